Background: an optimization exercise with open tools, aiming at small area, a short achievable clock period and few clock cycles per item. Do not read the settings as production practice. At most, simulation tests tie the RTL to the original design; equivalence was not proved. The runs stand in the order in which they began. Some may have run side by side, so a run need not build on the results above it, and the first need not be the original design. Some runs may be left out. An edit can pass the tests and still lose a function that they never use. The RTL of run 3 was laid out without a check of its function.

==> flow/design.v <==
`timescale 1ns / 1ps
package pag_pkg;
    localparam int PIXEL_LEVELS = 256;
    localparam int PIX_W        = 8;
    localparam logic [PIX_W-1:0] PIXEL_MAX = PIX_W'(PIXEL_LEVELS - 1);
    localparam logic [7:0] CLIP_MAX = 8'hFF;
    localparam int ADDR_W = 4;
    localparam int DATA_W = 32;
    localparam int Q_W       = 24;             
    localparam int V_W       = 26;             
    localparam int ACC_W     = V_W + DATA_W;   
    localparam int FRAC_INT  = 16;
    localparam int FRAC_DIV  = 32;
    localparam int DIV_STEPS = 8;              
    localparam int ZERO_DIV_FACTOR = 100000;
    localparam logic signed [ACC_W-1:0] TOP_INT = ACC_W'(64'sd255 <<< FRAC_INT);
    localparam logic signed [ACC_W-1:0] TOP_DIV = ACC_W'(64'sd255 <<< FRAC_DIV);
    typedef enum logic [2:0] {
        OP_ADD     = 3'd0,
        OP_SUB     = 3'd1,
        OP_ABSDIFF = 3'd2,
        OP_MUL     = 3'd3,
        OP_DIV     = 3'd4,
        OP_PASS    = 3'd5
    } pag_op_t;
    typedef enum logic [1:0] {
        REG_GAIN      = 2'd0,
        REG_OFFSET    = 2'd1,
        REG_OPERATION = 2'd2
    } pag_reg_t;
    localparam logic [DATA_W-1:0] GAIN_RESET   = 32'h0001_0000;
    localparam logic [DATA_W-1:0] OFFSET_RESET = 32'h0000_0000;
    typedef struct packed {
        logic [PIX_W-1:0]        b;
        logic [PIX_W-1:0]        rem;
        logic [Q_W-1:0]          q;
        logic signed [V_W-1:0]   v;
        logic                    use_q;
    } pag_div_t;
    typedef struct packed {
        logic signed [ACC_W-1:0] acc;
        logic                    use_q;
    } pag_acc_t;
    typedef struct packed {
        logic mul;
        logic add;
    } pag_mac_ctl_t;
endpackage
`timescale 1ns / 1ps
module pag_div_stage
(
    input  logic                 clk,
    input  logic                 rst_n,
    input  logic                 en,
    input  logic                 valid_in,
    input  logic [pag_pkg::DIV_STEPS-1:0] num,
    input  pag_pkg::pag_div_t             din,
    output logic                 valid,
    output pag_pkg::pag_div_t             dout
);
    logic     valid_reg;
    pag_pkg::pag_div_t data_reg;
    pag_pkg::pag_div_t data_next;
    always_comb
    begin
        logic [pag_pkg::PIX_W-1:0] rem;
        logic [pag_pkg::PIX_W:0]   trial;
        logic [pag_pkg::Q_W-1:0]   q;
        rem       = din.rem;
        q         = din.q;
        data_next = din;
        for (int i = pag_pkg::DIV_STEPS - 1; i >= 0; i--)
        begin
            trial = {rem, num[i]};
            if (trial >= {1'b0, din.b})
            begin
                trial = trial - {1'b0, din.b};
                q     = {q[pag_pkg::Q_W-2:0], 1'b1};
            end
            else
            begin
                q = {q[pag_pkg::Q_W-2:0], 1'b0};
            end
            rem = trial[pag_pkg::PIX_W-1:0];
        end
        data_next.rem = rem;
        data_next.q   = q;
    end
    always_ff @(posedge clk or negedge rst_n)
    begin
        if (!rst_n)
        begin
            valid_reg <= 1'b0;
        end
        else if (en)
        begin
            valid_reg <= valid_in;
        end
    end
    always_ff @(posedge clk)
    begin
        if (en)
        begin
            data_reg <= data_next;
        end
    end
    assign valid = valid_reg;
    assign dout  = data_reg;
endmodule
`timescale 1ns / 1ps
module pag_mac
(
    input  logic              clk,
    input  logic              rst_n,
    input  pag_pkg::pag_mac_ctl_t      en,
    input  logic              valid_in,
    input  pag_pkg::pag_div_t          din,
    input  logic [pag_pkg::DATA_W-1:0] gain,
    input  logic [pag_pkg::DATA_W-1:0] offset,
    output pag_pkg::pag_mac_ctl_t      valid,
    output pag_pkg::pag_acc_t          dout
);
    pag_pkg::pag_mac_ctl_t            valid_reg;
    logic signed [pag_pkg::ACC_W-1:0] prod_reg;
    logic signed [pag_pkg::ACC_W-1:0] prod_next;
    logic                    use_q_reg;
    pag_pkg::pag_acc_t                acc_reg;
    pag_pkg::pag_acc_t                acc_next;
    always_comb
    begin
        logic signed [pag_pkg::V_W-1:0]    m;
        logic signed [pag_pkg::DATA_W-1:0] g;
        g = $signed(gain);
        if (din.use_q)
        begin
            m = $signed({{(pag_pkg::V_W-pag_pkg::Q_W){1'b0}}, din.q});
        end
        else
        begin
            m = din.v;
        end
        prod_next = m * g;
    end
    always_comb
    begin
        logic signed [pag_pkg::ACC_W-1:0] off_int;
        logic signed [pag_pkg::ACC_W-1:0] off_div;
        off_int = pag_pkg::ACC_W'($signed(offset));
        off_div = pag_pkg::ACC_W'($signed({offset, {pag_pkg::FRAC_INT{1'b0}}}));
        acc_next.use_q = use_q_reg;
        acc_next.acc   = prod_reg + (use_q_reg ? off_div : off_int);
    end
    always_ff @(posedge clk or negedge rst_n)
    begin
        if (!rst_n)
        begin
            valid_reg <= '0;
        end
        else
        begin
            if (en.mul)
            begin
                valid_reg.mul <= valid_in;
            end
            if (en.add)
            begin
                valid_reg.add <= valid_reg.mul;
            end
        end
    end
    always_ff @(posedge clk)
    begin
        if (en.mul)
        begin
            prod_reg  <= prod_next;
            use_q_reg <= din.use_q;
        end
        if (en.add)
        begin
            acc_reg <= acc_next;
        end
    end
    assign valid = valid_reg;
    assign dout  = acc_reg;
endmodule
`timescale 1ns / 1ps
module pag_clip
(
    input  logic       clk,
    input  logic       rst_n,
    input  logic       en,
    input  logic       valid_in,
    input  pag_pkg::pag_acc_t   din,
    output logic       valid,
    output logic [7:0] pix
);
    logic       valid_reg;
    logic [7:0] pix_reg;
    logic [7:0] pix_next;
    always_comb
    begin
        logic at_top;
        at_top = din.use_q ? (din.acc >= pag_pkg::TOP_DIV) : (din.acc >= pag_pkg::TOP_INT);
        if (din.acc <= 0)
        begin
            pix_next = 8'd0;
        end
        else if (at_top)
        begin
            pix_next = pag_pkg::CLIP_MAX;
        end
        else if (din.use_q)
        begin
            pix_next = din.acc[pag_pkg::FRAC_DIV +: 8];
        end
        else
        begin
            pix_next = din.acc[pag_pkg::FRAC_INT +: 8];
        end
    end
    always_ff @(posedge clk or negedge rst_n)
    begin
        if (!rst_n)
        begin
            valid_reg <= 1'b0;
        end
        else if (en)
        begin
            valid_reg <= valid_in;
        end
    end
    always_ff @(posedge clk)
    begin
        if (en)
        begin
            pix_reg <= pix_next;
        end
    end
    assign valid = valid_reg;
    assign pix   = pix_reg;
endmodule
`timescale 1ns / 1ps
module pixel_arithmetic_gain_offset
(
    input  logic              clk,
    input  logic              rst_n,
    input  logic              psel,
    input  logic              penable,
    input  logic              pwrite,
    input  logic [pag_pkg::ADDR_W-1:0] paddr,
    input  logic [pag_pkg::DATA_W-1:0] pwdata,
    output logic [pag_pkg::DATA_W-1:0] prdata,
    output logic              pready,
    input  logic              s_axis_tvalid,
    output logic              s_axis_tready,
    input  logic [15:0]       s_axis_tdata,    
    output logic              m_axis_tvalid,
    input  logic              m_axis_tready,
    output logic [7:0]        m_axis_tdata     
);
    logic [pag_pkg::DATA_W-1:0] gain_reg;
    logic [pag_pkg::DATA_W-1:0] offset_reg;
    logic [2:0]        operation_reg;
    assign pready = 1'b1;
    always_ff @(posedge clk or negedge rst_n)
    begin
        if (!rst_n)
        begin
            gain_reg      <= pag_pkg::GAIN_RESET;
            offset_reg    <= pag_pkg::OFFSET_RESET;
            operation_reg <= pag_pkg::OP_PASS;
        end
        else if (psel && penable && pwrite && pready)
        begin
            case (paddr[3:2])
                pag_pkg::REG_GAIN:      gain_reg      <= pwdata;
                pag_pkg::REG_OFFSET:    offset_reg    <= pwdata;
                pag_pkg::REG_OPERATION: operation_reg <= pwdata[2:0];
                default:       ;
            endcase
        end
    end
    always_comb
    begin
        case (paddr[3:2])
            pag_pkg::REG_GAIN:      prdata = gain_reg;
            pag_pkg::REG_OFFSET:    prdata = offset_reg;
            pag_pkg::REG_OPERATION: prdata = {{(pag_pkg::DATA_W-3){1'b0}}, operation_reg};
            default:       prdata = '0;
        endcase
    end
    logic         v_div0, v_div1, v_div2, v_out;
    logic         en_div0, en_div1, en_div2, en_out;
    pag_pkg::pag_mac_ctl_t v_mac;
    pag_pkg::pag_mac_ctl_t en_mac;
    assign en_out     = !v_out || m_axis_tready;
    assign en_mac.add = !v_mac.add || en_out;
    assign en_mac.mul = !v_mac.mul || en_mac.add;
    assign en_div2    = !v_div2 || en_mac.mul;
    assign en_div1    = !v_div1 || en_div2;
    assign en_div0    = !v_div0 || en_div1;
    assign s_axis_tready = en_div0;
    logic [pag_pkg::PIX_W-1:0] pix_a;
    logic [pag_pkg::PIX_W-1:0] pix_b;
    pag_pkg::pag_div_t         div_in;
    assign pix_a = (s_axis_tdata[7:0]  > pag_pkg::PIXEL_MAX) ? pag_pkg::PIXEL_MAX : s_axis_tdata[7:0];
    assign pix_b = (s_axis_tdata[15:8] > pag_pkg::PIXEL_MAX) ? pag_pkg::PIXEL_MAX : s_axis_tdata[15:8];
    always_comb
    begin
        logic signed [pag_pkg::V_W-1:0] a_ext;
        logic signed [pag_pkg::V_W-1:0] b_ext;
        a_ext = $signed({{(pag_pkg::V_W-pag_pkg::PIX_W){1'b0}}, pix_a});
        b_ext = $signed({{(pag_pkg::V_W-pag_pkg::PIX_W){1'b0}}, pix_b});
        div_in.b     = pix_b;
        div_in.rem   = '0;
        div_in.q     = '0;
        div_in.use_q = 1'b0;
        case (operation_reg)
            pag_pkg::OP_ADD:     div_in.v = a_ext + b_ext;
            pag_pkg::OP_SUB:     div_in.v = a_ext - b_ext;
            pag_pkg::OP_ABSDIFF: div_in.v = (pix_a >= pix_b) ? (a_ext - b_ext) : (b_ext - a_ext);
            pag_pkg::OP_MUL:     div_in.v = $signed(pag_pkg::V_W'(16'(pix_a) * 16'(pix_b)));
            pag_pkg::OP_DIV:
            begin
                div_in.v     = $signed(pag_pkg::V_W'(32'(pix_a) * pag_pkg::ZERO_DIV_FACTOR));
                div_in.use_q = (pix_b != '0);
            end
            default:    div_in.v = a_ext;
        endcase
    end
    pag_pkg::pag_div_t div0_out, div1_out, div2_out;
    pag_div_stage u_div0 (
        .clk      (clk),
        .rst_n    (rst_n),
        .en       (en_div0),
        .valid_in (s_axis_tvalid),
        .num      (pix_a),
        .din      (div_in),
        .valid    (v_div0),
        .dout     (div0_out)
    );
    pag_div_stage u_div1 (
        .clk      (clk),
        .rst_n    (rst_n),
        .en       (en_div1),
        .valid_in (v_div0),
        .num      ('0),
        .din      (div0_out),
        .valid    (v_div1),
        .dout     (div1_out)
    );
    pag_div_stage u_div2 (
        .clk      (clk),
        .rst_n    (rst_n),
        .en       (en_div2),
        .valid_in (v_div1),
        .num      ('0),
        .din      (div1_out),
        .valid    (v_div2),
        .dout     (div2_out)
    );
    pag_pkg::pag_acc_t mac_out;
    pag_mac u_mac (
        .clk      (clk),
        .rst_n    (rst_n),
        .en       (en_mac),
        .valid_in (v_div2),
        .din      (div2_out),
        .gain     (gain_reg),
        .offset   (offset_reg),
        .valid    (v_mac),
        .dout     (mac_out)
    );
    pag_clip u_clip (
        .clk      (clk),
        .rst_n    (rst_n),
        .en       (en_out),
        .valid_in (v_mac.add),
        .din      (mac_out),
        .valid    (v_out),
        .pix      (m_axis_tdata)
    );
    assign m_axis_tvalid = v_out;
endmodule
==> flow/run.sh <==
#!/bin/bash
# synth_recipe.tcl (not shown) runs the flow's synth.tcl, then flattens the netlist and writes it again
# the make line also repeats each setting of config.mk as NAME=value (left out here)
make -C /OpenROAD-flow-scripts/flow DESIGN_CONFIG=/design/flow/config.mk WORK_HOME=/design/flow/orfs CLKGATE_MAP_FILE= SYNTH_SCRIPT=/design/flow/synth_recipe.tcl finish
==> flow/config.mk <==
export PLATFORM = sky130hd
export DESIGN_NAME = pixel_arithmetic_gain_offset
export DESIGN_NICKNAME = pixel_arithmetic_gain_offset
export VERILOG_FILES = /design/flow/design.v
export SDC_FILE = /design/flow/constraint.sdc
export NUM_CORES = 4
export LEC_CHECK = 0
export CAP_MARGIN = 20
export CORE_MARGIN = 2
export CORE_UTILIZATION = 40
export PLACE_DENSITY = 0.6
export SLEW_MARGIN = 20
==> flow/constraint.sdc <==
create_clock -name core_clock -period 20.0 [get_ports {clk}]
set_input_delay 4.0000 -clock core_clock [delete_from_list [all_inputs] [get_ports {clk}]]
set_output_delay 4.0000 -clock core_clock [all_outputs]
set_load 0.01 [all_outputs]
==> metrics.yaml, run 1 <==
vias: 43098
cts.sinks: 360
dp.cells: 8041
syn_area_per_cell_um2: 9.555
synthFlopType: "edfxtp_1"
num_rows: 139
holdBufCountCts: 0
h-tree-depth: 2
start_kind: "input pin"
antenna_found_initial: 1
initial_utilization_pct: 40.39
max_cap_violations: 0
cts_inserted_buffers: 42
boundaryPins: 102
drt-total-wl_mm: 158.8
via_per_inst: 5.305
cp_max_fo: 7
ys_async_sr_fraction_pct: 20.28
crit_top_cell: "ha_1"
gp_congestion: 0.9085
multi_input_area_um2: 43030
die_height_um: 385.1
fin_nets: 7665
synthToLayoutAreaGrowth_pct: 9.709
layout-drive-gt1-share_pct: 8.636
syn-num-nets: 7559
slowest_delay_ps: 510
die_area_um2: 148300
cts_tree: "done"
core_um2: 143800
chipWidth_um: 385.1
period_minus_slack_ps: 18840
period_share_pct: 94.18
seqCellArea_um2: 10450
grtUsageTotal_pct: 21.77
setup_viol: 0
synth_area_leaders: "fa_1 (32%), edfxtp_1 (15%), ha_1 (11%)"
cp_data_arrival_time_ps: 19150
grt_pass1_vias: 45191
final_area_um2: 63740
dp_hpwl_mm: 120.4
hold_viol_final: 0
synth_top_cell_by_area: "fa_1"
cts_buffer_depth: 3
grt-ovfl-total: 0
grt_pass1_wl_mm: 252.1
cp_slowest_cell: "clkdlybuf4s50_1"
post_drt_wl_per_cell_um: 19.55
synth_top_area_share_pct: 31.56
worstMarginPinSlew_ps: 1058
io_buffer_count: 98
cts.clk_slew.worst_paths_ps: 60
slew_violations: 0
post-route-drc-count: 0
postRouteAntennaNets: 0
rsz0062_at_grt: "no"
placed_area_um2: 62120
syn_inst: 6080
skew_ps: 22.47
min-delay-path-class: "register to register"
grt_max_degree: 69
synth_most_common_cell: "inv_1"
final-instance-count-excl-fill: 8124
cp.required_ps: 20320
synth_cell_types: 93
clock-root-buffer: "clkbuf_16"
ys_ff_latch: 360
end_kind: "register"
drt_iter0_drc: 2698
crit_type: "input pin to register"
status: "no timing/DRC/antenna violations"
yosysSeqAreaShare_pct: 17.99
slew_headroom_pct: 29.45
synthTopCellsByCount: "inv_1 (1032), fa_1 (916), nand2_1 (801), ha_1 (504), edfxtp_1 (287)"
first_pass_iters: 6
yosys_warnings: 4
synth_area_um2: 58100
nFillCells: 13712
synth_edf_count: 287
fmax_ghz: 0.05309
worstSkewPairLatency_ps: 590
-- path summary, 6_finish.rpt --
check | endpoint | from | slack [ps] | cells past startpoint
max in group asynchronous | offset_reg[26] | rst_n | 15580 | 2
max | u_div0.data_reg[54] | s_axis_tdata[7] | 1160 | 81
min reg2reg | u_div2.data_reg[18] | u_div1.data_reg[18] | 420 | 0
min in group asynchronous | gain_reg[7] | rst_n | 3200 | 1
max reg2reg | u_div1.data_reg[53] | u_div0.data_reg[60] | 1660 | 83
min | u_div2.data_reg[18] | u_div1.data_reg[18] | 420 | 0
-- cell usage in the layout (no fill, tap or decap), drive strengths merged, types with 56 or more instances in the layout --
master and count:
inv 1036, fa 916, nand2 801, ha 504, edfxtp 287, nor2 245, a21oi 238, nor2b 222
buf 204, o21ai 190, mux2 172, xnor2 170, a21o 115, and2 100, clkdlybuf4s50 96, nand2b 81
xor2 71, dfrtp 70, mux2i 65, clkbuf 56
-- critical path: cells and delay by family --
| family | cells | cell delay, ps |
|---|---|---|
| AO/OA/AOI/OAI | 43 | 8060 |
| adder cells (fa/ha/maj) | 9 | 2370 |
| AND/OR/NAND/NOR | 15 | 2190 |
| buffers and inverters | 11 | 1480 |
| multiplexers | 3 | 1040 |
-- final cells by class --
type,count,area share [%]
clock buffer,56,1.894
sequential,360,16.40
clock inverter,20,0.4024
inverter,1040,6.143
timing repair buffer,300,3.907
antenna,3,0.01178
tap,1903,3.736
multi-input combinational,4442,67.51
-- layer usage --
layer | share of wire [%] | global-route usage, %
met1 | 44 | 29.56
met2 | 46 | 35.70
met3 | 7.4 | 4.081
met4 | 2.6 | 5.657
met5 | 0 | 0
-- stage by stage --
step	utilization, %	TNS [ps]	setup slack [ps]	hold WS (ps)
floorplan	-	0	85.52	400.3
global placement	43.19	-539.1	-97.91	400.5
detailed placement	43.19	-1618	-219.4	404.5
CTS	44.21	0	308.8	417.8
global route	44.31	0	37.86	421.7
finish	44.31	0	1164	415.4
-- kinds of logic (layout without fill, tap and decap cells) --
logic type                 count (synthesis)  after routing  share of synthesized area, %
DFF                                      360            360                         17.99
buffers and inverters                   1278           1416                         8.296
adders and majority gates               1420           1420                         42.42
AOI/OAI and AO/OA                        841            841                         9.373
and+or+nand+nor                         1702           1702                         13.82
muxes                                    237            237                         4.467
other                                      1              4                      0.006455
xor gates and xnor gates                 241            241                         3.633
-- what timing repair did --
item	4_1_cts	5_1_grt
endpoints found under the setup margin	0	19
endpoints found under the hold margin	0	0
setup buffers	0	4
gates resized for setup	0	40
Testbench counts, summed over its fixed seeds: cycles 25,152, items 24,576.
Power of run 1 is not shown: default switching activity piles up to over one toggle a cycle in this logic, so the estimate is an artifact.
--- run 2: outline of the changes from run 1 ---
flow/design.v: 384 -> 3088 lines; modules unchanged: 0
  pag_div_stage: edited, 60 -> 885 lines, not shown
  pag_mac: edited, 75 -> 1485 lines, shown in part
  pag_fa: new, 10 lines
  pag_ha: new, 9 lines
  pag_clip: edited, 55 -> 411 lines
  pixel_arithmetic_gain_offset: edited, 142 -> 273 lines
  code outside the modules changed too, not shown
==> module pag_mac, changes in run 2, first 54 of 1559 lines <==
@@ -1,75 +1,1485 @@
-module pag_mac
-(
-    input  logic              clk,
-    input  logic              rst_n,
-    input  pag_pkg::pag_mac_ctl_t      en,
-    input  logic              valid_in,
-    input  pag_pkg::pag_div_t          din,
-    input  logic [pag_pkg::DATA_W-1:0] gain,
-    input  logic [pag_pkg::DATA_W-1:0] offset,
-    output pag_pkg::pag_mac_ctl_t      valid,
-    output pag_pkg::pag_acc_t          dout
+module pag_mac (
+    input  logic [25:0] m,
+    input  logic [15:0] one,
+    input  logic [15:0] two,
+    input  logic [15:0] neg,
+    input  logic [31:0] o,
+    input  logic        d,
+    output logic [57:0] s,
+    output logic [57:0] c
 );
-    pag_pkg::pag_mac_ctl_t            valid_reg;
-    logic signed [pag_pkg::ACC_W-1:0] prod_reg;
-    logic signed [pag_pkg::ACC_W-1:0] prod_next;
-    logic                    use_q_reg;
-    pag_pkg::pag_acc_t                acc_reg;
-    pag_pkg::pag_acc_t                acc_next;
-    always_comb
-    begin
-        logic signed [pag_pkg::V_W-1:0]    m;
-        logic signed [pag_pkg::DATA_W-1:0] g;
-        g = $signed(gain);
-        if (din.use_q)
-        begin
-            m = $signed({{(pag_pkg::V_W-pag_pkg::Q_W){1'b0}}, din.q});
-        end
-        else
-        begin
-            m = din.v;
-        end
-        prod_next = m * g;
-    end
-    always_comb
-    begin
-        logic signed [pag_pkg::ACC_W-1:0] off_int;
-        logic signed [pag_pkg::ACC_W-1:0] off_div;
-        off_int = pag_pkg::ACC_W'($signed(offset));
-        off_div = pag_pkg::ACC_W'($signed({offset, {pag_pkg::FRAC_INT{1'b0}}}));
-        acc_next.use_q = use_q_reg;
-        acc_next.acc   = prod_reg + (use_q_reg ? off_div : off_int);
-    end
-    always_ff @(posedge clk or negedge rst_n)
-    begin
==> module pag_fa as of run 2 <==
module pag_fa (
    input  logic a,
    input  logic b,
    input  logic c,
    output logic s,
    output logic co
);
    assign s  = a ^ b ^ c;
    assign co = (a & b) | (a & c) | (b & c);
endmodule
==> module pag_ha as of run 2 <==
module pag_ha (
    input  logic a,
    input  logic b,
    output logic s,
    output logic co
);
    assign s  = a ^ b;
    assign co = a & b;
endmodule
==> module pag_clip as of run 2 <==
module pag_clip (
    input  logic [57:0] s,
    input  logic [57:0] c,
    input  logic        d,
    output logic [7:0]  pix
);
    wire v1 = s[0] & c[0];
    wire v2 = s[1] & c[1];
    wire v3 = s[2] & c[2];
    wire v4 = s[3] & c[3];
    wire v5 = s[4] & c[4];
    wire v6 = s[5] & c[5];
    wire v7 = s[6] & c[6];
    wire v8 = s[7] & c[7];
    wire v9 = s[8] & c[8];
    wire v10 = s[9] & c[9];
    wire v11 = s[10] & c[10];
    wire v12 = s[11] & c[11];
    wire v13 = s[12] & c[12];
    wire v14 = s[13] & c[13];
    wire v15 = s[14] & c[14];
    wire v16 = s[15] & c[15];
    wire v17 = s[16] & c[16];
    wire v18 = s[17] & c[17];
    wire v19 = s[18] & c[18];
    wire v20 = s[19] & c[19];
    wire v21 = s[20] & c[20];
    wire v22 = s[21] & c[21];
    wire v23 = s[22] & c[22];
    wire v24 = s[23] & c[23];
    wire v25 = s[24] & c[24];
    wire v26 = s[25] & c[25];
    wire v27 = s[26] & c[26];
    wire v28 = s[27] & c[27];
    wire v29 = s[28] & c[28];
    wire v30 = s[29] & c[29];
    wire v31 = s[30] & c[30];
    wire v32 = s[31] & c[31];
    wire v33 = s[32] & c[32];
    wire v34 = s[33] & c[33];
    wire v35 = s[34] & c[34];
    wire v36 = s[35] & c[35];
    wire v37 = s[36] & c[36];
    wire v38 = s[37] & c[37];
    wire v39 = s[38] & c[38];
    wire v40 = s[39] & c[39];
    wire v41 = s[40] & c[40];
    wire v42 = s[41] & c[41];
    wire v43 = s[42] & c[42];
    wire v44 = s[43] & c[43];
    wire v45 = s[44] & c[44];
    wire v46 = s[45] & c[45];
    wire v47 = s[46] & c[46];
    wire v48 = s[47] & c[47];
    wire v49 = s[48] & c[48];
    wire v50 = s[49] & c[49];
    wire v51 = s[50] & c[50];
    wire v52 = s[51] & c[51];
    wire v53 = s[52] & c[52];
    wire v54 = s[53] & c[53];
    wire v55 = s[54] & c[54];
    wire v56 = s[55] & c[55];
    wire v57 = s[56] & c[56];
    wire v58 = s[57] & c[57];
    wire v59 = s[0] ^ c[0];
    wire v60 = s[1] ^ c[1];
    wire v61 = s[2] ^ c[2];
    wire v62 = s[3] ^ c[3];
    wire v63 = s[4] ^ c[4];
    wire v64 = s[5] ^ c[5];
    wire v65 = s[6] ^ c[6];
    wire v66 = s[7] ^ c[7];
    wire v67 = s[8] ^ c[8];
    wire v68 = s[9] ^ c[9];
    wire v69 = s[10] ^ c[10];
    wire v70 = s[11] ^ c[11];
    wire v71 = s[12] ^ c[12];
    wire v72 = s[13] ^ c[13];
    wire v73 = s[14] ^ c[14];
    wire v74 = s[15] ^ c[15];
    wire v75 = s[16] ^ c[16];
    wire v76 = s[17] ^ c[17];
    wire v77 = s[18] ^ c[18];
    wire v78 = s[19] ^ c[19];
    wire v79 = s[20] ^ c[20];
    wire v80 = s[21] ^ c[21];
    wire v81 = s[22] ^ c[22];
    wire v82 = s[23] ^ c[23];
    wire v83 = s[24] ^ c[24];
    wire v84 = s[25] ^ c[25];
    wire v85 = s[26] ^ c[26];
    wire v86 = s[27] ^ c[27];
    wire v87 = s[28] ^ c[28];
    wire v88 = s[29] ^ c[29];
    wire v89 = s[30] ^ c[30];
    wire v90 = s[31] ^ c[31];
    wire v91 = s[32] ^ c[32];
    wire v92 = s[33] ^ c[33];
    wire v93 = s[34] ^ c[34];
    wire v94 = s[35] ^ c[35];
    wire v95 = s[36] ^ c[36];
    wire v96 = s[37] ^ c[37];
    wire v97 = s[38] ^ c[38];
    wire v98 = s[39] ^ c[39];
    wire v99 = s[40] ^ c[40];
    wire v100 = s[41] ^ c[41];
    wire v101 = s[42] ^ c[42];
    wire v102 = s[43] ^ c[43];
    wire v103 = s[44] ^ c[44];
    wire v104 = s[45] ^ c[45];
    wire v105 = s[46] ^ c[46];
    wire v106 = s[47] ^ c[47];
    wire v107 = s[48] ^ c[48];
    wire v108 = s[49] ^ c[49];
    wire v109 = s[50] ^ c[50];
    wire v110 = s[51] ^ c[51];
    wire v111 = s[52] ^ c[52];
    wire v112 = s[53] ^ c[53];
    wire v113 = s[54] ^ c[54];
    wire v114 = s[55] ^ c[55];
    wire v115 = s[56] ^ c[56];
    wire v116 = s[57] ^ c[57];
    wire v117 = v2 | (v60 & v1);
    wire v118 = v60 & v59;
    wire v119 = v4 | (v62 & v3);
    wire v120 = v62 & v61;
    wire v121 = v6 | (v64 & v5);
    wire v122 = v64 & v63;
    wire v123 = v8 | (v66 & v7);
    wire v124 = v66 & v65;
    wire v125 = v10 | (v68 & v9);
    wire v126 = v68 & v67;
    wire v127 = v12 | (v70 & v11);
    wire v128 = v70 & v69;
    wire v129 = v14 | (v72 & v13);
    wire v130 = v72 & v71;
    wire v131 = v16 | (v74 & v15);
    wire v132 = v74 & v73;
    wire v133 = v18 | (v76 & v17);
    wire v134 = v76 & v75;
    wire v135 = v20 | (v78 & v19);
    wire v136 = v78 & v77;
    wire v137 = v22 | (v80 & v21);
    wire v138 = v80 & v79;
    wire v139 = v24 | (v82 & v23);
    wire v140 = v82 & v81;
    wire v141 = v26 | (v84 & v25);
    wire v142 = v84 & v83;
    wire v143 = v28 | (v86 & v27);
    wire v144 = v86 & v85;
    wire v145 = v30 | (v88 & v29);
    wire v146 = v88 & v87;
    wire v147 = v32 | (v90 & v31);
    wire v148 = v90 & v89;
    wire v149 = v34 | (v92 & v33);
    wire v150 = v92 & v91;
    wire v151 = v36 | (v94 & v35);
    wire v152 = v94 & v93;
    wire v153 = v38 | (v96 & v37);
    wire v154 = v96 & v95;
    wire v155 = v40 | (v98 & v39);
    wire v156 = v98 & v97;
    wire v157 = v42 | (v100 & v41);
    wire v158 = v100 & v99;
    wire v159 = v44 | (v102 & v43);
    wire v160 = v102 & v101;
    wire v161 = v46 | (v104 & v45);
    wire v162 = v104 & v103;
    wire v163 = v48 | (v106 & v47);
    wire v164 = v106 & v105;
    wire v165 = v50 | (v108 & v49);
    wire v166 = v108 & v107;
    wire v167 = v52 | (v110 & v51);
    wire v168 = v110 & v109;
    wire v169 = v54 | (v112 & v53);
    wire v170 = v112 & v111;
    wire v171 = v56 | (v114 & v55);
    wire v172 = v114 & v113;
    wire v173 = v58 | (v116 & v57);
    wire v174 = v116 & v115;
    wire v175 = v119 | (v120 & v117);
    wire v176 = v120 & v118;
    wire v177 = v123 | (v124 & v121);
    wire v178 = v124 & v122;
    wire v179 = v127 | (v128 & v125);
    wire v180 = v128 & v126;
    wire v181 = v131 | (v132 & v129);
    wire v182 = v132 & v130;
    wire v183 = v135 | (v136 & v133);
    wire v184 = v136 & v134;
    wire v185 = v139 | (v140 & v137);
    wire v186 = v140 & v138;
    wire v187 = v143 | (v144 & v141);
    wire v188 = v144 & v142;
    wire v189 = v147 | (v148 & v145);
    wire v190 = v148 & v146;
    wire v191 = v151 | (v152 & v149);
    wire v192 = v152 & v150;
    wire v193 = v155 | (v156 & v153);
    wire v194 = v156 & v154;
    wire v195 = v159 | (v160 & v157);
    wire v196 = v160 & v158;
    wire v197 = v163 | (v164 & v161);
    wire v198 = v164 & v162;
    wire v199 = v167 | (v168 & v165);
    wire v200 = v168 & v166;
    wire v201 = v171 | (v172 & v169);
    wire v202 = v172 & v170;
    wire v203 = v177 | (v178 & v175);
    wire v204 = v178 & v176;
    wire v205 = v181 | (v182 & v179);
    wire v206 = v182 & v180;
    wire v207 = v185 | (v186 & v183);
    wire v208 = v186 & v184;
    wire v209 = v189 | (v190 & v187);
    wire v210 = v190 & v188;
    wire v211 = v193 | (v194 & v191);
    wire v212 = v194 & v192;
    wire v213 = v197 | (v198 & v195);
    wire v214 = v198 & v196;
    wire v215 = v201 | (v202 & v199);
    wire v216 = v202 & v200;
    wire v217 = v205 | (v206 & v203);
    wire v218 = v206 & v204;
    wire v219 = v209 | (v210 & v207);
    wire v220 = v210 & v208;
    wire v221 = v213 | (v214 & v211);
    wire v222 = v214 & v212;
    wire v223 = v219 | (v220 & v217);
    wire v224 = v220 & v218;
    wire v225 = v221 | (v222 & v223);
    wire v226 = v222 & v224;
    wire v227 = v207 | (v208 & v217);
    wire v228 = v208 & v218;
    wire v229 = v211 | (v212 & v223);
    wire v230 = v212 & v224;
    wire v231 = v215 | (v216 & v225);
    wire v232 = v216 & v226;
    wire v233 = v179 | (v180 & v203);
    wire v234 = v180 & v204;
    wire v235 = v183 | (v184 & v217);
    wire v236 = v184 & v218;
    wire v237 = v187 | (v188 & v227);
    wire v238 = v188 & v228;
    wire v239 = v191 | (v192 & v223);
    wire v240 = v192 & v224;
    wire v241 = v195 | (v196 & v229);
    wire v242 = v196 & v230;
    wire v243 = v199 | (v200 & v225);
    wire v244 = v200 & v226;
    wire v245 = v121 | (v122 & v175);
    wire v246 = v122 & v176;
    wire v247 = v125 | (v126 & v203);
    wire v248 = v126 & v204;
    wire v249 = v129 | (v130 & v233);
    wire v250 = v130 & v234;
    wire v251 = v133 | (v134 & v217);
    wire v252 = v134 & v218;
    wire v253 = v137 | (v138 & v235);
    wire v254 = v138 & v236;
    wire v255 = v141 | (v142 & v227);
    wire v256 = v142 & v228;
    wire v257 = v145 | (v146 & v237);
    wire v258 = v146 & v238;
    wire v259 = v149 | (v150 & v223);
    wire v260 = v150 & v224;
    wire v261 = v153 | (v154 & v239);
    wire v262 = v154 & v240;
    wire v263 = v157 | (v158 & v229);
    wire v264 = v158 & v230;
    wire v265 = v161 | (v162 & v241);
    wire v266 = v162 & v242;
    wire v267 = v165 | (v166 & v225);
    wire v268 = v166 & v226;
    wire v269 = v169 | (v170 & v243);
    wire v270 = v170 & v244;
    wire v271 = v173 | (v174 & v231);
    wire v272 = v174 & v232;
    wire v273 = v3 | (v61 & v117);
    wire v274 = v61 & v118;
    wire v275 = v5 | (v63 & v175);
    wire v276 = v63 & v176;
    wire v277 = v7 | (v65 & v245);
    wire v278 = v65 & v246;
    wire v279 = v9 | (v67 & v203);
    wire v280 = v67 & v204;
    wire v281 = v11 | (v69 & v247);
    wire v282 = v69 & v248;
    wire v283 = v13 | (v71 & v233);
    wire v284 = v71 & v234;
    wire v285 = v15 | (v73 & v249);
    wire v286 = v73 & v250;
    wire v287 = v17 | (v75 & v217);
    wire v288 = v75 & v218;
    wire v289 = v19 | (v77 & v251);
    wire v290 = v77 & v252;
    wire v291 = v21 | (v79 & v235);
    wire v292 = v79 & v236;
    wire v293 = v23 | (v81 & v253);
    wire v294 = v81 & v254;
    wire v295 = v25 | (v83 & v227);
    wire v296 = v83 & v228;
    wire v297 = v27 | (v85 & v255);
    wire v298 = v85 & v256;
    wire v299 = v29 | (v87 & v237);
    wire v300 = v87 & v238;
    wire v301 = v31 | (v89 & v257);
    wire v302 = v89 & v258;
    wire v303 = v33 | (v91 & v223);
    wire v304 = v91 & v224;
    wire v305 = v35 | (v93 & v259);
    wire v306 = v93 & v260;
    wire v307 = v37 | (v95 & v239);
    wire v308 = v95 & v240;
    wire v309 = v39 | (v97 & v261);
    wire v310 = v97 & v262;
    wire v311 = v41 | (v99 & v229);
    wire v312 = v99 & v230;
    wire v313 = v43 | (v101 & v263);
    wire v314 = v101 & v264;
    wire v315 = v45 | (v103 & v241);
    wire v316 = v103 & v242;
    wire v317 = v47 | (v105 & v265);
    wire v318 = v105 & v266;
    wire v319 = v49 | (v107 & v225);
    wire v320 = v107 & v226;
    wire v321 = v51 | (v109 & v267);
    wire v322 = v109 & v268;
    wire v323 = v53 | (v111 & v243);
    wire v324 = v111 & v244;
    wire v325 = v55 | (v113 & v269);
    wire v326 = v113 & v270;
    wire v327 = v57 | (v115 & v231);
    wire v328 = v115 & v232;
    wire v329 = v60 ^ v1;
    wire v330 = v61 ^ v117;
    wire v331 = v62 ^ v273;
    wire v332 = v63 ^ v175;
    wire v333 = v64 ^ v275;
    wire v334 = v65 ^ v245;
    wire v335 = v66 ^ v277;
    wire v336 = v67 ^ v203;
    wire v337 = v68 ^ v279;
    wire v338 = v69 ^ v247;
    wire v339 = v70 ^ v281;
    wire v340 = v71 ^ v233;
    wire v341 = v72 ^ v283;
    wire v342 = v73 ^ v249;
    wire v343 = v74 ^ v285;
    wire v344 = v75 ^ v217;
    wire v345 = v76 ^ v287;
    wire v346 = v77 ^ v251;
    wire v347 = v78 ^ v289;
    wire v348 = v79 ^ v235;
    wire v349 = v80 ^ v291;
    wire v350 = v81 ^ v253;
    wire v351 = v82 ^ v293;
    wire v352 = v83 ^ v227;
    wire v353 = v84 ^ v295;
    wire v354 = v85 ^ v255;
    wire v355 = v86 ^ v297;
    wire v356 = v87 ^ v237;
    wire v357 = v88 ^ v299;
    wire v358 = v89 ^ v257;
    wire v359 = v90 ^ v301;
    wire v360 = v91 ^ v223;
    wire v361 = v92 ^ v303;
    wire v362 = v93 ^ v259;
    wire v363 = v94 ^ v305;
    wire v364 = v95 ^ v239;
    wire v365 = v96 ^ v307;
    wire v366 = v97 ^ v261;
    wire v367 = v98 ^ v309;
    wire v368 = v99 ^ v229;
    wire v369 = v100 ^ v311;
    wire v370 = v101 ^ v263;
    wire v371 = v102 ^ v313;
    wire v372 = v103 ^ v241;
    wire v373 = v104 ^ v315;
    wire v374 = v105 ^ v265;
    wire v375 = v106 ^ v317;
    wire v376 = v107 ^ v225;
    wire v377 = v108 ^ v319;
    wire v378 = v109 ^ v267;
    wire v379 = v110 ^ v321;
    wire v380 = v111 ^ v243;
    wire v381 = v112 ^ v323;
    wire v382 = v113 ^ v269;
    wire v383 = v114 ^ v325;
    wire v384 = v115 ^ v231;
    wire v385 = v116 ^ v327;
    logic [57:0] r;
    assign r = {v385, v384, v383, v382, v381, v380, v379, v378, v377, v376, v375, v374, v373, v372, v371, v370, v369, v368, v367, v366, v365, v364, v363, v362, v361, v360, v359, v358, v357, v356, v355, v354, v353, v352, v351, v350, v349, v348, v347, v346, v345, v344, v343, v342, v341, v340, v339, v338, v337, v336, v335, v334, v333, v332, v331, v330, v329, v59};
    logic [41:0] h;
    assign h = d ? {{16{r[57]}}, r[57:32]} : r[57:16];
    always_comb
    begin
        if (h[41])
        begin
            pix = 8'd0;
        end
        else if (|h[40:8])
        begin
            pix = 8'hFF;
        end
        else
        begin
            pix = h[7:0];
        end
    end
endmodule
==> module pixel_arithmetic_gain_offset as of run 2 <==
module pixel_arithmetic_gain_offset
(
    input  logic        clk,
    input  logic        rst_n,
    input  logic        psel,
    input  logic        penable,
    input  logic        pwrite,
    input  logic [3:0]  paddr,
    input  logic [31:0] pwdata,
    output logic [31:0] prdata,
    output logic        pready,
    input  logic        s_axis_tvalid,
    output logic        s_axis_tready,
    input  logic [15:0] s_axis_tdata,    
    output logic        m_axis_tvalid,
    input  logic        m_axis_tready,
    output logic [7:0]  m_axis_tdata     
);
    logic [31:0] gain_reg;
    logic [31:0] offset_reg;
    logic [2:0]  operation_reg;
    logic [2:0]  wr_sel;        
    logic [31:0] rd_data;
    assign pready = 1'b1;
    always_ff @(posedge clk or negedge rst_n)
    begin
        if (!rst_n)
        begin
            wr_sel <= '0;
        end
        else
        begin
            wr_sel[0] <= psel && !penable && pwrite && (paddr[3:2] == 2'd0);
            wr_sel[1] <= psel && !penable && pwrite && (paddr[3:2] == 2'd1);
            wr_sel[2] <= psel && !penable && pwrite && (paddr[3:2] == 2'd2);
        end
    end
    always_ff @(posedge clk or negedge rst_n)
    begin
        if (!rst_n)
        begin
            gain_reg      <= pag_pkg::GAIN_RESET;
            offset_reg    <= pag_pkg::OFFSET_RESET;
            operation_reg <= pag_pkg::OP_RESET;
        end
        else
        begin
            if (wr_sel[0])
            begin
                gain_reg <= pwdata;
            end
            if (wr_sel[1])
            begin
                offset_reg <= pwdata;
            end
            if (wr_sel[2])
            begin
                operation_reg <= pwdata[2:0];
            end
        end
    end
    logic [15:0] g_one, g_two, g_neg;
    always_ff @(posedge clk)
    begin
        for (int j = 0; j < 16; j++)
        begin
            logic b2, b1, b0;
            b2 = gain_reg[2*j+1];
            b1 = gain_reg[2*j];
            b0 = (j > 0) ? gain_reg[2*j-1] : 1'b0;
            g_one[j] <= b1 ^ b0;
            g_two[j] <= (b2 & !b1 & !b0) | (!b2 & b1 & b0);
            g_neg[j] <= b2;
        end
    end
    always_comb
    begin
        case (paddr[3:2])
            2'd0:    rd_data = gain_reg;
            2'd1:    rd_data = offset_reg;
            2'd2:    rd_data = {29'd0, operation_reg};
            default: rd_data = '0;
        endcase
    end
    always_ff @(posedge clk)
    begin
        prdata <= rd_data;
    end
    logic adv;           
    logic v0, v1, v2, v3;
    logic out_v, skid_v;
    logic [7:0] out_d, skid_d;
    logic [7:0] pix;
    logic rdy_q;         
    assign adv           = !skid_v;
    assign s_axis_tready = rdy_q;
    always_ff @(posedge clk or negedge rst_n)
    begin
        if (!rst_n)
        begin
            v0 <= 1'b0;
            v1 <= 1'b0;
            v2 <= 1'b0;
            v3 <= 1'b0;
        end
        else if (adv)
        begin
            v0 <= s_axis_tvalid;
            v1 <= v0;
            v2 <= v1;
            v3 <= v2;
        end
    end
    always_ff @(posedge clk or negedge rst_n)
    begin
        if (!rst_n)
        begin
            out_v  <= 1'b0;
            skid_v <= 1'b0;
            rdy_q  <= 1'b1;
        end
        else if (skid_v)
        begin
            if (m_axis_tready)
            begin
                skid_v <= 1'b0;
                rdy_q  <= 1'b1;
            end
        end
        else if (!out_v || m_axis_tready)
        begin
            out_v <= v3;
        end
        else if (v3)
        begin
            skid_v <= 1'b1;
            rdy_q  <= 1'b0;
        end
    end
    always_ff @(posedge clk)
    begin
        if (skid_v)
        begin
            if (m_axis_tready)
            begin
                out_d <= skid_d;
            end
        end
        else if (!out_v || m_axis_tready)
        begin
            out_d <= pix;
        end
        else
        begin
            skid_d <= pix;
        end
    end
    assign m_axis_tvalid = out_v;
    assign m_axis_tdata  = out_d;
    logic [7:0] a0, b0;
    logic [2:0] op0;
    always_ff @(posedge clk)
    begin
        if (adv)
        begin
            a0  <= s_axis_tdata[7:0];
            b0  <= s_axis_tdata[15:8];
            op0 <= operation_reg;
        end
    end
    logic [4:0]        a1_one, a1_two, a1_neg;    
    logic [32:0]       k1;
    logic signed [8:0] c1;
    logic              div1;
    always_ff @(posedge clk)
    begin
        if (adv)
        begin
            logic signed [8:0] sa, sb;
            sa = $signed({1'b0, a0});
            sb = $signed({1'b0, b0});
            for (int j = 0; j < 5; j++)
            begin
                logic b2, b1, b0;
                b2 = (j < 4) ? a0[2*j+1] : 1'b0;
                b1 = (j < 4) ? a0[2*j] : 1'b0;
                b0 = (j > 0) ? a0[2*j-1] : 1'b0;
                a1_one[j] <= b1 ^ b0;
                a1_two[j] <= (b2 & !b1 & !b0) | (!b2 & b1 & b0);
                a1_neg[j] <= b2;
            end
            div1 <= (op0 == 3'd4) && (b0 != 8'd0);
            case (op0)
                3'd0:
                begin
                    k1 <= 33'd1;
                    c1 <= sb;
                end
                3'd1:
                begin
                    k1 <= 33'd1;
                    c1 <= -sb;
                end
                3'd2:
                begin
                    k1 <= 33'd0;
                    c1 <= (a0 >= b0) ? (sa - sb) : (sb - sa);
                end
                3'd3:
                begin
                    k1 <= {25'd0, b0};
                    c1 <= '0;
                end
                3'd4:
                begin
                    k1 <= (b0 == 8'd0) ? 33'(pag_pkg::ZERO_DIV_FACTOR) : pag_pkg::recip(b0);
                    c1 <= '0;
                end
                default:
                begin
                    k1 <= 33'd1;
                    c1 <= '0;
                end
            endcase
        end
    end
    logic signed [25:0] m1, m2;
    logic               div2;
    pag_div_stage u_op (
        .aone (a1_one),
        .atwo (a1_two),
        .aneg (a1_neg),
        .k   (k1),
        .c   (c1),
        .div (div1),
        .m   (m1)
    );
    always_ff @(posedge clk)
    begin
        if (adv)
        begin
            m2   <= m1;
            div2 <= div1;
        end
    end
    logic [57:0] s2w, c2w, s3, c3;
    logic        div3;
    pag_mac u_mac (
        .m (m2),
        .one (g_one),
        .two (g_two),
        .neg (g_neg),
        .o (offset_reg),
        .d (div2),
        .s (s2w),
        .c (c2w)
    );
    always_ff @(posedge clk)
    begin
        if (adv)
        begin
            s3   <= s2w;
            c3   <= c2w;
            div3 <= div2;
        end
    end
    pag_clip u_clip (
        .s   (s3),
        .c   (c3),
        .d   (div3),
        .pix (pix)
    );
endmodule
--- a/flow/config.mk
+++ b/flow/config.mk
@@ -5,8 +5,9 @@
 export SDC_FILE = /design/flow/constraint.sdc
 export NUM_CORES = 4
 export LEC_CHECK = 0
+export ABC_AREA = 1
 export CAP_MARGIN = 20
 export CORE_MARGIN = 2
 export CORE_UTILIZATION = 40
 export PLACE_DENSITY = 0.6
-export SLEW_MARGIN = 20
+export SLEW_MARGIN = 65
==> run 2 against run 1 <==
Flip-flop and latch count increased by 29. Clock skew increased by 20 ps. Die area decreased by 18%. Largest cell class unchanged.
==> metrics.yaml, run 2 <==
status: "no timing/DRC/antenna violations"  # unchanged
syn-num-nets: 6632  # was 7559
crit_start: "prdata[1]"  # was s_axis_tdata[7]
synth_top_area_share_pct: 21.15  # was 31.56%
cp_slowest_cell: "clkdlybuf4s50_1"  # unchanged
period_share_pct: 28.61  # was 94.18%
holdBufCountCts: 0  # unchanged
post-route-drc-count: 0  # unchanged
max_cap_violations: 0  # unchanged
synth_edf_count: 232  # was 287
gp_congestion: 1.046  # was 0.9085
period_minus_slack_ps: 5721  # was 18840 ps
synth_most_common_cell: "inv_1"  # unchanged
fin_nets: 6547  # was 7665
cts_setup_buffers: 0  # unchanged
cp_top_family: "buffers and inverters"  # was compound AO/OA/AOI/OAI gates
grt_pass1_wl_mm: 304.4  # was 252.1 mm
post_drt_wl_per_cell_um: 28.54  # was 19.55 µm
synth_area_leaders: "fa_1 (21%), edfxtp_1 (15%), xor2_1 (10%)"  # was fa_1 (32%), edfxtp_1 (15%), ha_1 (11%)
muxShareOfSynthArea_pct: 0.1388  # was 4.467%
yosys_warnings: 2  # was 4
slew_headroom_pct: 61.51  # was 29.45%
synth_comb_area_leader: "adder cells"  # unchanged
min-delay-path-class: "register to register"  # unchanged
synth_compound_area_share_pct: 16.13  # was 9.373%
ys_ff_latch: 389  # was 360
endpoint: "prdata[1]"  # was u_div0.data_reg[54]
r2r-end: "m2[17]"  # was u_div1.data_reg[53]
cts.clk_slew.worst_paths_ps: 60  # about the same
synth_cell_types: 68  # was 93
h-tree-depth: 2  # unchanged
seqCellArea_um2: 10520  # was 10450 µm²
setup_viol: 0  # unchanged
first_pass_iters: 6  # unchanged
cts_tree: "done"  # unchanged
worstMarginPinSlew_ps: 573.5  # was 1058 ps
nFillCells: 11790  # was 13712
antenna_found_initial: 11  # was 1
die_area_um2: 122300  # was 148300 µm²
yosys.area_share.adder_pct: 27.67  # was 42.42%
cp.required_ps: 16000  # was 20320 ps
path_buf_inv: 1  # was 11
r2r-start: "a1_two[0]"  # was u_div0.data_reg[60]
crit_type: "register to output port"  # was input pin to register
ys_async_sr_fraction_pct: 19.79  # was 20.28%
vias: 43978  # was 43098
synthTopCellsByCount: "inv_1 (1016), nand2_1 (818), o22ai_1 (572), xor2_1 (571), fa_1 (505)"  # was inv_1 (1032), fa_1 (916), nand2_1 (801), ha_1 (504), edfxtp_1 (287)
grt-ovfl-total: 0  # unchanged
synth_top_cell_by_area: "fa_1"  # unchanged
via_per_inst: 6.015  # was 5.305
core_um2: 118200  # was 143800 µm²
grt_pass1_vias: 43834  # was 45191
cts_buffer_depth: 3  # unchanged
layout-drive-gt1-share_pct: 6.415  # was 8.636%
slowest_delay_ps: 620  # was 510 ps
slew_violations: 0  # unchanged
r2r_slack_ps: 14330  # was 1660 ps
chipWidth_um: 349.7  # was 385.1 µm
dp_hpwl_mm: 154.5  # was 120.4 mm
fin_tns_setup_ps: 0  # unchanged
postRouteAntennaNets: 0  # unchanged
yosysSeqAreaShare_pct: 21.97  # was 17.99%
io_buffer_count: 98  # unchanged
end_kind: "output port"  # was register
cp_data_arrival_time_ps: 1720  # was 19150 ps
synth_xor_area_share_pct: 10.85  # was 3.633%
cts.sinks: 389  # was 360
multi_input_area_um2: 32050  # was 43030 µm²
synthToLayoutAreaGrowth_pct: 9.519  # was 9.709%
final_common_cell: "inv_1"  # unchanged
synthFlopType: "edfxtp_1"  # unchanged
skew_ps: 42.02  # was 22.47 ps
start_kind: "register"  # was input pin
reg2reg_depth: 23  # was 83
fmax_ghz: 0.1748  # was 0.05309 GHz
cp_max_fo: 1  # was 7
cts_inserted_buffers: 44  # was 42
crit_chain: "clkdlybuf4s50_1"
drt-total-wl_mm: 208.6  # was 158.8 mm
syn_inst: 5819  # was 6080
final_cell_mix: "inv_1 (994), nand2_1 (807), o22ai_1 (572)"  # was inv_1 (1029), fa_1 (916), nand2_1 (797)
boundaryPins: 102  # unchanged
syn_area_per_cell_um2: 8.213  # was 9.555 µm²
crit_cells: 1  # was 81
rsz0062_at_grt: "no"  # unchanged
synth_area_um2: 47790  # was 58100 µm²
post_cts_resized: 0  # unchanged
die_height_um: 349.7  # was 385.1 µm
grt_max_degree: 109  # was 69
clock-root-buffer: "clkbuf_16"  # unchanged
grtUsageTotal_pct: 34.20  # was 21.77%
initial_utilization_pct: 40.42  # was 40.39%
num_rows: 126  # was 139
synthSimpleGateAreaFrac_pct: 11.62  # was 13.82%
drt_iter0_drc: 5264  # was 2698
hold_viol_final: 0  # unchanged
worstSkewPairLatency_ps: 640  # was 590 ps
==> run 2: cell types whose count changed after synthesis, sizes merged, moves of 128 or more <==
cell,change
fa,-411
ha,-255
mux2,-167
nand3,+128
nor2b,-222
o21ai,+129
o22ai,+564
xnor2,-149
xor2,+500
==> run 2: how the worst min path moves through the flow <==
stage / start / end / cells past startpoint
final: gain_reg[31] / g_neg[15] / 0
after global routing: gain_reg[31] / g_neg[15] / 0
after CTS: gain_reg[31] / g_neg[15] / 0
after detailed placement: gain_reg[31] / g_neg[15] / 0
after global placement: gain_reg[31] / g_neg[15] / 0
after floorplan: gain_reg[31] / g_neg[15] / 0
==> run 2: layer usage <==
metal | global-route usage [%] | share of wire, % | wire length, µm | up-vias
met4 | 16.66 | 6.0 | 12530 | 6
li1 | - | - | - | 18861
met1 | 46.67 | 41 | 85010 | 21733
met3 | 9.727 | 12 | 25000 | 609
met2 | 49.64 | 41 | 86030 | 2769
met5 | 0 | 0.035 | 74 | -
==> run 2: final cells by class <==
type | instances | area share, %
Tap cell | 1536 | 3.672
Multi-Input combinational cell | 4001 | 61.23
Antenna cell | 7 | 0.03347
Inverter | 1069 | 7.895
Clock inverter | 21 | 0.3610
Timing Repair Buffer | 229 | 4.322
Clock buffer | 59 | 2.393
Sequential cell | 389 | 20.09
==> run 2: through the flow <==
stage,cell area [µm²],hold WS (ps),setup WS [ps],utilization [%],std cells
floorplan,47790,347.2,12780,-,5819
finish,52340,371.9,14280,44.27,7311
global route,52330,374.3,14010,44.26,7305
CTS,52130,371.9,14220,44.08,7296
detailed placement,50680,358.2,14140,42.87,7216
global placement,50010,354.4,13950,42.30,7201
==> run 2: cell families (layout without fill, tap and decap cells) <==
group           Yosys count  after routing
fa+ha+maj               754            754
compound gates         1286           1286
flops                   389            389
other cells               1              8
simple gates           1362           1362
mux                       6              6
xor+xnor                592            592
buf+inv                1429           1378
Testbench counts for the RTL of run 2, summed over its fixed seeds: cycles 25,056, items 24,576.
Power of run 2 is left out for the same reason.
==> run 3, diff against run 2 <==
--- a/flow/design.v
+++ b/flow/design.v
@@ -2906,9 +2906,10 @@
     logic out_v, skid_v;
     logic [7:0] out_d, skid_d;
     logic [7:0] pix;
-    logic rdy_q;         
-    assign adv           = !skid_v;
-    assign s_axis_tready = rdy_q;
+    logic adv_q, busy_q;
+    assign adv           = adv_q;
+    assign skid_v        = !adv_q;
+    assign s_axis_tready = !busy_q;
     always_ff @(posedge clk or negedge rst_n)
     begin
         if (!rst_n)
@@ -2931,15 +2932,15 @@
         if (!rst_n)
         begin
             out_v  <= 1'b0;
-            skid_v <= 1'b0;
-            rdy_q  <= 1'b1;
+            adv_q  <= 1'b1;
+            busy_q <= 1'b0;
         end
         else if (skid_v)
         begin
             if (m_axis_tready)
             begin
-                skid_v <= 1'b0;
-                rdy_q  <= 1'b1;
+                adv_q  <= 1'b1;
+                busy_q <= 1'b0;
             end
         end
         else if (!out_v || m_axis_tready)
@@ -2948,8 +2949,8 @@
         end
         else if (v3)
         begin
-            skid_v <= 1'b1;
-            rdy_q  <= 1'b0;
+            adv_q  <= 1'b0;
+            busy_q <= 1'b1;
         end
     end
     always_ff @(posedge clk)
==> flow/flow/run.sh (new file) <==
#!/bin/bash
set -o pipefail
export BUFFER_PORTS_ARGS="-buffer_cell sky130_fd_sc_hd__buf_4"
export SETUP_SLACK_MARGIN=15.2
bash standard.sh > standard.log 2>&1
==> flow/standard.sh (new file) <==
#!/bin/bash
# synth_recipe.tcl (not shown) runs the flow's synth.tcl, then flattens the netlist and writes it again
# the make line also repeats each setting of config.mk as NAME=value (left out here)
make -C /OpenROAD-flow-scripts/flow DESIGN_CONFIG=/design/flow/config.mk WORK_HOME=/design/flow/orfs CLKGATE_MAP_FILE= SYNTH_SCRIPT=/design/flow/synth_recipe.tcl "${@:-finish}"
removed: flow/run.sh
==> run 3 against run 2 <==
Setup slack better by 530 ps. Maximum frequency is 10% higher. Synthesized cell count is 0.12% lower. Largest cell class unchanged.
==> metrics.yaml, run 3 <==
syn_inst: 5812  # was 5819
hold_viol_final: 0  # unchanged
skew_ps: 52.41  # was 42.02 ps
synthTopCellsByCount: "inv_1 (1016), nand2_1 (798), o22ai_1 (578), xor2_1 (568), fa_1 (505)"  # was inv_1 (1016), nand2_1 (818), o22ai_1 (572), xor2_1 (571), fa_1 (505)
final_common_cell: "inv_1"  # unchanged
final_cell_mix: "inv_1 (960), nand2_1 (762), o22ai_1 (570)"  # was inv_1 (994), nand2_1 (807), o22ai_1 (572)
syn-num-nets: 6625  # was 6632
grt_pass1_wl_mm: 303.0  # was 304.4 mm
cts.sinks: 389  # unchanged
cp_max_fo: 2  # was 1
placed_area_um2: 50520  # was 50680 µm²
worstSkewPairLatency_ps: 670  # was 640 ps
io_buffer_count: 98  # unchanged
synth_most_common_cell: "inv_1"  # unchanged
cts_tree: "done"  # unchanged
num_rows: 126  # unchanged
rsz0062_at_grt: "yes"  # was no
ys_async_sr_fraction_pct: 19.79  # unchanged
yosys_warnings: 2  # unchanged
cts_inserted_buffers: 45  # was 44
grt_pass1_vias: 43655  # was 43834
synth_top_area_share_pct: 21.10  # was 21.15%
synth_cell_types: 61  # was 68
post_drt_wl_per_cell_um: 28.22  # was 28.54 µm
via_per_inst: 6.001  # was 6.015
seqCellArea_um2: 10570  # was 10520 µm²
yosysSeqAreaShare_pct: 21.92  # was 21.97%
multi_input_area_um2: 32720  # was 32050 µm²
cts_buffer_depth: 3  # unchanged
drt-total-wl_mm: 209.1  # was 208.6 mm
worstMarginPinSlew_ps: 601.3  # was 573.5 ps
slowest_delay_ps: 380  # was 620 ps
synth_top_cell_by_area: "fa_1"  # unchanged
synthFlopType: "edfxtp_1"  # unchanged
setup_viol: 0  # unchanged
h-tree-depth: 2  # unchanged
dp.cells: 7266  # was 7216
boundaryPins: 102  # unchanged
synth_edf_count: 232  # unchanged
holdBufCountCts: 0  # unchanged
fin_nets: 6582  # was 6547
ys_ff_latch: 389  # unchanged
syn_area_per_cell_um2: 8.243  # was 8.213 µm²
synthToLayoutAreaGrowth_pct: 12.37  # was 9.519%
postRouteAntennaNets: 0  # unchanged
initial_utilization_pct: 40.46  # was 40.42%
start_kind: "register"  # unchanged
slew_headroom_pct: 59.57  # was 61.51%
gp_congestion: 1.094  # was 1.046
layout-drive-gt1-share_pct: 11.76  # was 6.415%
cts.clk_slew.worst_paths_ps: 70  # was 60 ps
clock-root-buffer: "clkbuf_16"  # unchanged
post-route-drc-count: 0  # unchanged
grtUsageTotal_pct: 33.95  # was 34.20%
period_minus_slack_ps: 5194  # was 5721 ps
vias: 44460  # was 43978
antenna_found_initial: 10  # was 11
dp_hpwl_mm: 151.3  # was 154.5 mm
nFillCells: 11722  # was 11790
cp_data_arrival_time_ps: 1190  # was 1720 ps
chipWidth_um: 350.1  # was 349.7 µm
period_share_pct: 25.97  # was 28.61%
final-instance-count-excl-fill: 7409  # was 7311
grt-ovfl-total: 0  # unchanged
die_area_um2: 122600  # was 122300 µm²
synth_area_um2: 47910  # was 47790 µm²
status: "no timing/DRC/antenna violations"  # unchanged
end_kind: "output port"  # unchanged
crit_type: "register to output port"  # unchanged
die_height_um: 350.1  # was 349.7 µm
max_cap_violations: 0  # unchanged
crit_chain: "inv_1 > buf_4"  # was clkdlybuf4s50_1
fmax_ghz: 0.1925  # was 0.1748 GHz
fin_tns_setup_ps: 0  # unchanged
slew_violations: 0  # unchanged
first_pass_iters: 6  # unchanged
grt_max_degree: 79  # was 109
min-delay-path-class: "register to register"  # unchanged
drt_iter0_drc: 5993  # was 5264
cp.required_ps: 16000  # about the same
core_um2: 118400  # was 118200 µm²
synth_area_leaders: "fa_1 (21%), edfxtp_1 (15%), xor2_1 (10%)"  # unchanged
final_area_um2: 53830  # was 52340 µm²
cp_slowest_cell: "dfrtp_1"  # was clkdlybuf4s50_1
## run 3: cell count changes after synthesis, sizes merged, moves of 6 or more
cell / previous run / this run
nand2: 823 / 805
a21oi: 204 / 214
nor2: 289 / 282
buf: 122 / 128
nand3: 181 / 187
o211ai: 43 / 49
o21ai: 319 / 313
o22ai: 572 / 578
## run 3: worst max-delay path, delay by kind of cell, from the launching register on
kind     cells  cell delay [ps]
flops        1              380
buf+inv      2              160
## run 3: layer usage
metal	global-route usage [%]	part of all wire [%]	vias to the layer above
li1	-	-	18929
met1	46.35	40	21864
met2	48.01	41	2971
met3	9.681	12	690
met4	19.19	6.9	6
met5	0	0.018	-
## run 3: cells by family after synthesis
| family | count (synthesis) | share of synthesized area (%) |
|---|---|---|
| AND/OR/NAND/NOR | 1347 | 11.62 |
| other | 1 | 0.007828 |
| XOR/XNOR | 588 | 10.75 |
| AO/OA/AOI/OAI | 1292 | 16.12 |
| adder cells (fa/ha/maj) | 754 | 27.61 |
| flip-flops | 389 | 21.92 |
| multiplexers | 7 | 0.1619 |
| buffers and inverters | 1434 | 11.81 |
## run 3: final cells by class
cell class	count	area share, %
Timing Repair Buffer	270	5.139
Multi-Input combinational cell	3989	60.79
Clock inverter	28	0.6415
Clock buffer	56	2.245
Sequential cell	389	19.64
Inverter	1071	7.758
Timing Repair inverter	3	0.05346
Antenna cell	3	0.01395
Tap cell	1600	3.719
## run 3: final timing paths
kind                         startpoint            end  slack (ps)  cells after the start
min in group asynchronous         rst_n         busy_q        3200                      1
max in group asynchronous         rst_n   gain_reg[16]       15900                      3
setup / recovery                 busy_q  s_axis_tready       14810                      2
setup reg to reg              a1_one[1]         m2[17]       14910                     26
hold / removal             gain_reg[31]      g_neg[15]         380                      0
hold reg to reg            gain_reg[31]      g_neg[15]         380                      0
## run 3: stage by stage
stage                     util, %  hold slack [ps]  setup WS, ps
after floorplan                 -            347.2         15130
after global placement      42.10            356.7         14010
after detailed placement    42.67            361.6         14400
after CTS                   44.75            376.9         14760
after global routing        45.46            399.2         14690
final                       45.47            376.8         14810
## run 3: what timing repair did
item	in CTS	in global routing
setup buffers	27	17
pin swaps	39	65
endpoints found under the setup margin	75	83
gates cloned	6	0
resized for setup	166	141
Power of run 3 is left out for the same reason.
## Run 4: large edit since run 3, in outline
flow/design.v: 3089 -> 2990 lines; modules unchanged: 2
  pag_div_stage: edited, 885 -> 818 lines, shown in part
  pag_mac: edited, 1485 -> 1571 lines
  pag_clip: edited, 411 -> 304 lines
  pixel_arithmetic_gain_offset: edited, 274 -> 263 lines
==> module pag_div_stage, changes in run 4, first 39 of 1190 lines <==
@@ -3,8 +3,9 @@
     input  logic [4:0]  atwo,
     input  logic [4:0]  aneg,
     input  logic [32:0] k,
-    input  logic [8:0]  c,
+    input  logic [9:0]  val,
     input  logic        div,
+    input  logic        vsel,
     output logic [25:0] m
 );
     wire u1 = (((aone[0]) & k[0]) | ((atwo[0]) & 1'b0)) ^ (aneg[0]);
@@ -182,346 +183,312 @@
     wire u173 = (((aone[4]) & k[32]) | ((atwo[4]) & k[31])) ^ (aneg[4]);
     wire u174 = (((aone[4]) & 1'b0) | ((atwo[4]) & k[32])) ^ (aneg[4]);
     wire u175s, u175c;
-    pag_fa u175fa (.a(u9), .b(u42), .c(u75), .s(u175s), .co(u175c));
+    pag_ha u175ha (.a(u7), .b(u40), .s(u175s), .co(u175c));
     wire u176s, u176c;
-    pag_ha u176ha (.a(u10), .b(u43), .s(u176s), .co(u176c));
+    pag_ha u176ha (.a(u8), .b(u41), .s(u176s), .co(u176c));
     wire u177s, u177c;
-    pag_ha u177ha (.a(u11), .b(u44), .s(u177s), .co(u177c));
+    pag_fa u177fa (.a(u9), .b(u42), .c(u75), .s(u177s), .co(u177c));
     wire u178s, u178c;
-    pag_ha u178ha (.a(u12), .b(u45), .s(u178s), .co(u178c));
+    pag_ha u178ha (.a(u108), .b(u141), .s(u178s), .co(u178c));
     wire u179s, u179c;
-    pag_ha u179ha (.a(u13), .b(u46), .s(u179s), .co(u179c));
+    pag_fa u179fa (.a(u10), .b(u43), .c(u76), .s(u179s), .co(u179c));
     wire u180s, u180c;
-    pag_ha u180ha (.a(u14), .b(u47), .s(u180s), .co(u180c));
+    pag_ha u180ha (.a(u109), .b(u142), .s(u180s), .co(u180c));
     wire u181s, u181c;
-    pag_ha u181ha (.a(u15), .b(u48), .s(u181s), .co(u181c));
+    pag_fa u181fa (.a(u11), .b(u44), .c(u77), .s(u181s), .co(u181c));
     wire u182s, u182c;
-    pag_ha u182ha (.a(u16), .b(u49), .s(u182s), .co(u182c));
+    pag_ha u182ha (.a(u110), .b(u143), .s(u182s), .co(u182c));
     wire u183s, u183c;
==> module pag_mac, changes in run 4 <==
@@ -5,8 +5,9 @@
     input  logic [15:0] neg,
     input  logic [31:0] o,
     input  logic        d,
-    output logic [57:0] s,
-    output logic [57:0] c
+    output logic [41:0] s,
+    output logic [41:0] c,
+    output logic        cy
 );
     wire t1 = (((one[0]) & m[0]) | ((two[0]) & 1'b0)) ^ (neg[0]);
     wire t2 = (((one[0]) & m[1]) | ((two[0]) & m[0])) ^ (neg[0]);
@@ -1366,120 +1367,205 @@
     pag_fa t918fa (.a(t863c), .b(t405), .c(t430), .s(t918s), .co(t918c));
     wire t919s, t919c;
     pag_ha t919ha (.a(t431), .b(1'b1), .s(t919s), .co(t919c));
-    assign s[0] = t864s;
-    assign c[0] = t433;
-    assign s[1] = t864c;
-    assign c[1] = t865s;
-    assign s[2] = t865c;
-    assign c[2] = t866s;
-    assign s[3] = t866c;
-    assign c[3] = t867s;
-    assign s[4] = t867c;
-    assign c[4] = t868s;
-    assign s[5] = t868c;
-    assign c[5] = t869s;
-    assign s[6] = t869c;
-    assign c[6] = t870s;
-    assign s[7] = t870c;
-    assign c[7] = t871s;
-    assign s[8] = t871c;
-    assign c[8] = t872s;
-    assign s[9] = t872c;
-    assign c[9] = t873s;
-    assign s[10] = t873c;
-    assign c[10] = t874s;
-    assign s[11] = t874c;
-    assign c[11] = t875s;
-    assign s[12] = t875c;
-    assign c[12] = t876s;
-    assign s[13] = t876c;
-    assign c[13] = t877s;
-    assign s[14] = t877c;
-    assign c[14] = t878s;
-    assign s[15] = t878c;
-    assign c[15] = t879s;
-    assign s[16] = t879c;
-    assign c[16] = t880s;
-    assign s[17] = t880c;
-    assign c[17] = t881s;
-    assign s[18] = t881c;
-    assign c[18] = t882s;
-    assign s[19] = t882c;
-    assign c[19] = t883s;
-    assign s[20] = t883c;
-    assign c[20] = t884s;
-    assign s[21] = t884c;
-    assign c[21] = t885s;
-    assign s[22] = t885c;
-    assign c[22] = t886s;
-    assign s[23] = t886c;
-    assign c[23] = t887s;
-    assign s[24] = t887c;
-    assign c[24] = t888s;
-    assign s[25] = t888c;
-    assign c[25] = t889s;
-    assign s[26] = t889c;
-    assign c[26] = t890s;
-    assign s[27] = t890c;
-    assign c[27] = t891s;
-    assign s[28] = t891c;
-    assign c[28] = t892s;
-    assign s[29] = t892c;
-    assign c[29] = t893s;
-    assign s[30] = t893c;
-    assign c[30] = t894s;
-    assign s[31] = t894c;
-    assign c[31] = t895s;
-    assign s[32] = t895c;
-    assign c[32] = t896s;
-    assign s[33] = t896c;
-    assign c[33] = t897s;
-    assign s[34] = t897c;
-    assign c[34] = t898s;
-    assign s[35] = t898c;
-    assign c[35] = t899s;
-    assign s[36] = t899c;
-    assign c[36] = t900s;
-    assign s[37] = t900c;
-    assign c[37] = t901s;
-    assign s[38] = t901c;
-    assign c[38] = t902s;
-    assign s[39] = t902c;
-    assign c[39] = t903s;
-    assign s[40] = t903c;
-    assign c[40] = t904s;
-    assign s[41] = t904c;
-    assign c[41] = t905s;
-    assign s[42] = t905c;
-    assign c[42] = t906s;
-    assign s[43] = t906c;
-    assign c[43] = t907s;
-    assign s[44] = t907c;
-    assign c[44] = t908s;
-    assign s[45] = t908c;
-    assign c[45] = t909s;
-    assign s[46] = t909c;
-    assign c[46] = t910s;
-    assign s[47] = t910c;
-    assign c[47] = t911s;
-    assign s[48] = t911c;
-    assign c[48] = t912s;
-    assign s[49] = t912c;
-    assign c[49] = t913s;
-    assign s[50] = t913c;
-    assign c[50] = t914s;
-    assign s[51] = t914c;
-    assign c[51] = t915s;
-    assign s[52] = t915c;
-    assign c[52] = t916s;
-    assign s[53] = t916c;
-    assign c[53] = t917s;
-    assign s[54] = t917c;
-    assign c[54] = t918s;
-    assign s[55] = t918c;
-    assign c[55] = t919s;
-    assign s[56] = t919c;
-    assign c[56] = t432;
-    assign s[57] = 1'b1;
-    assign c[57] = 1'b0;
+    wire t920 = t864s & t433;
+    wire t921 = t864c & t865s;
+    wire t922 = t865c & t866s;
+    wire t923 = t866c & t867s;
+    wire t924 = t867c & t868s;
+    wire t925 = t868c & t869s;
+    wire t926 = t869c & t870s;
+    wire t927 = t870c & t871s;
+    wire t928 = t871c & t872s;
+    wire t929 = t872c & t873s;
+    wire t930 = t873c & t874s;
+    wire t931 = t874c & t875s;
+    wire t932 = t875c & t876s;
+    wire t933 = t876c & t877s;
+    wire t934 = t877c & t878s;
+    wire t935 = t878c & t879s;
+    wire t936 = 1'b0 & 1'b0;
+    wire t937 = t864s ^ t433;
+    wire t938 = t864c ^ t865s;
+    wire t939 = t865c ^ t866s;
+    wire t940 = t866c ^ t867s;
+    wire t941 = t867c ^ t868s;
+    wire t942 = t868c ^ t869s;
+    wire t943 = t869c ^ t870s;
+    wire t944 = t870c ^ t871s;
+    wire t945 = t871c ^ t872s;
+    wire t946 = t872c ^ t873s;
+    wire t947 = t873c ^ t874s;
+    wire t948 = t874c ^ t875s;
+    wire t949 = t875c ^ t876s;
+    wire t950 = t876c ^ t877s;
+    wire t951 = t877c ^ t878s;
+    wire t952 = t878c ^ t879s;
+    wire t953 = 1'b0 ^ 1'b0;
+    wire t954 = t921 | (t938 & t920);
+    wire t955 = t938 & t937;
+    wire t956 = t923 | (t940 & t922);
+    wire t957 = t940 & t939;
+    wire t958 = t925 | (t942 & t924);
+    wire t959 = t942 & t941;
+    wire t960 = t927 | (t944 & t926);
+    wire t961 = t944 & t943;
+    wire t962 = t929 | (t946 & t928);
+    wire t963 = t946 & t945;
+    wire t964 = t931 | (t948 & t930);
+    wire t965 = t948 & t947;
+    wire t966 = t933 | (t950 & t932);
+    wire t967 = t950 & t949;
+    wire t968 = t935 | (t952 & t934);
+    wire t969 = t952 & t951;
+    wire t970 = t922 | (t939 & t954);
+    wire t971 = t939 & t955;
+    wire t972 = t956 | (t957 & t954);
+    wire t973 = t957 & t955;
+    wire t974 = t926 | (t943 & t958);
+    wire t975 = t943 & t959;
+    wire t976 = t960 | (t961 & t958);
+    wire t977 = t961 & t959;
+    wire t978 = t930 | (t947 & t962);
+    wire t979 = t947 & t963;
+    wire t980 = t964 | (t965 & t962);
+    wire t981 = t965 & t963;
+    wire t982 = t934 | (t951 & t966);
+    wire t983 = t951 & t967;
+    wire t984 = t968 | (t969 & t966);
+    wire t985 = t969 & t967;
+    wire t986 = t924 | (t941 & t972);
+    wire t987 = t941 & t973;
+    wire t988 = t958 | (t959 & t972);
+    wire t989 = t959 & t973;
+    wire t990 = t974 | (t975 & t972);
+    wire t991 = t975 & t973;
+    wire t992 = t976 | (t977 & t972);
+    wire t993 = t977 & t973;
+    wire t994 = t932 | (t949 & t980);
+    wire t995 = t949 & t981;
+    wire t996 = t966 | (t967 & t980);
+    wire t997 = t967 & t981;
+    wire t998 = t982 | (t983 & t980);
+    wire t999 = t983 & t981;
+    wire t1000 = t984 | (t985 & t980);
+    wire t1001 = t985 & t981;
+    wire t1002 = t928 | (t945 & t992);
+    wire t1003 = t945 & t993;
+    wire t1004 = t962 | (t963 & t992);
+    wire t1005 = t963 & t993;
+    wire t1006 = t978 | (t979 & t992);
+    wire t1007 = t979 & t993;
+    wire t1008 = t980 | (t981 & t992);
+    wire t1009 = t981 & t993;
+    wire t1010 = t994 | (t995 & t992);
+    wire t1011 = t995 & t993;
+    wire t1012 = t996 | (t997 & t992);
+    wire t1013 = t997 & t993;
+    wire t1014 = t998 | (t999 & t992);
+    wire t1015 = t999 & t993;
+    wire t1016 = t1000 | (t1001 & t992);
+    wire t1017 = t1001 & t993;
+    wire t1018 = t936 | (t953 & t1016);
+    wire t1019 = t953 & t1017;
+    wire t1020 = t938 ^ t920;
+    wire t1021 = t939 ^ t954;
+    wire t1022 = t940 ^ t970;
+    wire t1023 = t941 ^ t972;
+    wire t1024 = t942 ^ t986;
+    wire t1025 = t943 ^ t988;
+    wire t1026 = t944 ^ t990;
+    wire t1027 = t945 ^ t992;
+    wire t1028 = t946 ^ t1002;
+    wire t1029 = t947 ^ t1004;
+    wire t1030 = t948 ^ t1006;
+    wire t1031 = t949 ^ t1008;
+    wire t1032 = t950 ^ t1010;
+    wire t1033 = t951 ^ t1012;
+    wire t1034 = t952 ^ t1014;
+    wire t1035 = t953 ^ t1016;
+    assign s[0] = t879c;
+    assign c[0] = t880s;
+    assign s[1] = t880c;
+    assign c[1] = t881s;
+    assign s[2] = t881c;
+    assign c[2] = t882s;
+    assign s[3] = t882c;
+    assign c[3] = t883s;
+    assign s[4] = t883c;
+    assign c[4] = t884s;
+    assign s[5] = t884c;
+    assign c[5] = t885s;
+    assign s[6] = t885c;
+    assign c[6] = t886s;
+    assign s[7] = t886c;
+    assign c[7] = t887s;
+    assign s[8] = t887c;
+    assign c[8] = t888s;
+    assign s[9] = t888c;
+    assign c[9] = t889s;
+    assign s[10] = t889c;
+    assign c[10] = t890s;
+    assign s[11] = t890c;
+    assign c[11] = t891s;
+    assign s[12] = t891c;
+    assign c[12] = t892s;
+    assign s[13] = t892c;
+    assign c[13] = t893s;
+    assign s[14] = t893c;
+    assign c[14] = t894s;
+    assign s[15] = t894c;
+    assign c[15] = t895s;
+    assign s[16] = t895c;
+    assign c[16] = t896s;
+    assign s[17] = t896c;
+    assign c[17] = t897s;
+    assign s[18] = t897c;
+    assign c[18] = t898s;
+    assign s[19] = t898c;
+    assign c[19] = t899s;
+    assign s[20] = t899c;
+    assign c[20] = t900s;
+    assign s[21] = t900c;
+    assign c[21] = t901s;
+    assign s[22] = t901c;
+    assign c[22] = t902s;
+    assign s[23] = t902c;
+    assign c[23] = t903s;
+    assign s[24] = t903c;
+    assign c[24] = t904s;
+    assign s[25] = t904c;
+    assign c[25] = t905s;
+    assign s[26] = t905c;
+    assign c[26] = t906s;
+    assign s[27] = t906c;
+    assign c[27] = t907s;
+    assign s[28] = t907c;
+    assign c[28] = t908s;
+    assign s[29] = t908c;
+    assign c[29] = t909s;
+    assign s[30] = t909c;
+    assign c[30] = t910s;
+    assign s[31] = t910c;
+    assign c[31] = t911s;
+    assign s[32] = t911c;
+    assign c[32] = t912s;
+    assign s[33] = t912c;
+    assign c[33] = t913s;
+    assign s[34] = t913c;
+    assign c[34] = t914s;
+    assign s[35] = t914c;
+    assign c[35] = t915s;
+    assign s[36] = t915c;
+    assign c[36] = t916s;
+    assign s[37] = t916c;
+    assign c[37] = t917s;
+    assign s[38] = t917c;
+    assign c[38] = t918s;
+    assign s[39] = t918c;
+    assign c[39] = t919s;
+    assign s[40] = t919c;
+    assign c[40] = t432;
+    assign s[41] = 1'b1;
+    assign c[41] = 1'b0;
+    assign cy = t1035;
 endmodule
==> module pag_clip as of run 4 <==
module pag_clip (
    input  logic [41:0] s,
    input  logic [41:0] c,
    input  logic        cy,
    input  logic        d,
    output logic [7:0]  pix
);
    wire v1 = s[0] & c[0];
    wire v2 = s[1] & c[1];
    wire v3 = s[2] & c[2];
    wire v4 = s[3] & c[3];
    wire v5 = s[4] & c[4];
    wire v6 = s[5] & c[5];
    wire v7 = s[6] & c[6];
    wire v8 = s[7] & c[7];
    wire v9 = s[8] & c[8];
    wire v10 = s[9] & c[9];
    wire v11 = s[10] & c[10];
    wire v12 = s[11] & c[11];
    wire v13 = s[12] & c[12];
    wire v14 = s[13] & c[13];
    wire v15 = s[14] & c[14];
    wire v16 = s[15] & c[15];
    wire v17 = s[16] & c[16];
    wire v18 = s[17] & c[17];
    wire v19 = s[18] & c[18];
    wire v20 = s[19] & c[19];
    wire v21 = s[20] & c[20];
    wire v22 = s[21] & c[21];
    wire v23 = s[22] & c[22];
    wire v24 = s[23] & c[23];
    wire v25 = s[24] & c[24];
    wire v26 = s[25] & c[25];
    wire v27 = s[26] & c[26];
    wire v28 = s[27] & c[27];
    wire v29 = s[28] & c[28];
    wire v30 = s[29] & c[29];
    wire v31 = s[30] & c[30];
    wire v32 = s[31] & c[31];
    wire v33 = s[32] & c[32];
    wire v34 = s[33] & c[33];
    wire v35 = s[34] & c[34];
    wire v36 = s[35] & c[35];
    wire v37 = s[36] & c[36];
    wire v38 = s[37] & c[37];
    wire v39 = s[38] & c[38];
    wire v40 = s[39] & c[39];
    wire v41 = s[40] & c[40];
    wire v42 = s[41] & c[41];
    wire v43 = s[0] ^ c[0];
    wire v44 = s[1] ^ c[1];
    wire v45 = s[2] ^ c[2];
    wire v46 = s[3] ^ c[3];
    wire v47 = s[4] ^ c[4];
    wire v48 = s[5] ^ c[5];
    wire v49 = s[6] ^ c[6];
    wire v50 = s[7] ^ c[7];
    wire v51 = s[8] ^ c[8];
    wire v52 = s[9] ^ c[9];
    wire v53 = s[10] ^ c[10];
    wire v54 = s[11] ^ c[11];
    wire v55 = s[12] ^ c[12];
    wire v56 = s[13] ^ c[13];
    wire v57 = s[14] ^ c[14];
    wire v58 = s[15] ^ c[15];
    wire v59 = s[16] ^ c[16];
    wire v60 = s[17] ^ c[17];
    wire v61 = s[18] ^ c[18];
    wire v62 = s[19] ^ c[19];
    wire v63 = s[20] ^ c[20];
    wire v64 = s[21] ^ c[21];
    wire v65 = s[22] ^ c[22];
    wire v66 = s[23] ^ c[23];
    wire v67 = s[24] ^ c[24];
    wire v68 = s[25] ^ c[25];
    wire v69 = s[26] ^ c[26];
    wire v70 = s[27] ^ c[27];
    wire v71 = s[28] ^ c[28];
    wire v72 = s[29] ^ c[29];
    wire v73 = s[30] ^ c[30];
    wire v74 = s[31] ^ c[31];
    wire v75 = s[32] ^ c[32];
    wire v76 = s[33] ^ c[33];
    wire v77 = s[34] ^ c[34];
    wire v78 = s[35] ^ c[35];
    wire v79 = s[36] ^ c[36];
    wire v80 = s[37] ^ c[37];
    wire v81 = s[38] ^ c[38];
    wire v82 = s[39] ^ c[39];
    wire v83 = s[40] ^ c[40];
    wire v84 = s[41] ^ c[41];
    wire v85 = v1 | (v43 & cy);
    wire v86 = v2 | (v44 & v85);
    wire v87 = v44 & v43;
    wire v88 = v4 | (v46 & v3);
    wire v89 = v46 & v45;
    wire v90 = v6 | (v48 & v5);
    wire v91 = v48 & v47;
    wire v92 = v8 | (v50 & v7);
    wire v93 = v50 & v49;
    wire v94 = v10 | (v52 & v9);
    wire v95 = v52 & v51;
    wire v96 = v12 | (v54 & v11);
    wire v97 = v54 & v53;
    wire v98 = v14 | (v56 & v13);
    wire v99 = v56 & v55;
    wire v100 = v16 | (v58 & v15);
    wire v101 = v58 & v57;
    wire v102 = v18 | (v60 & v17);
    wire v103 = v60 & v59;
    wire v104 = v20 | (v62 & v19);
    wire v105 = v62 & v61;
    wire v106 = v22 | (v64 & v21);
    wire v107 = v64 & v63;
    wire v108 = v24 | (v66 & v23);
    wire v109 = v66 & v65;
    wire v110 = v26 | (v68 & v25);
    wire v111 = v68 & v67;
    wire v112 = v28 | (v70 & v27);
    wire v113 = v70 & v69;
    wire v114 = v30 | (v72 & v29);
    wire v115 = v72 & v71;
    wire v116 = v32 | (v74 & v31);
    wire v117 = v74 & v73;
    wire v118 = v34 | (v76 & v33);
    wire v119 = v76 & v75;
    wire v120 = v36 | (v78 & v35);
    wire v121 = v78 & v77;
    wire v122 = v38 | (v80 & v37);
    wire v123 = v80 & v79;
    wire v124 = v40 | (v82 & v39);
    wire v125 = v82 & v81;
    wire v126 = v42 | (v84 & v41);
    wire v127 = v84 & v83;
    wire v128 = v88 | (v89 & v86);
    wire v129 = v89 & v87;
    wire v130 = v92 | (v93 & v90);
    wire v131 = v93 & v91;
    wire v132 = v96 | (v97 & v94);
    wire v133 = v97 & v95;
    wire v134 = v100 | (v101 & v98);
    wire v135 = v101 & v99;
    wire v136 = v104 | (v105 & v102);
    wire v137 = v105 & v103;
    wire v138 = v108 | (v109 & v106);
    wire v139 = v109 & v107;
    wire v140 = v112 | (v113 & v110);
    wire v141 = v113 & v111;
    wire v142 = v116 | (v117 & v114);
    wire v143 = v117 & v115;
    wire v144 = v120 | (v121 & v118);
    wire v145 = v121 & v119;
    wire v146 = v124 | (v125 & v122);
    wire v147 = v125 & v123;
    wire v148 = v130 | (v131 & v128);
    wire v149 = v131 & v129;
    wire v150 = v134 | (v135 & v132);
    wire v151 = v135 & v133;
    wire v152 = v138 | (v139 & v136);
    wire v153 = v139 & v137;
    wire v154 = v142 | (v143 & v140);
    wire v155 = v143 & v141;
    wire v156 = v146 | (v147 & v144);
    wire v157 = v147 & v145;
    wire v158 = v150 | (v151 & v148);
    wire v159 = v151 & v149;
    wire v160 = v154 | (v155 & v152);
    wire v161 = v155 & v153;
    wire v162 = v160 | (v161 & v158);
    wire v163 = v161 & v159;
    wire v164 = v152 | (v153 & v158);
    wire v165 = v153 & v159;
    wire v166 = v156 | (v157 & v162);
    wire v167 = v157 & v163;
    wire v168 = v132 | (v133 & v148);
    wire v169 = v133 & v149;
    wire v170 = v136 | (v137 & v158);
    wire v171 = v137 & v159;
    wire v172 = v140 | (v141 & v164);
    wire v173 = v141 & v165;
    wire v174 = v144 | (v145 & v162);
    wire v175 = v145 & v163;
    wire v176 = v90 | (v91 & v128);
    wire v177 = v91 & v129;
    wire v178 = v94 | (v95 & v148);
    wire v179 = v95 & v149;
    wire v180 = v98 | (v99 & v168);
    wire v181 = v99 & v169;
    wire v182 = v102 | (v103 & v158);
    wire v183 = v103 & v159;
    wire v184 = v106 | (v107 & v170);
    wire v185 = v107 & v171;
    wire v186 = v110 | (v111 & v164);
    wire v187 = v111 & v165;
    wire v188 = v114 | (v115 & v172);
    wire v189 = v115 & v173;
    wire v190 = v118 | (v119 & v162);
    wire v191 = v119 & v163;
    wire v192 = v122 | (v123 & v174);
    wire v193 = v123 & v175;
    wire v194 = v126 | (v127 & v166);
    wire v195 = v127 & v167;
    wire v196 = v3 | (v45 & v86);
    wire v197 = v45 & v87;
    wire v198 = v5 | (v47 & v128);
    wire v199 = v47 & v129;
    wire v200 = v7 | (v49 & v176);
    wire v201 = v49 & v177;
    wire v202 = v9 | (v51 & v148);
    wire v203 = v51 & v149;
    wire v204 = v11 | (v53 & v178);
    wire v205 = v53 & v179;
    wire v206 = v13 | (v55 & v168);
    wire v207 = v55 & v169;
    wire v208 = v15 | (v57 & v180);
    wire v209 = v57 & v181;
    wire v210 = v17 | (v59 & v158);
    wire v211 = v59 & v159;
    wire v212 = v19 | (v61 & v182);
    wire v213 = v61 & v183;
    wire v214 = v21 | (v63 & v170);
    wire v215 = v63 & v171;
    wire v216 = v23 | (v65 & v184);
    wire v217 = v65 & v185;
    wire v218 = v25 | (v67 & v164);
    wire v219 = v67 & v165;
    wire v220 = v27 | (v69 & v186);
    wire v221 = v69 & v187;
    wire v222 = v29 | (v71 & v172);
    wire v223 = v71 & v173;
    wire v224 = v31 | (v73 & v188);
    wire v225 = v73 & v189;
    wire v226 = v33 | (v75 & v162);
    wire v227 = v75 & v163;
    wire v228 = v35 | (v77 & v190);
    wire v229 = v77 & v191;
    wire v230 = v37 | (v79 & v174);
    wire v231 = v79 & v175;
    wire v232 = v39 | (v81 & v192);
    wire v233 = v81 & v193;
    wire v234 = v41 | (v83 & v166);
    wire v235 = v83 & v167;
    wire v236 = v43 ^ cy;
    wire v237 = v44 ^ v85;
    wire v238 = v45 ^ v86;
    wire v239 = v46 ^ v196;
    wire v240 = v47 ^ v128;
    wire v241 = v48 ^ v198;
    wire v242 = v49 ^ v176;
    wire v243 = v50 ^ v200;
    wire v244 = v51 ^ v148;
    wire v245 = v52 ^ v202;
    wire v246 = v53 ^ v178;
    wire v247 = v54 ^ v204;
    wire v248 = v55 ^ v168;
    wire v249 = v56 ^ v206;
    wire v250 = v57 ^ v180;
    wire v251 = v58 ^ v208;
    wire v252 = v59 ^ v158;
    wire v253 = v60 ^ v210;
    wire v254 = v61 ^ v182;
    wire v255 = v62 ^ v212;
    wire v256 = v63 ^ v170;
    wire v257 = v64 ^ v214;
    wire v258 = v65 ^ v184;
    wire v259 = v66 ^ v216;
    wire v260 = v67 ^ v164;
    wire v261 = v68 ^ v218;
    wire v262 = v69 ^ v186;
    wire v263 = v70 ^ v220;
    wire v264 = v71 ^ v172;
    wire v265 = v72 ^ v222;
    wire v266 = v73 ^ v188;
    wire v267 = v74 ^ v224;
    wire v268 = v75 ^ v162;
    wire v269 = v76 ^ v226;
    wire v270 = v77 ^ v190;
    wire v271 = v78 ^ v228;
    wire v272 = v79 ^ v174;
    wire v273 = v80 ^ v230;
    wire v274 = v81 ^ v192;
    wire v275 = v82 ^ v232;
    wire v276 = v83 ^ v166;
    wire v277 = v84 ^ v234;
    logic [41:0] r;
    assign r = {v277, v276, v275, v274, v273, v272, v271, v270, v269, v268, v267, v266, v265, v264, v263, v262, v261, v260, v259, v258, v257, v256, v255, v254, v253, v252, v251, v250, v249, v248, v247, v246, v245, v244, v243, v242, v241, v240, v239, v238, v237, v236};
    logic [41:0] h;
    assign h = d ? {{16{r[41]}}, r[41:16]} : r;
    always_comb
    begin
        if (h[41])
        begin
            pix = 8'd0;
        end
        else if (|h[40:8])
        begin
            pix = 8'hFF;
        end
        else
        begin
            pix = h[7:0];
        end
    end
endmodule
==> module pixel_arithmetic_gain_offset, changes in run 4 <==
@@ -170,16 +170,17 @@
         end
     end
     logic [4:0]        a1_one, a1_two, a1_neg;    
-    logic [32:0]       k1;
-    logic signed [8:0] c1;
-    logic              div1;
-    always_ff @(posedge clk)
-    begin
-        if (adv)
-        begin
-            logic signed [8:0] sa, sb;
-            sa = $signed({1'b0, a0});
-            sb = $signed({1'b0, b0});
+    logic [32:0]       k1;       
+    logic signed [9:0] val1;     
+    logic              div1;     
+    logic              vsel1;    
+    always_ff @(posedge clk)
+    begin
+        if (adv)
+        begin
+            logic signed [9:0] sa, sb;
+            sa = $signed({2'b00, a0});
+            sb = $signed({2'b00, b0});
             for (int j = 0; j < 5; j++)
             begin
                 logic b2, b1, b0;
@@ -190,39 +191,22 @@
                 a1_two[j] <= (b2 & !b1 & !b0) | (!b2 & b1 & b0);
                 a1_neg[j] <= b2;
             end
-            div1 <= (op0 == 3'd4) && (b0 != 8'd0);
+            div1   <= (op0 == 3'd4) && (b0 != 8'd0);
+            vsel1  <= (op0 != 3'd3) && (op0 != 3'd4);
             case (op0)
-                3'd0:
-                begin
-                    k1 <= 33'd1;
-                    c1 <= sb;
-                end
-                3'd1:
-                begin
-                    k1 <= 33'd1;
-                    c1 <= -sb;
-                end
-                3'd2:
-                begin
-                    k1 <= 33'd0;
-                    c1 <= (a0 >= b0) ? (sa - sb) : (sb - sa);
-                end
-                3'd3:
-                begin
-                    k1 <= {25'd0, b0};
-                    c1 <= '0;
-                end
-                3'd4:
-                begin
-                    k1 <= (b0 == 8'd0) ? 33'(pag_pkg::ZERO_DIV_FACTOR) : pag_pkg::recip(b0);
-                    c1 <= '0;
-                end
-                default:
-                begin
-                    k1 <= 33'd1;
-                    c1 <= '0;
-                end
+                3'd0:    val1 <= sa + sb;
+                3'd1:    val1 <= sa - sb;
+                3'd2:    val1 <= (a0 >= b0) ? (sa - sb) : (sb - sa);
+                default: val1 <= sa;
             endcase
+            if (op0 == 3'd4)
+            begin
+                k1 <= (b0 == 8'd0) ? 33'(pag_pkg::ZERO_DIV_FACTOR) : pag_pkg::recip(b0);
+            end
+            else
+            begin
+                k1 <= {25'd0, b0};
+            end
         end
     end
     logic signed [25:0] m1, m2;
@@ -231,9 +215,10 @@
         .aone (a1_one),
         .atwo (a1_two),
         .aneg (a1_neg),
-        .k   (k1),
-        .c   (c1),
-        .div (div1),
+        .k     (k1),
+        .val   (val1),
+        .div   (div1),
+        .vsel  (vsel1),
         .m   (m1)
     );
     always_ff @(posedge clk)
@@ -244,7 +229,8 @@
             div2 <= div1;
         end
     end
-    logic [57:0] s2w, c2w, s3, c3;
+    logic [41:0] s2w, c2w, s3, c3;    
+    logic        cy2w, cy3;           
     logic        div3;
     pag_mac u_mac (
         .m (m2),
@@ -253,8 +239,9 @@
         .neg (g_neg),
         .o (offset_reg),
         .d (div2),
-        .s (s2w),
-        .c (c2w)
+        .s  (s2w),
+        .c  (c2w),
+        .cy (cy2w)
     );
     always_ff @(posedge clk)
     begin
@@ -262,12 +249,14 @@
         begin
             s3   <= s2w;
             c3   <= c2w;
+            cy3  <= cy2w;
             div3 <= div2;
         end
     end
     pag_clip u_clip (
         .s   (s3),
         .c   (c3),
+        .cy  (cy3),
         .d   (div3),
         .pix (pix)
     );
--- a/flow/config.mk
+++ b/flow/config.mk
@@ -8,6 +8,6 @@
 export ABC_AREA = 1
 export CAP_MARGIN = 20
 export CORE_MARGIN = 2
-export CORE_UTILIZATION = 40
-export PLACE_DENSITY = 0.6
+export CORE_UTILIZATION = 55
+export PLACE_DENSITY = 0.7
 export SLEW_MARGIN = 65
==> run 4 against run 3 <==
Via count up 6.1%. Clock skew is 20 ps lower. Wire length grew 2.8%. Critical path depth down 1. Utilization is 16 points higher. Non-clock buffer count fell by 18. Highest routed layer unchanged. Flip-flop and latch count shrank 29. Still clean on timing, DRC and antenna. Setup slack gained 34 ps. Synthesized cell count grew 3.4%. Global-route usage is 14 points higher.
==> metrics.yaml, run 4 <==
status: "no timing/DRC/antenna violations"  # unchanged
post_drt_wl_per_cell_um: 30.11  # was 28.22 µm
crit_chain: "buf_6"  # was inv_1 > buf_4
slowest_delay_ps: 420  # was 380 ps
grt-ovfl-total: 0  # unchanged
synth_area_um2: 47420  # was 47910 µm²
cp_top_family: "flip-flops"  # unchanged
cts.sinks: 360  # was 389
setup_viol: 0  # unchanged
worstMarginPinSlew_ps: 618.6  # was 601.3 ps
yosysSeqAreaShare_pct: 20.31  # was 21.92%
finalWorstSetupSlack_ps: 14840  # was 14810 ps
grt_pass1_wl_mm: 308.9  # was 303.0 mm
synth_area_leaders: "fa_1 (21%), edfxtp_1 (13%), xor2_1 (11%)"  # was fa_1 (21%), edfxtp_1 (15%), xor2_1 (10%)
antenna_found_initial: 16  # was 10
synth_top_cell_by_area: "fa_1"  # unchanged
path_buf_inv: 1  # was 2
final_cell_mix: "inv_1 (1030), nand2_1 (953), xor2_1 (565)"  # was inv_1 (960), nand2_1 (762), o22ai_1 (570)
drt-total-wl_mm: 214.9  # was 209.1 mm
start_kind: "register"  # unchanged
die_area_um2: 88580  # was 122600 µm²
synth_cell_types: 61  # unchanged
final_common_cell: "inv_1"  # unchanged
chipWidth_um: 297.6  # was 350.1 µm
hold_viol_final: 0  # unchanged
grt_pass1_vias: 45860  # was 43655
period_share_pct: 25.80  # was 25.97%
end_kind: "output port"  # unchanged
slew_headroom_pct: 58.76  # was 59.57%
syn_inst: 6012  # was 5812
cts_tree: "done"  # unchanged
via_per_inst: 6.612  # was 6.001
layout-drive-gt1-share_pct: 10.42  # was 11.76%
die_height_um: 297.6  # was 350.1 µm
h-tree-depth: 2  # unchanged
worstSkewPairLatency_ps: 640  # was 670 ps
cp_data_arrival_time_ps: 1160  # was 1190 ps
synthFlopType: "edfxtp_1"  # unchanged
clock-root-buffer: "clkbuf_16"  # unchanged
ys_ff_latch: 360  # was 389
boundaryPins: 102  # unchanged
synthToLayoutAreaGrowth_pct: 10.33  # was 12.37%
synthTopCellsByCount: "inv_1 (1071), nand2_1 (986), xor2_1 (577), o22ai_1 (565), fa_1 (502)"  # was inv_1 (1016), nand2_1 (798), o22ai_1 (578), xor2_1 (568), fa_1 (505)
fmax_ghz: 0.1938  # was 0.1925 GHz
syn-num-nets: 6796  # was 6625
crit_type: "register to output port"  # unchanged
cp_max_fo: 2  # unchanged
cts_inserted_buffers: 43  # was 45
cts.clk_slew.worst_paths_ps: 70  # about the same
ys_async_sr_fraction_pct: 21.39  # was 19.79%
yosys_warnings: 2  # unchanged
io_buffer_count: 98  # unchanged
cp_slowest_cell: "dfrtp_2"  # was dfrtp_1
core_um2: 85280  # was 118400 µm²
grtUsageTotal_pct: 47.47  # was 33.95%
fin_tns_setup_ps: 0  # unchanged
dp_hpwl_mm: 154.0  # was 151.3 mm
max_cap_violations: 0  # unchanged
slew_violations: 0  # unchanged
postRouteAntennaNets: 0  # unchanged
num_rows: 107  # was 126
drt_iter0_drc: 7244  # was 5993
cp.required_ps: 16000  # about the same
post-route-drc-count: 0  # unchanged
first_pass_iters: 8  # was 6
cts_buffer_depth: 3  # unchanged
grt_max_degree: 86  # was 79
rsz0062_at_grt: "yes"  # unchanged
dp_slack_ps: 14670  # was 14400 ps
vias: 47187  # was 44460
synth_top_area_share_pct: 21.19  # was 21.10%
synth_edf_count: 203  # was 232
period_minus_slack_ps: 5160  # was 5194 ps
synth_most_common_cell: "inv_1"  # unchanged
skew_ps: 32.23  # was 52.41 ps
initial_utilization_pct: 55.60  # was 40.46%
min-delay-path-class: "register to register"  # unchanged
fin_nets: 6730  # was 6582
gp_congestion: 1.104  # was 1.094
holdBufCountCts: 0  # unchanged
syn_area_per_cell_um2: 7.887  # was 8.243 µm²
==> run 4: changes by cell type after synthesis, moves of 10 or more <==
cell	previous run	this run
inv_1	1016	1071
nand4_1	19	43
buf_1	21	33
ha_1	249	223
edfxtp_1	232	203
o22ai_1	578	565
o211ai_1	49	38
nand2_1	798	986
nor2_1	268	249
o221ai_1	22	5
nand3_1	187	256
nor3_1	23	33
==> run 4: layout make-up <==
| type | instances | area [µm²] |
|---|---|---|
| clock buffer | 58 | 1220 |
| clock inverter | 22 | 296.5 |
| fill | 7189 | 32960 |
| inverter | 1122 | 4400 |
| tap | 1144 | 1431 |
| antenna | 12 | 30.03 |
| timing repair inverter | 4 | 40.04 |
| timing repair buffer | 252 | 2502 |
| sequential | 360 | 9702 |
| multi-input combinational | 4163 | 32690 |
==> run 4: stage by stage <==
step / hold slack (ps) / instance area (µm²) / instances / util, %
2_1_floorplan: 347.2 / 47420 / 6012 / -
3_3_place_gp: 351.7 / 48840 / 6990 / 57.27
3_5_place_dp: 358.6 / 49460 / 7002 / 57.99
4_1_cts: 372.0 / 51700 / 7101 / 60.62
5_1_grt: 383.6 / 52290 / 7127 / 61.32
6_report: 369.7 / 52320 / 7137 / 61.35
==> run 4: path summary, 6_finish.rpt <==
kind	cells after the start	slack [ps]	to	from
max	1	14840	m_axis_tvalid	out_v
min	0	370	g_neg[15]	gain_reg[31]
max reg2reg	12	15230	c3[19]	g_neg[5]
min reg2reg	0	370	g_neg[15]	gain_reg[31]
max in group asynchronous	3	15920	operation_reg[0]	rst_n
min in group asynchronous	1	3220	v2	rst_n
==> run 4: timing repair <==
action	4_1_cts	5_1_grt
endpoints found under the setup margin	66	92
resized for setup	131	100
setup buffers	13	20
pin swaps	2	24
cloned	6	1
endpoints found under the hold margin	0	0
==> run 4: kinds of logic (layout without fill, tap and decap cells) <==
kind of cell | after synthesis | after routing | synth area share (%)
simple gates | 1616 | 1616 | 14.12
buf+inv | 1489 | 1458 | 12.21
compound gates | 1222 | 1222 | 15.19
fa+ha+maj | 725 | 725 | 27.08
xor+xnor | 592 | 592 | 10.93
flops | 360 | 360 | 20.31
mux | 7 | 7 | 0.1583
other cells | 1 | 13 | 0.007908
==> run 4: metal layers <==
layer	global-route usage, %	wire length (µm)	vias up
met5	0	203	-
met4	27.85	17100	13
met3	17.51	32140	1145
met2	67.11	86670	4106
met1	62.13	78810	22583
li1	-	-	19340
Testbench counts for the RTL of run 4, summed over its fixed seeds: cycles 25,056, items 24,576.
Power of run 4 is left out for the same reason.
==> run 5, diff against run 4 <==
--- a/flow/design.v
+++ b/flow/design.v
@@ -2746,22 +2746,10 @@
     logic [31:0] gain_reg;
     logic [31:0] offset_reg;
     logic [2:0]  operation_reg;
-    logic [2:0]  wr_sel;        
+    logic        wr_en;
     logic [31:0] rd_data;
     assign pready = 1'b1;
-    always_ff @(posedge clk or negedge rst_n)
-    begin
-        if (!rst_n)
-        begin
-            wr_sel <= '0;
-        end
-        else
-        begin
-            wr_sel[0] <= psel && !penable && pwrite && (paddr[3:2] == 2'd0);
-            wr_sel[1] <= psel && !penable && pwrite && (paddr[3:2] == 2'd1);
-            wr_sel[2] <= psel && !penable && pwrite && (paddr[3:2] == 2'd2);
-        end
-    end
+    assign wr_en = psel && penable && pwrite;
     always_ff @(posedge clk or negedge rst_n)
     begin
         if (!rst_n)
@@ -2772,21 +2760,28 @@
         end
         else
         begin
-            if (wr_sel[0])
+            if (wr_en && (paddr[3:2] == 2'd0))
             begin
                 gain_reg <= pwdata;
             end
-            if (wr_sel[1])
+            if (wr_en && (paddr[3:2] == 2'd1))
             begin
                 offset_reg <= pwdata;
             end
-            if (wr_sel[2])
+            if (wr_en && (paddr[3:2] == 2'd2))
             begin
                 operation_reg <= pwdata[2:0];
             end
         end
     end
     logic [15:0] g_one, g_two, g_neg;
+    always_comb
+    begin
+        for (int j = 0; j < 16; j++)
+        begin
+            g_neg[j] = gain_reg[2*j+1];
+        end
+    end
     always_ff @(posedge clk)
     begin
         for (int j = 0; j < 16; j++)
@@ -2797,7 +2792,6 @@
             b0 = (j > 0) ? gain_reg[2*j-1] : 1'b0;
             g_one[j] <= b1 ^ b0;
             g_two[j] <= (b2 & !b1 & !b0) | (!b2 & b1 & b0);
-            g_neg[j] <= b2;
         end
     end
     always_comb
@@ -2818,7 +2812,7 @@
     logic out_v, skid_v;
     logic [7:0] out_d, skid_d;
     logic [7:0] pix;
-    logic adv_q, busy_q;
+    logic adv_q, busy_q, out_e;
     assign adv           = adv_q;
     assign skid_v        = !adv_q;
     assign s_axis_tready = !busy_q;
@@ -2844,6 +2838,7 @@
         if (!rst_n)
         begin
             out_v  <= 1'b0;
+            out_e  <= 1'b1;
             adv_q  <= 1'b1;
             busy_q <= 1'b0;
         end
@@ -2855,9 +2850,10 @@
                 busy_q <= 1'b0;
             end
         end
-        else if (!out_v || m_axis_tready)
+        else if (out_e || m_axis_tready)
         begin
             out_v <= v3;
+            out_e <= !v3;
         end
         else if (v3)
         begin
@@ -2865,20 +2861,27 @@
             busy_q <= 1'b1;
         end
     end
-    always_ff @(posedge clk)
+    always_ff @(posedge clk or negedge rst_n)
     begin
-        if (skid_v)
+        if (!rst_n)
+        begin
+            out_d <= '0;
+        end
+        else if (skid_v)
         begin
             if (m_axis_tready)
             begin
                 out_d <= skid_d;
             end
         end
-        else if (!out_v || m_axis_tready)
+        else if (out_e || m_axis_tready)
         begin
             out_d <= pix;
         end
-        else
+    end
+    always_ff @(posedge clk)
+    begin
+        if (!skid_v && !out_e && !m_axis_tready)
         begin
             skid_d <= pix;
         end
--- a/flow/config.mk
+++ b/flow/config.mk
@@ -8,6 +8,6 @@
 export ABC_AREA = 1
 export CAP_MARGIN = 20
 export CORE_MARGIN = 2
-export CORE_UTILIZATION = 55
-export PLACE_DENSITY = 0.7
+export CORE_UTILIZATION = 45
+export PLACE_DENSITY = 0.65
 export SLEW_MARGIN = 65
==> run 5 against run 4 <==
Sequential share of layout area down 0.85 points. Die area up 21%. Setup slack worse by 10 ps. Design area up 0.42%. Still clean. Critical path depth unchanged. Critical path type unchanged. Utilization down 11 points.
==> metrics.yaml, run 5 <==
synth_top_area_share_pct: 21.30  # was 21.19%
period_minus_slack_ps: 5170  # was 5160 ps
fin_tns_setup_ps: 0  # unchanged
synth_edf_count: 195  # was 203
die_height_um: 327.8  # was 297.6 µm
synth_top_cell_by_area: "fa_1"  # unchanged
boundaryPins: 102  # unchanged
synth_area_um2: 47170  # was 47420 µm²
grt_pass1_vias: 44381  # was 45860
core_um2: 103800  # was 85280 µm²
synthFlopType: "edfxtp_1"  # unchanged
fin_nets: 6763  # was 6730
skew_ps: 40.95  # was 32.23 ps
synth_area_leaders: "fa_1 (21%), edfxtp_1 (12%), xor2_1 (11%)"  # was fa_1 (21%), edfxtp_1 (13%), xor2_1 (11%)
grt-ovfl-total: 0  # unchanged
ys_ff_latch: 342  # was 360
clock-root-buffer: "clkbuf_16"  # unchanged
slowest_delay_ps: 420  # about the same
synthToLayoutAreaGrowth_pct: 11.37  # was 10.33%
cp_max_fo: 1  # was 2
min-delay-path-class: "register to register"  # unchanged
path_buf_inv: 1  # unchanged
crit_chain: "buf_6"  # unchanged
cts.clk_slew.worst_paths_ps: 60  # was 70 ps
cts_buffer_depth: 3  # unchanged
seqCellArea_um2: 9295  # was 9702 µm²
hold_depth: 0  # unchanged
die_area_um2: 107400  # was 88580 µm²
ys_async_sr_fraction_pct: 24.27  # was 21.39%
cp_top_family: "flip-flops"  # unchanged
slew_headroom_pct: 59.40  # was 58.76%
gp_congestion: 1.069  # was 1.104
synthTopCellsByCount: "inv_1 (1057), nand2_1 (1052), xor2_1 (580), o22ai_1 (548), fa_1 (502)"  # was inv_1 (1071), nand2_1 (986), xor2_1 (577), o22ai_1 (565), fa_1 (502)
reg2reg_depth: 21  # was 12
cts_tree: "done"  # unchanged
dp_hpwl_mm: 163.6  # was 154.0 mm
post_drt_wl_per_cell_um: 30.24  # was 30.11 µm
crit_type: "register to output port"  # unchanged
worstMarginPinSlew_ps: 604.9  # was 618.6 ps
num_rows: 118  # was 107
h-tree-depth: 2  # unchanged
grtUsageTotal_pct: 40.85  # was 47.47%
final_common_cell: "inv_1"  # unchanged
drt_iter0_drc: 5636  # was 7244
syn_area_per_cell_um2: 7.818  # was 7.887 µm²
layout-drive-gt1-share_pct: 10.43  # was 10.42%
placed_area_um2: 49590  # was 49460 µm²
yosys_warnings: 2  # unchanged
end_kind: "output port"  # unchanged
chipWidth_um: 327.8  # was 297.6 µm
nFillCells: 10083  # was 7189
cp_data_arrival_time_ps: 1170  # was 1160 ps
first_pass_iters: 8  # unchanged
grt_pass1_wl_mm: 316.8  # was 308.9 mm
post-route-drc-count: 0  # unchanged
fmax_ghz: 0.1934  # was 0.1938 GHz
max_cap_violations: 0  # unchanged
yosysSeqAreaShare_pct: 19.54  # was 20.31%
initial_utilization_pct: 45.45  # was 55.60%
syn_inst: 6034  # was 6012
final_cell_mix: "inv_1 (1027), nand2_1 (1015), xor2_1 (564)"  # was inv_1 (1030), nand2_1 (953), xor2_1 (565)
final-instance-count-excl-fill: 7394  # was 7137
syn-num-nets: 6821  # was 6796
start_kind: "register"  # unchanged
cp_slowest_cell: "dfxtp_4"  # was dfrtp_2
io_buffer_count: 98  # unchanged
multi_input_area_um2: 32930  # was 32690 µm²
final_area_um2: 52540  # was 52320 µm²
hold_viol_final: 0  # unchanged
holdBufCountCts: 0  # unchanged
postRouteAntennaNets: 0  # unchanged
vias: 45659  # was 47187
worstSkewPairLatency_ps: 630  # was 640 ps
grt_max_degree: 79  # was 86
rsz0062_at_grt: "yes"  # unchanged
drt-total-wl_mm: 223.6  # was 214.9 mm
slew_violations: 0  # unchanged
synth_cell_types: 61  # unchanged
cts_inserted_buffers: 42  # was 43
setup_viol: 0  # unchanged
status: "no timing/DRC/antenna violations"  # unchanged
synth_most_common_cell: "inv_1"  # unchanged
cp.required_ps: 16000  # about the same
fin_util_pct: 50.62  # was 61.35%
period_share_pct: 25.85  # was 25.80%
via_per_inst: 6.175  # was 6.612
antenna_found_initial: 11  # was 16
dp.cells: 7273  # was 7002
crit_cells: 1  # unchanged
cts.sinks: 342  # was 360
==> run 5: cell count changes in the layout (fill, tap and decap cells not counted), sizes merged, moves of 6 or more <==
| cell | before | now |
|---|---|---|
| nand2 | 993 | 1061 |
| o21ai | 295 | 316 |
| o22ai | 565 | 548 |
| a21oi | 218 | 202 |
| dfxtp | 80 | 64 |
| nand3 | 257 | 242 |
| a31oi | 22 | 35 |
| nor3 | 33 | 21 |
| o2111ai | 17 | 8 |
| edfxtp | 203 | 195 |
| diode | 12 | 5 |
| clkinv | 25 | 31 |
==> run 5: timing repair <==
item                       4_1_cts  5_1_grt
resized for setup              115      149
gates cloned                     1        6
pin swaps                        0       15
setup endpoints to repair      126      125
setup buffers                   12       16
==> run 5: cell families after synthesis <==
kind of cell	after synthesis	share of synthesized area, %
multiplexers	11	0.2467
buffers and inverters	1485	12.26
other	1	0.007949
XOR/XNOR	592	10.99
adder cells (fa/ha/maj)	728	27.30
AO/OA/AOI/OAI	1220	15.22
AND/OR/NAND/NOR	1655	14.43
flip-flops	342	19.54
==> run 5: layout make-up <==
cell class	count	area share [%]
antenna	5	0.02382
clock buffer	58	2.467
clock inverter	19	0.3239
inverter	1118	8.478
multi-input combinational	4207	62.67
sequential	342	17.69
tap	1380	3.287
timing repair buffer	260	4.975
timing repair inverter	5	0.07859
==> run 5: through the flow <==
step | hold WS (ps) | setup WS (ps)
2_1_floorplan | 388.7 | 15210
3_3_place_gp | 422.8 | 14170
3_5_place_dp | 425.4 | 14290
4_1_cts | 411.9 | 14810
5_1_grt | 443.9 | 14820
6_report | 408.4 | 14830
==> run 5: path summary, 6_finish.rpt <==
kind                              from             end  slack [ps]
hold / removal             gain_reg[0]        g_one[0]         410
setup / recovery            prdata[26]      prdata[26]       14830
max in group asynchronous        rst_n    gain_reg[19]       16000
hold reg to reg            gain_reg[0]        g_one[0]         410
setup reg to reg             a1_two[0]          m2[17]       15220
min in group asynchronous        rst_n  offset_reg[12]        3240
==> run 5: routing by layer <==
| metal | vias to the layer above | global-route usage [%] | wire [µm] | share of wire, % |
|---|---|---|---|---|
| met4 | 10 | 27.26 | 18800 | 8.4 |
| met5 | - | 0 | 57 | 0.025 |
| met2 | 3056 | 62.78 | 96720 | 43 |
| met1 | 22419 | 51.41 | 83980 | 38 |
| met3 | 790 | 9.378 | 24040 | 11 |
| li1 | 19384 | - | - | - |
Testbench counts for the RTL of run 5, summed over its fixed seeds: cycles 25,056, items 24,576.
Power of run 5 is left out for the same reason.
==> run 6, diff against run 5 <==
--- a/flow/config.mk
+++ b/flow/config.mk
@@ -8,6 +8,6 @@
 export ABC_AREA = 1
 export CAP_MARGIN = 20
 export CORE_MARGIN = 2
-export CORE_UTILIZATION = 45
-export PLACE_DENSITY = 0.65
+export CORE_UTILIZATION = 40
+export PLACE_DENSITY = 0.6
 export SLEW_MARGIN = 65
==> run 6 against run 5 <==
Critical path type unchanged. Non-clock buffer count grew 59. Worst hold slack gained 11 ps. Critical path depth is the same. Register-to-register slack lost 90 ps. Utilization shrank 5.0 points. Maximum frequency is essentially flat. Cell count grew 2.7%. Synthesized area is the same. Die area grew 12%. Critical endpoint unchanged.
==> metrics.yaml, run 6 <==
skew_ps: 36.04  # was 40.95 ps
syn_area_per_cell_um2: 7.818  # unchanged
via_per_inst: 5.974  # was 6.175
path_buf_inv: 1  # unchanged
synth_area_leaders: "fa_1 (21%), edfxtp_1 (12%), xor2_1 (11%)"  # unchanged
synth_top_area_share_pct: 21.30  # unchanged
cp_slowest_cell: "dfxtp_4"  # unchanged
end_kind: "output port"  # unchanged
cts.clk_slew.worst_paths_ps: 60  # about the same
syn_inst: 6034  # unchanged
die_area_um2: 120700  # was 107400 µm²
antenna_found_initial: 12  # was 11
setup_viol: 0  # unchanged
vias: 45382  # was 45659
cp_data_arrival_time_ps: 1170  # about the same
seqCellArea_um2: 9296  # was 9295 µm²
synthToLayoutAreaGrowth_pct: 12.78  # was 11.37%
status: "no timing/DRC/antenna violations"  # unchanged
yosys_warnings: 2  # unchanged
slew_headroom_pct: 63.00  # was 59.40%
grt-ovfl-total: 0  # unchanged
fmax_ghz: 0.1933  # was 0.1934 GHz
chipWidth_um: 347.4  # was 327.8 µm
cts_inserted_buffers: 46  # was 42
synth_top_cell_by_area: "fa_1"  # unchanged
initial_utilization_pct: 40.49  # was 45.45%
min-delay-path-class: "register to register"  # unchanged
gp_congestion: 1.094  # was 1.069
cts.sinks: 342  # unchanged
num_rows: 125  # was 118
multi_input_area_um2: 32990  # was 32930 µm²
post_drt_wl_per_cell_um: 32.29  # was 30.24 µm
worstMarginPinSlew_ps: 553.6  # was 604.9 ps
cp_max_fo: 1  # unchanged
slowest_delay_ps: 420  # about the same
cts_tree: "done"  # unchanged
start_kind: "register"  # unchanged
h-tree-depth: 2  # unchanged
fin_tns_setup_ps: 0  # unchanged
synth_area_um2: 47170  # unchanged
ys_ff_latch: 342  # unchanged
holdBufCountCts: 0  # unchanged
core_um2: 116500  # was 103800 µm²
hold_viol_final: 0  # unchanged
drt-total-wl_mm: 245.3  # was 223.6 mm
synthTopCellsByCount: "inv_1 (1057), nand2_1 (1052), xor2_1 (580), o22ai_1 (548), fa_1 (502)"  # unchanged
cts_buffer_depth: 3  # unchanged
crit_type: "register to output port"  # unchanged
clock-root-buffer: "clkbuf_16"  # unchanged
die_height_um: 347.4  # was 327.8 µm
cp_top_family: "flip-flops"  # unchanged
rsz0062_at_grt: "yes"  # unchanged
worstSkewPairLatency_ps: 630  # about the same
boundaryPins: 102  # unchanged
syn-num-nets: 6821  # unchanged
synth_most_common_cell: "inv_1"  # unchanged
postRouteAntennaNets: 0  # unchanged
final_cell_mix: "inv_1 (1009), nand2_1 (1008), xor2_1 (570)"  # was inv_1 (1027), nand2_1 (1015), xor2_1 (564)
period_share_pct: 25.86  # was 25.85%
max_cap_violations: 0  # unchanged
crit_chain: "buf_6"  # unchanged
slew_violations: 0  # unchanged
final_common_cell: "inv_1"  # unchanged
cp.required_ps: 16000  # about the same
grt_pass1_wl_mm: 341.9  # was 316.8 mm
grtUsageTotal_pct: 40.09  # was 40.85%
first_pass_iters: 6  # was 8
fin_nets: 6821  # was 6763
post-route-drc-count: 0  # unchanged
synth_edf_count: 195  # unchanged
synthFlopType: "edfxtp_1"  # unchanged
layout-drive-gt1-share_pct: 11.90  # was 10.43%
yosysSeqAreaShare_pct: 19.54  # unchanged
ys_async_sr_fraction_pct: 24.27  # unchanged
dp_hpwl_mm: 181.5  # was 163.6 mm
nFillCells: 11724  # was 10083
io_buffer_count: 98  # unchanged
grt_max_degree: 65  # was 79
grt_pass1_vias: 44418  # was 44381
synth_cell_types: 61  # unchanged
period_minus_slack_ps: 5172  # was 5170 ps
drt_iter0_drc: 5519  # was 5636
run 6: cell types whose count changed in the layout (fill, tap and decap cells not counted), moves of 8 or more:
cell      before   now
o22ai_1      545   534
o22ai_2        3    11
a21oi_2        5    14
buf_4        156   213
inv_2         26    43
clkbuf_1       2    10
inv_1       1027  1009
a21oi_1      195   184
run 6: repair_timing:
item	in CTS	in global routing
pin swaps	1	37
setup endpoints to repair	103	110
gates resized for setup	130	133
gates cloned	0	6
setup buffers	19	29
run 6: layout make-up:
| class | count | area share, % |
|---|---|---|
| antenna | 4 | 0.01881 |
| clock buffer | 67 | 2.561 |
| clock inverter | 16 | 0.3386 |
| inverter | 1118 | 8.191 |
| multi-input combinational | 4207 | 62.01 |
| sequential | 342 | 17.47 |
| tap | 1524 | 3.584 |
| timing repair buffer | 319 | 5.823 |
run 6: worst paths after layout:
kind / startpoint / to / slack, ps / cells after the start
worst max-delay path: prdata[26] / prdata[26] / 14830 / 1
worst min-delay path: gain_reg[0] / g_one[0] / 420 / 0
worst max register to register: a1_two[1] / m2[17] / 15130 / 24
worst min register to register: gain_reg[0] / g_one[0] / 420 / 0
max in group asynchronous: rst_n / gain_reg[25] / 15880 / 2
min in group asynchronous: rst_n / offset_reg[9] / 3270 / 1
run 6: cells by family (layout without fill, tap and decap cells):
family | after synthesis | count (layout) | synth area share (%)
XOR/XNOR | 592 | 592 | 10.99
flip-flops | 342 | 342 | 19.54
multiplexers | 11 | 11 | 0.2467
buffers and inverters | 1485 | 1520 | 12.26
adder cells (fa/ha/maj) | 728 | 728 | 27.30
AND/OR/NAND/NOR | 1655 | 1655 | 14.43
AO/OA/AOI/OAI | 1220 | 1220 | 15.22
other | 1 | 5 | 0.007949
run 6: stage by stage:
step | util, % | hold WS, ps | worst slack, ps | area (µm²) | instances
after floorplan | - | 388.7 | 15210 | 47230 | 6034
after global placement | 42.38 | 408.2 | 13780 | 49380 | 7435
after detailed placement | 42.88 | 406.4 | 14220 | 49970 | 7446
after CTS | 44.65 | 419.9 | 14810 | 52020 | 7548
after global routing | 45.65 | 426.0 | 14800 | 53190 | 7593
final | 45.66 | 419.1 | 14830 | 53200 | 7597
run 6: layer usage:
layer	part of all wire [%]	GRT usage, %	routed length, µm
met1	39	50.96	94950
met4	8.4	26.84	20720
met3	9.3	8.010	22780
met5	0.022	0	54
met2	44	61.76	106800
Power of run 6 is left out for the same reason.
==> run 7, diff against run 6 <==
==> flow/flow/run.sh (replaced) <==
#!/bin/bash
set -o pipefail
export BUFFER_PORTS_ARGS="-buffer_cell sky130_fd_sc_hd__buf_4"
export SETUP_SLACK_MARGIN=15.2
export CTS_ARGS="-sink_clustering_enable -repair_clock_nets -dont_use_dummy_load"
bash standard.sh > standard.log 2>&1
--- a/flow/config.mk
+++ b/flow/config.mk
@@ -8,6 +8,6 @@
 export ABC_AREA = 1
 export CAP_MARGIN = 20
 export CORE_MARGIN = 2
-export CORE_UTILIZATION = 40
-export PLACE_DENSITY = 0.6
-export SLEW_MARGIN = 65
+export CORE_UTILIZATION = 45
+export PLACE_DENSITY = 0.65
+export SLEW_MARGIN = 20
==> run 7 against run 6 <==
Setup slack improved by 13 ps. Clock-buffer cell count decreased by 24. Flip-flop and latch count unchanged. Critical path depth unchanged. Non-clock buffer count decreased by 42. Synthesized area unchanged. Synthesized cell count unchanged. Design area decreased by 2.7%. First-iteration DRC count increased by 3.5%. Via count decreased by 0.11%. Still clean on timing, DRC and antenna. Utilization increased by 4.2 points. Clock skew increased by 13 ps.
==> metrics.yaml, run 7 <==
num_rows: 118  # was 125
max_cap_violations: 0  # unchanged
io_buffer_count: 98  # unchanged
synthFlopType: "edfxtp_1"  # unchanged
use_met2_pct: 63.50  # was 61.76%
fin_tns_setup_ps: 0  # unchanged
hold_viol_final: 0  # unchanged
synth_most_common_cell: "inv_1"  # unchanged
end_kind: "output port"  # unchanged
drt-total-wl_mm: 223.9  # was 245.3 mm
yosysSeqAreaShare_pct: 19.54  # unchanged
chipWidth_um: 327.8  # was 347.4 µm
cts.sinks: 342  # unchanged
synth_edf_count: 195  # unchanged
syn_inst: 6034  # unchanged
grt-busiest-layer: "met2"  # unchanged
synth_cell_types: 61  # unchanged
slew_violations: 0  # unchanged
h-tree-depth: 2  # unchanged
grt_pass1_vias: 44601  # was 44418
gp_congestion: 1.069  # was 1.094
ys_ff_latch: 342  # unchanged
synth_top_area_share_pct: 21.30  # unchanged
slew_headroom_pct: 22.01  # was 63.00%
period_minus_slack_ps: 5160  # was 5172 ps
cts_buffer_depth: 3  # unchanged
antenna_found_initial: 8  # was 12
final_common_cell: "inv_1"  # unchanged
crit_chain: "buf_6"  # unchanged
multi_input_area_um2: 32810  # was 32990 µm²
drt_iter0_drc: 5712  # was 5519
cts.clk_slew.worst_paths_ps: 60  # about the same
post_drt_wl_per_cell_um: 30.33  # was 32.29 µm
clock-root-buffer: "clkbuf_16"  # unchanged
synthTopCellsByCount: "inv_1 (1057), nand2_1 (1052), xor2_1 (580), o22ai_1 (548), fa_1 (502)"  # unchanged
cp_data_arrival_time_ps: 1160  # was 1170 ps
synth_area_um2: 47170  # unchanged
worstMarginPinSlew_ps: 1169  # was 553.6 ps
grt_pass1_wl_mm: 318.5  # was 341.9 mm
postRouteAntennaNets: 0  # unchanged
holdWs_ps: 402.8  # was 419.1 ps
start_kind: "register"  # unchanged
die_area_um2: 107400  # was 120700 µm²
vias: 45331  # was 45382
fin_nets: 6783  # was 6821
min-delay-path-class: "register to register"  # unchanged
cp_max_fo: 1  # unchanged
final_cell_mix: "inv_1 (1041), nand2_1 (1030), xor2_1 (569)"  # was inv_1 (1009), nand2_1 (1008), xor2_1 (570)
post-route-drc-count: 0  # unchanged
setup_viol: 0  # unchanged
cp_slowest_cell: "dfxtp_4"  # unchanged
syn_area_per_cell_um2: 7.818  # unchanged
syn-num-nets: 6821  # unchanged
cts_tree: "done"  # unchanged
initial_utilization_pct: 45.45  # was 40.49%
grt_use_met3_pct: 10.05  # was 8.010%
boundaryPins: 102  # unchanged
met1_usage_pct: 51.51  # was 50.96%
nFillCells: 10136  # was 11724
grt-ovfl-total: 0  # unchanged
synthToLayoutAreaGrowth_pct: 9.784  # was 12.78%
via_per_inst: 6.142  # was 5.974
ys_async_sr_fraction_pct: 24.27  # unchanged
status: "no timing/DRC/antenna violations"  # unchanged
r2r_slack_ps: 15090  # was 15130 ps
yosys_warnings: 2  # unchanged
die_height_um: 327.8  # was 347.4 µm
cp_top_family: "flip-flops"  # unchanged
cp.required_ps: 16000  # about the same
path_buf_inv: 1  # unchanged
grtUsageTotal_pct: 41.07  # was 40.09%
core_um2: 103800  # was 116500 µm²
dp_hpwl_mm: 162.6  # was 181.5 mm
slowest_delay_ps: 420  # about the same
synth_top_cell_by_area: "fa_1"  # unchanged
rsz0062_at_grt: "yes"  # unchanged
holdBufCountCts: 0  # unchanged
seqCellArea_um2: 9295  # was 9296 µm²
grt_max_degree: 102  # was 65
worstSkewPairLatency_ps: 630  # about the same
first_pass_iters: 9  # was 6
crit_type: "register to output port"  # unchanged
fmax_ghz: 0.1938  # was 0.1933 GHz
layout-drive-gt1-share_pct: 9.459  # was 11.90%
cts_inserted_buffers: 43  # was 46
skew_ps: 48.88  # was 36.04 ps
period_share_pct: 25.80  # was 25.86%
synth_area_leaders: "fa_1 (21%), edfxtp_1 (12%), xor2_1 (11%)"  # unchanged
## run 7: changes by cell type in the layout (fill, tap and decap cells not counted), sizes merged
cell | previous run | this run
clkbuf | 80 | 45
buf | 306 | 275
clkinv | 31 | 13
clkinvlp | 5 | 15
bufinv | 2 | 0
diode | 4 | 6
inv | 1096 | 1097
## run 7: repair_timing
action / in CTS / in global routing
resized for setup: 135 / 157
gates cloned: 4 / 4
setup buffers: 44 / 19
pin swaps: 5 / 28
endpoints found under the setup margin: 173 / 124
## run 7: through the flow
step                      setup slack (ps)  area [µm²]  cells  util (%)
after floorplan                      15210       47230   6034         -
after global placement               14170       49010   7260     47.22
after detailed placement             14130       49010   7260     47.22
after CTS                            14820       50900   7351     49.04
after global routing                 14820       51770   7374     49.88
final                                14840       51790   7380     49.90
## run 7: cells by family (layout without fill, tap and decap cells)
group,count (synthesis),in the layout,synth area share (%)
AOI/OAI and AO/OA,1220,1220,15.22
xor gates and xnor gates,592,592,10.99
adders and majority gates,728,728,27.30
buffers and inverters,1485,1445,12.26
DFF,342,342,19.54
muxes,11,11,0.2467
other,1,7,0.007949
and+or+nand+nor,1655,1655,14.43
## run 7: area by class of cell
class	instances	area share (%)
Inverter	1118	8.287
Multi-Input combinational cell	4207	63.35
Sequential cell	342	17.95
Timing Repair inverter	7	0.09664
Clock buffer	43	2.078
Tap cell	1380	3.334
Timing Repair Buffer	277	4.875
Antenna cell	6	0.02899
## run 7: path summary, 6_finish.rpt
check,start,end,cells after the start
max,prdata[26],prdata[26],1
min,gain_reg[0],g_one[0],0
max reg2reg,a1_one[0],m2[17],24
min reg2reg,gain_reg[0],g_one[0],0
max in group asynchronous,rst_n,gain_reg[19],2
min in group asynchronous,rst_n,offset_reg[12],1
## run 7: routing by layer
metal / part of all wire (%) / wire (µm) / up-vias
met5: 0.013 / 29 / -
met4: 8.1 / 18040 / 4
met3: 11 / 25160 / 745
met2: 44 / 97680 / 3076
met1: 37 / 82940 / 22129
li1: - / - / 19377
Power of run 7 is left out for the same reason.
==> run 8, diff against run 7 <==
--- a/flow/config.mk
+++ b/flow/config.mk
@@ -8,6 +8,6 @@
 export ABC_AREA = 1
 export CAP_MARGIN = 20
 export CORE_MARGIN = 2
-export CORE_UTILIZATION = 45
-export PLACE_DENSITY = 0.65
+export CORE_UTILIZATION = 50
+export PLACE_DENSITY = 0.68
 export SLEW_MARGIN = 20
==> run 8 against run 7 <==
Critical path depth rose by 1. Utilization rose by 5.2 points. Register-to-register slack improved by 130 ps. Non-clock buffer count fell by 4. Clock skew rose by 55 ps. Synthesized cell count did not move. Wire length fell by 2.5%. Critical path type unchanged. Clock-buffer cell count fell by 1. Worst hold slack improved by 23 ps. Largest cell class unchanged. Sequential share of layout area rose by 0.12 points.
==> metrics.yaml, run 8 <==
antenna_found_initial: 11  # was 8
skew_ps: 103.6  # was 48.88 ps
drt-total-wl_mm: 218.3  # was 223.9 mm
grt_pass1_vias: 44909  # was 44601
slew_headroom_pct: 20.70  # was 22.01%
core_um2: 93470  # was 103800 µm²
syn_area_per_cell_um2: 7.818  # unchanged
synth_cell_types: 61  # unchanged
cp.required_ps: 16000  # about the same
first_pass_iters: 8  # was 9
synth_most_common_cell: "inv_1"  # unchanged
worstMarginPinSlew_ps: 1185  # was 1169 ps
num_rows: 112  # was 118
syn_inst: 6034  # unchanged
synth_top_area_share_pct: 21.30  # unchanged
status: "no timing/DRC/antenna violations"  # unchanged
holdBufCountCts: 0  # unchanged
cp_max_fo: 2  # was 1
crit_type: "register to output port"  # unchanged
ys_ff_latch: 342  # unchanged
synth_edf_count: 195  # unchanged
final_cell_mix: "nand2_1 (1038), inv_1 (1037), xor2_1 (569)"  # was inv_1 (1041), nand2_1 (1030), xor2_1 (569)
cts_inserted_buffers: 42  # was 43
cts_buffer_depth: 3  # unchanged
worstSkewPairLatency_ps: 640  # was 630 ps
cts.clk_slew.worst_paths_ps: 60  # about the same
synth_top_cell_by_area: "fa_1"  # unchanged
cp_data_arrival_time_ps: 1170  # was 1160 ps
cts_tree: "done"  # unchanged
yosysSeqAreaShare_pct: 19.54  # unchanged
synthTopCellsByCount: "inv_1 (1057), nand2_1 (1052), xor2_1 (580), o22ai_1 (548), fa_1 (502)"  # unchanged
fin_nets: 6779  # was 6783
dp_slack_ps: 13940  # was 14130 ps
clock-root-buffer: "clkbuf_16"  # unchanged
die_area_um2: 96820  # was 107400 µm²
hold_depth: 0  # unchanged
ys_async_sr_fraction_pct: 24.27  # unchanged
max_cap_violations: 0  # unchanged
hold_viol_final: 0  # unchanged
die_height_um: 311.2  # was 327.8 µm
syn-num-nets: 6821  # unchanged
grt_max_degree: 105  # was 102
post_drt_wl_per_cell_um: 30.11  # was 30.33 µm
yosys_warnings: 2  # unchanged
dp_hpwl_mm: 156.5  # was 162.6 mm
rsz0062_at_grt: "yes"  # unchanged
holdWs_ps: 425.9  # was 402.8 ps
synth_area_leaders: "fa_1 (21%), edfxtp_1 (12%), xor2_1 (11%)"  # unchanged
fmax_ghz: 0.1933  # was 0.1938 GHz
grtUsageTotal_pct: 44.45  # was 41.07%
setup_viol: 0  # unchanged
synth_area_um2: 47170  # unchanged
vias: 45956  # was 45331
final_common_cell: "nand2_1"  # was inv_1
fin_tns_setup_ps: 0  # unchanged
post-route-drc-count: 0  # unchanged
chipWidth_um: 311.2  # was 327.8 µm
min-delay-path-class: "register to register"  # unchanged
synthFlopType: "edfxtp_1"  # unchanged
end_kind: "output port"  # unchanged
synthToLayoutAreaGrowth_pct: 9.071  # was 9.784%
gp_congestion: 1.150  # was 1.069
cts.sinks: 342  # unchanged
initial_utilization_pct: 50.47  # was 45.45%
via_per_inst: 6.338  # was 6.142
reg2reg_depth: 18  # was 24
period_minus_slack_ps: 5174  # was 5160 ps
postRouteAntennaNets: 0  # unchanged
slew_violations: 0  # unchanged
io_buffer_count: 98  # unchanged
grt_pass1_wl_mm: 313.5  # was 318.5 mm
start_kind: "register"  # unchanged
drt_iter0_drc: 6082  # was 5712
boundaryPins: 102  # unchanged
h-tree-depth: 2  # unchanged
period_share_pct: 25.87  # was 25.80%
finalWorstSetupSlack_ps: 14830  # was 14840 ps
layout-drive-gt1-share_pct: 9.149  # was 9.459%
grt-ovfl-total: 0  # unchanged
run 8: cell counts after synthesis:
No cell type changed its count.
run 8: logic make-up after synthesis:
family | Yosys count | share of synthesized area, %
flops | 342 | 19.54
compound gates | 1220 | 15.22
buf+inv | 1485 | 12.26
simple gates | 1655 | 14.43
xor+xnor | 592 | 10.99
other cells | 1 | 0.007949
fa+ha+maj | 728 | 27.30
mux | 11 | 0.2467
run 8: what timing repair did:
action                                  CTS  global route
endpoints found under the setup margin  182           130
pin swaps                                 3            32
gates resized for setup                 142           126
gates cloned                              6             3
setup buffers                            43            23
run 8: metal layers:
metal	GRT usage [%]	share of wire (%)	vias to the layer above
met1	54.78	36	22067
met4	28.60	8.6	10
met5	0	0.041	-
met2	67.33	43	3505
li1	-	-	19382
met3	14.07	13	992
run 8: layout make-up:
class	count	area [µm²]
antenna	7	17.52
sequential	342	9296
inverter	1118	4298
clock buffer	42	1051
tap	1254	1569
timing repair inverter	7	52.55
multi-input combinational	4208	32680
fill	8708	42020
timing repair buffer	273	2494
run 8: worst max-delay path, stage by stage (launching register included):
cell and delay (ps):
dfrtp_1 370, inv_2 80, buf_6 100
run 8: final timing paths:
path,startpoint,endpoint,slack (ps)
max,busy_q,s_axis_tready,14830
min,gain_reg[0],g_one[0],430
max reg2reg,k1[11],m2[0],15220
min reg2reg,gain_reg[0],g_one[0],430
max in group asynchronous,rst_n,gain_reg[19],15450
min in group asynchronous,rst_n,gain_reg[11],3350
run 8: stage by stage:
step | utilization, % | std cells | area (µm²)
2_1_floorplan | - | 6034 | 47230
5_1_grt | 55.03 | 7244 | 51440
3_3_place_gp | 52.18 | 7127 | 48780
6_report | 55.05 | 7251 | 51450
3_5_place_dp | 52.18 | 7127 | 48780
4_1_cts | 54.21 | 7218 | 50670
Power of run 8 is left out for the same reason.
==> run 9, diff against run 8 <==
--- a/flow/config.mk
+++ b/flow/config.mk
@@ -6,8 +6,8 @@
 export NUM_CORES = 4
 export LEC_CHECK = 0
 export ABC_AREA = 1
-export CAP_MARGIN = 20
+export CAP_MARGIN = 10
 export CORE_MARGIN = 2
-export CORE_UTILIZATION = 50
-export PLACE_DENSITY = 0.68
-export SLEW_MARGIN = 20
+export CORE_UTILIZATION = 45
+export PLACE_DENSITY = 0.65
+export SLEW_MARGIN = 10
==> run 9 against run 8 <==
Still clean on timing, DRC and antenna. Via count down 0.64%. Sequential share of layout area down 0.35 points. Critical path depth down 1. Maximum frequency about the same. Non-clock buffer count up 28. Critical path type unchanged. Critical endpoint is now prdata[20].
==> metrics.yaml, run 9 <==
end_kind: "output port"  # unchanged
synth_compound_area_share_pct: 15.22  # unchanged
chipWidth_um: 327.8  # was 311.2 µm
vias: 45663  # was 45956
die_area_um2: 107400  # was 96820 µm²
synth_edf_count: 195  # unchanged
synthFlopType: "edfxtp_1"  # unchanged
period_share_pct: 25.88  # was 25.87%
boundaryPins: 102  # unchanged
period_minus_slack_ps: 5175  # was 5174 ps
slowest_delay_ps: 410  # was 370 ps
rsz0062_at_grt: "yes"  # unchanged
cts.clk_slew.worst_paths_ps: 60  # about the same
fin_tns_setup_ps: 0  # unchanged
synth_comb_area_leader: "adder cells"  # unchanged
met1_usage_pct: 51.85  # was 54.78%
yosys_warnings: 2  # unchanged
grt-busiest-layer: "met2"  # unchanged
path_buf_inv: 1  # was 2
postRouteAntennaNets: 0  # unchanged
worstMarginPinSlew_ps: 1178  # was 1185 ps
cts_tree: "done"  # unchanged
drt_iter0_drc: 5591  # was 6082
core_um2: 103800  # was 93470 µm²
gp_congestion: 1.069  # was 1.150
io_buffer_count: 98  # unchanged
syn_area_per_cell_um2: 7.818  # unchanged
nFillCells: 10007  # was 8708
layout-drive-gt1-share_pct: 11.10  # was 9.149%
slew_violations: 0  # unchanged
syn_inst: 6034  # unchanged
crit_type: "register to output port"  # unchanged
via_per_inst: 6.166  # was 6.338
cp.required_ps: 16000  # about the same
dp_hpwl_mm: 162.6  # was 156.5 mm
yosys.area_share.adder_pct: 27.30  # unchanged
die_height_um: 327.8  # was 311.2 µm
grt_use_met3_pct: 10.28  # was 14.07%
worstSkewPairLatency_ps: 640  # about the same
muxShareOfSynthArea_pct: 0.2467  # unchanged
yosysSeqAreaShare_pct: 19.54  # unchanged
num_rows: 118  # was 112
first_pass_iters: 8  # unchanged
ys_async_sr_fraction_pct: 24.27  # unchanged
final_common_cell: "inv_1"  # was nand2_1
synth_cell_types: 61  # unchanged
crit_chain: "buf_6"  # was inv_2 > buf_6
synth_area_leaders: "fa_1 (21%), edfxtp_1 (12%), xor2_1 (11%)"  # unchanged
synth_most_common_cell: "inv_1"  # unchanged
syn-num-nets: 6821  # unchanged
post_drt_wl_per_cell_um: 30.56  # was 30.11 µm
grtUsageTotal_pct: 41.14  # was 44.45%
cp_data_arrival_time_ps: 1180  # was 1170 ps
cts_inserted_buffers: 43  # was 42
cp_slowest_cell: "dfxtp_4"  # was dfrtp_1
antenna_found_initial: 10  # was 11
grt_max_degree: 102  # was 105
cts.sinks: 342  # unchanged
use_met2_pct: 63.07  # was 67.33%
final_cell_mix: "inv_1 (1037), nand2_1 (992), xor2_1 (566)"  # was nand2_1 (1038), inv_1 (1037), xor2_1 (569)
setup_viol: 0  # unchanged
max_cap_violations: 0  # unchanged
clock-root-buffer: "clkbuf_16"  # unchanged
hold_viol_final: 0  # unchanged
drt-total-wl_mm: 226.3  # was 218.3 mm
synth_xor_area_share_pct: 10.99  # unchanged
start_kind: "register"  # unchanged
initial_utilization_pct: 45.45  # was 50.47%
grt_pass1_wl_mm: 318.7  # was 313.5 mm
ys_ff_latch: 342  # unchanged
skew_ps: 80.82  # was 103.6 ps
status: "no timing/DRC/antenna violations"  # unchanged
synthTopCellsByCount: "inv_1 (1057), nand2_1 (1052), xor2_1 (580), o22ai_1 (548), fa_1 (502)"  # unchanged
h-tree-depth: 2  # unchanged
synthSimpleGateAreaFrac_pct: 14.43  # unchanged
synth_area_um2: 47170  # unchanged
fmax_ghz: 0.1932  # was 0.1933 GHz
min-delay-path-class: "register to register"  # unchanged
slew_headroom_pct: 20.86  # was 20.70%
grt_pass1_vias: 44566  # was 44909
grt-ovfl-total: 0  # unchanged
cts_buffer_depth: 3  # unchanged
synthToLayoutAreaGrowth_pct: 11.22  # was 9.071%
synth_top_area_share_pct: 21.30  # unchanged
fin_nets: 6808  # was 6779
holdBufCountCts: 0  # unchanged
cp_max_fo: 1  # was 2
synth_top_cell_by_area: "fa_1"  # unchanged
post-route-drc-count: 0  # unchanged
cp_top_family: "flip-flops"  # unchanged
## run 9: cell counts after synthesis
Identical to the previous run, type by type.
## run 9: stage by stage
stage / setup slack, ps / area, µm² / util, % / hold slack, ps / instances
after global routing: 14820 / 52450 / 50.54 / 440.0 / 7399
after global placement: 14170 / 49010 / 47.22 / 422.8 / 7260
final: 14820 / 52470 / 50.55 / 398.3 / 7406
after floorplan: 15210 / 47230 / - / 388.7 / 6034
after detailed placement: 14130 / 49010 / 47.22 / 426.5 / 7260
after CTS: 14810 / 50970 / 49.11 / 401.5 / 7368
## run 9: area by class of cell
| cell class | count | area, µm² | area share [%] |
|---|---|---|---|
| multi-input cells | 4207 | 33190 | 63.25 |
| well taps | 1380 | 1727 | 3.291 |
| clock buffers | 43 | 1076 | 2.051 |
| flip-flops and latches | 342 | 9295 | 17.72 |
| repair inverters | 8 | 57.56 | 0.1097 |
| diodes | 7 | 17.52 | 0.03338 |
| repair buffers | 301 | 2806 | 5.349 |
| inverters | 1118 | 4304 | 8.203 |
## run 9: timing repair
action / in CTS / in global routing
cloned: 6 / 6
pin swaps: 2 / 56
setup buffers: 59 / 25
resized for setup: 130 / 275
endpoints found under the setup margin: 171 / 136
## run 9: cells by family (layout without fill, tap and decap cells)
group | Yosys count | after routing
multiplexers | 11 | 11
AND/OR/NAND/NOR | 1655 | 1655
AO/OA/AOI/OAI | 1220 | 1220
flip-flops | 342 | 342
buffers and inverters | 1485 | 1470
other | 1 | 8
XOR/XNOR | 592 | 592
adder cells (fa/ha/maj) | 728 | 728
## run 9: final timing paths
| check | start | endpoint | slack (ps) | cells after the start |
|---|---|---|---|---|
| max in group asynchronous | rst_n | gain_reg[19] | 15440 | 2 |
| min in group asynchronous | rst_n | offset_reg[12] | 3310 | 1 |
| min | gain_reg[0] | g_one[0] | 400 | 0 |
| min reg2reg | gain_reg[0] | g_one[0] | 400 | 0 |
| max | prdata[20] | prdata[20] | 14820 | 1 |
| max reg2reg | b0[0] | k1[23] | 15060 | 14 |
## run 9: metal layers
metal  part of all wire, %  routed length (µm)  vias to the layer above
li1                      -                   -                    19414
met1                    37               84220                    22421
met5                 0.013                  29                        -
met3                    11               24920                      785
met2                    44               98920                     3037
met4                   8.1               18220                        6
Power of run 9 is left out for the same reason.
==> run 10, diff against run 9 <==
==> flow/flow/run.sh (replaced) <==
#!/bin/bash
set -o pipefail
export BUFFER_PORTS_ARGS="-buffer_cell sky130_fd_sc_hd__buf_4"
export SETUP_SLACK_MARGIN=15.0
export CTS_ARGS="-sink_clustering_enable -repair_clock_nets -dont_use_dummy_load"
bash standard.sh > standard.log 2>&1
--- a/flow/config.mk
+++ b/flow/config.mk
@@ -6,8 +6,8 @@
 export NUM_CORES = 4
 export LEC_CHECK = 0
 export ABC_AREA = 1
-export CAP_MARGIN = 10
+export CAP_MARGIN = 20
 export CORE_MARGIN = 2
-export CORE_UTILIZATION = 45
-export PLACE_DENSITY = 0.65
-export SLEW_MARGIN = 10
+export CORE_UTILIZATION = 50
+export PLACE_DENSITY = 0.68
+export SLEW_MARGIN = 20
==> run 10 against run 9 <==
Maximum frequency hardly changed. Die area decreased by 9.9%. Wire length down 3.6%. Register-to-register slack got worse by 70 ps. Design area shrank 2.9%. First-iteration DRC count up 21%. Sequential share of layout area rose by 0.50 points. Highest routed layer unchanged. Still clean on timing, DRC and antenna. Clock skew decreased by 4.3 ps. Critical path type unchanged. Global-route usage grew 3.2 points. Non-clock buffer count down 36. Utilization rose by 4.0 points. Synthesized cell count stayed put.
==> metrics.yaml, run 10 <==
dp_slack_ps: 13610  # was 14130 ps
slowest_delay_ps: 430  # was 410 ps
synthTopCellsByCount: "inv_1 (1057), nand2_1 (1052), xor2_1 (580), o22ai_1 (548), fa_1 (502)"  # unchanged
syn_area_per_cell_um2: 7.818  # unchanged
holdBufCountCts: 0  # unchanged
die_area_um2: 96820  # was 107400 µm²
dp_hpwl_mm: 156.8  # was 162.6 mm
ys_async_sr_fraction_pct: 24.27  # unchanged
die_height_um: 311.2  # was 327.8 µm
cts.clk_slew.worst_paths_ps: 60  # about the same
reg2reg_depth: 12  # was 14
antenna_found_initial: 9  # was 10
cp_data_arrival_time_ps: 1180  # about the same
via_per_inst: 6.346  # was 6.166
period_minus_slack_ps: 5179  # was 5175 ps
io_buffer_count: 98  # unchanged
path_buf_inv: 1  # unchanged
cp_slowest_cell: "dfxtp_4"  # unchanged
ys_ff_latch: 342  # unchanged
cts_tree: "done"  # unchanged
boundaryPins: 102  # unchanged
slew_headroom_pct: 13.21  # was 20.86%
synth_area_um2: 47170  # unchanged
gp_congestion: 1.115  # was 1.069
core_um2: 93470  # was 103800 µm²
grt_max_degree: 71  # was 102
slew_violations: 0  # unchanged
period_share_pct: 25.90  # was 25.88%
setup_viol: 0  # unchanged
yosys_warnings: 2  # unchanged
r2r_slack_ps: 14990  # was 15060 ps
use_met2_pct: 67.49  # was 63.07%
multi_input_area_um2: 32400  # was 33190 µm²
fmax_ghz: 0.1931  # was 0.1932 GHz
cp_top_family: "flip-flops"  # unchanged
worstMarginPinSlew_ps: 1288  # was 1178 ps
yosysSeqAreaShare_pct: 19.54  # unchanged
r2r-end: "c3[19]"  # was k1[23]
final_cell_mix: "inv_1 (1047), nand2_1 (1045), xor2_1 (580)"  # was inv_1 (1037), nand2_1 (992), xor2_1 (566)
final_common_cell: "inv_1"  # unchanged
post_drt_wl_per_cell_um: 30.14  # was 30.56 µm
hold_depth: 1  # was 0
skew_ps: 76.57  # was 80.82 ps
synth_edf_count: 195  # unchanged
start_kind: "register"  # unchanged
holdCritStartpoint: "v3"  # was gain_reg[0]
chipWidth_um: 311.2  # was 327.8 µm
end_kind: "output port"  # unchanged
fin_nets: 6770  # was 6808
grtUsageTotal_pct: 44.35  # was 41.14%
num_rows: 112  # was 118
final_area_um2: 50950  # was 52470 µm²
synthToLayoutAreaGrowth_pct: 8.010  # was 11.22%
worstSkewPairLatency_ps: 630  # was 640 ps
finalWorstSetupSlack_ps: 14820  # about the same
r2r-start: "gain_reg[9]"  # was b0[0]
crit_type: "register to output port"  # unchanged
grt-ovfl-total: 0  # unchanged
nFillCells: 8773  # was 10007
syn-num-nets: 6821  # unchanged
seqCellArea_um2: 9281  # was 9295 µm²
cts.sinks: 342  # unchanged
synth_top_cell_by_area: "fa_1"  # unchanged
layout-drive-gt1-share_pct: 8.109  # was 11.10%
synth_top_area_share_pct: 21.30  # unchanged
crit_chain: "buf_6"  # unchanged
drt_iter0_drc: 6786  # was 5591
status: "no timing/DRC/antenna violations"  # unchanged
cts_inserted_buffers: 43  # unchanged
cp.required_ps: 16000  # about the same
grt-busiest-layer: "met2"  # unchanged
min-delay-path-class: "register to register"  # unchanged
synth_most_common_cell: "inv_1"  # unchanged
synthFlopType: "edfxtp_1"  # unchanged
clock-root-buffer: "clkbuf_16"  # unchanged
synth_cell_types: 61  # unchanged
rsz0062_at_grt: "yes"  # unchanged
min_to: "out_e"  # was g_one[0]
syn_inst: 6034  # unchanged
cp_max_fo: 1  # unchanged
drt-total-wl_mm: 218.1  # was 226.3 mm
cts_buffer_depth: 3  # unchanged
synth_area_leaders: "fa_1 (21%), edfxtp_1 (12%), xor2_1 (11%)"  # unchanged
h-tree-depth: 2  # unchanged
grt_use_met3_pct: 12.94  # was 10.28%
max_cap_violations: 0  # unchanged
grt_pass1_wl_mm: 313.0  # was 318.7 mm
fin_tns_setup_ps: 0  # unchanged
postRouteAntennaNets: 0  # unchanged
first_pass_iters: 9  # was 8
initial_utilization_pct: 50.47  # was 45.45%
post-route-drc-count: 0  # unchanged
hold_viol_final: 0  # unchanged
grt_pass1_vias: 45031  # was 44566
placed_area_um2: 48870  # was 49010 µm²
met1_usage_pct: 54.74  # was 51.85%
vias: 45926  # was 45663
run 10: cell counts after synthesis:
Identical to the previous run, type by type.
run 10: worst register-to-register path: stages (launching register included):
cell and delay, ps:
dfrtp_1 370, buf_4 240, inv_2 510, xor2_1 590
fa_1 500, inv_1 110, fa_1 450, fa_1 510
inv_1 50, fa_1 410, fa_1 510, inv_1 50
fa_1 440
run 10: cell families after synthesis:
group | Yosys count | share of synthesized area (%)
AOI/OAI and AO/OA | 1220 | 15.22
xor gates and xnor gates | 592 | 10.99
buffers and inverters | 1485 | 12.26
and+or+nand+nor | 1655 | 14.43
adders and majority gates | 728 | 27.30
muxes | 11 | 0.2467
other | 1 | 0.007949
DFF | 342 | 19.54
run 10: stage by stage:
step / cells / hold WS (ps) / util [%]
finish: 7237 / 451.6 / 54.51
CTS: 7226 / 454.3 / 54.18
floorplan: 6034 / 388.7 / -
global route: 7235 / 487.7 / 54.51
detailed placement: 7139 / 442.6 / 52.28
global placement: 7138 / 423.6 / 52.24
run 10: layout make-up:
class	instances	area share, %
Antenna cell	2	0.009822
Sequential cell	342	18.22
Multi-Input combinational cell	4207	63.59
Tap cell	1254	3.079
Timing Repair inverter	6	0.08840
Clock buffer	43	2.112
Inverter	1118	8.347
Timing Repair Buffer	265	4.560
run 10: repair_timing:
item | in CTS | in global routing
gates cloned | 6 | 0
endpoints found under the setup margin | 121 | 101
gates resized for setup | 103 | 54
setup buffers | 38 | 9
pin swaps | 1 | 4
run 10: how the worst max path moves through the flow:
stage	cells past startpoint	start	to
2_1_floorplan	7	paddr[3]	offset_reg[11]
3_3_place_gp	7	paddr[2]	offset_reg[25]
3_5_place_dp	8	paddr[3]	offset_reg[7]
4_1_cts	1	prdata[19]	prdata[19]
5_1_grt	22	a1_one[0]	m2[17]
6_report	1	prdata[19]	prdata[19]
run 10: routing by layer:
layer	share of wire, %	vias to the layer above	wire length, µm
li1	-	19354	-
met1	36	22283	79040
met2	43	3390	93120
met3	12	889	27130
met4	8.5	10	18540
met5	0.13	-	283
Power of run 10 is left out for the same reason.
==> run 11, diff against run 10 <==
==> flow/flow/run.sh (replaced) <==
#!/bin/bash
set -o pipefail
export BUFFER_PORTS_ARGS="-buffer_cell sky130_fd_sc_hd__buf_4"
export SETUP_SLACK_MARGIN=14.85
export CTS_ARGS="-sink_clustering_enable -repair_clock_nets -dont_use_dummy_load"
bash standard.sh > standard.log 2>&1
==> run 11 against run 10 <==
Still clean on timing, DRC and antenna. Sequential share of layout area is 0.063 points higher. Cell count about the same. Via count increased by 1.1%. Global-route usage grew 1.2 points. Synthesized cell count did not move. Clock skew shrank 20 ps. Critical path depth is the same. Die area unchanged. Maximum frequency fell by 0.70%. Highest routed layer unchanged.
==> metrics.yaml, run 11 <==
status: "no timing/DRC/antenna violations"  # unchanged
rsz0062_at_grt: "yes"  # unchanged
post_drt_wl_per_cell_um: 30.92  # was 30.14 µm
cts.clk_slew.worst_paths_ps: 60  # about the same
slew_headroom_pct: 22.85  # was 13.21%
cts_inserted_buffers: 42  # was 43
path_buf_inv: 1  # unchanged
synth_cell_types: 61  # unchanged
synth_area_um2: 47170  # unchanged
vias: 46410  # was 45926
use_met2_pct: 68.45  # was 67.49%
fmax_ghz: 0.1917  # was 0.1931 GHz
met1_usage_pct: 56.46  # was 54.74%
placed_area_um2: 48760  # was 48870 µm²
layout-drive-gt1-share_pct: 7.407  # was 8.109%
grt-ovfl-total: 0  # unchanged
grt_pass1_vias: 45744  # was 45031
drt_iter0_drc: 6814  # was 6786
grt_use_met3_pct: 12.62  # was 12.94%
skew_ps: 56.35  # was 76.57 ps
slowest_delay_ps: 420  # was 430 ps
min-delay-path-class: "register to register"  # unchanged
final_common_cell: "nand2_1"  # was inv_1
cts_tree: "done"  # unchanged
syn-num-nets: 6821  # unchanged
cp_max_fo: 1  # unchanged
max_cap_violations: 0  # unchanged
core_um2: 93470  # unchanged
period_minus_slack_ps: 5216  # was 5179 ps
fin_tns_setup_ps: 0  # unchanged
end_kind: "output port"  # unchanged
cp.required_ps: 16000  # about the same
synth_top_cell_by_area: "fa_1"  # unchanged
holdBufCountCts: 0  # unchanged
postRouteAntennaNets: 0  # unchanged
initial_utilization_pct: 50.47  # unchanged
grt_max_degree: 74  # was 71
worstMarginPinSlew_ps: 1147  # was 1288 ps
yosys_warnings: 2  # unchanged
dp_hpwl_mm: 160.3  # was 156.8 mm
final_area_um2: 50610  # was 50950 µm²
grtUsageTotal_pct: 45.52  # was 44.35%
slew_violations: 0  # unchanged
via_per_inst: 6.408  # was 6.346
synth_edf_count: 195  # unchanged
hold_viol_final: 0  # unchanged
drt-total-wl_mm: 223.9  # was 218.1 mm
synth_most_common_cell: "inv_1"  # unchanged
synthFlopType: "edfxtp_1"  # unchanged
synthToLayoutAreaGrowth_pct: 7.291  # was 8.010%
die_area_um2: 96820  # unchanged
crit_type: "register to output port"  # unchanged
worstSkewPairLatency_ps: 650  # was 630 ps
syn_inst: 6034  # unchanged
r2r-start: "gain_reg[9]"  # unchanged
r2r-end: "c3[19]"  # unchanged
grt_pass1_wl_mm: 319.2  # was 313.0 mm
cts.sinks: 342  # unchanged
cp_top_family: "flip-flops"  # unchanged
min_to: "g_one[0]"  # was out_e
post-route-drc-count: 0  # unchanged
hold_depth: 0  # was 1
synth_area_leaders: "fa_1 (21%), edfxtp_1 (12%), xor2_1 (11%)"  # unchanged
period_share_pct: 26.08  # was 25.90%
synthTopCellsByCount: "inv_1 (1057), nand2_1 (1052), xor2_1 (580), o22ai_1 (548), fa_1 (502)"  # unchanged
final_cell_mix: "nand2_1 (1047), inv_1 (1045), xor2_1 (580)"  # was inv_1 (1047), nand2_1 (1045), xor2_1 (580)
antenna_found_initial: 6  # was 9
cts_buffer_depth: 3  # unchanged
grt-busiest-layer: "met2"  # unchanged
start_kind: "register"  # unchanged
syn_area_per_cell_um2: 7.818  # unchanged
num_rows: 112  # unchanged
h-tree-depth: 2  # unchanged
setup_viol: 0  # unchanged
clock-root-buffer: "clkbuf_16"  # unchanged
cp_slowest_cell: "dfxtp_4"  # unchanged
cp_data_arrival_time_ps: 1220  # was 1180 ps
fin_nets: 6770  # unchanged
boundaryPins: 102  # unchanged
yosysSeqAreaShare_pct: 19.54  # unchanged
chipWidth_um: 311.2  # unchanged
first_pass_iters: 8  # was 9
holdCritStartpoint: "gain_reg[0]"  # was v3
synth_top_area_share_pct: 21.30  # unchanged
ys_async_sr_fraction_pct: 24.27  # unchanged
r2r_slack_ps: 14910  # was 14990 ps
io_buffer_count: 98  # unchanged
reg2reg_depth: 12  # unchanged
ys_ff_latch: 342  # unchanged
crit_chain: "buf_6"  # unchanged
die_height_um: 311.2  # unchanged
gp_congestion: 1.122  # was 1.115
-- run 11: kinds of logic after synthesis --
logic type      Yosys count  share of synthesized area, %
xor+xnor                592                         10.99
other cells               1                      0.007949
compound gates         1220                         15.22
fa+ha+maj               728                         27.30
mux                      11                        0.2467
buf+inv                1485                         12.26
simple gates           1655                         14.43
flops                   342                         19.54
-- run 11: repair_timing --
| item | 4_1_cts | 5_1_grt |
|---|---|---|
| cloned | 8 | 2 |
| resized for setup | 60 | 18 |
| setup buffers | 30 | 22 |
| pin swaps | 0 | 1 |
| endpoints found under the setup margin | 87 | 56 |
| endpoints found under the hold margin | 0 | 0 |
-- run 11: layout make-up --
type | instances | area, µm²
multi-input combinational | 4207 | 32220
tap | 1254 | 1569
timing repair inverter | 10 | 70.07
antenna | 7 | 17.52
clock buffer | 42 | 1051
fill | 8645 | 42860
inverter | 1118 | 4277
timing repair buffer | 262 | 2157
sequential | 342 | 9251
-- run 11: layer usage --
layer | part of all wire [%] | vias up
li1 | - | 19361
met1 | 36 | 22336
met2 | 42 | 3630
met3 | 12 | 1073
met4 | 9.4 | 10
met5 | 0.090 | -
-- run 11: worst max path at each step --
stage,end,cells past startpoint,slack [ps],startpoint
final,prdata[19],1,14780,prdata[19]
after global routing,m2[17],20,14770,a1_one[0]
after CTS,m2[17],20,14790,a1_one[3]
after detailed placement,offset_reg[30],8,13570,paddr[3]
after global placement,offset_reg[3],8,13680,paddr[3]
after floorplan,skid_d[0],4,14900,m_axis_tready
-- run 11: through the flow --
step                      setup WS (ps)  instances  util (%)  hold WS (ps)
after floorplan                   14900       6034         -         388.7
after global placement            13680       7130     52.16         421.3
after detailed placement          13570       7130     52.16         422.9
after CTS                         14790       7210     53.85         431.4
after global routing              14770       7235     54.13         446.9
final                             14780       7242     54.15         436.4
Power of run 11 is left out for the same reason.
==> run 12, diff against run 11 <==
==> flow/flow/run.sh (replaced) <==
#!/bin/bash
set -o pipefail
export BUFFER_PORTS_ARGS="-buffer_cell sky130_fd_sc_hd__buf_4"
export SETUP_SLACK_MARGIN=14.7
export CTS_ARGS="-sink_clustering_enable -repair_clock_nets -dont_use_dummy_load"
bash standard.sh > standard.log 2>&1
==> run 12 against run 11 <==
Synthesized cell count is the same. Worst hold slack worse by 4.9 ps. Utilization is 0.28 points lower. Critical path type is now input pin to register. Critical endpoint is now prdata[29]. Maximum frequency decreased by 1.7%. Sequential share of layout area is 0.065 points higher. Non-clock buffer count down 17. Largest cell class unchanged. Clock skew grew 6.8 ps. Global-route usage decreased by 0.25 points.
==> metrics.yaml, run 12 <==
slew_headroom_pct: 20.62  # was 22.85%
start_kind: "input pin"  # was register
io_buffer_count: 98  # unchanged
synth_top_area_share_pct: 21.30  # unchanged
final_cell_mix: "nand2_1 (1049), inv_1 (1047), xor2_1 (580)"  # was nand2_1 (1047), inv_1 (1045), xor2_1 (580)
nFillCells: 8686  # was 8645
drt_iter0_drc: 6673  # was 6814
die_area_um2: 96820  # unchanged
crit_type: "input pin to register"  # was register to output port
slowest_delay_ps: 610  # was 420 ps
via_per_inst: 6.435  # was 6.408
ys_ff_latch: 342  # unchanged
period_minus_slack_ps: 5304  # was 5216 ps
worstSkewPairLatency_ps: 650  # about the same
h-tree-depth: 2  # unchanged
cp_max_fo: 18  # was 1
cts.sinks: 342  # unchanged
setup_viol: 0  # unchanged
fin_nets: 6750  # was 6770
post-route-drc-count: 0  # unchanged
boundaryPins: 102  # unchanged
vias: 46473  # was 46410
max_cap_violations: 0  # unchanged
crit_start: "paddr[3]"  # was prdata[19]
ys_async_sr_fraction_pct: 24.27  # unchanged
grtUsageTotal_pct: 45.27  # was 45.52%
reg2reg_depth: 21  # was 12
synth_area_um2: 47170  # unchanged
skew_ps: 63.12  # was 56.35 ps
synthTopCellsByCount: "inv_1 (1057), nand2_1 (1052), xor2_1 (580), o22ai_1 (548), fa_1 (502)"  # unchanged
worstMarginPinSlew_ps: 1178  # was 1147 ps
fin_tns_setup_ps: 0  # unchanged
synthToLayoutAreaGrowth_pct: 6.740  # was 7.291%
final_common_cell: "nand2_1"  # unchanged
clock-root-buffer: "clkbuf_16"  # unchanged
cts_buffer_depth: 3  # unchanged
chipWidth_um: 311.2  # unchanged
synth_top_cell_by_area: "fa_1"  # unchanged
synth_area_leaders: "fa_1 (21%), edfxtp_1 (12%), xor2_1 (11%)"  # unchanged
endpoint: "prdata[29]"  # was prdata[19]
initial_utilization_pct: 50.47  # unchanged
synth_most_common_cell: "inv_1"  # unchanged
multi_input_area_um2: 32220  # about the same
die_height_um: 311.2  # unchanged
period_share_pct: 26.52  # was 26.08%
first_pass_iters: 12  # was 8
hold_viol_final: 0  # unchanged
cts_inserted_buffers: 42  # unchanged
yosysSeqAreaShare_pct: 19.54  # unchanged
cp_data_arrival_time_ps: 5790  # was 1220 ps
min-delay-path-class: "register to register"  # unchanged
synthFlopType: "edfxtp_1"  # unchanged
status: "no timing/DRC/antenna violations"  # unchanged
syn_inst: 6034  # unchanged
antenna_found_initial: 9  # was 6
core_um2: 93470  # unchanged
r2r_slack_ps: 14830  # was 14910 ps
cts.clk_slew.worst_paths_ps: 60  # about the same
rsz0062_at_grt: "yes"  # unchanged
num_rows: 112  # unchanged
cp_slowest_cell: "o22ai_1"  # was dfxtp_4
cp.required_ps: 20490  # was 16000 ps
grt_max_degree: 74  # unchanged
crit_chain: "buf_4 > nor2_2 > buf_4 > inv_1 > o22ai_1"  # was buf_6
postRouteAntennaNets: 0  # unchanged
r2r-start: "a1_one[0]"  # was gain_reg[9]
grt_pass1_wl_mm: 317.3  # was 319.2 mm
dp_hpwl_mm: 160.3  # unchanged
synth_edf_count: 195  # unchanged
synth_cell_types: 61  # unchanged
grt-ovfl-total: 0  # unchanged
layout-drive-gt1-share_pct: 6.962  # was 7.407%
fmax_ghz: 0.1885  # was 0.1917 GHz
r2r-end: "m2[17]"  # was c3[19]
end_kind: "register"  # was output port
grt_pass1_vias: 45458  # was 45744
drt-total-wl_mm: 223.4  # was 223.9 mm
slew_violations: 0  # unchanged
gp_congestion: 1.122  # unchanged
syn_area_per_cell_um2: 7.818  # unchanged
yosys_warnings: 2  # unchanged
cts_tree: "done"  # unchanged
post_drt_wl_per_cell_um: 30.94  # was 30.92 µm
syn-num-nets: 6821  # unchanged
seqCellArea_um2: 9236  # was 9251 µm²
crit_top_cell: "buf_4"
==> run 12: cell types whose count changed in the layout (fill, tap and decap cells not counted), moves of 4 or more <==
cell	previous run	this run
dfxtp_2	0	6
buf_6	18	1
clkinvlp_4	27	22
clkinv_1	9	13
dfxtp_4	7	1
==> run 12: per-layer routing <==
layer | GRT usage (%) | part of all wire [%] | vias up
li1 | - | - | 19322
met5 | 0 | 0.067 | -
met1 | 56.37 | 36 | 22406
met2 | 68.14 | 42 | 3658
met4 | 31.71 | 9.1 | 14
met3 | 12.42 | 12 | 1073
==> run 12: timing repair <==
item                                    CTS  global route
cloned                                    6             1
endpoints found under the setup margin   59            50
hold buffers                              0             0
gates resized for setup                  23            24
setup buffers                             4            31
hold endpoints to repair                  0             0
pin swaps                                 0             0
==> run 12: worst min path at each step <==
stage                startpoint  cells past startpoint  slack [ps]  endpoint
global placement             v3                      1         420     out_e
floorplan           gain_reg[0]                      0         390  g_one[0]
CTS                 gain_reg[0]                      0         430  g_one[0]
finish              gain_reg[0]                      0         430  g_one[0]
global route        gain_reg[0]                      0         450  g_one[0]
detailed placement  gain_reg[0]                      0         420  g_one[0]
==> run 12: cell type report <==
type	count	area share [%]
clock buffers	42	2.087
diodes	7	0.03479
inverters	1118	8.458
repair inverters	7	0.1044
well taps	1254	3.116
repair buffers	245	3.871
multi-input cells	4207	63.98
flip-flops and latches	342	18.34
==> run 12: per-stage QoR <==
step	util [%]	setup slack [ps]	std cells	hold WS (ps)	area (µm²)
floorplan	-	14900	6034	388.7	47170
global placement	52.16	13680	7130	421.3	48760
detailed placement	52.16	13570	7130	422.9	48760
CTS	53.43	14570	7182	431.4	49940
global route	53.85	14620	7215	446.9	50340
finish	53.87	14700	7222	431.6	50350
==> run 12: kinds of logic after synthesis <==
group                    Yosys count  synth area share [%]
AO/OA/AOI/OAI                   1220                 15.22
XOR/XNOR                         592                 10.99
adder cells (fa/ha/maj)          728                 27.30
buffers and inverters           1485                 12.26
flip-flops                       342                 19.54
multiplexers                      11                0.2467
other                              1              0.007949
AND/OR/NAND/NOR                 1655                 14.43
==> run 12: critical path, delay by kind of cell <==
| family | cells | cell delay [ps] |
|---|---|---|
| buf+inv | 3 | 1070 |
| compound gates | 1 | 610 |
| simple gates | 1 | 90 |
Power of run 12 is left out for the same reason.

-- afterwards: timing with drivers on the ports --
The results above use ideal ports. As a check the final layouts listed here were re-extracted and re-timed, cells and wires unchanged. Step 1 assumes that a clkbuf_16 drives the clock port and a buf_2 every other input. Step 2 adds t to the input delays and takes it off the output delays; t is the mean of the earliest and latest rising clock arrival at the registers after step 1. Input paths then give back, and output paths get back, about the clock's delay inside the block. Slacks: ideal ports / drivers / drivers and shift; pairs: ideal ports / drivers.
| run | shift t [ns] | slack for setup (ns) | worst setup path after step 2 | worst slew at a driven data input, ns | cell pins on the clock port's net |
|---|---|---|---|---|---|
| run 1 | 0.650 | 1.164 / 1.203 / 0.553 | input to register | 0.05 | 1 |
| run 2 | 0.692 | 14.279 / 14.204 / 14.197 | input to register | 0.23 | 1 |
| run 3 | 0.718 | 14.806 / 14.728 / 14.602 | input to register | 0.15 | 1 |
| run 4 | 0.688 | 14.840 / 14.771 / 14.712 | input to register | 0.13 | 1 |
| run 5 | 0.686 | 14.830 / 14.753 / 14.574 | input to register | 0.20 | 1 |
| run 6 | 0.691 | 14.827 / 14.747 / 14.471 | input to register | 0.19 | 1 |
| run 7 | 0.674 | 14.840 / 14.765 / 14.572 | input to register | 0.18 | 1 |
| run 8 | 0.656 | 14.826 / 14.755 / 14.571 | input to register | 0.07 | 1 |
| run 9 | 0.678 | 14.825 / 14.750 / 14.583 | input to register | 0.20 | 1 |
| run 10 | 0.671 | 14.821 / 14.747 / 14.339 | input to register | 0.07 | 1 |
| run 11 | 0.702 | 14.784 / 14.713 / 14.234 | input to register | 0.08 | 1 |
| run 12 | 0.698 | 14.696 / 14.643 / 14.045 | input to register | 0.08 | 1 |
After both steps every run listed still meets setup and hold. For run 12, which loses most, drivers alone change the setup slack by -0.053 ns; drivers and shift together by -0.651 ns.
